Background: an optimization exercise with open tools, aiming at a short achievable clock period and few clock cycles. Do not read the settings as production practice. Only simulation tests tie the RTL to the original design; equivalence was not proved. Runs are listed by start time; runs that overlapped did not see each other's results, and the first one shown may already differ from the original design. Some runs may be left out. An edit can pass the tests and still lose a function that they never use.

==> flow/design.v <==
package corePkg;
	localparam logic [5:0] OP_ALU    = 6'b000001;  
	localparam logic [5:0] OP_ALUI   = 6'b000010;  
	localparam logic [5:0] OP_LOAD   = 6'b000011;
	localparam logic [5:0] OP_STORE  = 6'b100011;  
	localparam logic [5:0] OP_BRANCH = 6'b000100;  
	localparam logic [5:0] OP_JUMP   = 6'b000101;
	typedef struct packed {
		logic valid;
		logic predTaken;  
		logic [16-1:0] altPc;  
		logic [32-1:0] instr;
	} ifIdT;
	typedef struct packed {
		logic add;
		logic sub;
		logic sll;
		logic srl;
		logic sra;
		logic orr;
		logic xorr;
		logic andd;
		logic ge;
		logic lt;
		logic eq;
		logic ne;
	} aluSelT;
	typedef struct packed {
		logic regWrite;  
		logic load;
		logic store;
		logic branch;
		logic predTaken;
		logic brNoop;  
		logic brSkip1;  
		logic [16-1:0] altPc;
		logic fwdA;  
		logic fwdB;
		logic [32-1:0] opA;
		logic [32-1:0] opB;  
		logic [16-1:0] imm;
		logic [5-1:0] rd;
		aluSelT sel;
		logic [2:0] width;
	} idExT;
endpackage
`timescale 1ns/1ps
module fetchStage (
	input  logic clk,
	input  logic reset,
	input  logic memStall,
	input  logic redirect,  
	input  logic [16-1:0] target,
	input  logic [32-1:0] imemData,
	output logic [16-1:0] imemAddr,
	output logic imemValid,
	output corePkg::ifIdT ifId
);
	logic [16-1:0] pc;
	logic [32-1:0] fetchWord;  
	logic [16-1:0] pcPlus4;
	logic [16-1:0] brTarget;
	logic isJump;
	logic isBranch;
	logic predTaken;
	assign fetchWord = {imemData[7:0], imemData[15:8], imemData[23:16], imemData[31:24]};
	assign imemAddr = pc;
	assign isJump = fetchWord[31:26] == corePkg::OP_JUMP;
	assign isBranch = fetchWord[31:26] == corePkg::OP_BRANCH;
	assign predTaken = isJump || (isBranch && fetchWord[15]);  
	assign pcPlus4 = pc + 16'(4);
	assign brTarget = pcPlus4 + {{(16-12){fetchWord[15]}}, fetchWord[15:4]};
	always_ff @(posedge clk) begin
		if (reset) begin
			pc <= 16'(512);
			imemValid <= 1'b0;
			ifId.valid <= 1'b0;
		end else begin
			imemValid <= 1'b1;
			if (!memStall) begin
				if (redirect) begin
					pc <= target;
					ifId.valid <= 1'b0;  
				end else begin
					pc <= predTaken ? brTarget : pcPlus4;
					ifId.valid <= 1'b1;
				end
			end
		end
	end
	always_ff @(posedge clk) begin
		if (!memStall) begin
			ifId.instr <= fetchWord;
			ifId.predTaken <= predTaken;
			ifId.altPc <= predTaken ? pcPlus4 : brTarget;
		end
	end
endmodule
`timescale 1ns/1ps
module decodeStage (
	input  logic clk,
	input  logic reset,
	input  logic memStall,
	input  logic kill,  
	input  corePkg::ifIdT ifId,
	input  logic exWrite,  
	input  logic [5-1:0] exRd,
	input  logic wbEn,
	input  logic [5-1:0] wbRd,
	input  logic [32-1:0] wbData,
	output corePkg::idExT idEx
);
	logic [32-1:0] regFile [1:32-1];
	logic [5:0] opcode;
	logic [5-1:0] rdField;
	logic [5-1:0] rs1Field;
	logic [5-1:0] src2;  
	logic [32-1:0] rdata1;
	logic [32-1:0] rdata2;
	logic [32-1:0] imm;
	logic [3:0] fn;
	logic isAlu, isAluI, isLoad, isStore, isBranch;
	logic live;
	corePkg::idExT idExNext;
	assign opcode = ifId.instr[31:26];
	assign rdField = ifId.instr[25:21];
	assign rs1Field = ifId.instr[20:16];
	assign isAlu = opcode == corePkg::OP_ALU;
	assign isAluI = opcode == corePkg::OP_ALUI;
	assign isLoad = opcode == corePkg::OP_LOAD;
	assign isStore = opcode == corePkg::OP_STORE;
	assign isBranch = opcode == corePkg::OP_BRANCH;
	assign src2 = (isStore || isBranch) ? rdField : ifId.instr[15:11];
	assign imm = {{(32-12){ifId.instr[15]}}, ifId.instr[15:4]};
	assign fn = ifId.instr[3:0];
	assign live = ifId.valid && !kill;
	assign rdata1 = (rs1Field == '0) ? '0 :
		(wbEn && wbRd == rs1Field) ? wbData : regFile[rs1Field];
	assign rdata2 = (src2 == '0) ? '0 :
		(wbEn && wbRd == src2) ? wbData : regFile[src2];
	always_comb begin
		idExNext.regWrite = live && (isAlu || isAluI || isLoad) && rdField != '0;
		idExNext.load = live && isLoad;
		idExNext.store = live && isStore;
		idExNext.branch = live && isBranch;
		idExNext.predTaken = ifId.predTaken;
		idExNext.brNoop = ifId.instr[15:4] == 12'd0;
		idExNext.brSkip1 = ifId.instr[15:4] == 12'd4;
		idExNext.altPc = ifId.altPc;
		idExNext.fwdA = exWrite && exRd == rs1Field;
		idExNext.fwdB = exWrite && exRd == src2 && !isAluI;
		idExNext.opA = rdata1;
		idExNext.opB = isAluI ? imm : rdata2;
		idExNext.imm = imm[16-1:0];
		idExNext.rd = rdField;
		idExNext.width = ifId.instr[2:0];
		idExNext.sel = '0;
		if (isLoad || isStore) begin
			idExNext.sel.add = 1'b1;  
		end else begin
			case (fn)
				4'd1: idExNext.sel.sub = 1'b1;
				4'd2: idExNext.sel.sll = 1'b1;
				4'd3: idExNext.sel.srl = 1'b1;
				4'd4: idExNext.sel.sra = 1'b1;
				4'd5: idExNext.sel.orr = 1'b1;
				4'd6: idExNext.sel.ge = 1'b1;
				4'd7: idExNext.sel.xorr = 1'b1;
				4'd8: idExNext.sel.lt = 1'b1;
				4'd9: idExNext.sel.eq = 1'b1;
				4'd13: idExNext.sel.ne = 1'b1;
				4'd15: idExNext.sel.andd = 1'b1;
				default: idExNext.sel.add = 1'b1;
			endcase
		end
	end
	always_ff @(posedge clk) begin
		if (wbEn)
			regFile[wbRd] <= wbData;
	end
	always_ff @(posedge clk) begin
		if (reset) begin
			idEx.regWrite <= 1'b0;
			idEx.load <= 1'b0;
			idEx.store <= 1'b0;
			idEx.branch <= 1'b0;
		end else if (!memStall) begin
			idEx.regWrite <= idExNext.regWrite;
			idEx.load <= idExNext.load;
			idEx.store <= idExNext.store;
			idEx.branch <= idExNext.branch;
		end
	end
	always_ff @(posedge clk) begin
		if (!memStall) begin
			idEx.predTaken <= idExNext.predTaken;
			idEx.brNoop <= idExNext.brNoop;
			idEx.brSkip1 <= idExNext.brSkip1;
			idEx.altPc <= idExNext.altPc;
			idEx.fwdA <= idExNext.fwdA;
			idEx.fwdB <= idExNext.fwdB;
			idEx.opA <= idExNext.opA;
			idEx.opB <= idExNext.opB;
			idEx.imm <= idExNext.imm;
			idEx.rd <= idExNext.rd;
			idEx.width <= idExNext.width;
			idEx.sel <= idExNext.sel;
		end
	end
endmodule
`timescale 1ns/1ps
module executeStage (
	input  logic clk,
	input  logic reset,
	input  logic memStall,
	input  corePkg::idExT idEx,
	input  logic [32-1:0] loadData,  
	input  logic decodeSeq,  
	output logic [16-1:0] memAddr,
	output logic [32-1:0] storeData,
	output logic redirect,  
	output logic [16-1:0] target,
	output logic killDecode,  
	output logic wbEn,
	output logic [5-1:0] wbRd,
	output logic [32-1:0] wbData
);
	logic [32-1:0] a;
	logic [32-1:0] b;
	logic [32:0] diff;  
	logic [32-1:0] sum;
	logic [32-1:0] shl;
	logic [32-1:0] shr;
	logic geq;
	logic equal;
	logic [32-1:0] aluResult;
	logic [32-1:0] result;
	logic taken;
	logic mispredict;
	assign a = idEx.fwdA ? wbData : idEx.opA;
	assign b = idEx.fwdB ? wbData : idEx.opB;
	assign sum = a + b;
	assign diff = {1'b0, a} - {1'b0, b};
	assign geq = !diff[32];
	assign equal = a == b;
	assign shl = a << b[4:0];
	assign shr = idEx.sel.sra ? 32'($signed(a) >>> b[4:0]) : a >> b[4:0];
	assign aluResult =
		({32{idEx.sel.add}} & sum) |
		({32{idEx.sel.sub}} & diff[32-1:0]) |
		({32{idEx.sel.sll}} & shl) |
		({32{idEx.sel.srl || idEx.sel.sra}} & shr) |
		({32{idEx.sel.orr}} & (a | b)) |
		({32{idEx.sel.xorr}} & (a ^ b)) |
		({32{idEx.sel.andd}} & (a & b)) |
		32'((idEx.sel.ge && geq) || (idEx.sel.lt && !geq) ||
			(idEx.sel.eq && equal) || (idEx.sel.ne && !equal));
	assign result = idEx.load ? loadData : aluResult;
	assign memAddr = a[16-1:0] + idEx.imm;
	assign storeData = b;
	assign taken = aluResult[0];
	always_comb begin
		redirect = 1'b0;
		killDecode = 1'b0;
		target = idEx.altPc;
		if (idEx.branch) begin
			if (idEx.predTaken) begin
				if (!taken) begin
					redirect = 1'b1;
					killDecode = 1'b1;
				end
			end else if (taken && !idEx.brNoop) begin
				killDecode = 1'b1;
				redirect = !(idEx.brSkip1 && decodeSeq);
			end
		end
	end
	always_ff @(posedge clk) begin
		if (reset) begin
			wbEn <= 1'b0;
		end else if (!memStall) begin
			wbEn <= idEx.regWrite;
		end
	end
	always_ff @(posedge clk) begin
		if (!memStall) begin
			wbRd <= idEx.rd;
			wbData <= result;
		end
	end
endmodule
`timescale 1ns/1ps
module memoryStage (
	input  logic load,
	input  logic store,
	input  logic [2:0] width,
	input  logic [16-1:0] memAddr,
	input  logic [32-1:0] storeData,
	input  logic [32-1:0] dmemRdata,  
	output logic dmemValid,
	output logic dmemWrite,
	output logic [16-1:0] dmemAddr,
	output logic [32-1:0] dmemWdata,
	output logic [3:0] dmemByteEn,
	output logic [32-1:0] loadData
);
	assign dmemValid = load || store;
	assign dmemWrite = store;
	assign dmemAddr = memAddr;
	assign dmemWdata = storeData;  
	always_comb begin
		case (width)
			3'd1: dmemByteEn = 4'b0011;
			3'd2: dmemByteEn = 4'b0001;
			default: dmemByteEn = 4'b1111;
		endcase
	end
	always_comb begin
		case (width)
			3'd1: loadData = {{(32-16){1'b0}}, dmemRdata[15:0]};
			3'd2: loadData = {{(32-8){1'b0}}, dmemRdata[7:0]};
			default: loadData = dmemRdata;
		endcase
	end
endmodule
`timescale 1ns/1ps
module pipelineCore (
	input  logic clk,
	input  logic reset,
	input  logic memStall,  
	input  logic [32-1:0] imemData,
	input  logic [32-1:0] dmemRdata,
	output logic [16-1:0] imemAddr,
	output logic imemValid,
	output logic dmemValid,
	output logic dmemWrite,  
	output logic [16-1:0] dmemAddr,
	output logic [32-1:0] dmemWdata,
	output logic [3:0] dmemByteEn
);
	corePkg::ifIdT ifId;
	corePkg::idExT idEx;
	logic redirect;
	logic killDecode;
	logic [16-1:0] target;
	logic [16-1:0] memAddr;
	logic [32-1:0] storeData;
	logic [32-1:0] loadData;
	logic wbEn;
	logic [5-1:0] wbRd;
	logic [32-1:0] wbData;
	fetchStage u_fetchStage (
		.clk(clk), .reset(reset), .memStall(memStall),
		.redirect(redirect), .target(target), .imemData(imemData),
		.imemAddr(imemAddr), .imemValid(imemValid), .ifId(ifId)
	);
	decodeStage u_decodeStage (
		.clk(clk), .reset(reset), .memStall(memStall), .kill(killDecode),
		.ifId(ifId), .exWrite(idEx.regWrite), .exRd(idEx.rd),
		.wbEn(wbEn), .wbRd(wbRd), .wbData(wbData), .idEx(idEx)
	);
	executeStage u_executeStage (
		.clk(clk), .reset(reset), .memStall(memStall), .idEx(idEx),
		.loadData(loadData), .decodeSeq(ifId.valid && !ifId.predTaken),
		.memAddr(memAddr), .storeData(storeData),
		.redirect(redirect), .target(target), .killDecode(killDecode),
		.wbEn(wbEn), .wbRd(wbRd), .wbData(wbData)
	);
	memoryStage u_memoryStage (
		.load(idEx.load), .store(idEx.store), .width(idEx.width),
		.memAddr(memAddr), .storeData(storeData), .dmemRdata(dmemRdata),
		.dmemValid(dmemValid), .dmemWrite(dmemWrite), .dmemAddr(dmemAddr),
		.dmemWdata(dmemWdata), .dmemByteEn(dmemByteEn), .loadData(loadData)
	);
endmodule
==> flow/run.sh <==
#!/bin/bash
# synth_recipe.tcl (not shown) runs the flow's synth.tcl, then flattens the netlist and writes it again
# the make line also repeats each setting of config.mk as NAME=value (left out here)
make -C /OpenROAD-flow-scripts/flow DESIGN_CONFIG=/design/flow/config.mk WORK_HOME=/design/flow/orfs CLKGATE_MAP_FILE= SYNTH_SCRIPT=/design/flow/synth_recipe.tcl finish
==> flow/config.mk <==
export PLATFORM = sky130hd
export DESIGN_NAME = pipelineCore
export DESIGN_NICKNAME = pipelineCore
export VERILOG_FILES = /design/flow/design.v
export SDC_FILE = /design/flow/constraint.sdc
export NUM_CORES = 4
export LEC_CHECK = 0
export ABC_CLOCK_PERIOD_IN_PS = 3000
export CAP_MARGIN = 20
export CORE_MARGIN = 2
export CORE_UTILIZATION = 40
export PLACE_DENSITY = 0.6
export SETUP_SLACK_MARGIN = 3.5
export SLEW_MARGIN = 20
==> flow/constraint.sdc <==
create_clock -name core_clock -period 7.0 [get_ports {clk}]
set_input_delay 1.4000 -clock core_clock [delete_from_list [all_inputs] [get_ports {clk}]]
set_output_delay 1.4000 -clock core_clock [all_outputs]
set_load 0.01 [all_outputs]
==> flow_metrics.py, run 1 <==
metrics = {
    "route": {
        "routed_via_density": 6.578,
        "finalWirelength_um": 250300,
        "first_iter_violations": 7321,
        "wl_per_cell_um": 34.41,
        "drcViolationCount": 0,
        "ant_nets": 0,
        "vias": 47851,
        "dr.pass1.iters": 6,
    },
    "clocking": {
        "clk_pin_slew_worst_paths_ns": 0.06,
        "tritoncts": "done",
        "clock_tree.root_cell": "clkbuf_16",
        "clk_latency_ns": 0.80,
        "cts_sinks": 1218,
        "clockBufferDepth": 3,
        "htree_levels": 4,
        "numCtsBuffers": 137,
    },
    "final_layout": {
        "fill_cells": 13147,
        "syn_to_final_growth_pct": 26.58,
        "mostFrequentLayoutCell": "edfxtp_1",
        "drive_above_1_share": 0.3524,
        "mostFrequentLayoutCells": "edfxtp_1 (1,195), mux4_2 (508), nand2_1 (407)",
        "nets": 5201,
        "design_area_um2": 81890,
    },
    "floorplanning": {
        "rows": 147,
        "io_pins": 138,
        "die_x_um": 406.2,
        "die-area_um2": 165000,
        "start_util": 0.4029,
        "core_region_area_um2": 160600,
        "dieHeight_um": 406.2,
    },
    "placement": {
        "port_buffers": 136,
        "place.gp.congestion": 0.9620,
        "dpl_cell_area_um2": 69610,
        "post-place-ws_ns": 1.165,
        "dp_hpwl_um": 148100,
    },
    "yosys": {
        "synthDistinctLibCells": 92,
        "syn_avg_cell_area_um2": 14.34,
        "ys.flop_type": "edfxtp_1",
        "synth_edf_count": 1195,
        "synth_area_um2": 64700,
        "yosys_warnings": 4,
        "synth-seq-cells": 1218,
        "ys_async_sr_fraction": 0,
        "ys_seq_area_frac": 0.5618,
        "synthCells": 4512,
        "synthesis.nets": 4711,
    },
    "min_path": {
        "whs_path_depth": 0,
        "hp-class": "register to register",
    },
    "timing": {
        "holdWs_ns": 0.4183,
        "setup_tns_ns": 0,
        "maxSlewViolCount": 0,
        "tightest_slew_ns": 1.217,
        "fin_ws_ns": 1.711,
        "fmax_mhz": 189.1,
        "setup_viol": 0,
        "fin_skew_ns": 0.03778,
        "rsz0062_at_grt": "true",
        "hold_viol_final": 0,
        "fin_crit_sh": 0.7555,
        "min_period_ns": 5.289,
        "max-slew-margin-rel": 0.1883,
    },
    "job": {
        "max_cap_viol_count": 0,
    },
    "worst_setup_path": {
        "crit_arrival_ns": 3.89,
        "required_ns": 5.60,
        "cp_cell_sequence": "buf_6, buf_6, mux2i_4, inv_2, ha_4, a21oi_4, o21a_1, o21ai_4, a2111o_1, o311ai_4, o21ai_2, o21a_1, nor2_4, xnor2_2, buf_2",
        "setup.worst_path.end_class": "primary output",
        "start_kind": "register",
        "cpPeakStageDelay_ns": 0.45,
        "critical_path.max_fanout": 4,
        "slowest_stage": "a2111o_1",
        "crit_type": "register to primary output",
        "rr_worst_depth": 16,
    },
    "global_route": {
        "overflow": 0,
        "grt_max_degree": 136,
        "grt_pass1_vias": 46464,
        "grt_pass1_wl_um": 349400,
        "grt_usage": 0.2984,
        "antenna_found_initial": 6,
    },
    "run_status": {
        "status": "timing/DRC/antenna clean",
    },
}
==> worst paths after layout <==
check | slack [ns] | start | to
worst max register to register | 2.38 | u_decodeStage.idEx[101] | u_fetchStage.pc[10]
worst min-delay path | 0.42 | u_fetchStage.ifId[38] | u_decodeStage.idEx[108]
worst max-delay path | 1.71 | u_decodeStage.idEx[101] | dmemAddr[15]
worst min register to register | 0.42 | u_fetchStage.ifId[38] | u_decodeStage.idEx[108]
==> critical path, delay by kind of cell, from the launching register on <==
| family | cells | cell delay (ns) |
|---|---|---|
| flip-flops | 1 | 0.38 |
| adder cells (fa/ha/maj) | 1 | 0.24 |
| AND/OR/NAND/NOR | 1 | 0.19 |
| XOR/XNOR | 1 | 0.16 |
| multiplexers | 1 | 0.27 |
| buffers and inverters | 4 | 0.54 |
| AO/OA/AOI/OAI | 7 | 1.32 |
==> timing repair <==
action,in CTS,in global routing
setup buffers,278,77
pin swaps,102,112
gates cloned,37,5
hold buffers,0,0
setup endpoints to repair,172,204
resized for setup,901,222
==> synth_stat cells (12+ instances only) <==
master | n | area share
edfxtp_1 | 1195 | 0.55
nor4_1 | 19 | 0.0018
a211oi_1 | 65 | 0.0075
nor3_1 | 44 | 0.0034
nand2b_1 | 17 | 0.0016
o221ai_1 | 14 | 0.0019
nor2b_1 | 16 | 0.0015
o31ai_1 | 12 | 0.0014
o22ai_1 | 55 | 0.0053
xnor2_1 | 65 | 0.0088
nor2_1 | 269 | 0.016
nand2_1 | 416 | 0.024
ha_1 | 128 | 0.025
mux2i_1 | 228 | 0.035
buf_1 | 77 | 0.0045
o21bai_1 | 13 | 0.0015
o211ai_1 | 60 | 0.0070
a21o_1 | 26 | 0.0030
mux4_2 | 508 | 0.18
a31oi_1 | 36 | 0.0035
nand3_1 | 76 | 0.0059
xor2_1 | 28 | 0.0038
a221oi_1 | 35 | 0.0047
clkbuf_1 | 233 | 0.014
buf_2 | 13 | 0.0010
o21ai_0 | 196 | 0.015
o2111ai_1 | 20 | 0.0027
or4_1 | 12 | 0.0014
and3_1 | 13 | 0.0013
a22oi_1 | 38 | 0.0044
mux2_2 | 18 | 0.0031
dfxtp_1 | 23 | 0.0071
a21oi_1 | 227 | 0.018
inv_1 | 122 | 0.0071
==> per-layer routing <==
layer  up-vias  global-route usage  routed length [um]
met5         -                   0                  57
met3       698             0.06861               28030
met1     24573              0.3920               92150
met4         8              0.1488               14630
met2      3420              0.4663              115400
li1      19152                   -                   -
==> stage by stage <==
stage,std cells,utilization
final,7274,0.5100
after detailed placement,6626,0.4335
after global routing,7273,0.5100
after CTS,7191,0.4995
after global placement,6624,0.4332
after floorplan,4512,-
==> state kept, by name, indices dropped and copies added, names as in the netlist <==
signal,flops
u_decodeStage.idEx,121
u_executeStage.wbEn,1
u_fetchStage.ifId,50
u_executeStage.wbData,32
u_fetchStage.pc,16
u_decodeStage.regFile,992
u_executeStage.wbRd,5
u_fetchStage.imemValid,1
==> final cells by class <==
cell class,instances,area (um2),area share
timing repair buffer,676,7916,0.09667
antenna,1,2.502,0.00003056
clock buffer,159,3532,0.04313
tap,2160,2703,0.03300
sequential,1218,36350,0.4439
clock inverter,91,739.5,0.009030
inverter,126,578.1,0.007059
multi-input combinational,2842,30060,0.3671
timing repair inverter,1,6.256,0.00007639
==> cells by family (layout without fill, tap and decap cells) <==
family,after synthesis,in the layout,synth area share
xor gates and xnor gates,93,93,0.01259
muxes,758,760,0.2163
AOI/OAI and AO/OA,909,909,0.09200
adders and majority gates,132,132,0.02599
buffers and inverters,457,1053,0.02752
and+or+nand+nor,944,947,0.06382
other,1,2,0.00005796
DFF,1218,1218,0.5618
Testbench counts, summed over its fixed seeds: cycles 84,232.
Power of run 1 is not shown: the default activity estimate is doubtful for this run.
==> run 2, diff against run 1 <==
--- a/flow/design.v
+++ b/flow/design.v
@@ -38,7 +38,7 @@
 		logic fwdB;
 		logic [32-1:0] opA;
 		logic [32-1:0] opB;  
-		logic [16-1:0] imm;
+		logic [16-1:0] addr;  
 		logic [5-1:0] rd;
 		aluSelT sel;
 		logic [2:0] width;
@@ -49,6 +49,7 @@
 	input  logic clk,
 	input  logic reset,
 	input  logic memStall,
+	input  logic stall,  
 	input  logic redirect,  
 	input  logic [16-1:0] target,
 	input  logic [32-1:0] imemData,
@@ -81,7 +82,7 @@
 				if (redirect) begin
 					pc <= target;
 					ifId.valid <= 1'b0;  
-				end else begin
+				end else if (!stall) begin
 					pc <= predTaken ? brTarget : pcPlus4;
 					ifId.valid <= 1'b1;
 				end
@@ -89,7 +90,7 @@
 		end
 	end
 	always_ff @(posedge clk) begin
-		if (!memStall) begin
+		if (!memStall && !stall) begin  
 			ifId.instr <= fetchWord;
 			ifId.predTaken <= predTaken;
 			ifId.altPc <= predTaken ? pcPlus4 : brTarget;
@@ -108,6 +109,7 @@
 	input  logic wbEn,
 	input  logic [5-1:0] wbRd,
 	input  logic [32-1:0] wbData,
+	output logic stall,  
 	output corePkg::idExT idEx
 );
 	logic [32-1:0] regFile [1:32-1];
@@ -133,7 +135,8 @@
 	assign src2 = (isStore || isBranch) ? rdField : ifId.instr[15:11];
 	assign imm = {{(32-12){ifId.instr[15]}}, ifId.instr[15:4]};
 	assign fn = ifId.instr[3:0];
-	assign live = ifId.valid && !kill;
+	assign stall = ifId.valid && (isLoad || isStore) && exWrite && exRd == rs1Field;
+	assign live = ifId.valid && !kill && !stall;
 	assign rdata1 = (rs1Field == '0) ? '0 :
 		(wbEn && wbRd == rs1Field) ? wbData : regFile[rs1Field];
 	assign rdata2 = (src2 == '0) ? '0 :
@@ -151,7 +154,7 @@
 		idExNext.fwdB = exWrite && exRd == src2 && !isAluI;
 		idExNext.opA = rdata1;
 		idExNext.opB = isAluI ? imm : rdata2;
-		idExNext.imm = imm[16-1:0];
+		idExNext.addr = rdata1[16-1:0] + imm[16-1:0];
 		idExNext.rd = rdField;
 		idExNext.width = ifId.instr[2:0];
 		idExNext.sel = '0;
@@ -201,7 +204,7 @@
 			idEx.fwdB <= idExNext.fwdB;
 			idEx.opA <= idExNext.opA;
 			idEx.opB <= idExNext.opB;
-			idEx.imm <= idExNext.imm;
+			idEx.addr <= idExNext.addr;
 			idEx.rd <= idExNext.rd;
 			idEx.width <= idExNext.width;
 			idEx.sel <= idExNext.sel;
@@ -223,8 +226,9 @@
 	output logic killDecode,  
 	output logic wbEn,
 	output logic [5-1:0] wbRd,
-	output logic [32-1:0] wbData
+	output logic [32-1:0] wbData  
 );
+	logic [32-1:0] fwdData;  
 	logic [32-1:0] a;
 	logic [32-1:0] b;
 	logic [32:0] diff;  
@@ -237,8 +241,8 @@
 	logic [32-1:0] result;
 	logic taken;
 	logic mispredict;
-	assign a = idEx.fwdA ? wbData : idEx.opA;
-	assign b = idEx.fwdB ? wbData : idEx.opB;
+	assign a = idEx.fwdA ? fwdData : idEx.opA;
+	assign b = idEx.fwdB ? fwdData : idEx.opB;
 	assign sum = a + b;
 	assign diff = {1'b0, a} - {1'b0, b};
 	assign geq = !diff[32];
@@ -256,7 +260,7 @@
 		32'((idEx.sel.ge && geq) || (idEx.sel.lt && !geq) ||
 			(idEx.sel.eq && equal) || (idEx.sel.ne && !equal));
 	assign result = idEx.load ? loadData : aluResult;
-	assign memAddr = a[16-1:0] + idEx.imm;
+	assign memAddr = idEx.addr;
 	assign storeData = b;
 	assign taken = aluResult[0];
 	always_comb begin
@@ -285,9 +289,13 @@
 	always_ff @(posedge clk) begin
 		if (!memStall) begin
 			wbRd <= idEx.rd;
-			wbData <= result;
+			fwdData <= result;
 		end
 	end
+	always_ff @(posedge clk) begin
+		if (!memStall && idEx.regWrite)
+			wbData <= result;
+	end
 endmodule
 `timescale 1ns/1ps
 module memoryStage (
@@ -342,6 +350,7 @@
 	corePkg::idExT idEx;
 	logic redirect;
 	logic killDecode;
+	logic stall;
 	logic [16-1:0] target;
 	logic [16-1:0] memAddr;
 	logic [32-1:0] storeData;
@@ -350,18 +359,18 @@
 	logic [5-1:0] wbRd;
 	logic [32-1:0] wbData;
 	fetchStage u_fetchStage (
-		.clk(clk), .reset(reset), .memStall(memStall),
+		.clk(clk), .reset(reset), .memStall(memStall), .stall(stall),
 		.redirect(redirect), .target(target), .imemData(imemData),
 		.imemAddr(imemAddr), .imemValid(imemValid), .ifId(ifId)
 	);
 	decodeStage u_decodeStage (
 		.clk(clk), .reset(reset), .memStall(memStall), .kill(killDecode),
 		.ifId(ifId), .exWrite(idEx.regWrite), .exRd(idEx.rd),
-		.wbEn(wbEn), .wbRd(wbRd), .wbData(wbData), .idEx(idEx)
+		.wbEn(wbEn), .wbRd(wbRd), .wbData(wbData), .stall(stall), .idEx(idEx)
 	);
 	executeStage u_executeStage (
 		.clk(clk), .reset(reset), .memStall(memStall), .idEx(idEx),
-		.loadData(loadData), .decodeSeq(ifId.valid && !ifId.predTaken),
+		.loadData(loadData), .decodeSeq(ifId.valid && !ifId.predTaken && !stall),
 		.memAddr(memAddr), .storeData(storeData),
 		.redirect(redirect), .target(target), .killDecode(killDecode),
 		.wbEn(wbEn), .wbRd(wbRd), .wbData(wbData)
==> run 2 against run 1 <==
Synthesized cell count is 2.3% higher. Fmax is 22% higher. Still clean on timing, DRC and antenna. Flip-flop and latch count is 41 higher. Hold slack hardly changed.
==> flow_metrics.py, run 2 <==
metrics = {
    "yosys": {
        "synth_top_area_share": 0.5561,
        "yosys_warnings": 4,
        "synthTopCellsByCount": "edfxtp_1 (1,231), mux4_2 (512), nand2_1 (471)",
        "synth_edf_count": 1231,
        "ys_async_sr_fraction": 0,
        "synth-seq-cells": 1259,
        "ys.flop_type": "edfxtp_1",
        "synthCells": 4618,
        "syn_avg_cell_area_um2": 14.40,
        "synthesis.nets": 4817,
        "ys_seq_area_frac": 0.5645,
        "synthDistinctLibCells": 89,
        "yosysMostFrequentCell": "edfxtp_1",
        "synth_area_leaders": "edfxtp_1 (56%), mux4_2 (17%), mux2i_1 (3.6%), nand2_1 (2.7%), ha_1 (2.4%)",
        "yosysTopAreaCell": "edfxtp_1",
        "synth_area_um2": 66480,
    },
    "global_route": {
        "antenna_found_initial": 4,
        "grt_usage": 0.2979,
        "grt_pass1_wl_um": 356800,
        "grt_pass1_vias": 46624,
        "overflow": 0,
        "grt_max_degree": 101,
    },
    "clocking": {
        "clk_latency_ns": 0.81,
        "cts_sinks": 1259,
        "clockBufferDepth": 3,
        "tritoncts": "done",
        "clk_pin_slew_worst_paths_ns": 0.06,
        "htree_levels": 4,
        "numCtsBuffers": 136,
        "clock_tree.root_cell": "clkbuf_16",
        "holdBufCountCts": 0,
    },
    "route": {
        "finalWirelength_um": 261600,
        "wl_met3_um": 27640,
        "vias": 48948,
        "dr.pass1.iters": 6,
        "drcViolationCount": 0,
        "wl_met1_um": 95300,
        "top_layer_used": "met5",
        "ant_nets": 0,
        "wl_per_cell_um": 35.28,
        "first_iter_violations": 6788,
        "routed_via_density": 6.603,
        "dr_wl_met2_um": 122300,
    },
    "final_layout": {
        "instances_no_fill": 7413,
        "drive_above_1_share": 0.3678,
        "largest_register": "u_decodeStage.regFile",
        "largest_reg_flops": 992,
        "top_regs": "u_decodeStage.regFile: 992 flops, u_decodeStage.idEx: 125 flops, u_fetchStage.ifId: 50 flops",
        "design_area_um2": 85050,
        "mostFrequentLayoutCells": "edfxtp_1 (1,231), mux4_2 (512), nand2_1 (445)",
        "syn_to_final_growth_pct": 27.94,
        "mostFrequentLayoutCell": "edfxtp_1",
        "nets": 5321,
    },
    "timing": {
        "fmax_mhz": 230.4,
        "maxSlewViolCount": 0,
        "max-slew-margin-rel": 0.2078,
        "fin_ws_ns": 2.660,
        "hold_viol_final": 0,
        "fin_skew_ns": 0.03452,
        "rsz0062_at_grt": "true",
        "setup_tns_ns": 0,
        "tightest_slew_ns": 1.188,
        "min_period_ns": 4.340,
        "setup_viol": 0,
        "fin_crit_sh": 0.6201,
    },
    "worst_setup_path": {
        "r2r-end": "u_fetchStage.pc[1]",
        "cp_cell_sequence": "buf_12, buf_8, buf_6, mux2i_1, buf_4, clkinvlp_4, buf_4, buf_4, buf_4, mux2i_1, o2bb2ai_1, a211oi_1, a211o_1, and4b_2, and2_4, mux2i_4, buf_12, o21ai_2, a2111oi_4",
        "crit_cells": 19,
        "cpPeakStageDelay_ns": 0.41,
        "critical_path.max_fanout": 5,
        "worstReg2RegStart": "u_decodeStage.idEx[101]",
        "required_ns": 7.70,
        "path_buf_inv": 9,
        "rr_worst_depth": 19,
        "crit_arrival_ns": 5.04,
        "cp_common_cell": "buf_4",
        "setup.worst_path.end_class": "register",
        "rrSetupSlack_ns": 2.66,
        "start_kind": "register",
        "crit_start": "u_decodeStage.idEx[101]",
        "slowest_stage": "edfxtp_1",
        "crit_type": "register to register",
        "crit_family": "buffers and inverters",
    },
    "placement": {
        "place.gp.congestion": 1.023,
        "post-place-ws_ns": 1.189,
        "dpl_cell_area_um2": 70890,
        "place_inst": 6730,
        "dp_hpwl_um": 149100,
        "port_buffers": 136,
    },
    "min_path": {
        "whs_path_depth": 0,
        "hp-class": "register to register",
        "min_to": "u_decodeStage.idEx[104]",
        "min_from": "u_fetchStage.ifId[34]",
    },
    "run_status": {
        "status": "timing/DRC/antenna clean",
    },
    "job": {
        "max_cap_viol_count": 0,
    },
    "floorplanning": {
        "dieHeight_um": 411.7,
        "rows": 149,
        "core_region_area_um2": 165000,
        "die_x_um": 411.7,
        "io_pins": 138,
        "start_util": 0.4029,
        "die-area_um2": 169500,
    },
}
==> run 2: per-stage QoR <==
step	utilization	hold slack, ns
6_report	0.5155	0.4186
3_3_place_gp	0.4293	0.4004
2_1_floorplan	-	0.4003
3_5_place_dp	0.4297	0.4045
4_1_cts	0.4938	0.4196
5_1_grt	0.5154	0.4238
==> run 2: cell families (layout without fill, tap and decap cells) <==
| group | Yosys count | after routing | synth area share |
|---|---|---|---|
| adders and majority gates | 132 | 132 | 0.02530 |
| other | 1 | 5 | 0.00005641 |
| xor gates and xnor gates | 85 | 85 | 0.01120 |
| muxes | 778 | 781 | 0.2144 |
| and+or+nand+nor | 1073 | 1074 | 0.07068 |
| AOI/OAI and AO/OA | 813 | 813 | 0.08413 |
| buffers and inverters | 477 | 1075 | 0.02970 |
| DFF | 1259 | 1259 | 0.5645 |
==> run 2: final cells by class <==
cell class,instances,area [um2]
clock buffers,168,3555
flip-flops and latches,1259,37550
repair buffers,712,8828
well taps,2189,2739
fillers,13391,79940
multi-input cells,2886,31010
diodes,4,10.01
inverters,127,599.3
clock inverters,68,767.0
==> run 2: worst max path at each step <==
stage | endpoint
global route | u_fetchStage.pc[1]
detailed placement | u_fetchStage.pc[1]
finish | u_fetchStage.pc[1]
CTS | u_decodeStage.idEx[35]
floorplan | u_fetchStage.pc[1]
global placement | u_fetchStage.pc[1]
==> run 2: routing by layer <==
layer | global-route usage | up-vias
met4 | 0.1588 | 2
met3 | 0.06576 | 784
met1 | 0.3829 | 25202
li1 | - | 19526
met2 | 0.4721 | 3434
met5 | 0 | -
==> run 2: timing repair <==
action / CTS / global route
endpoints found under the setup margin: 203 / 170
setup buffers: 226 / 133
pin swaps: 128 / 176
gates resized for setup: 801 / 364
gates cloned: 47 / 15
Testbench counts for the RTL of run 2, summed over its fixed seeds: cycles 84,478.
Power of run 2 is not shown: the default activity estimate is doubtful for this run.
==> run 3, diff against run 2 <==
--- a/flow/design.v
+++ b/flow/design.v
@@ -9,6 +9,7 @@
 		logic valid;
 		logic predTaken;  
 		logic [16-1:0] altPc;  
+		logic [8-1:0] bhtIdx;
 		logic [32-1:0] instr;
 	} ifIdT;
 	typedef struct packed {
@@ -34,6 +35,7 @@
 		logic brNoop;  
 		logic brSkip1;  
 		logic [16-1:0] altPc;
+		logic [8-1:0] bhtIdx;
 		logic fwdA;  
 		logic fwdB;
 		logic [32-1:0] opA;
@@ -53,6 +55,9 @@
 	input  logic redirect,  
 	input  logic [16-1:0] target,
 	input  logic [32-1:0] imemData,
+	input  logic bhtWrite,  
+	input  logic [8-1:0] bhtWIdx,
+	input  logic bhtWTaken,
 	output logic [16-1:0] imemAddr,
 	output logic imemValid,
 	output corePkg::ifIdT ifId
@@ -64,11 +69,17 @@
 	logic isJump;
 	logic isBranch;
 	logic predTaken;
+	logic [(1<<8)-1:0] bhtValid;
+	logic [(1<<8)-1:0] bhtTaken;
+	logic [8-1:0] bhtIdx;
+	logic lastTaken;
 	assign fetchWord = {imemData[7:0], imemData[15:8], imemData[23:16], imemData[31:24]};
 	assign imemAddr = pc;
 	assign isJump = fetchWord[31:26] == corePkg::OP_JUMP;
 	assign isBranch = fetchWord[31:26] == corePkg::OP_BRANCH;
-	assign predTaken = isJump || (isBranch && fetchWord[15]);  
+	assign bhtIdx = pc[8+1:2];
+	assign lastTaken = bhtValid[bhtIdx] ? bhtTaken[bhtIdx] : fetchWord[15];
+	assign predTaken = isJump || (isBranch && lastTaken);
 	assign pcPlus4 = pc + 16'(4);
 	assign brTarget = pcPlus4 + {{(16-12){fetchWord[15]}}, fetchWord[15:4]};
 	always_ff @(posedge clk) begin
@@ -94,8 +105,19 @@
 			ifId.instr <= fetchWord;
 			ifId.predTaken <= predTaken;
 			ifId.altPc <= predTaken ? pcPlus4 : brTarget;
+			ifId.bhtIdx <= bhtIdx;
 		end
 	end
+	always_ff @(posedge clk) begin
+		if (reset)
+			bhtValid <= '0;
+		else if (bhtWrite)
+			bhtValid[bhtWIdx] <= 1'b1;
+	end
+	always_ff @(posedge clk) begin
+		if (bhtWrite)
+			bhtTaken[bhtWIdx] <= bhtWTaken;
+	end
 endmodule
 `timescale 1ns/1ps
 module decodeStage (
@@ -150,6 +172,7 @@
 		idExNext.brNoop = ifId.instr[15:4] == 12'd0;
 		idExNext.brSkip1 = ifId.instr[15:4] == 12'd4;
 		idExNext.altPc = ifId.altPc;
+		idExNext.bhtIdx = ifId.bhtIdx;
 		idExNext.fwdA = exWrite && exRd == rs1Field;
 		idExNext.fwdB = exWrite && exRd == src2 && !isAluI;
 		idExNext.opA = rdata1;
@@ -200,6 +223,7 @@
 			idEx.brNoop <= idExNext.brNoop;
 			idEx.brSkip1 <= idExNext.brSkip1;
 			idEx.altPc <= idExNext.altPc;
+			idEx.bhtIdx <= idExNext.bhtIdx;
 			idEx.fwdA <= idExNext.fwdA;
 			idEx.fwdB <= idExNext.fwdB;
 			idEx.opA <= idExNext.opA;
@@ -226,7 +250,10 @@
 	output logic killDecode,  
 	output logic wbEn,
 	output logic [5-1:0] wbRd,
-	output logic [32-1:0] wbData  
+	output logic [32-1:0] wbData,  
+	output logic bhtWrite,  
+	output logic [8-1:0] bhtWIdx,
+	output logic bhtWTaken
 );
 	logic [32-1:0] fwdData;  
 	logic [32-1:0] a;
@@ -267,20 +294,24 @@
 		redirect = 1'b0;
 		killDecode = 1'b0;
 		target = idEx.altPc;
-		if (idEx.branch) begin
-			if (idEx.predTaken) begin
-				if (!taken) begin
-					redirect = 1'b1;
-					killDecode = 1'b1;
-				end
-			end else if (taken && !idEx.brNoop) begin
-				killDecode = 1'b1;
-				redirect = !(idEx.brSkip1 && decodeSeq);
-			end
+		if (idEx.branch && taken != idEx.predTaken && !idEx.brNoop) begin
+			killDecode = 1'b1;
+			redirect = !(taken && idEx.brSkip1 && decodeSeq);
 		end
 	end
 	always_ff @(posedge clk) begin
 		if (reset) begin
+			bhtWrite <= 1'b0;
+		end else begin
+			bhtWrite <= idEx.branch && !memStall;
+		end
+	end
+	always_ff @(posedge clk) begin
+		bhtWIdx <= idEx.bhtIdx;
+		bhtWTaken <= taken;
+	end
+	always_ff @(posedge clk) begin
+		if (reset) begin
 			wbEn <= 1'b0;
 		end else if (!memStall) begin
 			wbEn <= idEx.regWrite;
@@ -351,6 +382,9 @@
 	logic redirect;
 	logic killDecode;
 	logic stall;
+	logic bhtWrite;
+	logic [8-1:0] bhtWIdx;
+	logic bhtWTaken;
 	logic [16-1:0] target;
 	logic [16-1:0] memAddr;
 	logic [32-1:0] storeData;
@@ -361,6 +395,7 @@
 	fetchStage u_fetchStage (
 		.clk(clk), .reset(reset), .memStall(memStall), .stall(stall),
 		.redirect(redirect), .target(target), .imemData(imemData),
+		.bhtWrite(bhtWrite), .bhtWIdx(bhtWIdx), .bhtWTaken(bhtWTaken),
 		.imemAddr(imemAddr), .imemValid(imemValid), .ifId(ifId)
 	);
 	decodeStage u_decodeStage (
@@ -373,7 +408,8 @@
 		.loadData(loadData), .decodeSeq(ifId.valid && !ifId.predTaken && !stall),
 		.memAddr(memAddr), .storeData(storeData),
 		.redirect(redirect), .target(target), .killDecode(killDecode),
-		.wbEn(wbEn), .wbRd(wbRd), .wbData(wbData)
+		.wbEn(wbEn), .wbRd(wbRd), .wbData(wbData),
+		.bhtWrite(bhtWrite), .bhtWIdx(bhtWIdx), .bhtWTaken(bhtWTaken)
 	);
 	memoryStage u_memoryStage (
 		.load(idEx.load), .store(idEx.store), .width(idEx.width),
==> run 3 against run 2 <==
Still clean. Hold slack lost 0.081 ns. Flip-flop and latch count grew 538. Non-clock buffer count grew 324. Critical path type unchanged. Critical endpoint is now u_fetchStage.pc[0]. Largest cell class unchanged.
==> flow_metrics.py, run 3 <==
metrics = {
    "final_layout": {
        "nets": 8934,
        "multi_input_area_um2": 43780,
        "mostFrequentLayoutCell": "edfxtp_1",
        "largest_register": "u_decodeStage.regFile",
        "mostFrequentLayoutCells": "edfxtp_1 (1,503), nand2_1 (1,253), nor2_1 (594)",
        "regArea_um2": 51070,
        "fill_cells": 19178,
        "drive_above_1_share": 0.2850,
        "syn_to_final_growth_pct": 28.66,
        "top_regs": "u_decodeStage.regFile: 992 flops, u_fetchStage.bhtTaken: 256 flops, u_fetchStage.bhtValid: 256 flops",
        "largest_reg_flops": 992,
    },
    "timing": {
        "fin_skew_ns": 0.06907,
        "hold_viol_final": 0,
        "rsz0062_at_grt": "true",
        "setup_viol": 0,
        "setup_tns_ns": 0,
        "fin_crit_sh": 0.6100,
        "tightest_slew_ns": 1.243,
        "fmax_mhz": 234.2,
        "min_period_ns": 4.270,
        "max-slew-margin-rel": 0.1716,
        "maxSlewViolCount": 0,
    },
    "worst_setup_path": {
        "crit_cells": 16,
        "crit_arrival_ns": 5.00,
        "cpPeakStageDelay_ns": 0.52,
        "setup.worst_path.end_class": "register",
        "crit_type": "register to register",
        "slowest_stage": "or4_4",
        "cp_cell_sequence": "buf_6, buf_12, buf_16, buf_12, mux2i_4, ha_2, nor4_4, nor3b_4, and2_4, a21bo_4, and3_4, or4_4, nor2b_4, buf_6, mux2_4, o221a_4",
        "critical_path.max_fanout": 7,
        "path_buf_inv": 5,
        "worstReg2RegStart": "u_decodeStage.idEx[100]",
        "r2r-end": "u_fetchStage.pc[0]",
        "crit_family": "simple AND/OR/NAND/NOR gates",
        "rr_worst_depth": 16,
        "rrSetupSlack_ns": 2.73,
        "required_ns": 7.73,
        "start_kind": "register",
    },
    "yosys": {
        "yosysTopAreaCell": "edfxtp_1",
        "synthTopCellsByCount": "edfxtp_1 (1,503), nand2_1 (1,277), nor2_1 (677)",
        "ys.flop_type": "edfxtp_1",
        "synth_area_um2": 92160,
        "syn_avg_cell_area_um2": 11.33,
        "synth_top_area_share": 0.4897,
        "yosys_warnings": 4,
        "synthDistinctLibCells": 86,
        "synth_edf_count": 1503,
        "synthesis.nets": 8340,
        "synth-seq-cells": 1797,
        "synthCells": 8137,
        "synth_area_leaders": "edfxtp_1 (49%), mux4_2 (9.8%), dfxtp_1 (6.4%), nand2_1 (5.2%), nand3_1 (3.0%)",
        "yosysMostFrequentCell": "edfxtp_1",
        "ys_async_sr_fraction": 0,
        "ys_seq_area_frac": 0.5536,
    },
    "route": {
        "wl_per_cell_um": 31.87,
        "routed_via_density": 6.446,
        "dr.pass1.iters": 8,
        "drcViolationCount": 0,
        "finalWirelength_um": 379900,
        "ant_nets": 0,
        "first_iter_violations": 12163,
        "vias": 76818,
    },
    "global_route": {
        "overflow": 0,
        "grt_usage": 0.3003,
        "grt_pass1_wl_um": 514400,
        "grt_max_degree": 187,
        "grt_pass1_vias": 70718,
        "antenna_found_initial": 18,
    },
    "clocking": {
        "tritoncts": "done",
        "clock_tree.root_cell": "clkbuf_16",
        "clk_latency_ns": 0.87,
        "clk_pin_slew_worst_paths_ns": 0.07,
        "holdBufCountCts": 0,
        "cts_sinks": 1797,
        "numCtsBuffers": 186,
        "clockBufferDepth": 3,
        "htree_levels": 4,
    },
    "min_path": {
        "min_from": "u_decodeStage.idEx[103]",
        "min_to": "u_executeStage.bhtWIdx[1]",
        "hp-class": "register to register",
        "whs_path_depth": 0,
    },
    "floorplanning": {
        "dieHeight_um": 484.0,
        "io_pins": 138,
        "core_region_area_um2": 229500,
        "die_x_um": 484.0,
        "die-area_um2": 234300,
        "start_util": 0.4017,
        "rows": 176,
    },
    "run_status": {
        "status": "timing/DRC/antenna clean",
    },
    "placement": {
        "dp_hpwl_um": 207500,
        "port_buffers": 136,
        "place.gp.congestion": 0.9476,
    },
    "job": {
        "max_cap_viol_count": 0,
    },
}
[run 3: cells by family after synthesis]
family,Yosys count,share of synthesized area
xor+xnor,94,0.008933
other cells,1,0.00004069
fa+ha+maj,136,0.01879
simple gates,2838,0.1323
flops,1797,0.5536
compound gates,1709,0.1125
buf+inv,791,0.03405
mux,771,0.1399
[run 3: how the worst max path moves through the flow]
stage | from | to
after floorplan | memStall | u_fetchStage.ifId[0]
after global placement | u_decodeStage.idEx[101] | u_fetchStage.pc[2]
after detailed placement | u_decodeStage.idEx[101] | u_fetchStage.pc[3]
after CTS | u_decodeStage.idEx[101] | u_executeStage.fwdData[24]
after global routing | register | u_decodeStage.idEx[34]
final | u_decodeStage.idEx[100] | u_fetchStage.pc[0]
[run 3: worst register-to-register path, stage by stage (launching register included)]
cell and delay [ns]:
edfxtp_1 0.43, buf_6 0.17, buf_12 0.13, buf_16 0.15
buf_12 0.14, mux2i_4 0.23, ha_2 0.37, nor4_4 0.19
nor3b_4 0.33, and2_4 0.26, a21bo_4 0.28, and3_4 0.18
or4_4 0.52, nor2b_4 0.14, buf_6 0.13, mux2_4 0.30
o221a_4 0.21
[run 3: final cells by class]
class                   count  share of cell area
flip-flops and latches   1797              0.4307
repair buffers           1036              0.1096
clock buffers             232             0.04148
well taps                3026             0.03193
diodes                      7           0.0001477
inverters                 146            0.005561
multi-input cells        5563              0.3692
clock inverters           110             0.01132
repair inverters            1          0.00007386
[run 3: metal layers]
metal / track usage / vias up / part of all wire
met5: 0 / - / 0.00014
met4: 0.1487 / 8 / 0.061
met3: 0.07055 / 1167 / 0.13
met2: 0.4498 / 5657 / 0.44
met1: 0.4092 / 38218 / 0.37
li1: - / 31768 / -
[run 3: stage by stage]
step	hold WS (ns)	setup slack (ns)	cell area [um2]	util	cells
6_report	0.3379	2.730	118600	0.5168	11918
2_1_floorplan	0.3233	1.446	93040	-	8137
4_1_cts	0.3416	2.821	112800	0.4916	11592
3_5_place_dp	0.3269	1.251	97350	0.4242	10841
3_3_place_gp	0.3257	1.118	97280	0.4240	10838
5_1_grt	0.3514	2.595	118600	0.5168	11916
[run 3: what timing repair did]
| action | 4_1_cts | 5_1_grt |
|---|---|---|
| resized for setup | 1079 | 538 |
| setup buffers | 339 | 270 |
| cloned | 70 | 38 |
| pin swaps | 174 | 246 |
| endpoints found under the setup margin | 480 | 417 |
Testbench counts for the RTL of run 3, summed over its fixed seeds: cycles 81,944.
Power of run 3 is not shown: the default activity estimate is doubtful for this run.
==> run 4, diff against run 3 <==
--- a/flow/design.v
+++ b/flow/design.v
@@ -10,6 +10,8 @@
 		logic predTaken;  
 		logic [16-1:0] altPc;  
 		logic [8-1:0] bhtIdx;
+		logic [32-1:0] rs1Hot;  
+		logic [32-1:0] src2Hot;
 		logic [32-1:0] instr;
 	} ifIdT;
 	typedef struct packed {
@@ -36,15 +38,24 @@
 		logic brSkip1;  
 		logic [16-1:0] altPc;
 		logic [8-1:0] bhtIdx;
-		logic fwdA;  
-		logic fwdB;
-		logic [32-1:0] opA;
-		logic [32-1:0] opB;  
+		logic memValid;  
+		logic [3:0] byteEn;
 		logic [16-1:0] addr;  
 		logic [5-1:0] rd;
 		aluSelT sel;
 		logic [2:0] width;
 	} idExT;
+	typedef struct packed {
+		logic [32-1:0] addA;
+		logic [32-1:0] addB;
+		logic [32-1:0] subA;
+		logic [32-1:0] subB;
+		logic [32-1:0] shA;
+		logic [4:0] shB;
+		logic [32-1:0] logA;
+		logic [32-1:0] logB;
+		logic [32-1:0] stData;
+	} operandsT;
 endpackage
 `timescale 1ns/1ps
 module fetchStage (
@@ -69,22 +80,38 @@
 	logic isJump;
 	logic isBranch;
 	logic predTaken;
-	logic [(1<<8)-1:0] bhtValid;
-	logic [(1<<8)-1:0] bhtTaken;
-	logic [8-1:0] bhtIdx;
+	logic [15:0][15:0] bhtValid;
+	logic [15:0][15:0] bhtTaken;
+	logic [15:0] rowHot;
+	logic [15:0] colHot;
+	logic [15:0] rowValid;
+	logic [15:0] rowTaken;
+	logic hitValid;
+	logic hitTaken;
 	logic lastTaken;
+	logic [5-1:0] src2;
 	assign fetchWord = {imemData[7:0], imemData[15:8], imemData[23:16], imemData[31:24]};
 	assign imemAddr = pc;
 	assign isJump = fetchWord[31:26] == corePkg::OP_JUMP;
 	assign isBranch = fetchWord[31:26] == corePkg::OP_BRANCH;
-	assign bhtIdx = pc[8+1:2];
-	assign lastTaken = bhtValid[bhtIdx] ? bhtTaken[bhtIdx] : fetchWord[15];
+	always_comb begin
+		for (int r = 0; r < 16; r++) begin
+			rowValid[r] = |(colHot & bhtValid[r]);
+			rowTaken[r] = |(colHot & bhtTaken[r]);
+		end
+	end
+	assign hitValid = |(rowHot & rowValid);
+	assign hitTaken = |(rowHot & rowTaken);
+	assign lastTaken = hitValid ? hitTaken : fetchWord[15];
 	assign predTaken = isJump || (isBranch && lastTaken);
+	assign src2 = (fetchWord[31:26] == corePkg::OP_STORE || isBranch) ? fetchWord[25:21] : fetchWord[15:11];
 	assign pcPlus4 = pc + 16'(4);
 	assign brTarget = pcPlus4 + {{(16-12){fetchWord[15]}}, fetchWord[15:4]};
 	always_ff @(posedge clk) begin
 		if (reset) begin
 			pc <= 16'(512);
+			rowHot <= 16'(1) << (512 / 64 % 16);
+			colHot <= 16'(1) << (512 / 4 % 16);
 			imemValid <= 1'b0;
 			ifId.valid <= 1'b0;
 		end else begin
@@ -92,9 +119,13 @@
 			if (!memStall) begin
 				if (redirect) begin
 					pc <= target;
+					rowHot <= 16'(1) << target[9:6];
+					colHot <= 16'(1) << target[5:2];
 					ifId.valid <= 1'b0;  
 				end else if (!stall) begin
 					pc <= predTaken ? brTarget : pcPlus4;
+					rowHot <= predTaken ? 16'(1) << brTarget[9:6] : 16'(1) << pcPlus4[9:6];
+					colHot <= predTaken ? 16'(1) << brTarget[5:2] : 16'(1) << pcPlus4[5:2];
 					ifId.valid <= 1'b1;
 				end
 			end
@@ -105,18 +136,22 @@
 			ifId.instr <= fetchWord;
 			ifId.predTaken <= predTaken;
 			ifId.altPc <= predTaken ? pcPlus4 : brTarget;
-			ifId.bhtIdx <= bhtIdx;
+			ifId.bhtIdx <= pc[9:2];
+			for (int i = 0; i < 32; i++) begin
+				ifId.rs1Hot[i] <= fetchWord[20:16] == 5'(i);
+				ifId.src2Hot[i] <= src2 == 5'(i);
+			end
 		end
 	end
 	always_ff @(posedge clk) begin
 		if (reset)
 			bhtValid <= '0;
 		else if (bhtWrite)
-			bhtValid[bhtWIdx] <= 1'b1;
+			bhtValid[bhtWIdx[7:4]][bhtWIdx[3:0]] <= 1'b1;
 	end
 	always_ff @(posedge clk) begin
 		if (bhtWrite)
-			bhtTaken[bhtWIdx] <= bhtWTaken;
+			bhtTaken[bhtWIdx[7:4]][bhtWIdx[3:0]] <= bhtWTaken;
 	end
 endmodule
 `timescale 1ns/1ps
@@ -128,22 +163,31 @@
 	input  corePkg::ifIdT ifId,
 	input  logic exWrite,  
 	input  logic [5-1:0] exRd,
+	input  logic [32-1:0] exResult,  
 	input  logic wbEn,
 	input  logic [5-1:0] wbRd,
 	input  logic [32-1:0] wbData,
 	output logic stall,  
-	output corePkg::idExT idEx
+	output corePkg::idExT idEx,
+	output corePkg::operandsT ops
 );
-	logic [32-1:0] regFile [1:32-1];
+	logic [32-1:1][32-1:0] regFile;
 	logic [5:0] opcode;
 	logic [5-1:0] rdField;
 	logic [5-1:0] rs1Field;
 	logic [5-1:0] src2;  
+	logic [32-1:0] rf1;
+	logic [32-1:0] rf2;
 	logic [32-1:0] rdata1;
 	logic [32-1:0] rdata2;
 	logic [32-1:0] imm;
+	logic [32-1:0] valA;
+	logic [32-1:0] valB;
+	logic [32-1:0] valS;
+	logic fwdA, fwdB, fwdS;
 	logic [3:0] fn;
-	logic isAlu, isAluI, isLoad, isStore, isBranch;
+	logic isAlu, isAluI, isLoad, isStore, isBranch, usesAlu;
+	logic useAdd, useSub, useShift, useLogic;
 	logic live;
 	corePkg::idExT idExNext;
 	assign opcode = ifId.instr[31:26];
@@ -154,15 +198,42 @@
 	assign isLoad = opcode == corePkg::OP_LOAD;
 	assign isStore = opcode == corePkg::OP_STORE;
 	assign isBranch = opcode == corePkg::OP_BRANCH;
+	assign usesAlu = isAlu || isAluI || isBranch;
 	assign src2 = (isStore || isBranch) ? rdField : ifId.instr[15:11];
 	assign imm = {{(32-12){ifId.instr[15]}}, ifId.instr[15:4]};
 	assign fn = ifId.instr[3:0];
 	assign stall = ifId.valid && (isLoad || isStore) && exWrite && exRd == rs1Field;
 	assign live = ifId.valid && !kill && !stall;
-	assign rdata1 = (rs1Field == '0) ? '0 :
-		(wbEn && wbRd == rs1Field) ? wbData : regFile[rs1Field];
-	assign rdata2 = (src2 == '0) ? '0 :
-		(wbEn && wbRd == src2) ? wbData : regFile[src2];
+	always_comb begin
+		rf1 = '0;
+		rf2 = '0;
+		for (int i = 1; i < 32; i++) begin
+			rf1 = rf1 | ({32{ifId.rs1Hot[i]}} & regFile[i]);
+			rf2 = rf2 | ({32{ifId.src2Hot[i]}} & regFile[i]);
+		end
+	end
+	assign rdata1 = (wbEn && wbRd == rs1Field) ? wbData : rf1;
+	assign rdata2 = (wbEn && wbRd == src2) ? wbData : rf2;
+	assign fwdA = exWrite && exRd == rs1Field;
+	assign fwdB = exWrite && exRd == src2 && !isAluI;
+	assign fwdS = exWrite && exRd == src2;
+	assign valA = fwdA ? exResult : rdata1;
+	assign valB = fwdB ? exResult : (isAluI ? imm : rdata2);
+	assign valS = fwdS ? exResult : rdata2;
+	always_comb begin
+		useAdd = 1'b0;
+		useSub = 1'b0;
+		useShift = 1'b0;
+		useLogic = 1'b0;
+		if (usesAlu) begin
+			case (fn)
+				4'd1, 4'd6, 4'd8, 4'd9, 4'd13: useSub = 1'b1;
+				4'd2, 4'd3, 4'd4: useShift = 1'b1;
+				4'd5, 4'd7, 4'd15: useLogic = 1'b1;
+				default: useAdd = 1'b1;
+			endcase
+		end
+	end
 	always_comb begin
 		idExNext.regWrite = live && (isAlu || isAluI || isLoad) && rdField != '0;
 		idExNext.load = live && isLoad;
@@ -173,17 +244,17 @@
 		idExNext.brSkip1 = ifId.instr[15:4] == 12'd4;
 		idExNext.altPc = ifId.altPc;
 		idExNext.bhtIdx = ifId.bhtIdx;
-		idExNext.fwdA = exWrite && exRd == rs1Field;
-		idExNext.fwdB = exWrite && exRd == src2 && !isAluI;
-		idExNext.opA = rdata1;
-		idExNext.opB = isAluI ? imm : rdata2;
+		idExNext.memValid = live && (isLoad || isStore);
+		case (ifId.instr[2:0])
+			3'd1: idExNext.byteEn = 4'b0011;
+			3'd2: idExNext.byteEn = 4'b0001;
+			default: idExNext.byteEn = 4'b1111;
+		endcase
 		idExNext.addr = rdata1[16-1:0] + imm[16-1:0];
 		idExNext.rd = rdField;
 		idExNext.width = ifId.instr[2:0];
 		idExNext.sel = '0;
-		if (isLoad || isStore) begin
-			idExNext.sel.add = 1'b1;  
-		end else begin
+		if (usesAlu) begin
 			case (fn)
 				4'd1: idExNext.sel.sub = 1'b1;
 				4'd2: idExNext.sel.sll = 1'b1;
@@ -201,8 +272,9 @@
 		end
 	end
 	always_ff @(posedge clk) begin
-		if (wbEn)
-			regFile[wbRd] <= wbData;
+		for (int i = 1; i < 32; i++)
+			if (wbEn && wbRd == 5'(i))
+				regFile[i] <= wbData;
 	end
 	always_ff @(posedge clk) begin
 		if (reset) begin
@@ -210,7 +282,9 @@
 			idEx.load <= 1'b0;
 			idEx.store <= 1'b0;
 			idEx.branch <= 1'b0;
+			idEx.memValid <= 1'b0;
 		end else if (!memStall) begin
+			idEx.memValid <= idExNext.memValid;
 			idEx.regWrite <= idExNext.regWrite;
 			idEx.load <= idExNext.load;
 			idEx.store <= idExNext.store;
@@ -224,16 +298,33 @@
 			idEx.brSkip1 <= idExNext.brSkip1;
 			idEx.altPc <= idExNext.altPc;
 			idEx.bhtIdx <= idExNext.bhtIdx;
-			idEx.fwdA <= idExNext.fwdA;
-			idEx.fwdB <= idExNext.fwdB;
-			idEx.opA <= idExNext.opA;
-			idEx.opB <= idExNext.opB;
 			idEx.addr <= idExNext.addr;
+			idEx.byteEn <= idExNext.byteEn;
 			idEx.rd <= idExNext.rd;
 			idEx.width <= idExNext.width;
 			idEx.sel <= idExNext.sel;
 		end
 	end
+	always_ff @(posedge clk) begin
+		if (!memStall && useAdd) begin
+			ops.addA <= valA;
+			ops.addB <= valB;
+		end
+		if (!memStall && useSub) begin
+			ops.subA <= valA;
+			ops.subB <= valB;
+		end
+		if (!memStall && useShift) begin
+			ops.shA <= valA;
+			ops.shB <= valB[4:0];
+		end
+		if (!memStall && useLogic) begin
+			ops.logA <= valA;
+			ops.logB <= valB;
+		end
+		if (!memStall && isStore)
+			ops.stData <= valS;
+	end
 endmodule
 `timescale 1ns/1ps
 module executeStage (
@@ -241,23 +332,20 @@
 	input  logic reset,
 	input  logic memStall,
 	input  corePkg::idExT idEx,
+	input  corePkg::operandsT ops,
 	input  logic [32-1:0] loadData,  
 	input  logic decodeSeq,  
-	output logic [16-1:0] memAddr,
-	output logic [32-1:0] storeData,
+	output logic [32-1:0] result,  
 	output logic redirect,  
 	output logic [16-1:0] target,
 	output logic killDecode,  
 	output logic wbEn,
 	output logic [5-1:0] wbRd,
-	output logic [32-1:0] wbData,  
+	output logic [32-1:0] wbData,
 	output logic bhtWrite,  
 	output logic [8-1:0] bhtWIdx,
 	output logic bhtWTaken
 );
-	logic [32-1:0] fwdData;  
-	logic [32-1:0] a;
-	logic [32-1:0] b;
 	logic [32:0] diff;  
 	logic [32-1:0] sum;
 	logic [32-1:0] shl;
@@ -265,30 +353,24 @@
 	logic geq;
 	logic equal;
 	logic [32-1:0] aluResult;
-	logic [32-1:0] result;
 	logic taken;
-	logic mispredict;
-	assign a = idEx.fwdA ? fwdData : idEx.opA;
-	assign b = idEx.fwdB ? fwdData : idEx.opB;
-	assign sum = a + b;
-	assign diff = {1'b0, a} - {1'b0, b};
+	assign sum = ops.addA + ops.addB;
+	assign diff = {1'b0, ops.subA} - {1'b0, ops.subB};
 	assign geq = !diff[32];
-	assign equal = a == b;
-	assign shl = a << b[4:0];
-	assign shr = idEx.sel.sra ? 32'($signed(a) >>> b[4:0]) : a >> b[4:0];
+	assign equal = ops.subA == ops.subB;
+	assign shl = ops.shA << ops.shB;
+	assign shr = idEx.sel.sra ? 32'($signed(ops.shA) >>> ops.shB) : ops.shA >> ops.shB;
 	assign aluResult =
 		({32{idEx.sel.add}} & sum) |
 		({32{idEx.sel.sub}} & diff[32-1:0]) |
 		({32{idEx.sel.sll}} & shl) |
 		({32{idEx.sel.srl || idEx.sel.sra}} & shr) |
-		({32{idEx.sel.orr}} & (a | b)) |
-		({32{idEx.sel.xorr}} & (a ^ b)) |
-		({32{idEx.sel.andd}} & (a & b)) |
+		({32{idEx.sel.orr}} & (ops.logA | ops.logB)) |
+		({32{idEx.sel.xorr}} & (ops.logA ^ ops.logB)) |
+		({32{idEx.sel.andd}} & (ops.logA & ops.logB)) |
 		32'((idEx.sel.ge && geq) || (idEx.sel.lt && !geq) ||
 			(idEx.sel.eq && equal) || (idEx.sel.ne && !equal));
 	assign result = idEx.load ? loadData : aluResult;
-	assign memAddr = idEx.addr;
-	assign storeData = b;
 	assign taken = aluResult[0];
 	always_comb begin
 		redirect = 1'b0;
@@ -320,7 +402,6 @@
 	always_ff @(posedge clk) begin
 		if (!memStall) begin
 			wbRd <= idEx.rd;
-			fwdData <= result;
 		end
 	end
 	always_ff @(posedge clk) begin
@@ -330,8 +411,9 @@
 endmodule
 `timescale 1ns/1ps
 module memoryStage (
-	input  logic load,
+	input  logic memValid,
 	input  logic store,
+	input  logic [3:0] byteEn,
 	input  logic [2:0] width,
 	input  logic [16-1:0] memAddr,
 	input  logic [32-1:0] storeData,
@@ -343,19 +425,13 @@
 	output logic [3:0] dmemByteEn,
 	output logic [32-1:0] loadData
 );
-	assign dmemValid = load || store;
+	assign dmemValid = memValid;
+	assign dmemByteEn = byteEn;
 	assign dmemWrite = store;
 	assign dmemAddr = memAddr;
 	assign dmemWdata = storeData;  
 	always_comb begin
 		case (width)
-			3'd1: dmemByteEn = 4'b0011;
-			3'd2: dmemByteEn = 4'b0001;
-			default: dmemByteEn = 4'b1111;
-		endcase
-	end
-	always_comb begin
-		case (width)
 			3'd1: loadData = {{(32-16){1'b0}}, dmemRdata[15:0]};
 			3'd2: loadData = {{(32-8){1'b0}}, dmemRdata[7:0]};
 			default: loadData = dmemRdata;
@@ -379,6 +455,8 @@
 );
 	corePkg::ifIdT ifId;
 	corePkg::idExT idEx;
+	corePkg::operandsT ops;
+	logic [32-1:0] exResult;
 	logic redirect;
 	logic killDecode;
 	logic stall;
@@ -386,8 +464,6 @@
 	logic [8-1:0] bhtWIdx;
 	logic bhtWTaken;
 	logic [16-1:0] target;
-	logic [16-1:0] memAddr;
-	logic [32-1:0] storeData;
 	logic [32-1:0] loadData;
 	logic wbEn;
 	logic [5-1:0] wbRd;
@@ -400,20 +476,20 @@
 	);
 	decodeStage u_decodeStage (
 		.clk(clk), .reset(reset), .memStall(memStall), .kill(killDecode),
-		.ifId(ifId), .exWrite(idEx.regWrite), .exRd(idEx.rd),
-		.wbEn(wbEn), .wbRd(wbRd), .wbData(wbData), .stall(stall), .idEx(idEx)
+		.ifId(ifId), .exWrite(idEx.regWrite), .exRd(idEx.rd), .exResult(exResult),
+		.wbEn(wbEn), .wbRd(wbRd), .wbData(wbData), .stall(stall), .idEx(idEx), .ops(ops)
 	);
 	executeStage u_executeStage (
-		.clk(clk), .reset(reset), .memStall(memStall), .idEx(idEx),
+		.clk(clk), .reset(reset), .memStall(memStall), .idEx(idEx), .ops(ops),
 		.loadData(loadData), .decodeSeq(ifId.valid && !ifId.predTaken && !stall),
-		.memAddr(memAddr), .storeData(storeData),
+		.result(exResult),
 		.redirect(redirect), .target(target), .killDecode(killDecode),
 		.wbEn(wbEn), .wbRd(wbRd), .wbData(wbData),
 		.bhtWrite(bhtWrite), .bhtWIdx(bhtWIdx), .bhtWTaken(bhtWTaken)
 	);
 	memoryStage u_memoryStage (
-		.load(idEx.load), .store(idEx.store), .width(idEx.width),
-		.memAddr(memAddr), .storeData(storeData), .dmemRdata(dmemRdata),
+		.memValid(idEx.memValid), .store(idEx.store), .byteEn(idEx.byteEn), .width(idEx.width),
+		.memAddr(idEx.addr), .storeData(ops.stData), .dmemRdata(dmemRdata),
 		.dmemValid(dmemValid), .dmemWrite(dmemWrite), .dmemAddr(dmemAddr),
 		.dmemWdata(dmemWdata), .dmemByteEn(dmemByteEn), .loadData(loadData)
 	);
==> run 4 against run 3 <==
Highest routed layer unchanged. Clock skew fell by 0.0040 ns. Non-clock buffer count fell by 294. Still clean. Via count increased by 3.1%. Critical endpoint is now u_decodeStage.idEx[33].
==> flow_metrics.py, run 4 <==
metrics = {
    "placement": {
        "dp_hpwl_um": 237000,
        "port_buffers": 136,
        "post-place-ws_ns": 2.080,
        "place.gp.congestion": 0.9623,
    },
    "clocking": {
        "htree_levels": 4,
        "cts_sinks": 2056,
        "clockBufferDepth": 3,
        "clock_tree.root_cell": "clkbuf_16",
        "numCtsBuffers": 208,
        "clk_pin_slew_worst_paths_ns": 0.07,
        "clk_latency_ns": 0.90,
        "tritoncts": "done",
    },
    "floorplanning": {
        "dieHeight_um": 491.5,
        "rows": 178,
        "core_region_area_um2": 235900,
        "start_util": 0.4031,
        "io_pins": 138,
        "die_x_um": 491.5,
        "die-area_um2": 241600,
    },
    "global_route": {
        "grt_usage": 0.3308,
        "antenna_found_initial": 18,
        "grt_max_degree": 111,
        "grt_pass1_vias": 73670,
        "overflow": 0,
        "grt_pass1_wl_um": 569100,
    },
    "yosys": {
        "synthesis.nets": 7775,
        "synth-seq-cells": 2056,
        "synthCells": 7544,
        "synthTopCellsByCount": "edfxtp_1 (1,730), nor2_1 (624), nand2_1 (529)",
        "ys_seq_area_frac": 0.6150,
        "yosysMostFrequentCell": "edfxtp_1",
        "synthDistinctLibCells": 98,
        "ys_async_sr_fraction": 0,
        "syn_avg_cell_area_um2": 12.60,
        "yosysTopAreaCell": "edfxtp_1",
        "synth_top_area_share": 0.5464,
        "synth_area_um2": 95080,
        "synth_edf_count": 1730,
        "ys.flop_type": "edfxtp_1",
        "yosys_warnings": 4,
        "synth_area_leaders": "edfxtp_1 (55%), dfxtp_1 (6.9%), mux2_2 (3.8%), a22oi_1 (3.6%), a221oi_1 (3.5%)",
    },
    "route": {
        "wl_met1_um": 147100,
        "wl_per_cell_um": 37.40,
        "ant_nets": 0,
        "drcViolationCount": 0,
        "dr_wl_met2_um": 174300,
        "vias": 79188,
        "wl_met3_um": 65810,
        "first_iter_violations": 16305,
        "top_layer_used": "met5",
        "dr.pass1.iters": 17,
        "finalWirelength_um": 421400,
        "routed_via_density": 7.028,
    },
    "timing": {
        "fin_ws_ns": 2.994,
        "rsz0062_at_grt": "true",
        "setup_viol": 0,
        "fmax_mhz": 249.6,
        "tightest_slew_ns": 1.279,
        "fin_skew_ns": 0.06506,
        "setup_tns_ns": 0,
        "max-slew-margin-rel": 0.1476,
        "min_period_ns": 4.006,
        "maxSlewViolCount": 0,
        "hold_viol_final": 0,
        "fin_crit_sh": 0.5723,
    },
    "job": {
        "max_cap_viol_count": 0,
    },
    "final_layout": {
        "drive_above_1_share": 0.2315,
        "top_regs": "u_decodeStage.regFile: 992 flops, u_decodeStage.ops: 261 flops",
        "mostFrequentLayoutCells": "edfxtp_1 (1,730), nor2_1 (571), nand2_1 (493)",
        "largest_reg_flops": 992,
        "syn_to_final_growth_pct": 20.70,
        "nets": 8156,
        "mostFrequentLayoutCell": "edfxtp_1",
        "largest_register": "u_decodeStage.regFile",
    },
    "worst_setup_path": {
        "rr_worst_depth": 15,
        "start_kind": "register",
        "required_ns": 7.60,
        "setup.worst_path.end_class": "register",
        "crit_type": "register to register",
        "critical_path.max_fanout": 23,
        "crit_arrival_ns": 4.60,
    },
    "run_status": {
        "status": "timing/DRC/antenna clean",
    },
    "min_path": {
        "whs_path_depth": 0,
        "hp-class": "register to register",
    },
}
[run 4: changes by cell type after synthesis, sizes merged, moves of 221 or more]
cell,change
a221oi,+357
mux4,-335
mux2,+221
nand2,-748
edfxtp,+227
o21ai,-390
a22oi,+412
nand3,-432
a22o,+370
[run 4: cell families (layout without fill, tap and decap cells)]
family	after synthesis	count (layout)	share of synthesized area
multiplexers	455	456	0.06090
flip-flops	2056	2056	0.6150
adder cells (fa/ha/maj)	165	165	0.02200
buffers and inverters	761	1304	0.03325
other	1	16	0.00003944
AO/OA/AOI/OAI	2244	2245	0.1760
XOR/XNOR	103	103	0.009488
AND/OR/NAND/NOR	1759	1773	0.08327
[run 4: metrics by stage]
stage	hold WS, ns	util	instances	cell area [um2]
final	0.3521	0.4866	11268	114800
after global routing	0.3595	0.4865	11256	114700
after CTS	0.3432	0.4750	11139	112000
after detailed placement	0.3281	0.4257	10505	100400
after global placement	0.3314	0.4253	10503	100300
after floorplan	0.3233	-	7544	95260
[run 4: worst max-delay path, cell delays in order (launching register included)]
cell      delay [ns]
edfxtp_1        0.50
buf_4           0.21
buf_6           0.26
a22o_1          0.26
a221oi_1        0.22
nand4_1         0.16
nor3_2          0.23
buf_4           0.22
a21oi_1         0.18
ha_1            0.26
or3_1           0.37
a211o_1         0.27
and3_4          0.19
o21ai_1         0.13
nor2b_2         0.16
xnor2_1         0.08
[run 4: path summary, 6_finish.rpt]
kind / slack [ns] / from / end
max reg2reg: 2.99 / u_fetchStage.ifId[93] / u_decodeStage.idEx[33]
min reg2reg: 0.35 / u_decodeStage.idEx[47] / u_executeStage.bhtWIdx[6]
max: 2.99 / u_fetchStage.ifId[93] / u_decodeStage.idEx[33]
min: 0.35 / u_decodeStage.idEx[47] / u_executeStage.bhtWIdx[6]
[run 4: final cells by class]
class                           count  area [um2]
Tap cell                         3150        3941
Multi-Input combinational cell   4743       36960
Clock inverter                    111        1146
Sequential cell                  2056       58550
Fill cell                       20239      121100
Antenna cell                       15       37.54
Timing Repair Buffer              742        7681
Clock buffer                      277        5776
Inverter                          174       669.4
[run 4: timing repair]
| item | in CTS | in global routing |
|---|---|---|
| pin swaps | 128 | 173 |
| gates cloned | 31 | 11 |
| hold buffers | 0 | 0 |
| resized for setup | 511 | 360 |
| setup endpoints to repair | 649 | 655 |
| endpoints found under the hold margin | 0 | 0 |
| setup buffers | 215 | 94 |
[run 4: routing by layer]
| metal | track usage | up-vias |
|---|---|---|
| li1 | - | 30708 |
| met1 | 0.4210 | 38945 |
| met2 | 0.4769 | 7466 |
| met3 | 0.1227 | 2053 |
| met4 | 0.2024 | 16 |
| met5 | 0.0009921 | - |
Testbench counts for the RTL of run 4, summed over its fixed seeds: cycles 81,944.
Power of run 4 is not shown: the default activity estimate is doubtful for this run.
==> run 5, diff against run 4 <==
==> flow/design.v (replaced) <==
package corePkg;
	localparam logic [5:0] OP_ALU    = 6'b000001;  
	localparam logic [5:0] OP_ALUI   = 6'b000010;  
	localparam logic [5:0] OP_LOAD   = 6'b000011;
	localparam logic [5:0] OP_STORE  = 6'b100011;  
	localparam logic [5:0] OP_BRANCH = 6'b000100;  
	localparam logic [5:0] OP_JUMP   = 6'b000101;
	typedef struct packed {
		logic add;
		logic sub;
		logic sll;
		logic srl;
		logic sra;
		logic orr;
		logic xorr;
		logic andd;
		logic ge;
		logic lt;
		logic eq;
		logic ne;
	} aluSelT;
	typedef struct packed {
		logic valid;
		logic predTaken;  
		logic [16-1:0] altPc;  
		logic [8-1:0] bhtIdx;
		logic [32-1:0] rs1Hot;  
		logic [32-1:0] src2Hot;
		logic [5-1:0] rd;
		logic [5-1:0] rs1;
		logic [5-1:0] src2;  
		logic writesRd;  
		logic isAluI;
		logic isLoad;
		logic isStore;
		logic isBranch;
		logic useAdd;  
		logic useSub;
		logic useShift;
		logic useLogic;
		aluSelT sel;
		logic brNoop;  
		logic brSkip1;  
		logic [3:0] byteEn;
		logic [2:0] width;
		logic [32-1:0] imm;
		logic fwdA;
		logic fwdB;
		logic fwdS;
		logic bypA;
		logic bypB;
	} ifIdT;
	typedef struct packed {
		logic regWrite;  
		logic load;
		logic memValid;  
		logic store;
		logic branch;
		logic predTaken;
		logic brNoop;
		logic brSkip1;
		logic [16-1:0] altPc;
		logic [8-1:0] bhtIdx;
		logic [3:0] byteEn;
		logic [16-1:0] addr;  
		logic [5-1:0] rd;
		aluSelT sel;
		logic [2:0] width;
	} idExT;
	typedef struct packed {
		logic [32-1:0] addA;
		logic [32-1:0] addB;
		logic [32-1:0] subA;
		logic [32-1:0] subB;
		logic [32-1:0] shA;
		logic [4:0] shB;
		logic [32-1:0] logA;
		logic [32-1:0] logB;
		logic [32-1:0] stData;
	} operandsT;
endpackage
module ksAdder #(
	parameter int W = 32
) (
	input  logic [W-1:0] a,
	input  logic [W-1:0] b,
	input  logic cin,
	output logic [W-1:0] sum
);
	always_comb begin
		logic [W-1:0] g;
		logic [W-1:0] p;
		logic [W-1:0] gg;
		logic [W-1:0] pp;
		g = a & b;
		p = a ^ b;
		gg = g;
		pp = p;
		gg[0] = g[0] | (p[0] & cin);
		for (int d = 1; d < W; d = d * 2) begin
			for (int i = W - 1; i >= d; i--) begin
				gg[i] = gg[i] | (pp[i] & gg[i - d]);
				pp[i] = pp[i] & pp[i - d];
			end
		end
		sum = p ^ {gg[W-2:0], cin};
	end
endmodule
`timescale 1ns/1ps
module fetchStage (
	input  logic clk,
	input  logic reset,
	input  logic memStall,
	input  logic stall,  
	input  logic redirect,  
	input  logic [16-1:0] target,
	input  logic [32-1:0] imemData,
	input  logic exWrite,  
	input  logic [5-1:0] exRd,
	input  logic bhtWrite,  
	input  logic [8-1:0] bhtWIdx,
	input  logic bhtWTaken,
	output logic [16-1:0] imemAddr,
	output logic imemValid,
	output corePkg::ifIdT ifId
);
	logic [16-1:0] pc;
	logic [32-1:0] fetchWord;  
	logic [16-1:0] pcPlus4;
	logic [16-1:0] brTarget;
	logic [16-1:0] immPc;
	logic predTaken;
	logic [15:0][15:0] bhtValid;
	logic [15:0][15:0] bhtTaken;
	logic [15:0] rowHot;
	logic [15:0] colHot;
	logic [15:0] rowValid;
	logic [15:0] rowTaken;
	logic hitValid;
	logic hitTaken;
	logic lastTaken;
	logic predOk;  
	logic [5:0] opcode;
	logic [5-1:0] rdField;
	logic [5-1:0] rs1Field;
	logic [5-1:0] src2;
	logic [3:0] fn;
	logic isAlu, isAluI, isLoad, isStore, isBranch, isJump, usesAlu;
	corePkg::ifIdT dec;
	assign fetchWord = {imemData[7:0], imemData[15:8], imemData[23:16], imemData[31:24]};
	assign imemAddr = pc;
	assign opcode = fetchWord[31:26];
	assign rdField = fetchWord[25:21];
	assign rs1Field = fetchWord[20:16];
	assign fn = fetchWord[3:0];
	assign isAlu = opcode == corePkg::OP_ALU;
	assign isAluI = opcode == corePkg::OP_ALUI;
	assign isLoad = opcode == corePkg::OP_LOAD;
	assign isStore = opcode == corePkg::OP_STORE;
	assign isBranch = opcode == corePkg::OP_BRANCH;
	assign isJump = opcode == corePkg::OP_JUMP;
	assign usesAlu = isAlu || isAluI || isBranch;
	assign src2 = (isStore || isBranch) ? rdField : fetchWord[15:11];
	always_comb begin
		for (int r = 0; r < 16; r++) begin
			rowValid[r] = |(colHot & bhtValid[r]);
			rowTaken[r] = |(colHot & bhtTaken[r]);
		end
	end
	assign hitValid = |(rowHot & rowValid);
	assign hitTaken = |(rowHot & rowTaken);
	assign lastTaken = (predOk && hitValid) ? hitTaken : fetchWord[15];
	assign predTaken = isJump || (isBranch && lastTaken);
	assign immPc = {{(16-12){fetchWord[15]}}, fetchWord[15:4]};
	ksAdder #(.W(16)) u_pcPlus4 (.a(pc), .b(16'(4)), .cin(1'b0), .sum(pcPlus4));
	ksAdder #(.W(16)) u_brTarget (.a(pcPlus4), .b(immPc), .cin(1'b0), .sum(brTarget));
	always_comb begin
		dec = '0;
		dec.valid = 1'b1;
		dec.predTaken = predTaken;
		dec.altPc = predTaken ? pcPlus4 : brTarget;
		dec.bhtIdx = pc[9:2];
		for (int i = 0; i < 32; i++) begin
			dec.rs1Hot[i] = rs1Field == 5'(i);
			dec.src2Hot[i] = src2 == 5'(i);
		end
		dec.rd = rdField;
		dec.rs1 = rs1Field;
		dec.src2 = src2;
		dec.writesRd = (isAlu || isAluI || isLoad) && rdField != '0;
		dec.isAluI = isAluI;
		dec.isLoad = isLoad;
		dec.isStore = isStore;
		dec.isBranch = isBranch;
		if (usesAlu) begin
			case (fn)
				4'd1, 4'd6, 4'd8, 4'd9, 4'd13: dec.useSub = 1'b1;
				4'd2, 4'd3, 4'd4: dec.useShift = 1'b1;
				4'd5, 4'd7, 4'd15: dec.useLogic = 1'b1;
				default: dec.useAdd = 1'b1;
			endcase
			case (fn)
				4'd1: dec.sel.sub = 1'b1;
				4'd2: dec.sel.sll = 1'b1;
				4'd3: dec.sel.srl = 1'b1;
				4'd4: dec.sel.sra = 1'b1;
				4'd5: dec.sel.orr = 1'b1;
				4'd6: dec.sel.ge = 1'b1;
				4'd7: dec.sel.xorr = 1'b1;
				4'd8: dec.sel.lt = 1'b1;
				4'd9: dec.sel.eq = 1'b1;
				4'd13: dec.sel.ne = 1'b1;
				4'd15: dec.sel.andd = 1'b1;
				default: dec.sel.add = 1'b1;
			endcase
		end
		dec.brNoop = fetchWord[15:4] == 12'd0;
		dec.brSkip1 = fetchWord[15:4] == 12'd4;
		case (fetchWord[2:0])
			3'd1: dec.byteEn = 4'b0011;
			3'd2: dec.byteEn = 4'b0001;
			default: dec.byteEn = 4'b1111;
		endcase
		dec.width = fetchWord[2:0];
		dec.imm = {{(32-12){fetchWord[15]}}, fetchWord[15:4]};
		dec.fwdA = ifId.writesRd && ifId.rd == rs1Field;
		dec.fwdB = ifId.writesRd && ifId.rd == src2 && !isAluI;
		dec.fwdS = ifId.writesRd && ifId.rd == src2;
		dec.bypA = exWrite && exRd == rs1Field;
		dec.bypB = exWrite && exRd == src2;
	end
	always_ff @(posedge clk) begin
		if (reset) begin
			pc <= 16'(512);
			imemValid <= 1'b0;
			ifId.valid <= 1'b0;
			predOk <= 1'b1;
		end else begin
			imemValid <= 1'b1;
			if (!memStall) begin
				if (redirect) begin
					pc <= target;
					ifId.valid <= 1'b0;  
					predOk <= 1'b0;  
				end else if (!stall) begin
					pc <= predTaken ? brTarget : pcPlus4;
					ifId.valid <= 1'b1;
					predOk <= 1'b1;
				end
			end
		end
	end
	always_ff @(posedge clk) begin
		if (reset) begin
			rowHot <= 16'(1) << (512 / 64 % 16);
			colHot <= 16'(1) << (512 / 4 % 16);
		end else if (!memStall && !stall) begin
			rowHot <= predTaken ? 16'(1) << brTarget[9:6] : 16'(1) << pcPlus4[9:6];
			colHot <= predTaken ? 16'(1) << brTarget[5:2] : 16'(1) << pcPlus4[5:2];
		end
	end
	always_ff @(posedge clk) begin
		if (!memStall) begin
			if (!stall) begin
				ifId.predTaken <= dec.predTaken;
				ifId.altPc <= dec.altPc;
				ifId.bhtIdx <= dec.bhtIdx;
				ifId.rs1Hot <= dec.rs1Hot;
				ifId.src2Hot <= dec.src2Hot;
				ifId.rd <= dec.rd;
				ifId.rs1 <= dec.rs1;
				ifId.src2 <= dec.src2;
				ifId.writesRd <= dec.writesRd;
				ifId.isAluI <= dec.isAluI;
				ifId.isLoad <= dec.isLoad;
				ifId.isStore <= dec.isStore;
				ifId.isBranch <= dec.isBranch;
				ifId.useAdd <= dec.useAdd;
				ifId.useSub <= dec.useSub;
				ifId.useShift <= dec.useShift;
				ifId.useLogic <= dec.useLogic;
				ifId.sel <= dec.sel;
				ifId.brNoop <= dec.brNoop;
				ifId.brSkip1 <= dec.brSkip1;
				ifId.byteEn <= dec.byteEn;
				ifId.width <= dec.width;
				ifId.imm <= dec.imm;
				ifId.fwdA <= dec.fwdA;
				ifId.fwdB <= dec.fwdB;
				ifId.fwdS <= dec.fwdS;
				ifId.bypA <= dec.bypA;
				ifId.bypB <= dec.bypB;
			end else begin
				ifId.fwdA <= 1'b0;
				ifId.fwdB <= 1'b0;
				ifId.fwdS <= 1'b0;
				ifId.bypA <= exWrite && exRd == ifId.rs1;
				ifId.bypB <= exWrite && exRd == ifId.src2;
			end
		end
	end
	always_ff @(posedge clk) begin
		if (reset)
			bhtValid <= '0;
		else if (bhtWrite)
			bhtValid[bhtWIdx[7:4]][bhtWIdx[3:0]] <= 1'b1;
	end
	always_ff @(posedge clk) begin
		if (bhtWrite)
			bhtTaken[bhtWIdx[7:4]][bhtWIdx[3:0]] <= bhtWTaken;
	end
endmodule
`timescale 1ns/1ps
module decodeStage (
	input  logic clk,
	input  logic reset,
	input  logic memStall,
	input  logic kill,  
	input  corePkg::ifIdT ifId,
	input  logic exWrite,  
	input  logic [32-1:0] exResult,  
	input  logic wbEn,
	input  logic [5-1:0] wbRd,
	input  logic [32-1:0] wbData,
	output logic stall,  
	output corePkg::idExT idEx,
	output corePkg::operandsT ops
);
	logic [32-1:1][32-1:0] regFile;
	logic [32-1:0] rf1;
	logic [32-1:0] rf2;
	logic [32-1:0] rdata1;
	logic [32-1:0] rdata2;
	logic [32-1:0] valA;
	logic [32-1:0] valB;
	logic [32-1:0] valS;
	logic [16-1:0] addr;
	logic fwdA, fwdB, fwdS;
	logic live;
	assign stall = ifId.valid && (ifId.isLoad || ifId.isStore) && ifId.fwdA && exWrite;
	assign live = ifId.valid && !kill && !stall;
	always_comb begin
		rf1 = '0;
		rf2 = '0;
		for (int i = 1; i < 32; i++) begin
			rf1 = rf1 | ({32{ifId.rs1Hot[i]}} & regFile[i]);
			rf2 = rf2 | ({32{ifId.src2Hot[i]}} & regFile[i]);
		end
	end
	assign rdata1 = ifId.bypA ? wbData : rf1;
	assign rdata2 = ifId.bypB ? wbData : rf2;
	assign fwdA = ifId.fwdA && exWrite;
	assign fwdB = ifId.fwdB && exWrite;
	assign fwdS = ifId.fwdS && exWrite;
	assign valA = fwdA ? exResult : rdata1;
	assign valB = fwdB ? exResult : (ifId.isAluI ? ifId.imm : rdata2);
	assign valS = fwdS ? exResult : rdata2;
	ksAdder #(.W(16)) u_addr (.a(rdata1[16-1:0]), .b(ifId.imm[16-1:0]), .cin(1'b0), .sum(addr));
	always_ff @(posedge clk) begin
		for (int i = 1; i < 32; i++)
			if (wbEn && wbRd == 5'(i))
				regFile[i] <= wbData;
	end
	always_ff @(posedge clk) begin
		if (reset) begin
			idEx.regWrite <= 1'b0;
			idEx.load <= 1'b0;
			idEx.memValid <= 1'b0;
			idEx.store <= 1'b0;
			idEx.branch <= 1'b0;
		end else if (!memStall) begin
			idEx.regWrite <= live && ifId.writesRd;
			idEx.load <= live && ifId.isLoad;
			idEx.memValid <= live && (ifId.isLoad || ifId.isStore);
			idEx.store <= live && ifId.isStore;
			idEx.branch <= live && ifId.isBranch;
		end
	end
	always_ff @(posedge clk) begin
		if (!memStall) begin
			idEx.predTaken <= ifId.predTaken;
			idEx.brNoop <= ifId.brNoop;
			idEx.brSkip1 <= ifId.brSkip1;
			idEx.altPc <= ifId.altPc;
			idEx.bhtIdx <= ifId.bhtIdx;
			idEx.byteEn <= ifId.byteEn;
			idEx.addr <= addr;
			idEx.rd <= ifId.rd;
			idEx.width <= ifId.width;
			idEx.sel <= ifId.sel;
		end
	end
	always_ff @(posedge clk) begin
		if (!memStall && ifId.useAdd) begin
			ops.addA <= valA;
			ops.addB <= valB;
		end
		if (!memStall && ifId.useSub) begin
			ops.subA <= valA;
			ops.subB <= valB;
		end
		if (!memStall && ifId.useShift) begin
			ops.shA <= valA;
			ops.shB <= valB[4:0];
		end
		if (!memStall && ifId.useLogic) begin
			ops.logA <= valA;
			ops.logB <= valB;
		end
		if (!memStall && ifId.isStore)
			ops.stData <= valS;
	end
endmodule
`timescale 1ns/1ps
module executeStage (
	input  logic clk,
	input  logic reset,
	input  logic memStall,
	input  corePkg::idExT idEx,
	input  corePkg::operandsT ops,
	input  logic [32-1:0] loadData,  
	input  logic decodeSeq,  
	output logic [32-1:0] result,  
	output logic redirect,  
	output logic [16-1:0] target,
	output logic killDecode,  
	output logic wbEn,
	output logic [5-1:0] wbRd,
	output logic [32-1:0] wbData,
	output logic bhtWrite,  
	output logic [8-1:0] bhtWIdx,
	output logic bhtWTaken
);
	logic [32-1:0] diff;
	logic [32-1:0] sum;
	logic [32-1:0] shl;
	logic [32-1:0] shr;
	logic geq;
	logic equal;
	logic [32-1:0] aluResult;
	logic taken;
	ksAdder #(.W(32)) u_sum (.a(ops.addA), .b(ops.addB), .cin(1'b0), .sum(sum));
	ksAdder #(.W(32)) u_diff (.a(ops.subA), .b(~ops.subB), .cin(1'b1), .sum(diff));
	always_comb begin
		logic [32-1:0] gt;
		logic [32-1:0] eqb;
		gt = ops.subA & ~ops.subB;
		eqb = ~(ops.subA ^ ops.subB);
		for (int w = 1; w < 32; w = w * 2) begin
			for (int i = 0; i < 32; i = i + 2 * w) begin
				gt[i] = gt[i + w] | (eqb[i + w] & gt[i]);
				eqb[i] = eqb[i + w] & eqb[i];
			end
		end
		geq = gt[0] | eqb[0];
		equal = eqb[0];
	end
	assign shl = ops.shA << ops.shB;
	assign shr = idEx.sel.sra ? 32'($signed(ops.shA) >>> ops.shB) : ops.shA >> ops.shB;
	assign aluResult =
		({32{idEx.sel.add}} & sum) |
		({32{idEx.sel.sub}} & diff) |
		({32{idEx.sel.sll}} & shl) |
		({32{idEx.sel.srl || idEx.sel.sra}} & shr) |
		({32{idEx.sel.orr}} & (ops.logA | ops.logB)) |
		({32{idEx.sel.xorr}} & (ops.logA ^ ops.logB)) |
		({32{idEx.sel.andd}} & (ops.logA & ops.logB)) |
		32'((idEx.sel.ge && geq) || (idEx.sel.lt && !geq) ||
			(idEx.sel.eq && equal) || (idEx.sel.ne && !equal));
	assign result = idEx.load ? loadData : aluResult;
	assign taken = aluResult[0];
	always_comb begin
		redirect = 1'b0;
		killDecode = 1'b0;
		target = idEx.altPc;
		if (idEx.branch && taken != idEx.predTaken && !idEx.brNoop) begin
			killDecode = 1'b1;
			redirect = !(taken && idEx.brSkip1 && decodeSeq);
		end
	end
	always_ff @(posedge clk) begin
		if (reset) begin
			bhtWrite <= 1'b0;
		end else begin
			bhtWrite <= idEx.branch && !memStall;
		end
	end
	always_ff @(posedge clk) begin
		bhtWIdx <= idEx.bhtIdx;
		bhtWTaken <= taken;
	end
	always_ff @(posedge clk) begin
		if (reset) begin
			wbEn <= 1'b0;
		end else if (!memStall) begin
			wbEn <= idEx.regWrite;
		end
	end
	always_ff @(posedge clk) begin
		if (!memStall) begin
			wbRd <= idEx.rd;
		end
	end
	always_ff @(posedge clk) begin
		if (!memStall && idEx.regWrite)
			wbData <= result;
	end
endmodule
`timescale 1ns/1ps
module memoryStage (
	input  logic memValid,
	input  logic store,
	input  logic [3:0] byteEn,
	input  logic [2:0] width,
	input  logic [16-1:0] memAddr,
	input  logic [32-1:0] storeData,
	input  logic [32-1:0] dmemRdata,  
	output logic dmemValid,
	output logic dmemWrite,
	output logic [16-1:0] dmemAddr,
	output logic [32-1:0] dmemWdata,
	output logic [3:0] dmemByteEn,
	output logic [32-1:0] loadData
);
	assign dmemValid = memValid;
	assign dmemByteEn = byteEn;
	assign dmemWrite = store;
	assign dmemAddr = memAddr;
	assign dmemWdata = storeData;  
	always_comb begin
		case (width)
			3'd1: loadData = {{(32-16){1'b0}}, dmemRdata[15:0]};
			3'd2: loadData = {{(32-8){1'b0}}, dmemRdata[7:0]};
			default: loadData = dmemRdata;
		endcase
	end
endmodule
`timescale 1ns/1ps
module pipelineCore (
	input  logic clk,
	input  logic reset,
	input  logic memStall,  
	input  logic [32-1:0] imemData,
	input  logic [32-1:0] dmemRdata,
	output logic [16-1:0] imemAddr,
	output logic imemValid,
	output logic dmemValid,
	output logic dmemWrite,  
	output logic [16-1:0] dmemAddr,
	output logic [32-1:0] dmemWdata,
	output logic [3:0] dmemByteEn
);
	corePkg::ifIdT ifId;
	corePkg::idExT idEx;
	corePkg::operandsT ops;
	logic [32-1:0] exResult;
	logic redirect;
	logic killDecode;
	logic stall;
	logic bhtWrite;
	logic [8-1:0] bhtWIdx;
	logic bhtWTaken;
	logic [16-1:0] target;
	logic [32-1:0] loadData;
	logic wbEn;
	logic [5-1:0] wbRd;
	logic [32-1:0] wbData;
	fetchStage u_fetchStage (
		.clk(clk), .reset(reset), .memStall(memStall), .stall(stall),
		.redirect(redirect), .target(target), .imemData(imemData),
		.exWrite(idEx.regWrite), .exRd(idEx.rd),
		.bhtWrite(bhtWrite), .bhtWIdx(bhtWIdx), .bhtWTaken(bhtWTaken),
		.imemAddr(imemAddr), .imemValid(imemValid), .ifId(ifId)
	);
	decodeStage u_decodeStage (
		.clk(clk), .reset(reset), .memStall(memStall), .kill(killDecode),
		.ifId(ifId), .exWrite(idEx.regWrite), .exResult(exResult),
		.wbEn(wbEn), .wbRd(wbRd), .wbData(wbData), .stall(stall), .idEx(idEx), .ops(ops)
	);
	executeStage u_executeStage (
		.clk(clk), .reset(reset), .memStall(memStall), .idEx(idEx), .ops(ops),
		.loadData(loadData), .decodeSeq(ifId.valid && !ifId.predTaken && !stall),
		.result(exResult),
		.redirect(redirect), .target(target), .killDecode(killDecode),
		.wbEn(wbEn), .wbRd(wbRd), .wbData(wbData),
		.bhtWrite(bhtWrite), .bhtWIdx(bhtWIdx), .bhtWTaken(bhtWTaken)
	);
	memoryStage u_memoryStage (
		.memValid(idEx.memValid), .store(idEx.store), .byteEn(idEx.byteEn), .width(idEx.width),
		.memAddr(idEx.addr), .storeData(ops.stData), .dmemRdata(dmemRdata),
		.dmemValid(dmemValid), .dmemWrite(dmemWrite), .dmemAddr(dmemAddr),
		.dmemWdata(dmemWdata), .dmemByteEn(dmemByteEn), .loadData(loadData)
	);
endmodule
==> run 5 against run 4 <==
Hold slack worse by 0.017 ns. Fmax rose by 2.7%. Clock skew grew 0.026 ns. Worst setup slack better by 0.10 ns. Still clean on timing, DRC and antenna. Utilization rose by 0.091 points. Via count is 2.3% higher. Largest cell class unchanged. Final area rose by 2.4%.
==> flow_metrics.py, run 5 <==
metrics = {
    "timing": {
        "rsz0062_at_grt": "true",
        "min_period_ns": 3.901,
        "maxSlewViolCount": 0,
        "hold_viol_final": 0,
        "setup_viol": 0,
        "max-slew-margin-rel": 0.1472,
        "fin_crit_sh": 0.5573,
        "tightest_slew_ns": 1.279,
        "fmax_mhz": 256.3,
        "fin_skew_ns": 0.09075,
        "setup_tns_ns": 0,
    },
    "final_layout": {
        "top_regs": "u_decodeStage.regFile: 992 flops, u_decodeStage.ops: 261 flops",
        "mostFrequentLayoutCell": "edfxtp_1",
        "drive_above_1_share": 0.2183,
        "regArea_um2": 59310,
        "largest_register": "u_decodeStage.regFile",
        "syn_to_final_growth_pct": 20.88,
        "largest_reg_flops": 992,
        "mostFrequentLayoutCells": "edfxtp_1 (1,757), nand2_1 (602), nor2_1 (501)",
        "multi_input_area_um2": 38030,
        "fill_cells": 20964,
        "nets": 8540,
    },
    "global_route": {
        "grt_pass1_wl_um": 595300,
        "overflow": 0,
        "grt_max_degree": 120,
        "grt_pass1_vias": 76198,
        "grt_usage": 0.3375,
        "antenna_found_initial": 17,
    },
    "min_path": {
        "min_from": "u_decodeStage.idEx[44]",
        "hp-class": "register to register",
    },
    "clocking": {
        "numCtsBuffers": 222,
        "clock_tree.root_cell": "clkbuf_16",
        "clk_latency_ns": 0.91,
        "clk_pin_slew_worst_paths_ns": 0.06,
        "cts_sinks": 2080,
        "tritoncts": "done",
        "clockBufferDepth": 3,
        "htree_levels": 4,
        "holdBufCountCts": 0,
    },
    "run_status": {
        "status": "timing/DRC/antenna clean",
    },
    "floorplanning": {
        "die_x_um": 496.9,
        "die-area_um2": 246900,
        "rows": 180,
        "start_util": 0.4033,
        "io_pins": 138,
        "dieHeight_um": 496.9,
        "core_region_area_um2": 241000,
    },
    "yosys": {
        "synth_edf_count": 1757,
        "synthesis.nets": 8178,
        "synth_area_leaders": "edfxtp_1 (54%), dfxtp_1 (6.7%), a22oi_1 (4.0%), mux2_2 (3.6%), a221oi_1 (3.4%)",
        "synthTopCellsByCount": "edfxtp_1 (1,757), nand2_1 (611), nor2_1 (568)",
        "yosys_warnings": 6,
        "yosysTopAreaCell": "edfxtp_1",
        "ys_async_sr_fraction": 0,
        "synth_top_area_share": 0.5429,
        "synth_area_um2": 97190,
        "synth-seq-cells": 2080,
        "ys_seq_area_frac": 0.6094,
        "syn_avg_cell_area_um2": 12.23,
        "synthDistinctLibCells": 86,
        "ys.flop_type": "edfxtp_1",
        "synthCells": 7946,
        "yosysMostFrequentCell": "edfxtp_1",
    },
    "worst_setup_path": {
        "setup.worst_path.end_class": "register",
        "critical_path.max_fanout": 6,
        "required_ns": 7.65,
        "crit_start": "u_fetchStage.ifId[117]",
        "crit_type": "register to register",
        "crit_arrival_ns": 4.55,
        "start_kind": "register",
        "worstReg2RegStart": "u_fetchStage.ifId[117]",
    },
    "placement": {
        "port_buffers": 136,
        "place.gp.congestion": 0.9890,
        "dp_hpwl_um": 257700,
    },
    "route": {
        "ant_nets": 0,
        "drcViolationCount": 0,
        "dr.pass1.iters": 10,
        "finalWirelength_um": 438000,
        "wl_per_cell_um": 37.44,
        "routed_via_density": 6.927,
        "vias": 81043,
        "first_iter_violations": 15316,
    },
    "job": {
        "max_cap_viol_count": 0,
    },
}
run 5: changes by cell type after synthesis, sizes merged, moves of 21 or more:
| cell | previous run | this run |
|---|---|---|
| a21oi | 435 | 529 |
| a222oi | 66 | 0 |
| a22oi | 452 | 515 |
| a31oi | 33 | 59 |
| clkbuf | 439 | 468 |
| edfxtp | 1730 | 1757 |
| inv | 171 | 214 |
| mux2i | 68 | 91 |
| nand2 | 529 | 611 |
| nand3 | 124 | 159 |
| nand4 | 180 | 201 |
| nor2 | 624 | 568 |
| or3 | 19 | 56 |
run 5: kinds of logic (layout without fill, tap and decap cells):
family / count (synthesis) / count (layout) / synth area share
AND/OR/NAND/NOR: 1938 / 1942 / 0.09179
buffers and inverters: 848 / 1400 / 0.03588
XOR/XNOR: 94 / 95 / 0.008471
other: 1 / 13 / 0.00003859
adder cells (fa/ha/maj): 165 / 165 / 0.02155
AO/OA/AOI/OAI: 2368 / 2368 / 0.1758
multiplexers: 452 / 452 / 0.05707
flip-flops: 2080 / 2080 / 0.6094
run 5: path summary, 6_finish.rpt:
| kind | end | slack [ns] | cells past startpoint |
|---|---|---|---|
| min | u_executeStage.bhtWIdx[4] | 0.34 | 0 |
| max | u_decodeStage.idEx[33] | 3.10 | 17 |
| max reg2reg | u_decodeStage.idEx[33] | 3.10 | 17 |
| min reg2reg | u_executeStage.bhtWIdx[4] | 0.34 | 0 |
run 5: worst max-delay path, stage by stage (launching register included):
cell,delay (ns)
edfxtp_1,0.49
buf_4,0.18
buf_4,0.20
a221oi_2,0.26
nand4_1,0.18
nor3_2,0.23
a21oi_2,0.10
ha_1,0.31
a21o_1,0.16
a21oi_2,0.18
o21bai_2,0.13
a211oi_4,0.34
o31ai_4,0.11
o41ai_4,0.30
buf_4,0.18
o21bai_1,0.07
a21oi_2,0.14
xnor2_1,0.07
run 5: area by class of cell:
type / instances / share of cell area
sequential: 2080 / 0.5048
timing repair buffer: 758 / 0.06509
multi-input combinational: 5023 / 0.3237
inverter: 217 / 0.007487
tap: 3185 / 0.03392
timing repair inverter: 6 / 0.0006603
clock buffer: 286 / 0.05073
antenna: 12 / 0.0002556
clock inverter: 133 / 0.01334
run 5: timing repair:
item	in CTS	in global routing
gates resized for setup	534	342
hold endpoints to repair	0	0
gates cloned	17	12
pin swaps	176	199
setup endpoints to repair	607	438
setup buffers	196	104
run 5: metal layers:
layer  part of all wire  vias to the layer above  track usage
met5            0.00039                        -     0.002122
met4              0.085                       18       0.2181
met3               0.14                     1904       0.1176
met2               0.42                     7284       0.4980
met1               0.35                    39898       0.4203
li1                   -                    31939            -
run 5: stage by stage:
| step | utilization | setup slack (ns) | instances | instance area (um2) | hold WS, ns |
|---|---|---|---|---|---|
| floorplan | - | 3.046 | 7946 | 97290 | 0.3233 |
| global placement | 0.4254 | 1.836 | 10933 | 102500 | 0.3292 |
| detailed placement | 0.4256 | 1.780 | 10934 | 102600 | 0.3299 |
| CTS | 0.4753 | 3.102 | 11566 | 114500 | 0.3391 |
| global route | 0.4875 | 3.038 | 11699 | 117500 | 0.3388 |
| finish | 0.4875 | 3.099 | 11700 | 117500 | 0.3355 |
Testbench counts for the RTL of run 5, summed over its fixed seeds: cycles 81,944.
Power of run 5 is not shown: the default activity estimate is doubtful for this run.
==> run 6, diff against run 5 <==
--- a/flow/design.v
+++ b/flow/design.v
@@ -22,10 +22,11 @@
 	typedef struct packed {
 		logic valid;
 		logic predTaken;  
-		logic [16-1:0] altPc;  
+		logic [16-1:0] seqPc;  
+		logic [16-1:0] brPc;  
 		logic [8-1:0] bhtIdx;
-		logic [32-1:0] rs1Hot;  
-		logic [32-1:0] src2Hot;
+		logic [32-1:0] rfA;  
+		logic [32-1:0] rfB;  
 		logic [5-1:0] rd;
 		logic [5-1:0] rs1;
 		logic [5-1:0] src2;  
@@ -36,7 +37,8 @@
 		logic isBranch;
 		logic useAdd;  
 		logic useSub;
-		logic useShift;
+		logic useShl;
+		logic useShr;
 		logic useLogic;
 		aluSelT sel;
 		logic brNoop;  
@@ -72,11 +74,15 @@
 		logic [32-1:0] addB;
 		logic [32-1:0] subA;
 		logic [32-1:0] subB;
-		logic [32-1:0] shA;
-		logic [4:0] shB;
+		logic [32-1:0] shlA;  
+		logic [4:0] shlB;
+		logic [32-1:0] shrA;  
+		logic [4:0] shrB;
 		logic [32-1:0] logA;
 		logic [32-1:0] logB;
 		logic [32-1:0] stData;
+		logic [32-1:0] brA;  
+		logic [32-1:0] brB;
 	} operandsT;
 endpackage
 module ksAdder #(
@@ -112,13 +118,23 @@
 	input  logic reset,
 	input  logic memStall,
 	input  logic stall,  
-	input  logic redirect,  
+	input  logic taken,  
+	input  logic redirT,  
+	input  logic redirN,
 	input  logic [16-1:0] target,
 	input  logic [32-1:0] imemData,
 	input  logic exWrite,  
 	input  logic [5-1:0] exRd,
+	input  logic [32-1:1] wbHot,  
+	input  logic wbEn,
+	input  logic [5-1:0] wbRd,
+	input  logic [32-1:0] wbData,
+	input  logic [32-1:1][32-1:0] regFile,
+	input  logic [32-1:0] heldA,  
+	input  logic [32-1:0] heldB,
 	input  logic bhtWrite,  
-	input  logic [8-1:0] bhtWIdx,
+	input  logic [15:0] bhtWRow,  
+	input  logic [15:0] bhtWCol,
 	input  logic bhtWTaken,
 	output logic [16-1:0] imemAddr,
 	output logic imemValid,
@@ -139,7 +155,10 @@
 	logic hitValid;
 	logic hitTaken;
 	logic lastTaken;
-	logic predOk;  
+	logic [8-1:0] prevIdx;  
+	logic [16-1:0] pcNorm;  
+	logic validNorm;
+	logic [32-1:1][32-1:0] rfNext;  
 	logic [5:0] opcode;
 	logic [5-1:0] rdField;
 	logic [5-1:0] rs1Field;
@@ -147,6 +166,13 @@
 	logic [3:0] fn;
 	logic isAlu, isAluI, isLoad, isStore, isBranch, isJump, usesAlu;
 	corePkg::ifIdT dec;
+	logic [32-1:0] rs1Hot;
+	logic [32-1:0] rs2Hot;
+	logic [32-1:0] rdHot;
+	logic [32-1:0] rfA;
+	logic [32-1:0] src2Hot;
+	logic [32-1:0] rfB;
+	logic srcRd;  
 	assign fetchWord = {imemData[7:0], imemData[15:8], imemData[23:16], imemData[31:24]};
 	assign imemAddr = pc;
 	assign opcode = fetchWord[31:26];
@@ -160,7 +186,24 @@
 	assign isBranch = opcode == corePkg::OP_BRANCH;
 	assign isJump = opcode == corePkg::OP_JUMP;
 	assign usesAlu = isAlu || isAluI || isBranch;
-	assign src2 = (isStore || isBranch) ? rdField : fetchWord[15:11];
+	assign srcRd = isStore || isBranch;
+	assign src2 = srcRd ? rdField : fetchWord[15:11];
+	always_comb begin
+		for (int i = 0; i < 32; i++) begin
+			rs1Hot[i] = rs1Field == 5'(i);
+			rs2Hot[i] = fetchWord[15:11] == 5'(i);
+			rdHot[i] = rdField == 5'(i);
+		end
+		rfA = '0;
+		rfB = '0;
+		for (int i = 0; i < 32; i++)
+			src2Hot[i] = srcRd ? rdHot[i] : rs2Hot[i];  
+		for (int i = 1; i < 32; i++) begin
+			rfNext[i] = wbHot[i] ? wbData : regFile[i];
+			rfA = rfA | ({32{rs1Hot[i]}} & rfNext[i]);
+			rfB = rfB | ({32{src2Hot[i]}} & rfNext[i]);
+		end
+	end
 	always_comb begin
 		for (int r = 0; r < 16; r++) begin
 			rowValid[r] = |(colHot & bhtValid[r]);
@@ -169,7 +212,7 @@
 	end
 	assign hitValid = |(rowHot & rowValid);
 	assign hitTaken = |(rowHot & rowTaken);
-	assign lastTaken = (predOk && hitValid) ? hitTaken : fetchWord[15];
+	assign lastTaken = hitValid ? hitTaken : fetchWord[15];
 	assign predTaken = isJump || (isBranch && lastTaken);
 	assign immPc = {{(16-12){fetchWord[15]}}, fetchWord[15:4]};
 	ksAdder #(.W(16)) u_pcPlus4 (.a(pc), .b(16'(4)), .cin(1'b0), .sum(pcPlus4));
@@ -178,12 +221,11 @@
 		dec = '0;
 		dec.valid = 1'b1;
 		dec.predTaken = predTaken;
-		dec.altPc = predTaken ? pcPlus4 : brTarget;
-		dec.bhtIdx = pc[9:2];
-		for (int i = 0; i < 32; i++) begin
-			dec.rs1Hot[i] = rs1Field == 5'(i);
-			dec.src2Hot[i] = src2 == 5'(i);
-		end
+		dec.seqPc = pcPlus4;
+		dec.brPc = brTarget;
+		dec.bhtIdx = prevIdx;
+		dec.rfA = rfA;
+		dec.rfB = rfB;
 		dec.rd = rdField;
 		dec.rs1 = rs1Field;
 		dec.src2 = src2;
@@ -192,13 +234,16 @@
 		dec.isLoad = isLoad;
 		dec.isStore = isStore;
 		dec.isBranch = isBranch;
-		if (usesAlu) begin
+		if (isAlu || isAluI) begin
 			case (fn)
 				4'd1, 4'd6, 4'd8, 4'd9, 4'd13: dec.useSub = 1'b1;
-				4'd2, 4'd3, 4'd4: dec.useShift = 1'b1;
+				4'd2: dec.useShl = 1'b1;
+				4'd3, 4'd4: dec.useShr = 1'b1;
 				4'd5, 4'd7, 4'd15: dec.useLogic = 1'b1;
 				default: dec.useAdd = 1'b1;
 			endcase
+		end
+		if (usesAlu) begin
 			case (fn)
 				4'd1: dec.sel.sub = 1'b1;
 				4'd2: dec.sel.sll = 1'b1;
@@ -229,44 +274,48 @@
 		dec.bypA = exWrite && exRd == rs1Field;
 		dec.bypB = exWrite && exRd == src2;
 	end
+	always_comb begin
+		pcNorm = stall ? pc : (predTaken ? brTarget : pcPlus4);
+		validNorm = stall ? ifId.valid : 1'b1;
+	end
 	always_ff @(posedge clk) begin
 		if (reset) begin
 			pc <= 16'(512);
 			imemValid <= 1'b0;
 			ifId.valid <= 1'b0;
-			predOk <= 1'b1;
 		end else begin
 			imemValid <= 1'b1;
 			if (!memStall) begin
-				if (redirect) begin
-					pc <= target;
-					ifId.valid <= 1'b0;  
-					predOk <= 1'b0;  
-				end else if (!stall) begin
-					pc <= predTaken ? brTarget : pcPlus4;
-					ifId.valid <= 1'b1;
-					predOk <= 1'b1;
+				if (taken) begin
+					pc <= redirT ? target : pcNorm;
+					ifId.valid <= !redirT && validNorm;  
+				end else begin
+					pc <= redirN ? target : pcNorm;
+					ifId.valid <= !redirN && validNorm;
 				end
 			end
 		end
 	end
 	always_ff @(posedge clk) begin
 		if (reset) begin
-			rowHot <= 16'(1) << (512 / 64 % 16);
-			colHot <= 16'(1) << (512 / 4 % 16);
+			rowHot <= 16'(1);
+			colHot <= 16'(1);
+			prevIdx <= '0;
 		end else if (!memStall && !stall) begin
-			rowHot <= predTaken ? 16'(1) << brTarget[9:6] : 16'(1) << pcPlus4[9:6];
-			colHot <= predTaken ? 16'(1) << brTarget[5:2] : 16'(1) << pcPlus4[5:2];
+			rowHot <= 16'(1) << pc[9:6];
+			colHot <= 16'(1) << pc[5:2];
+			prevIdx <= pc[9:2];
 		end
 	end
 	always_ff @(posedge clk) begin
 		if (!memStall) begin
 			if (!stall) begin
 				ifId.predTaken <= dec.predTaken;
-				ifId.altPc <= dec.altPc;
+				ifId.seqPc <= dec.seqPc;
+				ifId.brPc <= dec.brPc;
 				ifId.bhtIdx <= dec.bhtIdx;
-				ifId.rs1Hot <= dec.rs1Hot;
-				ifId.src2Hot <= dec.src2Hot;
+				ifId.rfA <= dec.rfA;
+				ifId.rfB <= dec.rfB;
 				ifId.rd <= dec.rd;
 				ifId.rs1 <= dec.rs1;
 				ifId.src2 <= dec.src2;
@@ -277,7 +326,8 @@
 				ifId.isBranch <= dec.isBranch;
 				ifId.useAdd <= dec.useAdd;
 				ifId.useSub <= dec.useSub;
-				ifId.useShift <= dec.useShift;
+				ifId.useShl <= dec.useShl;
+				ifId.useShr <= dec.useShr;
 				ifId.useLogic <= dec.useLogic;
 				ifId.sel <= dec.sel;
 				ifId.brNoop <= dec.brNoop;
@@ -294,20 +344,26 @@
 				ifId.fwdA <= 1'b0;
 				ifId.fwdB <= 1'b0;
 				ifId.fwdS <= 1'b0;
+				ifId.rfA <= heldA;
+				ifId.rfB <= heldB;
 				ifId.bypA <= exWrite && exRd == ifId.rs1;
 				ifId.bypB <= exWrite && exRd == ifId.src2;
 			end
 		end
 	end
 	always_ff @(posedge clk) begin
-		if (reset)
-			bhtValid <= '0;
-		else if (bhtWrite)
-			bhtValid[bhtWIdx[7:4]][bhtWIdx[3:0]] <= 1'b1;
+		for (int r = 0; r < 16; r++)
+			for (int c = 0; c < 16; c++)
+				if (reset)
+					bhtValid[r][c] <= 1'b0;
+				else if (bhtWrite && bhtWRow[r] && bhtWCol[c])
+					bhtValid[r][c] <= 1'b1;
 	end
 	always_ff @(posedge clk) begin
-		if (bhtWrite)
-			bhtTaken[bhtWIdx[7:4]][bhtWIdx[3:0]] <= bhtWTaken;
+		for (int r = 0; r < 16; r++)
+			for (int c = 0; c < 16; c++)
+				if (bhtWrite && bhtWRow[r] && bhtWCol[c])
+					bhtTaken[r][c] <= bhtWTaken;
 	end
 endmodule
 `timescale 1ns/1ps
@@ -315,50 +371,51 @@
 	input  logic clk,
 	input  logic reset,
 	input  logic memStall,
-	input  logic kill,  
+	input  logic taken,  
+	input  logic killT,  
+	input  logic killN,
 	input  corePkg::ifIdT ifId,
 	input  logic exWrite,  
 	input  logic [32-1:0] exResult,  
+	input  logic [32-1:1] wbHot,  
 	input  logic wbEn,
 	input  logic [5-1:0] wbRd,
 	input  logic [32-1:0] wbData,
+	output logic [32-1:1][32-1:0] regFile,
+	output logic [32-1:0] rdata1,  
+	output logic [32-1:0] rdata2,
 	output logic stall,  
 	output corePkg::idExT idEx,
 	output corePkg::operandsT ops
 );
-	logic [32-1:1][32-1:0] regFile;
-	logic [32-1:0] rf1;
-	logic [32-1:0] rf2;
-	logic [32-1:0] rdata1;
-	logic [32-1:0] rdata2;
 	logic [32-1:0] valA;
 	logic [32-1:0] valB;
 	logic [32-1:0] valS;
 	logic [16-1:0] addr;
 	logic fwdA, fwdB, fwdS;
-	logic live;
+	logic liveT;
+	logic liveN;
+	logic live;  
 	assign stall = ifId.valid && (ifId.isLoad || ifId.isStore) && ifId.fwdA && exWrite;
-	assign live = ifId.valid && !kill && !stall;
-	always_comb begin
-		rf1 = '0;
-		rf2 = '0;
-		for (int i = 1; i < 32; i++) begin
-			rf1 = rf1 | ({32{ifId.rs1Hot[i]}} & regFile[i]);
-			rf2 = rf2 | ({32{ifId.src2Hot[i]}} & regFile[i]);
-		end
-	end
-	assign rdata1 = ifId.bypA ? wbData : rf1;
-	assign rdata2 = ifId.bypB ? wbData : rf2;
+	assign liveT = ifId.valid && !killT && !stall;
+	assign liveN = ifId.valid && !killN && !stall;
+	assign live = taken ? liveT : liveN;
+	assign rdata1 = ifId.bypA ? wbData : ifId.rfA;
+	assign rdata2 = ifId.bypB ? wbData : ifId.rfB;
 	assign fwdA = ifId.fwdA && exWrite;
 	assign fwdB = ifId.fwdB && exWrite;
 	assign fwdS = ifId.fwdS && exWrite;
 	assign valA = fwdA ? exResult : rdata1;
 	assign valB = fwdB ? exResult : (ifId.isAluI ? ifId.imm : rdata2);
 	assign valS = fwdS ? exResult : rdata2;
-	ksAdder #(.W(16)) u_addr (.a(rdata1[16-1:0]), .b(ifId.imm[16-1:0]), .cin(1'b0), .sum(addr));
+	logic [16-1:0] addrRf;
+	logic [16-1:0] addrWb;
+	ksAdder #(.W(16)) u_addrRf (.a(ifId.rfA[16-1:0]), .b(ifId.imm[16-1:0]), .cin(1'b0), .sum(addrRf));
+	ksAdder #(.W(16)) u_addrWb (.a(wbData[16-1:0]), .b(ifId.imm[16-1:0]), .cin(1'b0), .sum(addrWb));
+	assign addr = ifId.bypA ? addrWb : addrRf;
 	always_ff @(posedge clk) begin
 		for (int i = 1; i < 32; i++)
-			if (wbEn && wbRd == 5'(i))
+			if (wbHot[i])
 				regFile[i] <= wbData;
 	end
 	always_ff @(posedge clk) begin
@@ -381,7 +438,7 @@
 			idEx.predTaken <= ifId.predTaken;
 			idEx.brNoop <= ifId.brNoop;
 			idEx.brSkip1 <= ifId.brSkip1;
-			idEx.altPc <= ifId.altPc;
+			idEx.altPc <= ifId.predTaken ? ifId.seqPc : ifId.brPc;
 			idEx.bhtIdx <= ifId.bhtIdx;
 			idEx.byteEn <= ifId.byteEn;
 			idEx.addr <= addr;
@@ -399,9 +456,13 @@
 			ops.subA <= valA;
 			ops.subB <= valB;
 		end
-		if (!memStall && ifId.useShift) begin
-			ops.shA <= valA;
-			ops.shB <= valB[4:0];
+		if (!memStall && ifId.useShl) begin
+			ops.shlA <= valA;
+			ops.shlB <= valB[4:0];
+		end
+		if (!memStall && ifId.useShr) begin
+			ops.shrA <= valA;
+			ops.shrB <= valB[4:0];
 		end
 		if (!memStall && ifId.useLogic) begin
 			ops.logA <= valA;
@@ -409,6 +470,10 @@
 		end
 		if (!memStall && ifId.isStore)
 			ops.stData <= valS;
+		if (!memStall && ifId.isBranch) begin
+			ops.brA <= valA;
+			ops.brB <= valB;
+		end
 	end
 endmodule
 `timescale 1ns/1ps
@@ -421,14 +486,19 @@
 	input  logic [32-1:0] loadData,  
 	input  logic decodeSeq,  
 	output logic [32-1:0] result,  
-	output logic redirect,  
+	output logic taken,  
+	output logic redirT,  
+	output logic redirN,
+	output logic killT,  
+	output logic killN,
 	output logic [16-1:0] target,
-	output logic killDecode,  
+	output logic [32-1:1] wbHot,
 	output logic wbEn,
 	output logic [5-1:0] wbRd,
 	output logic [32-1:0] wbData,
 	output logic bhtWrite,  
-	output logic [8-1:0] bhtWIdx,
+	output logic [15:0] bhtWRow,  
+	output logic [15:0] bhtWCol,
 	output logic bhtWTaken
 );
 	logic [32-1:0] diff;
@@ -438,7 +508,6 @@
 	logic geq;
 	logic equal;
 	logic [32-1:0] aluResult;
-	logic taken;
 	ksAdder #(.W(32)) u_sum (.a(ops.addA), .b(ops.addB), .cin(1'b0), .sum(sum));
 	ksAdder #(.W(32)) u_diff (.a(ops.subA), .b(~ops.subB), .cin(1'b1), .sum(diff));
 	always_comb begin
@@ -455,8 +524,8 @@
 		geq = gt[0] | eqb[0];
 		equal = eqb[0];
 	end
-	assign shl = ops.shA << ops.shB;
-	assign shr = idEx.sel.sra ? 32'($signed(ops.shA) >>> ops.shB) : ops.shA >> ops.shB;
+	assign shl = ops.shlA << ops.shlB;
+	assign shr = idEx.sel.sra ? 32'($signed(ops.shrA) >>> ops.shrB) : ops.shrA >> ops.shrB;
 	assign aluResult =
 		({32{idEx.sel.add}} & sum) |
 		({32{idEx.sel.sub}} & diff) |
@@ -468,15 +537,37 @@
 		32'((idEx.sel.ge && geq) || (idEx.sel.lt && !geq) ||
 			(idEx.sel.eq && equal) || (idEx.sel.ne && !equal));
 	assign result = idEx.load ? loadData : aluResult;
-	assign taken = aluResult[0];
 	always_comb begin
-		redirect = 1'b0;
-		killDecode = 1'b0;
-		target = idEx.altPc;
-		if (idEx.branch && taken != idEx.predTaken && !idEx.brNoop) begin
-			killDecode = 1'b1;
-			redirect = !(taken && idEx.brSkip1 && decodeSeq);
+		logic [32-1:0] gt;
+		logic [32-1:0] eqb;
+		logic brGeq;
+		logic brEq;
+		gt = ops.brA & ~ops.brB;
+		eqb = ~(ops.brA ^ ops.brB);
+		for (int w = 1; w < 32; w = w * 2) begin
+			for (int i = 0; i < 32; i = i + 2 * w) begin
+				gt[i] = gt[i + w] | (eqb[i + w] & gt[i]);
+				eqb[i] = eqb[i + w] & eqb[i];
+			end
 		end
+		brGeq = gt[0] | eqb[0];
+		brEq = eqb[0];
+		taken = ((idEx.sel.add || idEx.sel.sub || idEx.sel.xorr) && (ops.brA[0] ^ ops.brB[0])) ||
+			(idEx.sel.orr && (ops.brA[0] || ops.brB[0])) ||
+			(idEx.sel.andd && ops.brA[0] && ops.brB[0]) ||
+			(idEx.sel.sll && ops.brA[0] && ops.brB[4:0] == 5'd0) ||
+			((idEx.sel.srl || idEx.sel.sra) && ops.brA[ops.brB[4:0]]) ||
+			(idEx.sel.ge && brGeq) || (idEx.sel.lt && !brGeq) ||
+			(idEx.sel.eq && brEq) || (idEx.sel.ne && !brEq);
+	end
+	assign target = idEx.altPc;
+	always_comb begin
+		logic check;
+		check = idEx.branch && !idEx.brNoop;
+		killT = check && !idEx.predTaken;
+		redirT = killT && !(idEx.brSkip1 && decodeSeq);
+		killN = check && idEx.predTaken;
+		redirN = killN;
 	end
 	always_ff @(posedge clk) begin
 		if (reset) begin
@@ -486,14 +577,18 @@
 		end
 	end
 	always_ff @(posedge clk) begin
-		bhtWIdx <= idEx.bhtIdx;
+		bhtWRow <= 16'(1) << idEx.bhtIdx[7:4];
+		bhtWCol <= 16'(1) << idEx.bhtIdx[3:0];
 		bhtWTaken <= taken;
 	end
 	always_ff @(posedge clk) begin
 		if (reset) begin
 			wbEn <= 1'b0;
+			wbHot <= '0;
 		end else if (!memStall) begin
 			wbEn <= idEx.regWrite;
+			for (int i = 1; i < 32; i++)
+				wbHot[i] <= idEx.regWrite && idEx.rd == 5'(i);
 		end
 	end
 	always_ff @(posedge clk) begin
@@ -554,36 +649,48 @@
 	corePkg::idExT idEx;
 	corePkg::operandsT ops;
 	logic [32-1:0] exResult;
-	logic redirect;
-	logic killDecode;
+	logic taken;
+	logic redirT;
+	logic redirN;
+	logic killT;
+	logic killN;
 	logic stall;
 	logic bhtWrite;
-	logic [8-1:0] bhtWIdx;
+	logic [15:0] bhtWRow;
+	logic [15:0] bhtWCol;
 	logic bhtWTaken;
 	logic [16-1:0] target;
 	logic [32-1:0] loadData;
 	logic wbEn;
+	logic [32-1:1] wbHot;
 	logic [5-1:0] wbRd;
 	logic [32-1:0] wbData;
+	logic [32-1:1][32-1:0] regFile;
+	logic [32-1:0] rdata1;
+	logic [32-1:0] rdata2;
 	fetchStage u_fetchStage (
 		.clk(clk), .reset(reset), .memStall(memStall), .stall(stall),
-		.redirect(redirect), .target(target), .imemData(imemData),
+		.taken(taken), .redirT(redirT), .redirN(redirN), .target(target), .imemData(imemData),
 		.exWrite(idEx.regWrite), .exRd(idEx.rd),
-		.bhtWrite(bhtWrite), .bhtWIdx(bhtWIdx), .bhtWTaken(bhtWTaken),
+		.wbHot(wbHot), .wbEn(wbEn), .wbRd(wbRd), .wbData(wbData), .regFile(regFile),
+		.heldA(rdata1), .heldB(rdata2),
+		.bhtWrite(bhtWrite), .bhtWRow(bhtWRow), .bhtWCol(bhtWCol), .bhtWTaken(bhtWTaken),
 		.imemAddr(imemAddr), .imemValid(imemValid), .ifId(ifId)
 	);
 	decodeStage u_decodeStage (
-		.clk(clk), .reset(reset), .memStall(memStall), .kill(killDecode),
+		.clk(clk), .reset(reset), .memStall(memStall), .taken(taken), .killT(killT), .killN(killN),
 		.ifId(ifId), .exWrite(idEx.regWrite), .exResult(exResult),
-		.wbEn(wbEn), .wbRd(wbRd), .wbData(wbData), .stall(stall), .idEx(idEx), .ops(ops)
+		.wbHot(wbHot), .wbEn(wbEn), .wbRd(wbRd), .wbData(wbData), .regFile(regFile),
+		.rdata1(rdata1), .rdata2(rdata2), .stall(stall), .idEx(idEx), .ops(ops)
 	);
 	executeStage u_executeStage (
 		.clk(clk), .reset(reset), .memStall(memStall), .idEx(idEx), .ops(ops),
 		.loadData(loadData), .decodeSeq(ifId.valid && !ifId.predTaken && !stall),
 		.result(exResult),
-		.redirect(redirect), .target(target), .killDecode(killDecode),
-		.wbEn(wbEn), .wbRd(wbRd), .wbData(wbData),
-		.bhtWrite(bhtWrite), .bhtWIdx(bhtWIdx), .bhtWTaken(bhtWTaken)
+		.taken(taken), .redirT(redirT), .redirN(redirN), .killT(killT), .killN(killN),
+		.target(target),
+		.wbHot(wbHot), .wbEn(wbEn), .wbRd(wbRd), .wbData(wbData),
+		.bhtWrite(bhtWrite), .bhtWRow(bhtWRow), .bhtWCol(bhtWCol), .bhtWTaken(bhtWTaken)
 	);
 	memoryStage u_memoryStage (
 		.memValid(idEx.memValid), .store(idEx.store), .byteEn(idEx.byteEn), .width(idEx.width),
==> flow/flow/run.sh (new file) <==
#!/bin/bash
# Own flow: the standard layout (standard.sh) with one change in
# synthesis: ABC maps with a tight delay target (flow/abc_delay.script)
# instead of ORFS's abc_speed script, so paths below the critical one are not
# traded for area. Registers are inferred and mapped exactly as in the
# standard synthesis; only the combinational mapping differs.
set -euo pipefail
W=$(pwd)
cat > "$W/flow_synth.tcl" <<EOT
proc abc {args} {
  set i [lsearch \$args -script]
  if {\$i >= 0} {
    set args [lreplace \$args [expr {\$i + 1}] [expr {\$i + 1}] $W/flow/abc_delay.script]
  }
  puts "flow: abc with script $W/flow/abc_delay.script"

  yosys abc {*}\$args
}
source $W/synth_recipe.tcl
EOT
sed "s|SYNTH_SCRIPT=[^ ]*|SYNTH_SCRIPT=$W/flow_synth.tcl|" "$W/standard.sh" > "$W/flow_standard.sh"
grep -q "SYNTH_SCRIPT=$W/flow_synth.tcl" "$W/flow_standard.sh"
bash "$W/flow_standard.sh" "$@" > "$W/flow_make.log" 2>&1
==> flow/flow/abc_delay.script (new file) <==
strash
balance
dch
map -D 500 -p
topo
buffer -c
topo
stime -c
upsize -c
dnsize -c
==> flow/standard.sh (new file) <==
#!/bin/bash
# synth_recipe.tcl (not shown) runs the flow's synth.tcl, then flattens the netlist and writes it again
# the make line also repeats each setting of config.mk as NAME=value (left out here)
make -C /OpenROAD-flow-scripts/flow DESIGN_CONFIG=/design/flow/config.mk WORK_HOME=/design/flow/orfs CLKGATE_MAP_FILE= SYNTH_SCRIPT=/design/flow/synth_recipe.tcl "${@:-finish}"
==> flow/config.mk (replaced) <==
export PLATFORM = sky130hd
export DESIGN_NAME = pipelineCore
export DESIGN_NICKNAME = pipelineCore
export VERILOG_FILES = /design/flow/design.v
export SDC_FILE = /design/flow/constraint.sdc
export NUM_CORES = 4
export LEC_CHECK = 0
export CAP_MARGIN = 20
export CORE_MARGIN = 2
export CORE_UTILIZATION = 35
export PLACE_DENSITY = 0.55
export SETUP_SLACK_MARGIN = 4
export SLEW_MARGIN = 20
removed: flow/run.sh
==> run 6 against run 5 <==
Utilization fell by 3.4 points. Largest cell class is now multi-input gates. Synthesized cell count rose by 26%. Sequential share of layout area is 12 points lower. Final area up 20%. Clock-buffer cell count rose by 105. Still clean. Flip-flop and latch count increased by 177. Final cell count grew 27%. Via count grew 25%. Clock skew increased by 0.0033 ns.
==> flow_metrics.py, run 6 <==
metrics = {
    "final_layout": {
        "nets": 10800,
        "syn_to_final_growth_pct": 28.89,
        "largest_register": "u_decodeStage.regFile",
        "drive_above_1_share": 0.3315,
        "top_regs": "u_decodeStage.regFile: 992 flops, u_decodeStage.ops: 362 flops",
        "largest_reg_flops": 992,
        "fill_cells": 28126,
        "mostFrequentLayoutCells": "dfxtp_1 (1,318), mux2_2 (1,024), nand4_1 (886)",
        "mostFrequentLayoutCell": "dfxtp_1",
    },
    "route": {
        "first_iter_violations": 17900,
        "finalWirelength_um": 572900,
        "drcViolationCount": 0,
        "ant_nets": 0,
        "routed_via_density": 6.819,
        "dr.pass1.iters": 13,
        "vias": 101708,
        "wl_per_cell_um": 38.41,
    },
    "clocking": {
        "holdBufCountCts": 0,
        "numCtsBuffers": 266,
        "tritoncts": "done",
        "clk_latency_ns": 0.97,
        "htree_levels": 5,
        "clockBufferDepth": 4,
        "clk_pin_slew_worst_paths_ns": 0.06,
        "cts_sinks": 2257,
        "clock_tree.root_cell": "clkbuf_16",
    },
    "yosys": {
        "synth_area_leaders": "dfxtp_1 (25%), edfxtp_1 (24%), mux2_2 (11%), nand4_1 (5.1%), clkbuf_1 (2.5%)",
        "ys_async_sr_fraction": 0,
        "synth_edf_count": 881,
        "synth_top_area_share": 0.2515,
        "ys.flop_type": "dfxtp_1",
        "synth_area_um2": 109500,
        "yosys_warnings": 6,
        "synthesis.nets": 10330,
        "ys_seq_area_frac": 0.4930,
        "synthTopCellsByCount": "dfxtp_1 (1,376), mux2_2 (1,041), nand4_1 (886)",
        "synthDistinctLibCells": 94,
        "yosysMostFrequentCell": "dfxtp_1",
        "synth-seq-cells": 2257,
        "synthCells": 10046,
        "syn_avg_cell_area_um2": 10.90,
        "yosysTopAreaCell": "dfxtp_1",
    },
    "timing": {
        "max-slew-margin-rel": 0.2174,
        "rsz0062_at_grt": "true",
        "fmax_mhz": 281.4,
        "fin_skew_ns": 0.09406,
        "min_period_ns": 3.553,
        "setup_viol": 0,
        "fin_crit_sh": 0.5076,
        "hold_viol_final": 0,
        "setup_tns_ns": 0,
        "maxSlewViolCount": 0,
        "tightest_slew_ns": 1.174,
    },
    "worst_setup_path": {
        "critical_path.max_fanout": 8,
        "worstReg2RegStart": "u_decodeStage.ops[312]",
        "crit_start": "imemData[5]",
        "start_kind": "input pin",
        "crit_type": "input pin to register",
        "setup.worst_path.end_class": "register",
        "crit_arrival_ns": 4.31,
        "required_ns": 7.76,
    },
    "global_route": {
        "grt_pass1_wl_um": 760800,
        "grt_max_degree": 150,
        "overflow": 0,
        "grt_pass1_vias": 94440,
        "antenna_found_initial": 61,
        "grt_usage": 0.3383,
    },
    "run_status": {
        "status": "timing/DRC/antenna clean",
    },
    "placement": {
        "dp_hpwl_um": 324800,
        "port_buffers": 136,
        "place.gp.congestion": 1.002,
    },
    "min_path": {
        "min_from": "u_fetchStage.ifId[55]",
        "hp-class": "register to register",
    },
    "floorplanning": {
        "die-area_um2": 317500,
        "rows": 205,
        "core_region_area_um2": 311600,
        "die_x_um": 563.4,
        "dieHeight_um": 563.4,
        "start_util": 0.3515,
        "io_pins": 138,
    },
    "job": {
        "max_cap_viol_count": 0,
    },
}
## run 6: per-layer routing
| metal | global-route usage | share of wire | up-vias |
|---|---|---|---|
| li1 | - | - | 39948 |
| met5 | 0.003464 | 0.00095 | - |
| met1 | 0.4145 | 0.37 | 50183 |
| met4 | 0.2362 | 0.090 | 36 |
| met2 | 0.4836 | 0.40 | 8654 |
| met3 | 0.1329 | 0.14 | 2887 |
## run 6: final timing paths
kind                            end  slack (ns)  depth (start not counted)
min          u_decodeStage.idEx[12]        0.42                          0
min reg2reg  u_decodeStage.idEx[12]        0.42                          0
max reg2reg  u_decodeStage.ops[355]        3.60                         14
max          u_fetchStage.ifId[100]        3.45                         15
## run 6: through the flow
step | instance area (um2) | cells | utilization | hold slack [ns] | setup slack, ns
6_report | 141200 | 14916 | 0.4530 | 0.4172 | 3.447
3_5_place_dp | 115900 | 13641 | 0.3718 | 0.4045 | 1.350
3_3_place_gp | 115800 | 13638 | 0.3717 | 0.4026 | 1.348
5_1_grt | 141100 | 14874 | 0.4527 | 0.4245 | 3.527
4_1_cts | 136500 | 14659 | 0.4381 | 0.4172 | 3.585
2_1_floorplan | 111800 | 10046 | - | 0.4003 | 3.193
## run 6: kinds of logic (layout without fill, tap and decap cells)
| logic type | count (synthesis) | after routing | synth area share |
|---|---|---|---|
| buffers and inverters | 1427 | 2091 | 0.05193 |
| xor gates and xnor gates | 61 | 61 | 0.005015 |
| and+or+nand+nor | 2503 | 2514 | 0.1333 |
| adders and majority gates | 217 | 217 | 0.02513 |
| AOI/OAI and AO/OA | 2429 | 2431 | 0.1745 |
| muxes | 1151 | 1151 | 0.1171 |
| other | 1 | 54 | 0.00003424 |
| DFF | 2257 | 2257 | 0.4930 |
## run 6: layout make-up
| class | instances | area, um2 | area share |
|---|---|---|---|
| Multi-Input combinational cell | 6375 | 57120 | 0.4046 |
| Sequential cell | 2257 | 54160 | 0.3836 |
| Timing Repair Buffer | 1161 | 13970 | 0.09895 |
| Clock buffer | 391 | 7699 | 0.05453 |
| Tap cell | 4140 | 5180 | 0.03669 |
| Inverter | 447 | 1871 | 0.01325 |
| Clock inverter | 84 | 867.1 | 0.006142 |
| Timing Repair inverter | 8 | 180.2 | 0.001276 |
| Antenna cell | 53 | 132.6 | 0.0009394 |
## run 6: worst max-delay path, stage by stage
cell and delay [ns]:
buf_2 0.13, nand2b_4 0.15, nor3_4 0.15, buf_6 0.15, nand2_8 0.11, nand2_8 0.16, buf_12 0.11, nand2_4 0.06
nand2_8 0.13, buf_12 0.15, nand4_4 0.21, buf_4 0.30, nor3_1 0.68, nor4_1 0.15, a41oi_1 0.24
## run 6: what timing repair did
| action | 4_1_cts | 5_1_grt |
|---|---|---|
| endpoints found under the hold margin | 0 | 0 |
| pin swaps | 304 | 296 |
| resized for setup | 1441 | 537 |
| setup buffers | 450 | 182 |
| cloned | 93 | 19 |
| setup endpoints to repair | 646 | 724 |
Testbench counts for the RTL of run 6, summed over its fixed seeds: cycles 82,133.
Power of run 6 is not shown: the default activity estimate is doubtful for this run.
==> run 7, diff against run 6 <==
--- a/flow/design.v
+++ b/flow/design.v
@@ -186,7 +186,7 @@
 	assign isBranch = opcode == corePkg::OP_BRANCH;
 	assign isJump = opcode == corePkg::OP_JUMP;
 	assign usesAlu = isAlu || isAluI || isBranch;
-	assign srcRd = isStore || isBranch;
+	assign srcRd = opcode[5] || opcode[2];
 	assign src2 = srcRd ? rdField : fetchWord[15:11];
 	always_comb begin
 		for (int i = 0; i < 32; i++) begin
==> run 7 against run 6 <==
Via count shrank 12%. Fmax is 2.2% higher. Routed wire length is 15% lower. First-iteration DRC count fell by 38%. Clock-buffer cell count down 70. Final area is 2.1% lower. Critical path depth down 2. Synthesized area fell by 2.0%. Worst setup slack better by 0.075 ns. Largest cell class unchanged. Non-clock buffer count rose by 10.
==> flow_metrics.py, run 7 <==
metrics = {
    "run_status": {
        "status": "timing/DRC/antenna clean",
    },
    "floorplanning": {
        "die-area_um2": 311000,
        "rows": 203,
        "dieHeight_um": 557.7,
        "io_pins": 138,
        "start_util": 0.3512,
        "die_x_um": 557.7,
        "core_region_area_um2": 305600,
    },
    "placement": {
        "dpl_cell_area_um2": 114200,
        "dp_hpwl_um": 313700,
        "place.gp.congestion": 0.9535,
        "port_buffers": 136,
    },
    "route": {
        "vias": 89712,
        "dr.pass1.iters": 8,
        "drcViolationCount": 0,
        "wl_per_cell_um": 33.56,
        "ant_nets": 0,
        "routed_via_density": 6.203,
        "finalWirelength_um": 485300,
        "first_iter_violations": 11151,
    },
    "global_route": {
        "grtUsageMet2": 0.4575,
        "grt_pass1_vias": 85077,
        "grt_pass1_wl_um": 665200,
        "grt_max_degree": 140,
        "antenna_found_initial": 36,
        "grt_usage": 0.2974,
        "busiest_layer": "met2",
        "globalRouteMet1Util": 0.3818,
        "overflow": 0,
        "grt_use_met3": 0.06663,
    },
    "final_layout": {
        "syn_to_final_growth_pct": 28.77,
        "top_regs": "u_decodeStage.regFile: 992 flops, u_decodeStage.ops: 362 flops",
        "design_area_um2": 138200,
        "multi_input_area_um2": 56160,
        "fill_cells": 27689,
        "nets": 10403,
        "regArea_um2": 54150,
        "largest_reg_flops": 992,
        "largest_register": "u_decodeStage.regFile",
        "mostFrequentLayoutCells": "dfxtp_1 (1,309), mux2_2 (982), edfxtp_1 (881)",
        "mostFrequentLayoutCell": "dfxtp_1",
        "drive_above_1_share": 0.3507,
    },
    "yosys": {
        "yosysMostFrequentCell": "dfxtp_1",
        "synthTopCellsByCount": "dfxtp_1 (1,376), mux2_2 (997), edfxtp_1 (881)",
        "yosys_warnings": 6,
        "synth_area_leaders": "dfxtp_1 (26%), edfxtp_1 (25%), mux2_2 (10%), a22o_1 (3.0%), a22oi_1 (2.7%)",
        "synthDistinctLibCells": 92,
        "synth_top_area_share": 0.2567,
        "synthesis.nets": 9809,
        "ys_seq_area_frac": 0.5032,
        "synthCells": 9525,
        "synth_area_um2": 107300,
        "ys_async_sr_fraction": 0,
        "synth_edf_count": 881,
        "synth-seq-cells": 2257,
        "yosysTopAreaCell": "dfxtp_1",
        "ys.flop_type": "dfxtp_1",
        "syn_avg_cell_area_um2": 11.27,
    },
    "worst_setup_path": {
        "rrSetupSlack_ns": 3.71,
        "setup.worst_path.end_class": "register",
        "required_ns": 7.65,
        "start_kind": "input pin",
        "worstReg2RegStart": "u_fetchStage.colHot[15]",
        "crit_type": "input pin to register",
        "r2r-end": "u_fetchStage.pc[9]",
        "crit_arrival_ns": 4.13,
        "rr_worst_depth": 12,
        "critical_path.max_fanout": 8,
    },
    "clocking": {
        "clockBufferDepth": 4,
        "clock_tree.root_cell": "clkbuf_16",
        "clk_latency_ns": 0.99,
        "holdBufCountCts": 0,
        "numCtsBuffers": 245,
        "tritoncts": "done",
        "cts_sinks": 2257,
        "htree_levels": 4,
        "clk_pin_slew_worst_paths_ns": 0.07,
    },
    "timing": {
        "rsz0062_at_grt": "true",
        "fin_crit_sh": 0.4968,
        "tightest_slew_ns": 1.337,
        "maxSlewViolCount": 0,
        "hold_viol_final": 0,
        "setup_viol": 0,
        "max-slew-margin-rel": 0.09756,
        "min_period_ns": 3.478,
        "setup_tns_ns": 0,
        "fin_skew_ns": 0.09819,
        "fmax_mhz": 287.6,
    },
    "job": {
        "max_cap_viol_count": 0,
    },
    "min_path": {
        "whs_path_depth": 0,
        "min_to": "u_decodeStage.idEx[40]",
        "min_from": "u_fetchStage.ifId[147]",
        "hp-class": "register to register",
    },
}
-- run 7: cell count changes after synthesis, moves of 39 or more --
cell	previous run	this run
a22o_1	253	370
a221oi_1	71	131
mux2_2	1041	997
a221o_1	100	147
nand4_1	886	181
clkbuf_1	733	635
o2111a_1	46	85
nand2_1	285	218
-- run 7: worst max-delay path by stage --
stage	startpoint	endpoint	slack (ns)	cells past startpoint
final	imemData[7]	u_fetchStage.ifId[112]	3.52	13
after global routing	imemData[7]	u_fetchStage.ifId[112]	3.52	13
after CTS	imemData[4]	u_fetchStage.ifId[93]	3.66	12
after detailed placement	imemData[4]	u_fetchStage.ifId[99]	0.61	10
after global placement	imemData[7]	u_fetchStage.ifId[84]	0.68	11
after floorplan	memStall	u_decodeStage.ops[160]	3.19	3
-- run 7: area by class of cell --
class	count	area share
multi-input combinational	5964	0.4064
sequential	2257	0.3919
timing repair buffer	1171	0.08878
clock buffer	321	0.04963
tap	4100	0.03713
inverter	473	0.01399
clock inverter	139	0.01112
antenna	30	0.0005433
timing repair inverter	7	0.0004618
-- run 7: worst max-delay path, stage by stage --
cell and delay, ns:
buf_12 0.12, buf_12 0.13, o21bai_4 0.16, o31ai_4 0.10
buf_12 0.15, buf_4 0.14, buf_12 0.14, o311a_4 0.19
and3_4 0.30, buf_4 0.17, a221o_1 0.34, a2111oi_4 0.58
a41oi_2 0.18
-- run 7: cell families (layout without fill, tap and decap cells) --
family	after synthesis	after routing	synth area share
buf+inv	1332	2111	0.04988
simple gates	1771	1799	0.09382
xor+xnor	63	63	0.005527
mux	1122	1122	0.1163
compound gates	2762	2762	0.2056
other cells	1	31	0.00003495
flops	2257	2257	0.5032
fa+ha+maj	217	217	0.02565
-- run 7: metal layers --
metal | vias to the layer above | wire, um
met1 | 45189 | 191000
met3 | 1379 | 46320
met4 | 26 | 34860
met2 | 5203 | 213000
li1 | 37915 | -
met5 | - | 181
-- run 7: what timing repair did --
item / in CTS / in global routing
endpoints found under the setup margin: 691 / 487
setup buffers: 507 / 218
gates cloned: 49 / 11
resized for setup: 1481 / 554
pin swaps: 321 / 296
-- run 7: per-stage QoR --
stage	utilization	setup WS (ns)	std cells	hold WS [ns]
detailed placement	0.3736	0.6130	13184	0.4052
global route	0.4521	3.523	14444	0.4201
CTS	0.4368	3.656	14200	0.4157
floorplan	-	3.192	9525	0.4003
finish	0.4522	3.522	14462	0.4130
global placement	0.3733	0.6813	13181	0.4053
Testbench counts for the RTL of run 7, summed over its fixed seeds: cycles 82,133.
Power of run 7 is not shown: the default activity estimate is doubtful for this run.
==> run 8, diff against run 7 <==
--- a/flow/design.v
+++ b/flow/design.v
@@ -26,7 +26,7 @@
 		logic [16-1:0] brPc;  
 		logic [8-1:0] bhtIdx;
 		logic [32-1:0] rfA;  
-		logic [32-1:0] rfB;  
+		logic [32-1:0] src2Hot;  
 		logic [5-1:0] rd;
 		logic [5-1:0] rs1;
 		logic [5-1:0] src2;  
@@ -131,7 +131,6 @@
 	input  logic [32-1:0] wbData,
 	input  logic [32-1:1][32-1:0] regFile,
 	input  logic [32-1:0] heldA,  
-	input  logic [32-1:0] heldB,
 	input  logic bhtWrite,  
 	input  logic [15:0] bhtWRow,  
 	input  logic [15:0] bhtWCol,
@@ -171,7 +170,6 @@
 	logic [32-1:0] rdHot;
 	logic [32-1:0] rfA;
 	logic [32-1:0] src2Hot;
-	logic [32-1:0] rfB;
 	logic srcRd;  
 	assign fetchWord = {imemData[7:0], imemData[15:8], imemData[23:16], imemData[31:24]};
 	assign imemAddr = pc;
@@ -195,13 +193,11 @@
 			rdHot[i] = rdField == 5'(i);
 		end
 		rfA = '0;
-		rfB = '0;
 		for (int i = 0; i < 32; i++)
 			src2Hot[i] = srcRd ? rdHot[i] : rs2Hot[i];  
 		for (int i = 1; i < 32; i++) begin
 			rfNext[i] = wbHot[i] ? wbData : regFile[i];
 			rfA = rfA | ({32{rs1Hot[i]}} & rfNext[i]);
-			rfB = rfB | ({32{src2Hot[i]}} & rfNext[i]);
 		end
 	end
 	always_comb begin
@@ -225,7 +221,7 @@
 		dec.brPc = brTarget;
 		dec.bhtIdx = prevIdx;
 		dec.rfA = rfA;
-		dec.rfB = rfB;
+		dec.src2Hot = src2Hot;
 		dec.rd = rdField;
 		dec.rs1 = rs1Field;
 		dec.src2 = src2;
@@ -315,7 +311,7 @@
 				ifId.brPc <= dec.brPc;
 				ifId.bhtIdx <= dec.bhtIdx;
 				ifId.rfA <= dec.rfA;
-				ifId.rfB <= dec.rfB;
+				ifId.src2Hot <= dec.src2Hot;
 				ifId.rd <= dec.rd;
 				ifId.rs1 <= dec.rs1;
 				ifId.src2 <= dec.src2;
@@ -345,7 +341,6 @@
 				ifId.fwdB <= 1'b0;
 				ifId.fwdS <= 1'b0;
 				ifId.rfA <= heldA;
-				ifId.rfB <= heldB;
 				ifId.bypA <= exWrite && exRd == ifId.rs1;
 				ifId.bypB <= exWrite && exRd == ifId.src2;
 			end
@@ -388,6 +383,7 @@
 	output corePkg::idExT idEx,
 	output corePkg::operandsT ops
 );
+	logic [32-1:0] rf2;
 	logic [32-1:0] valA;
 	logic [32-1:0] valB;
 	logic [32-1:0] valS;
@@ -401,7 +397,12 @@
 	assign liveN = ifId.valid && !killN && !stall;
 	assign live = taken ? liveT : liveN;
 	assign rdata1 = ifId.bypA ? wbData : ifId.rfA;
-	assign rdata2 = ifId.bypB ? wbData : ifId.rfB;
+	always_comb begin
+		rf2 = '0;
+		for (int i = 1; i < 32; i++)
+			rf2 = rf2 | ({32{ifId.src2Hot[i]}} & regFile[i]);
+	end
+	assign rdata2 = ifId.bypB ? wbData : rf2;
 	assign fwdA = ifId.fwdA && exWrite;
 	assign fwdB = ifId.fwdB && exWrite;
 	assign fwdS = ifId.fwdS && exWrite;
@@ -673,7 +674,7 @@
 		.taken(taken), .redirT(redirT), .redirN(redirN), .target(target), .imemData(imemData),
 		.exWrite(idEx.regWrite), .exRd(idEx.rd),
 		.wbHot(wbHot), .wbEn(wbEn), .wbRd(wbRd), .wbData(wbData), .regFile(regFile),
-		.heldA(rdata1), .heldB(rdata2),
+		.heldA(rdata1),
 		.bhtWrite(bhtWrite), .bhtWRow(bhtWRow), .bhtWCol(bhtWCol), .bhtWTaken(bhtWTaken),
 		.imemAddr(imemAddr), .imemValid(imemValid), .ifId(ifId)
 	);
==> run 8 against run 7 <==
Global-route usage increased by 0.73 points. Hold slack gained 0.0071 ns. Synthesized area about the same. Highest routed layer unchanged. Still clean. Final cell count decreased by 1.4%. Routed wire length is 3.2% higher. First-iteration DRC count rose by 12%. Largest cell class is now sequential cells. Sequential share of layout area is 1.5 points higher. Via count is 0.95% higher. Critical endpoint is now u_decodeStage.ops[347]. Critical path type is now register to register. Worst setup slack improved by 0.20 ns. Final area shrank 3.8%.
==> flow_metrics.py, run 8 <==
metrics = {
    "job": {
        "max_cap_viol_count": 0,
    },
    "yosys": {
        "synthTopCellsByCount": "dfxtp_1 (1,376), edfxtp_1 (880), mux2_2 (743)",
        "yosys_warnings": 6,
        "syn_avg_cell_area_um2": 11.17,
        "synth_top_area_share": 0.2565,
        "synthesis.nets": 9898,
        "yosysTopAreaCell": "dfxtp_1",
        "synthCells": 9614,
        "yosysMostFrequentCell": "dfxtp_1",
        "synth-seq-cells": 2256,
        "ys_seq_area_frac": 0.5026,
        "synthDistinctLibCells": 95,
        "synth_area_leaders": "dfxtp_1 (26%), edfxtp_1 (25%), mux2_2 (7.8%), mux2i_1 (3.5%), a22oi_1 (3.1%)",
        "synth_area_um2": 107400,
        "ys_async_sr_fraction": 0,
        "synth_edf_count": 880,
        "ys.flop_type": "dfxtp_1",
    },
    "worst_setup_path": {
        "crit_type": "register to register",
        "setup.worst_path.end_class": "register",
        "cpPeakStageDelay_ns": 0.48,
        "crit_arrival_ns": 3.98,
        "slowest_stage": "dfxtp_2",
        "required_ns": 7.70,
        "critical_path.max_fanout": 19,
        "cp_cell_sequence": "buf_6, clkinv_4, buf_4, nor2_1, buf_4, nand3b_1, a31oi_2, buf_6",
        "start_kind": "register",
    },
    "clocking": {
        "numCtsBuffers": 264,
        "holdBufCountCts": 0,
        "clk_pin_slew_worst_paths_ns": 0.06,
        "cts_sinks": 2256,
        "clockBufferDepth": 4,
        "htree_levels": 5,
        "clock_tree.root_cell": "clkbuf_16",
        "tritoncts": "done",
        "clk_latency_ns": 0.95,
    },
    "placement": {
        "port_buffers": 136,
        "post-place-ws_ns": 1.836,
        "place.gp.congestion": 1.003,
        "dp_hpwl_um": 323300,
    },
    "timing": {
        "tightest_slew_ns": 1.183,
        "fin_ws_ns": 3.724,
        "rsz0062_at_grt": "true",
        "fin_crit_sh": 0.4680,
        "hold_viol_final": 0,
        "min_period_ns": 3.276,
        "fin_skew_ns": 0.08320,
        "setup_viol": 0,
        "fmax_mhz": 305.3,
        "setup_tns_ns": 0,
        "holdWs_ns": 0.4201,
        "max-slew-margin-rel": 0.2111,
        "maxSlewViolCount": 0,
    },
    "route": {
        "vias": 90566,
        "dr.pass1.iters": 7,
        "finalWirelength_um": 500700,
        "routed_via_density": 6.351,
        "ant_nets": 0,
        "first_iter_violations": 12477,
        "drcViolationCount": 0,
        "wl_per_cell_um": 35.11,
    },
    "final_layout": {
        "syn_to_final_growth_pct": 23.76,
        "largest_reg_flops": 992,
        "mostFrequentLayoutCell": "dfxtp_1",
        "multi_input_area_um2": 53540,
        "top_regs": "u_decodeStage.regFile: 992 flops, u_decodeStage.ops: 362 flops",
        "largest_register": "u_decodeStage.regFile",
        "regArea_um2": 54120,
        "nets": 10211,
        "mostFrequentLayoutCells": "dfxtp_1 (1,324), edfxtp_1 (880), mux2_2 (735)",
        "drive_above_1_share": 0.2893,
        "fill_cells": 28111,
    },
    "global_route": {
        "grt_pass1_wl_um": 675800,
        "grt_pass1_vias": 86241,
        "grt_max_degree": 174,
        "antenna_found_initial": 45,
        "overflow": 0,
        "grt_usage": 0.3047,
    },
    "min_path": {
        "hp-class": "register to register",
    },
    "floorplanning": {
        "start_util": 0.3515,
        "die_x_um": 557.9,
        "dieHeight_um": 557.9,
        "io_pins": 138,
        "rows": 203,
        "die-area_um2": 311300,
        "core_region_area_um2": 305600,
    },
    "run_status": {
        "status": "timing/DRC/antenna clean",
    },
}
-- run 8: cells by family after synthesis --
family | after synthesis | synth area share
compound gates | 2799 | 0.2098
flops | 2256 | 0.5026
simple gates | 1634 | 0.08570
buf+inv | 1533 | 0.05871
mux | 1115 | 0.1126
fa+ha+maj | 217 | 0.02563
xor+xnor | 59 | 0.004951
other cells | 1 | 0.00003492
-- run 8: layout make-up --
class	instances	share of cell area
antenna	21	0.0003954
clock buffer	387	0.05682
clock inverter	91	0.007380
inverter	690	0.02111
multi-input combinational	5838	0.4028
sequential	2256	0.4072
tap	4100	0.03860
timing repair buffer	873	0.06549
timing repair inverter	4	0.0002259
-- run 8: path summary, 6_finish.rpt --
path / start / end / slack (ns) / cells past startpoint
setup / recovery: u_decodeStage.idEx[70] / u_decodeStage.ops[347] / 3.72 / 8
hold / removal: u_fetchStage.ifId[44] / u_decodeStage.idEx[64] / 0.42 / 0
setup reg to reg: u_decodeStage.idEx[70] / u_decodeStage.ops[347] / 3.72 / 8
hold reg to reg: u_fetchStage.ifId[44] / u_decodeStage.idEx[64] / 0.42 / 0
-- run 8: through the flow --
stage	instances	utilization	area [um2]
5_1_grt	14244	0.4348	132900
3_5_place_dp	13278	0.3703	113100
2_1_floorplan	9614	-	108500
4_1_cts	14021	0.4190	128000
3_3_place_gp	13275	0.3701	113100
6_report	14260	0.4350	132900
-- run 8: what timing repair did --
action | CTS | global route
gates resized for setup | 1113 | 584
gates cloned | 21 | 13
endpoints found under the hold margin | 0 | 0
setup endpoints to repair | 687 | 637
pin swaps | 151 | 226
setup buffers | 244 | 203
-- run 8: worst max-delay path: cells and delay by family (launching register included) --
| family | cells | cell delay [ns] |
|---|---|---|
| simple gates | 2 | 0.61 |
| buf+inv | 5 | 1.52 |
| flops | 1 | 0.48 |
| compound gates | 1 | 0.33 |
-- run 8: routing by layer --
metal / wire length [um] / GRT usage / vias to the layer above
met5: 165 / 0 / -
met4: 37700 / 0.1974 / 22
met3: 57140 / 0.08577 / 1578
met2: 212100 / 0.4504 / 5873
met1: 193600 / 0.3882 / 45639
li1: - / - / 37454
Testbench counts for the RTL of run 8, summed over its fixed seeds: cycles 82,133.
Power of run 8 is not shown: the default activity estimate is doubtful for this run.
==> run 9, diff against run 8 <==
--- a/flow/design.v
+++ b/flow/design.v
@@ -118,10 +118,10 @@
 	input  logic reset,
 	input  logic memStall,
 	input  logic stall,  
-	input  logic taken,  
-	input  logic redirT,  
-	input  logic redirN,
+	input  logic mispredict,  
 	input  logic [16-1:0] target,
+	input  logic redirQ,  
+	input  logic [16-1:0] redirPc,
 	input  logic [32-1:0] imemData,
 	input  logic exWrite,  
 	input  logic [5-1:0] exRd,
@@ -140,6 +140,9 @@
 	output corePkg::ifIdT ifId
 );
 	logic [16-1:0] pc;
+	logic [16-1:0] pcEff;  
+	logic [16-1:0] fetchPc;  
+	logic [16-1:0] immPlus4;
 	logic [32-1:0] fetchWord;  
 	logic [16-1:0] pcPlus4;
 	logic [16-1:0] brTarget;
@@ -155,8 +158,6 @@
 	logic hitTaken;
 	logic lastTaken;
 	logic [8-1:0] prevIdx;  
-	logic [16-1:0] pcNorm;  
-	logic validNorm;
 	logic [32-1:1][32-1:0] rfNext;  
 	logic [5:0] opcode;
 	logic [5-1:0] rdField;
@@ -172,7 +173,8 @@
 	logic [32-1:0] src2Hot;
 	logic srcRd;  
 	assign fetchWord = {imemData[7:0], imemData[15:8], imemData[23:16], imemData[31:24]};
-	assign imemAddr = pc;
+	assign pcEff = redirQ ? redirPc : pc;
+	assign imemAddr = fetchPc;
 	assign opcode = fetchWord[31:26];
 	assign rdField = fetchWord[25:21];
 	assign rs1Field = fetchWord[20:16];
@@ -211,8 +213,9 @@
 	assign lastTaken = hitValid ? hitTaken : fetchWord[15];
 	assign predTaken = isJump || (isBranch && lastTaken);
 	assign immPc = {{(16-12){fetchWord[15]}}, fetchWord[15:4]};
-	ksAdder #(.W(16)) u_pcPlus4 (.a(pc), .b(16'(4)), .cin(1'b0), .sum(pcPlus4));
-	ksAdder #(.W(16)) u_brTarget (.a(pcPlus4), .b(immPc), .cin(1'b0), .sum(brTarget));
+	ksAdder #(.W(16)) u_pcPlus4 (.a(pcEff), .b(16'(4)), .cin(1'b0), .sum(pcPlus4));
+	assign immPlus4 = immPc + 16'(4);
+	ksAdder #(.W(16)) u_brTarget (.a(pcEff), .b(immPlus4), .cin(1'b0), .sum(brTarget));
 	always_comb begin
 		dec = '0;
 		dec.valid = 1'b1;
@@ -270,9 +273,11 @@
 		dec.bypA = exWrite && exRd == rs1Field;
 		dec.bypB = exWrite && exRd == src2;
 	end
-	always_comb begin
-		pcNorm = stall ? pc : (predTaken ? brTarget : pcPlus4);
-		validNorm = stall ? ifId.valid : 1'b1;
+	always_ff @(posedge clk) begin
+		if (reset)
+			fetchPc <= 16'(512);
+		else if (!memStall)
+			fetchPc <= mispredict ? target : (stall ? pcEff : (predTaken ? brTarget : pcPlus4));
 	end
 	always_ff @(posedge clk) begin
 		if (reset) begin
@@ -282,12 +287,11 @@
 		end else begin
 			imemValid <= 1'b1;
 			if (!memStall) begin
-				if (taken) begin
-					pc <= redirT ? target : pcNorm;
-					ifId.valid <= !redirT && validNorm;  
+				if (!stall) begin
+					pc <= predTaken ? brTarget : pcPlus4;
+					ifId.valid <= 1'b1;
 				end else begin
-					pc <= redirN ? target : pcNorm;
-					ifId.valid <= !redirN && validNorm;
+					pc <= pcEff;
 				end
 			end
 		end
@@ -298,9 +302,9 @@
 			colHot <= 16'(1);
 			prevIdx <= '0;
 		end else if (!memStall && !stall) begin
-			rowHot <= 16'(1) << pc[9:6];
-			colHot <= 16'(1) << pc[5:2];
-			prevIdx <= pc[9:2];
+			rowHot <= 16'(1) << pcEff[9:6];
+			colHot <= 16'(1) << pcEff[5:2];
+			prevIdx <= pcEff[9:2];
 		end
 	end
 	always_ff @(posedge clk) begin
@@ -366,9 +370,7 @@
 	input  logic clk,
 	input  logic reset,
 	input  logic memStall,
-	input  logic taken,  
-	input  logic killT,  
-	input  logic killN,
+	input  logic drop,  
 	input  corePkg::ifIdT ifId,
 	input  logic exWrite,  
 	input  logic [32-1:0] exResult,  
@@ -389,20 +391,18 @@
 	logic [32-1:0] valS;
 	logic [16-1:0] addr;
 	logic fwdA, fwdB, fwdS;
-	logic liveT;
-	logic liveN;
+	logic idValid;
 	logic live;  
-	assign stall = ifId.valid && (ifId.isLoad || ifId.isStore) && ifId.fwdA && exWrite;
-	assign liveT = ifId.valid && !killT && !stall;
-	assign liveN = ifId.valid && !killN && !stall;
-	assign live = taken ? liveT : liveN;
+	assign idValid = ifId.valid && !drop;
+	assign stall = idValid && (ifId.isLoad || ifId.isStore) && ifId.fwdA && exWrite;
+	assign live = idValid && !stall;
 	assign rdata1 = ifId.bypA ? wbData : ifId.rfA;
 	always_comb begin
 		rf2 = '0;
 		for (int i = 1; i < 32; i++)
-			rf2 = rf2 | ({32{ifId.src2Hot[i]}} & regFile[i]);
+			rf2 = rf2 | ({32{ifId.src2Hot[i]}} & (wbHot[i] ? wbData : regFile[i]));
 	end
-	assign rdata2 = ifId.bypB ? wbData : rf2;
+	assign rdata2 = rf2;
 	assign fwdA = ifId.fwdA && exWrite;
 	assign fwdB = ifId.fwdB && exWrite;
 	assign fwdS = ifId.fwdS && exWrite;
@@ -487,12 +487,14 @@
 	input  logic [32-1:0] loadData,  
 	input  logic decodeSeq,  
 	output logic [32-1:0] result,  
+	output logic exWrite,  
+	output logic exMemValid,  
+	output logic exStore,  
 	output logic taken,  
-	output logic redirT,  
-	output logic redirN,
-	output logic killT,  
-	output logic killN,
+	output logic mispredict,  
 	output logic [16-1:0] target,
+	output logic redirQ,  
+	output logic [16-1:0] redirPc,
 	output logic [32-1:1] wbHot,
 	output logic wbEn,
 	output logic [5-1:0] wbRd,
@@ -509,6 +511,12 @@
 	logic geq;
 	logic equal;
 	logic [32-1:0] aluResult;
+	logic redirT;  
+	logic redirN;
+	logic killT;  
+	logic killN;
+	logic squash;  
+	logic exBranch;
 	ksAdder #(.W(32)) u_sum (.a(ops.addA), .b(ops.addB), .cin(1'b0), .sum(sum));
 	ksAdder #(.W(32)) u_diff (.a(ops.subA), .b(~ops.subB), .cin(1'b1), .sum(diff));
 	always_comb begin
@@ -561,20 +569,38 @@
 			(idEx.sel.ge && brGeq) || (idEx.sel.lt && !brGeq) ||
 			(idEx.sel.eq && brEq) || (idEx.sel.ne && !brEq);
 	end
-	assign target = idEx.altPc;
+	assign exWrite = idEx.regWrite && !squash;
+	assign exMemValid = idEx.memValid && !squash;
+	assign exStore = idEx.store && !squash;
+	assign exBranch = idEx.branch && !squash;
 	always_comb begin
 		logic check;
-		check = idEx.branch && !idEx.brNoop;
+		check = exBranch && !idEx.brNoop;
 		killT = check && !idEx.predTaken;
 		redirT = killT && !(idEx.brSkip1 && decodeSeq);
 		killN = check && idEx.predTaken;
 		redirN = killN;
 	end
+	assign mispredict = taken ? redirT : redirN;
+	assign target = idEx.altPc;
+	always_ff @(posedge clk) begin
+		if (reset) begin
+			redirQ <= 1'b0;
+			squash <= 1'b0;
+		end else if (!memStall) begin
+			redirQ <= mispredict;
+			squash <= taken ? killT : killN;
+		end
+	end
+	always_ff @(posedge clk) begin
+		if (!memStall)
+			redirPc <= target;
+	end
 	always_ff @(posedge clk) begin
 		if (reset) begin
 			bhtWrite <= 1'b0;
 		end else begin
-			bhtWrite <= idEx.branch && !memStall;
+			bhtWrite <= exBranch && !memStall;
 		end
 	end
 	always_ff @(posedge clk) begin
@@ -587,9 +613,9 @@
 			wbEn <= 1'b0;
 			wbHot <= '0;
 		end else if (!memStall) begin
-			wbEn <= idEx.regWrite;
+			wbEn <= exWrite;
 			for (int i = 1; i < 32; i++)
-				wbHot[i] <= idEx.regWrite && idEx.rd == 5'(i);
+				wbHot[i] <= exWrite && idEx.rd == 5'(i);
 		end
 	end
 	always_ff @(posedge clk) begin
@@ -598,7 +624,7 @@
 		end
 	end
 	always_ff @(posedge clk) begin
-		if (!memStall && idEx.regWrite)
+		if (!memStall && exWrite)
 			wbData <= result;
 	end
 endmodule
@@ -650,17 +676,19 @@
 	corePkg::idExT idEx;
 	corePkg::operandsT ops;
 	logic [32-1:0] exResult;
+	logic exWrite;
+	logic exMemValid;
+	logic exStore;
 	logic taken;
-	logic redirT;
-	logic redirN;
-	logic killT;
-	logic killN;
+	logic mispredict;
+	logic [16-1:0] target;
+	logic redirQ;
+	logic [16-1:0] redirPc;
 	logic stall;
 	logic bhtWrite;
 	logic [15:0] bhtWRow;
 	logic [15:0] bhtWCol;
 	logic bhtWTaken;
-	logic [16-1:0] target;
 	logic [32-1:0] loadData;
 	logic wbEn;
 	logic [32-1:1] wbHot;
@@ -671,30 +699,32 @@
 	logic [32-1:0] rdata2;
 	fetchStage u_fetchStage (
 		.clk(clk), .reset(reset), .memStall(memStall), .stall(stall),
-		.taken(taken), .redirT(redirT), .redirN(redirN), .target(target), .imemData(imemData),
-		.exWrite(idEx.regWrite), .exRd(idEx.rd),
+		.mispredict(mispredict), .target(target),
+		.redirQ(redirQ), .redirPc(redirPc), .imemData(imemData),
+		.exWrite(exWrite), .exRd(idEx.rd),
 		.wbHot(wbHot), .wbEn(wbEn), .wbRd(wbRd), .wbData(wbData), .regFile(regFile),
 		.heldA(rdata1),
 		.bhtWrite(bhtWrite), .bhtWRow(bhtWRow), .bhtWCol(bhtWCol), .bhtWTaken(bhtWTaken),
 		.imemAddr(imemAddr), .imemValid(imemValid), .ifId(ifId)
 	);
 	decodeStage u_decodeStage (
-		.clk(clk), .reset(reset), .memStall(memStall), .taken(taken), .killT(killT), .killN(killN),
-		.ifId(ifId), .exWrite(idEx.regWrite), .exResult(exResult),
+		.clk(clk), .reset(reset), .memStall(memStall), .drop(redirQ),
+		.ifId(ifId), .exWrite(exWrite), .exResult(exResult),
 		.wbHot(wbHot), .wbEn(wbEn), .wbRd(wbRd), .wbData(wbData), .regFile(regFile),
 		.rdata1(rdata1), .rdata2(rdata2), .stall(stall), .idEx(idEx), .ops(ops)
 	);
 	executeStage u_executeStage (
 		.clk(clk), .reset(reset), .memStall(memStall), .idEx(idEx), .ops(ops),
-		.loadData(loadData), .decodeSeq(ifId.valid && !ifId.predTaken && !stall),
+		.loadData(loadData), .decodeSeq(ifId.valid && !redirQ && !ifId.predTaken && !stall),
 		.result(exResult),
-		.taken(taken), .redirT(redirT), .redirN(redirN), .killT(killT), .killN(killN),
-		.target(target),
+		.exWrite(exWrite), .exMemValid(exMemValid), .exStore(exStore),
+		.taken(taken), .mispredict(mispredict), .target(target),
+		.redirQ(redirQ), .redirPc(redirPc),
 		.wbHot(wbHot), .wbEn(wbEn), .wbRd(wbRd), .wbData(wbData),
 		.bhtWrite(bhtWrite), .bhtWRow(bhtWRow), .bhtWCol(bhtWCol), .bhtWTaken(bhtWTaken)
 	);
 	memoryStage u_memoryStage (
-		.memValid(idEx.memValid), .store(idEx.store), .byteEn(idEx.byteEn), .width(idEx.width),
+		.memValid(exMemValid), .store(exStore), .byteEn(idEx.byteEn), .width(idEx.width),
 		.memAddr(idEx.addr), .storeData(ops.stData), .dmemRdata(dmemRdata),
 		.dmemValid(dmemValid), .dmemWrite(dmemWrite), .dmemAddr(dmemAddr),
 		.dmemWdata(dmemWdata), .dmemByteEn(dmemByteEn), .loadData(loadData)
==> run 9 against run 8 <==
Still clean. Final area up 2.4%. Routed wire length rose by 6.9%. Critical path depth rose by 4. Utilization increased by 0.96 points. Synthesized area increased by 0.29%. First-iteration DRC count increased by 14%. Worst setup slack got worse by 0.15 ns. Via count increased by 3.1%. Synthesized cell count barely moved. Clock skew decreased by 0.019 ns. Critical path type unchanged. Critical endpoint is now u_decodeStage.ops[181].
==> flow_metrics.py, run 9 <==
metrics = {
    "final_layout": {
        "syn_to_final_growth_pct": 26.33,
        "instances_no_fill": 14492,
        "largest_reg_flops": 992,
        "largest_register": "u_decodeStage.regFile",
        "top_regs": "u_decodeStage.regFile: 992 flops, u_decodeStage.ops: 362 flops",
        "drive_above_1_share": 0.3127,
        "mostFrequentLayoutCell": "dfxtp_1",
        "fill_cells": 28175,
        "mostFrequentLayoutCells": "dfxtp_1 (1,333), edfxtp_1 (890), mux2_2 (877)",
        "nets": 10435,
    },
    "global_route": {
        "grt_pass1_vias": 87757,
        "overflow": 0,
        "grt_usage": 0.3274,
        "grt_max_degree": 146,
        "grt_pass1_wl_um": 716200,
        "antenna_found_initial": 44,
    },
    "timing": {
        "maxSlewViolCount": 0,
        "tightest_slew_ns": 1.394,
        "fin_skew_ns": 0.06457,
        "hold_viol_final": 0,
        "setup_tns_ns": 0,
        "rsz0062_at_grt": "true",
        "setup_viol": 0,
        "fmax_mhz": 292.2,
        "max-slew-margin-rel": 0.07055,
        "fin_crit_sh": 0.4890,
        "min_period_ns": 3.423,
    },
    "clocking": {
        "tritoncts": "done",
        "numCtsBuffers": 267,
        "clock_tree.root_cell": "clkbuf_16",
        "htree_levels": 5,
        "clk_latency_ns": 0.92,
        "holdBufCountCts": 0,
        "clockBufferDepth": 4,
        "cts_sinks": 2284,
        "clk_pin_slew_worst_paths_ns": 0.06,
    },
    "worst_setup_path": {
        "crit_arrival_ns": 4.01,
        "crit_type": "register to register",
        "critical_path.max_fanout": 6,
        "crit_family": "compound AO/OA/AOI/OAI gates",
        "slowest_stage": "edfxtp_1",
        "path_buf_inv": 1,
        "setup.worst_path.end_class": "register",
        "cp_cell_sequence": "ha_4, inv_2, o31a_1, nand3b_1, a21o_1, a21o_1, nand3_4, o2111a_2, o2111ai_4, nand2_4, nand3_2, o21a_4",
        "start_kind": "register",
        "cpPeakStageDelay_ns": 0.43,
        "required_ns": 7.59,
        "cp_common_cell": "a21o_1",
    },
    "route": {
        "dr.pass1.iters": 6,
        "finalWirelength_um": 535300,
        "first_iter_violations": 14241,
        "vias": 93372,
        "drcViolationCount": 0,
        "wl_per_cell_um": 36.94,
        "routed_via_density": 6.443,
        "ant_nets": 0,
    },
    "yosys": {
        "yosysMostFrequentCell": "dfxtp_1",
        "yosysTopAreaCell": "dfxtp_1",
        "synth-seq-cells": 2284,
        "ys_async_sr_fraction": 0,
        "synthCells": 9618,
        "synth_area_leaders": "dfxtp_1 (26%), edfxtp_1 (25%), mux2_2 (9.5%), a22oi_1 (2.9%), a22o_1 (2.7%)",
        "ys.flop_type": "dfxtp_1",
        "synthTopCellsByCount": "dfxtp_1 (1,394), mux2_2 (904), edfxtp_1 (890)",
        "ys_seq_area_frac": 0.5072,
        "synth_edf_count": 890,
        "syn_avg_cell_area_um2": 11.20,
        "yosys_warnings": 6,
        "synthDistinctLibCells": 107,
        "synth_area_um2": 107700,
        "synth_top_area_share": 0.2591,
        "synthesis.nets": 9905,
    },
    "floorplanning": {
        "core_region_area_um2": 306100,
        "die-area_um2": 312200,
        "start_util": 0.3519,
        "dieHeight_um": 558.7,
        "die_x_um": 558.7,
        "io_pins": 138,
        "rows": 203,
    },
    "placement": {
        "port_buffers": 136,
        "place_inst": 13344,
        "dp_hpwl_um": 340200,
        "place.gp.congestion": 0.9948,
    },
    "run_status": {
        "status": "timing/DRC/antenna clean",
    },
    "min_path": {
        "hp-class": "register to register",
    },
    "job": {
        "max_cap_viol_count": 0,
    },
}
run 9: layer usage:
layer | GRT usage | vias to the layer above | share of wire
met5 | 0 | - | 0.00056
li1 | - | 37952 | -
met2 | 0.4690 | 6762 | 0.41
met4 | 0.2096 | 34 | 0.078
met3 | 0.1052 | 1755 | 0.13
met1 | 0.4224 | 46869 | 0.38
run 9: final cells by class:
cell class / count / area [um2] / area share
tap: 4100 / 5130 / 0.03770
multi-input combinational: 5977 / 53490 / 0.3932
inverter: 543 / 2212 / 0.01626
sequential: 2284 / 54830 / 0.4030
clock inverter: 98 / 929.6 / 0.006832
antenna: 28 / 70.07 / 0.0005150
clock buffer: 387 / 7807 / 0.05738
timing repair buffer: 1075 / 11590 / 0.08518
run 9: path summary, 6_finish.rpt:
kind                          start                     end  slack (ns)  cells after the start
max          u_decodeStage.ops[300]  u_decodeStage.ops[181]        3.58                     12
max reg2reg  u_decodeStage.ops[300]  u_decodeStage.ops[181]        3.58                     12
min           u_fetchStage.ifId[50]   u_decodeStage.idEx[7]        0.41                      0
min reg2reg   u_fetchStage.ifId[50]   u_decodeStage.idEx[7]        0.41                      0
run 9: cells by family after synthesis:
| logic type | after synthesis | synth area share |
|---|---|---|
| simple gates | 1824 | 0.09742 |
| xor+xnor | 68 | 0.005530 |
| compound gates | 2844 | 0.2081 |
| other cells | 1 | 0.00003482 |
| buf+inv | 1367 | 0.05136 |
| mux | 1010 | 0.1044 |
| fa+ha+maj | 220 | 0.02591 |
| flops | 2284 | 0.5072 |
run 9: what timing repair did:
action / CTS / global route
pin swaps: 247 / 198
gates cloned: 27 / 7
endpoints found under the setup margin: 751 / 481
resized for setup: 1398 / 400
setup buffers: 445 / 155
run 9: metrics by stage:
| step | setup slack (ns) | util | hold WS [ns] | area (um2) |
|---|---|---|---|---|
| finish | 3.577 | 0.4446 | 0.4150 | 136100 |
| global route | 3.541 | 0.4443 | 0.4183 | 136000 |
| CTS | 3.652 | 0.4336 | 0.4171 | 132700 |
| detailed placement | 2.018 | 0.3732 | 0.4045 | 114200 |
| global placement | 2.067 | 0.3729 | 0.4033 | 114100 |
| floorplan | 3.045 | - | 0.4003 | 108800 |
Testbench counts for the RTL of run 9, summed over its fixed seeds: cycles 82,133.
Power of run 9 is not shown: the default activity estimate is doubtful for this run.
==> run 10, diff against run 9 <==
==> flow/design.v: back to that of run 8 <==
--- a/flow/config.mk
+++ b/flow/config.mk
@@ -7,7 +7,7 @@
 export LEC_CHECK = 0
 export CAP_MARGIN = 20
 export CORE_MARGIN = 2
-export CORE_UTILIZATION = 35
-export PLACE_DENSITY = 0.55
+export CORE_UTILIZATION = 45
+export PLACE_DENSITY = 0.65
 export SETUP_SLACK_MARGIN = 4
 export SLEW_MARGIN = 20
==> run 10 against run 9 <==
Clock-buffer cell count decreased by 67. Still clean. Critical path depth decreased by 11. Worst setup slack improved by 0.093 ns. Global-route usage increased by 5.0 points. Flip-flop and latch count decreased by 28. Final area decreased by 4.1%.
==> flow_metrics.py, run 10 <==
metrics = {
    "run_status": {
        "status": "timing/DRC/antenna clean",
    },
    "route": {
        "wl_per_cell_um": 36.63,
        "drcViolationCount": 0,
        "first_iter_violations": 14987,
        "ant_nets": 0,
        "finalWirelength_um": 485000,
        "routed_via_density": 6.937,
        "dr.pass1.iters": 9,
        "vias": 91847,
    },
    "global_route": {
        "antenna_found_initial": 44,
        "grt_max_degree": 229,
        "grt_pass1_vias": 86583,
        "grt_pass1_wl_um": 655900,
        "overflow": 0,
        "grt_usage": 0.3770,
    },
    "final_layout": {
        "fill_cells": 19645,
        "largest_register": "u_decodeStage.regFile",
        "largest_reg_flops": 992,
        "syn_to_final_growth_pct": 21.48,
        "mostFrequentLayoutCells": "dfxtp_1 (1,320), edfxtp_1 (880), mux2_2 (737)",
        "mostFrequentLayoutCell": "dfxtp_1",
        "multi_input_area_um2": 53010,
        "regArea_um2": 54120,
        "drive_above_1_share": 0.2823,
        "top_regs": "u_decodeStage.regFile: 992 flops, u_decodeStage.ops: 362 flops",
        "nets": 10120,
    },
    "floorplanning": {
        "core_region_area_um2": 237600,
        "dieHeight_um": 492.5,
        "die-area_um2": 242600,
        "start_util": 0.4520,
        "rows": 179,
        "io_pins": 138,
        "die_x_um": 492.5,
    },
    "clocking": {
        "htree_levels": 4,
        "tritoncts": "done",
        "clk_pin_slew_worst_paths_ns": 0.06,
        "clk_latency_ns": 0.93,
        "clockBufferDepth": 3,
        "holdBufCountCts": 0,
        "cts_sinks": 2256,
        "numCtsBuffers": 233,
        "clock_tree.root_cell": "clkbuf_16",
    },
    "yosys": {
        "synth_area_leaders": "dfxtp_1 (26%), edfxtp_1 (25%), mux2_2 (7.8%), mux2i_1 (3.5%), a22oi_1 (3.1%)",
        "synthCells": 9614,
        "synth_top_area_share": 0.2565,
        "yosysMostFrequentCell": "dfxtp_1",
        "ys_async_sr_fraction": 0,
        "ys.flop_type": "dfxtp_1",
        "synth-seq-cells": 2256,
        "synthesis.nets": 9898,
        "synth_area_um2": 107400,
        "yosysTopAreaCell": "dfxtp_1",
        "synth_edf_count": 880,
        "yosys_warnings": 6,
        "syn_avg_cell_area_um2": 11.17,
        "synthDistinctLibCells": 95,
        "ys_seq_area_frac": 0.5026,
        "synthTopCellsByCount": "dfxtp_1 (1,376), edfxtp_1 (880), mux2_2 (743)",
    },
    "worst_setup_path": {
        "slowest_stage": "edfxtp_1",
        "start_kind": "register",
        "path_buf_inv": 1,
        "cpPeakStageDelay_ns": 0.82,
        "setup.worst_path.end_class": "primary output",
        "crit_type": "register to primary output",
        "crit_arrival_ns": 1.93,
        "cp_cell_sequence": "buf_6",
        "crit_family": "flip-flops",
        "required_ns": 5.60,
        "critical_path.max_fanout": 1,
    },
    "timing": {
        "rsz0062_at_grt": "true",
        "tightest_slew_ns": 1.284,
        "fin_skew_ns": 0.08406,
        "max-slew-margin-rel": 0.1431,
        "min_period_ns": 3.329,
        "setup_viol": 0,
        "hold_viol_final": 0,
        "fin_crit_sh": 0.4756,
        "maxSlewViolCount": 0,
        "setup_tns_ns": 0,
        "fmax_mhz": 300.4,
    },
    "job": {
        "max_cap_viol_count": 0,
    },
    "placement": {
        "place.gp.congestion": 1.068,
        "port_buffers": 136,
        "dp_hpwl_um": 311000,
    },
    "min_path": {
        "hp-class": "register to register",
    },
}
-- run 10: worst paths after layout --
path | startpoint | to | slack (ns) | cells after the start
setup / recovery | u_decodeStage.idEx[34] | dmemAddr[14] | 3.67 | 1
hold reg to reg | u_fetchStage.ifId[52] | u_decodeStage.idEx[9] | 0.41 | 0
hold / removal | u_fetchStage.ifId[52] | u_decodeStage.idEx[9] | 0.41 | 0
setup reg to reg | u_decodeStage.ops[2] | u_fetchStage.pc[13] | 3.72 | 11
-- run 10: routing by layer --
layer	part of all wire	vias to the layer above	GRT usage
met3	0.14	1834	0.1258
met1	0.36	45519	0.4719
li1	-	37226	-
met2	0.41	7228	0.5427
met5	0.00059	-	0
met4	0.088	40	0.2716
-- run 10: what timing repair did --
item / 4_1_cts / 5_1_grt
setup endpoints to repair: 574 / 436
endpoints found under the hold margin: 0 / 0
cloned: 20 / 10
gates resized for setup: 1099 / 522
pin swaps: 133 / 209
setup buffers: 237 / 174
-- run 10: metrics by stage --
stage                     area, um2  hold slack [ns]  std cells  setup slack, ns  utilization
after floorplan              108500           0.4003       9614            3.306            -
after global placement       111700           0.4009      12322            1.821       0.4701
after detailed placement     111800           0.4045      12325            1.784       0.4704
after CTS                    126200           0.4123      13026            3.687       0.5309
after global routing         130400           0.4125      13217            3.641       0.5488
final                        130500           0.4121      13240            3.671       0.5490
-- run 10: cell type report --
| cell class | instances | area share |
|---|---|---|
| flip-flops and latches | 2256 | 0.4148 |
| multi-input cells | 5834 | 0.4063 |
| repair buffers | 816 | 0.06346 |
| clock buffers | 320 | 0.05071 |
| repair inverters | 5 | 0.0002493 |
| inverters | 690 | 0.02141 |
| diodes | 28 | 0.0005370 |
| well taps | 3167 | 0.03037 |
| clock inverters | 124 | 0.01218 |
-- run 10: cell families (layout without fill, tap and decap cells) --
logic type,Yosys count,in the layout,synth area share
multiplexers,1115,1115,0.1126
AO/OA/AOI/OAI,2799,2802,0.2098
buffers and inverters,1533,1955,0.05871
AND/OR/NAND/NOR,1634,1640,0.08570
other,1,29,0.00003492
adder cells (fa/ha/maj),217,217,0.02563
flip-flops,2256,2256,0.5026
XOR/XNOR,59,59,0.004951
Testbench counts for the RTL of run 10, summed over its fixed seeds: cycles 82,133.
Power of run 10 is not shown: the default activity estimate is doubtful for this run.
==> run 11, diff against run 10 <==
--- a/flow/design.v
+++ b/flow/design.v
@@ -49,6 +49,18 @@
 		logic fwdA;
 		logic fwdB;
 		logic fwdS;
+		logic fwdAddA;
+		logic fwdAddB;
+		logic fwdSubA;
+		logic fwdSubB;
+		logic fwdShlA;
+		logic fwdShlB;
+		logic fwdShrA;
+		logic fwdShrB;
+		logic fwdLogA;
+		logic fwdLogB;
+		logic fwdBrA;
+		logic fwdBrB;
 		logic bypA;
 		logic bypB;
 	} ifIdT;
@@ -66,6 +78,7 @@
 		logic [3:0] byteEn;
 		logic [16-1:0] addr;  
 		logic [5-1:0] rd;
+		logic [32-1:1] rdHot;  
 		aluSelT sel;
 		logic [2:0] width;
 	} idExT;
@@ -267,6 +280,18 @@
 		dec.fwdA = ifId.writesRd && ifId.rd == rs1Field;
 		dec.fwdB = ifId.writesRd && ifId.rd == src2 && !isAluI;
 		dec.fwdS = ifId.writesRd && ifId.rd == src2;
+		dec.fwdAddA = dec.fwdA && dec.useAdd;
+		dec.fwdAddB = dec.fwdB && dec.useAdd;
+		dec.fwdSubA = dec.fwdA && dec.useSub;
+		dec.fwdSubB = dec.fwdB && dec.useSub;
+		dec.fwdShlA = dec.fwdA && dec.useShl;
+		dec.fwdShlB = dec.fwdB && dec.useShl;
+		dec.fwdShrA = dec.fwdA && dec.useShr;
+		dec.fwdShrB = dec.fwdB && dec.useShr;
+		dec.fwdLogA = dec.fwdA && dec.useLogic;
+		dec.fwdLogB = dec.fwdB && dec.useLogic;
+		dec.fwdBrA = dec.fwdA && isBranch;
+		dec.fwdBrB = dec.fwdB && isBranch;
 		dec.bypA = exWrite && exRd == rs1Field;
 		dec.bypB = exWrite && exRd == src2;
 	end
@@ -334,12 +359,36 @@
 				ifId.fwdA <= dec.fwdA;
 				ifId.fwdB <= dec.fwdB;
 				ifId.fwdS <= dec.fwdS;
+				ifId.fwdAddA <= dec.fwdAddA;
+				ifId.fwdAddB <= dec.fwdAddB;
+				ifId.fwdSubA <= dec.fwdSubA;
+				ifId.fwdSubB <= dec.fwdSubB;
+				ifId.fwdShlA <= dec.fwdShlA;
+				ifId.fwdShlB <= dec.fwdShlB;
+				ifId.fwdShrA <= dec.fwdShrA;
+				ifId.fwdShrB <= dec.fwdShrB;
+				ifId.fwdLogA <= dec.fwdLogA;
+				ifId.fwdLogB <= dec.fwdLogB;
+				ifId.fwdBrA <= dec.fwdBrA;
+				ifId.fwdBrB <= dec.fwdBrB;
 				ifId.bypA <= dec.bypA;
 				ifId.bypB <= dec.bypB;
 			end else begin
 				ifId.fwdA <= 1'b0;
 				ifId.fwdB <= 1'b0;
 				ifId.fwdS <= 1'b0;
+				ifId.fwdAddA <= 1'b0;
+				ifId.fwdAddB <= 1'b0;
+				ifId.fwdSubA <= 1'b0;
+				ifId.fwdSubB <= 1'b0;
+				ifId.fwdShlA <= 1'b0;
+				ifId.fwdShlB <= 1'b0;
+				ifId.fwdShrA <= 1'b0;
+				ifId.fwdShrB <= 1'b0;
+				ifId.fwdLogA <= 1'b0;
+				ifId.fwdLogB <= 1'b0;
+				ifId.fwdBrA <= 1'b0;
+				ifId.fwdBrB <= 1'b0;
 				ifId.rfA <= heldA;
 				ifId.bypA <= exWrite && exRd == ifId.rs1;
 				ifId.bypB <= exWrite && exRd == ifId.src2;
@@ -384,11 +433,10 @@
 	output corePkg::operandsT ops
 );
 	logic [32-1:0] rf2;
-	logic [32-1:0] valA;
 	logic [32-1:0] valB;
 	logic [32-1:0] valS;
 	logic [16-1:0] addr;
-	logic fwdA, fwdB, fwdS;
+	logic fwdS;
 	logic liveT;
 	logic liveN;
 	logic live;  
@@ -403,11 +451,8 @@
 			rf2 = rf2 | ({32{ifId.src2Hot[i]}} & regFile[i]);
 	end
 	assign rdata2 = ifId.bypB ? wbData : rf2;
-	assign fwdA = ifId.fwdA && exWrite;
-	assign fwdB = ifId.fwdB && exWrite;
 	assign fwdS = ifId.fwdS && exWrite;
-	assign valA = fwdA ? exResult : rdata1;
-	assign valB = fwdB ? exResult : (ifId.isAluI ? ifId.imm : rdata2);
+	assign valB = ifId.isAluI ? ifId.imm : rdata2;
 	assign valS = fwdS ? exResult : rdata2;
 	logic [16-1:0] addrRf;
 	logic [16-1:0] addrWb;
@@ -444,36 +489,38 @@
 			idEx.byteEn <= ifId.byteEn;
 			idEx.addr <= addr;
 			idEx.rd <= ifId.rd;
+			for (int i = 1; i < 32; i++)
+				idEx.rdHot[i] <= ifId.rd == 5'(i);
 			idEx.width <= ifId.width;
 			idEx.sel <= ifId.sel;
 		end
 	end
 	always_ff @(posedge clk) begin
 		if (!memStall && ifId.useAdd) begin
-			ops.addA <= valA;
-			ops.addB <= valB;
+			ops.addA <= (ifId.fwdAddA && exWrite) ? exResult : rdata1;
+			ops.addB <= (ifId.fwdAddB && exWrite) ? exResult : valB;
 		end
 		if (!memStall && ifId.useSub) begin
-			ops.subA <= valA;
-			ops.subB <= valB;
+			ops.subA <= (ifId.fwdSubA && exWrite) ? exResult : rdata1;
+			ops.subB <= (ifId.fwdSubB && exWrite) ? exResult : valB;
 		end
 		if (!memStall && ifId.useShl) begin
-			ops.shlA <= valA;
-			ops.shlB <= valB[4:0];
+			ops.shlA <= (ifId.fwdShlA && exWrite) ? exResult : rdata1;
+			ops.shlB <= (ifId.fwdShlB && exWrite) ? exResult[4:0] : valB[4:0];
 		end
 		if (!memStall && ifId.useShr) begin
-			ops.shrA <= valA;
-			ops.shrB <= valB[4:0];
+			ops.shrA <= (ifId.fwdShrA && exWrite) ? exResult : rdata1;
+			ops.shrB <= (ifId.fwdShrB && exWrite) ? exResult[4:0] : valB[4:0];
 		end
 		if (!memStall && ifId.useLogic) begin
-			ops.logA <= valA;
-			ops.logB <= valB;
+			ops.logA <= (ifId.fwdLogA && exWrite) ? exResult : rdata1;
+			ops.logB <= (ifId.fwdLogB && exWrite) ? exResult : valB;
 		end
 		if (!memStall && ifId.isStore)
 			ops.stData <= valS;
 		if (!memStall && ifId.isBranch) begin
-			ops.brA <= valA;
-			ops.brB <= valB;
+			ops.brA <= (ifId.fwdBrA && exWrite) ? exResult : rdata1;
+			ops.brB <= (ifId.fwdBrB && exWrite) ? exResult : valB;
 		end
 	end
 endmodule
@@ -509,6 +556,7 @@
 	logic geq;
 	logic equal;
 	logic [32-1:0] aluResult;
+	logic [32-1:1] wbRdHot;
 	ksAdder #(.W(32)) u_sum (.a(ops.addA), .b(ops.addB), .cin(1'b0), .sum(sum));
 	ksAdder #(.W(32)) u_diff (.a(ops.subA), .b(~ops.subB), .cin(1'b1), .sum(diff));
 	always_comb begin
@@ -585,22 +633,18 @@
 	always_ff @(posedge clk) begin
 		if (reset) begin
 			wbEn <= 1'b0;
-			wbHot <= '0;
 		end else if (!memStall) begin
 			wbEn <= idEx.regWrite;
-			for (int i = 1; i < 32; i++)
-				wbHot[i] <= idEx.regWrite && idEx.rd == 5'(i);
 		end
 	end
 	always_ff @(posedge clk) begin
 		if (!memStall) begin
 			wbRd <= idEx.rd;
-		end
-	end
-	always_ff @(posedge clk) begin
-		if (!memStall && idEx.regWrite)
+			wbRdHot <= idEx.rdHot;
 			wbData <= result;
+		end
 	end
+	assign wbHot = {(32-1){wbEn}} & wbRdHot;
 endmodule
 `timescale 1ns/1ps
 module memoryStage (
--- a/flow/config.mk
+++ b/flow/config.mk
@@ -7,7 +7,7 @@
 export LEC_CHECK = 0
 export CAP_MARGIN = 20
 export CORE_MARGIN = 2
-export CORE_UTILIZATION = 45
-export PLACE_DENSITY = 0.65
+export CORE_UTILIZATION = 35
+export PLACE_DENSITY = 0.55
 export SETUP_SLACK_MARGIN = 4
 export SLEW_MARGIN = 20
==> run 11 against run 10 <==
Routed wire length is 20% higher. Clock-buffer cell count is 51 higher. Synthesized cell count is 6.2% higher. Die area is 35% higher. Synthesized area is 5.4% higher. Via count is 11% higher.
==> flow_metrics.py, run 11 <==
metrics = {
    "yosys": {
        "synthTopCellsByCount": "dfxtp_1 (1,346), edfxtp_1 (953), mux2_2 (900)",
        "synthDistinctLibCells": 95,
        "synth_top_area_share": 0.2528,
        "ys_async_sr_fraction": 0,
        "syn_avg_cell_area_um2": 11.09,
        "synth_edf_count": 953,
        "synthesis.nets": 10496,
        "synth-seq-cells": 2299,
        "synthCells": 10212,
        "yosysTopAreaCell": "edfxtp_1",
        "synth_area_leaders": "edfxtp_1 (25%), dfxtp_1 (24%), mux2_2 (9.0%), a22o_1 (3.2%), o21a_1 (3.1%)",
        "ys_seq_area_frac": 0.4908,
        "ys.flop_type": "dfxtp_1",
        "yosysMostFrequentCell": "dfxtp_1",
        "yosys_warnings": 6,
        "synth_area_um2": 113200,
    },
    "timing": {
        "fmax_mhz": 284.3,
        "min_period_ns": 3.517,
        "maxSlewViolCount": 0,
        "fin_crit_sh": 0.5025,
        "hold_viol_final": 0,
        "tightest_slew_ns": 1.440,
        "rsz0062_at_grt": "true",
        "max-slew-margin-rel": 0.03992,
        "setup_viol": 0,
        "setup_tns_ns": 0,
        "fin_skew_ns": 0.07070,
    },
    "placement": {
        "port_buffers": 136,
        "dp_hpwl_um": 359700,
        "place_inst": 14063,
        "place.gp.congestion": 0.9950,
    },
    "min_path": {
        "min_to": "u_executeStage.wbRdHot[5]",
        "whs_path_depth": 0,
        "hp-class": "register to register",
        "min_from": "u_decodeStage.idEx[19]",
    },
    "worst_setup_path": {
        "rr_worst_depth": 9,
        "path_buf_inv": 2,
        "cp_cell_sequence": "buf_6, a22o_1, a2111oi_2, and2_1, nand4_1, o21a_2, buf_6, a21o_1, o21a_1",
        "crit_family": "compound AO/OA/AOI/OAI gates",
        "r2r-end": "u_decodeStage.ops[72]",
        "start_kind": "register",
        "crit_type": "register to register",
        "required_ns": 7.63,
        "cpPeakStageDelay_ns": 0.75,
        "rrSetupSlack_ns": 3.48,
        "slowest_stage": "nand4_1",
        "cp_common_cell": "buf_6",
        "setup.worst_path.end_class": "register",
        "critical_path.max_fanout": 32,
        "crit_arrival_ns": 4.14,
        "worstReg2RegStart": "u_fetchStage.ifId[123]",
    },
    "run_status": {
        "status": "timing/DRC/antenna clean",
    },
    "final_layout": {
        "nets": 11203,
        "mostFrequentLayoutCell": "dfxtp_1",
        "top_regs": "u_decodeStage.regFile: 992 flops, u_decodeStage.ops: 362 flops",
        "instances_no_fill": 15481,
        "fill_cells": 28985,
        "largest_register": "u_decodeStage.regFile",
        "syn_to_final_growth_pct": 30.94,
        "mostFrequentLayoutCells": "dfxtp_1 (1,313), edfxtp_1 (953), mux2_2 (825)",
        "largest_reg_flops": 992,
        "drive_above_1_share": 0.3436,
    },
    "route": {
        "routed_via_density": 6.577,
        "finalWirelength_um": 581500,
        "first_iter_violations": 15517,
        "drcViolationCount": 0,
        "wl_per_cell_um": 37.56,
        "vias": 101820,
        "ant_nets": 0,
        "dr.pass1.iters": 9,
    },
    "clocking": {
        "clockBufferDepth": 4,
        "tritoncts": "done",
        "holdBufCountCts": 0,
        "clock_tree.root_cell": "clkbuf_16",
        "clk_pin_slew_worst_paths_ns": 0.06,
        "numCtsBuffers": 271,
        "cts_sinks": 2299,
        "clk_latency_ns": 0.94,
        "htree_levels": 5,
    },
    "floorplanning": {
        "core_region_area_um2": 321400,
        "rows": 208,
        "die-area_um2": 328000,
        "io_pins": 138,
        "die_x_um": 572.7,
        "dieHeight_um": 572.7,
        "start_util": 0.3522,
    },
    "global_route": {
        "grt_max_degree": 155,
        "grt_pass1_wl_um": 773100,
        "overflow": 0,
        "grt_pass1_vias": 95086,
        "grt_usage": 0.3313,
        "antenna_found_initial": 56,
    },
    "job": {
        "max_cap_viol_count": 0,
    },
}
## run 11: through the flow
step | util | worst slack [ns] | hold WS (ns) | area (um2)
final | 0.4612 | 3.483 | 0.4033 | 148200
after global routing | 0.4610 | 3.393 | 0.4234 | 148200
after CTS | 0.4392 | 3.729 | 0.4130 | 141200
after detailed placement | 0.3715 | 1.577 | 0.4045 | 119400
after global placement | 0.3712 | 1.651 | 0.4019 | 119300
after floorplan | - | 3.070 | 0.4003 | 113500
## run 11: logic make-up (layout without fill, tap and decap cells)
group	Yosys count	count (layout)	share of synthesized area
buffers and inverters	1403	2321	0.05182
AOI/OAI and AO/OA	3338	3341	0.2364
muxes	1010	1010	0.09937
other	1	39	0.00003312
adders and majority gates	217	217	0.02431
xor gates and xnor gates	64	64	0.005205
DFF	2299	2299	0.4908
and+or+nand+nor	1880	1885	0.09210
## run 11: area by class of cell
class,instances,area (um2),share of cell area
Antenna cell,38,95.09,0.0006414
Clock buffer,371,7564,0.05102
Clock inverter,121,1244,0.008389
Inverter,421,1669,0.01126
Multi-Input combinational cell,6518,60910,0.4108
Sequential cell,2299,55640,0.3754
Tap cell,4305,5386,0.03633
Timing Repair Buffer,1408,15740,0.1062
## run 11: repair_timing
item,in CTS,in global routing
setup buffers,577,250
pin swaps,248,294
setup endpoints to repair,865,611
cloned,40,16
gates resized for setup,1790,796
## run 11: worst max-delay path by stage
stage,start,end,slack [ns],depth (start not counted)
6_report,u_fetchStage.ifId[123],u_decodeStage.ops[72],3.48,9
2_1_floorplan,memStall,u_decodeStage.ops[197],3.07,4
3_3_place_gp,imemData[11],u_fetchStage.ifId[149],1.65,8
3_5_place_dp,imemData[7],u_fetchStage.ifId[12],1.58,6
5_1_grt,u_fetchStage.ifId[114],u_decodeStage.ops[72],3.39,11
4_1_cts,u_decodeStage.ops[330],u_decodeStage.ops[70],3.73,13
## run 11: per-layer routing
layer / share of wire / vias up / global-route usage
met3: 0.12 / 2032 / 0.09558
li1: - / 40939 / -
met2: 0.42 / 7711 / 0.4858
met5: 0.00037 / - / 0
met4: 0.079 / 34 / 0.2147
met1: 0.38 / 51104 / 0.4242
Testbench counts for the RTL of run 11, summed over its fixed seeds: cycles 82,133.
Power of run 11 is not shown: the default activity estimate is doubtful for this run.

separate check: timing with driven ports:
How much do the figures lean on ideal ports? The routed layouts below were timed once more, with nothing changed but the port constraints.
Step 1 (the two cells are an assumption about what drives the block):
set clk [get_ports {clk}]
set_driving_cell -lib_cell sky130_fd_sc_hd__clkbuf_16 $clk
set_driving_cell -lib_cell sky130_fd_sc_hd__buf_2 [delete_from_list [all_inputs] $clk]
Step 2 adds t to the input delays and takes it off the output delays; t is the mean of the earliest and latest rising clock arrival at the registers after step 1. Input paths then give back, and output paths get back, about the clock's delay inside the block.
a / b / c = ideal / step 1 / step 2; a / b = the first two.
run | shift t [ns] | setup WS [ns] | worst setup path after step 2 | slew at the worst register clock pin (ns) | cell pins on the clock port's net
run 1 | 0.871 | 1.711 / 1.622 / 2.384 | register to register | 0.07 / 0.07 | 1
run 2 | 0.886 | 2.660 / 2.660 / 2.565 | input to register | 0.07 / 0.07 | 1
run 3 | 0.945 | 2.730 / 2.730 / 2.262 | input to register | 0.07 / 0.07 | 1
run 4 | 0.958 | 2.994 / 2.994 / 2.062 | input to register | 0.08 / 0.08 | 1
run 5 | 0.962 | 3.099 / 3.099 / 2.557 | input to register | 0.09 / 0.09 | 1
run 6 | 1.020 | 3.447 / 3.483 / 2.463 | input to register | 0.07 / 0.07 | 1
run 7 | 1.052 | 3.522 / 3.565 / 2.513 | input to register | 0.07 / 0.07 | 1
run 8 | 0.999 | 3.724 / 3.724 / 2.760 | input to register | 0.07 / 0.07 | 1
run 9 | 0.996 | 3.577 / 3.577 / 2.914 | input to register | 0.07 / 0.07 | 1
run 10 | 0.987 | 3.671 / 3.575 / 2.935 | input to register | 0.07 / 0.07 | 1
run 11 | 1.000 | 3.483 / 3.483 / 2.876 | input to register | 0.07 / 0.07 | 1
After both steps setup and hold are still met in every run listed. The setup slack of run 7, which loses most, moves by +0.043 ns with the drivers and by -1.009 ns with both steps.
